Source: an optimization exercise on an open RTL-to-GDS flow (aim: small area, a short achievable clock period and few clock cycles per item). Production flows keep margins and buffers that such runs may drop.
Function was checked by simulation only, so behaviour that the tests miss may differ from the original.
Order is by start time. A run may have started before the one above it ended, and the first run may already hold edits.
Not every run is shown, and edits may drop behaviour that the tests do not exercise.
Power figures rest on the tool's default switching activity, not on a simulated workload.

**flow/design.v**
```verilog
package oaht_pkg;
  localparam int MAX_SLOTS_DEF = 64;
  localparam int SIZE_STEPS_DEF = 4;
  localparam int KEY_W = 31;
  localparam int ORD_W = 32;
  localparam int CFG_W = 7;
  localparam int CFG_REGS = 4;
  typedef enum logic [2:0] {
    ST_INSERTED = 3'd0,
    ST_DUPLICATE = 3'd1,
    ST_REHASHED = 3'd2,
    ST_FOUND = 3'd3,
    ST_NOT_FOUND = 3'd4,
    ST_FULL = 3'd5
  } status_t;
  typedef enum logic [3:0] {
    S_IDLE, S_MOD, S_RD, S_CHK, S_STEP, S_DONE,
    S_COL_RD, S_COL_CHK, S_CLR, S_RE_RD, S_RE_MOD
  } state_t;
endpackage
import oaht_pkg::*;
module open_addressing_hash_table_core #(
  parameter int MAX_SLOTS = MAX_SLOTS_DEF,
  parameter int SIZE_STEPS = SIZE_STEPS_DEF
) (
  input  logic clk,
  input  logic rst,
  input  logic cfg_we,
  input  logic [1:0] cfg_index,
  input  logic [CFG_W-1:0] cfg_data,
  input  logic s_axis_tvalid,
  output logic s_axis_tready,
  input  logic [63:0] s_axis_tdata,
  input  logic s_axis_tuser,
  output logic m_axis_tvalid,
  input  logic m_axis_tready,
  output logic [47:0] m_axis_tdata
);
  localparam int AW = $clog2(MAX_SLOTS);
  localparam int MW = AW + 1;
  localparam int SW = (SIZE_STEPS > 1) ? $clog2(SIZE_STEPS) : 1;
  oaht_pkg::state_t state, state_next;
  logic [CFG_W-1:0] cfg_size [CFG_REGS];
  logic [MAX_SLOTS-1:0] vld;
  logic [KEY_W-1:0] keys [MAX_SLOTS];
  logic [ORD_W-1:0] ords [MAX_SLOTS];
  logic [KEY_W-1:0] spk [MAX_SLOTS];
  logic [ORD_W-1:0] spo [MAX_SLOTS];
  logic [KEY_W-1:0] rd_key;
  logic [ORD_W-1:0] rd_ord;
  logic rd_vld;
  logic mode, rehashing, lost;
  logic [KEY_W-1:0] key;
  logic [ORD_W-1:0] ord;
  logic [SW:0] step;
  logic [MW-1:0] m;
  logic [AW-1:0] pos;
  logic [MW-1:0] coll;
  logic [MW+KEY_W-1:0] rem;
  logic [5:0] bitc;
  logic [AW:0] idx, n, ri;
  logic [2:0] o_status;
  logic [5:0] o_slot, o_pc;
  logic [ORD_W-1:0] o_ord;
  function automatic logic [MW-1:0] size_of(input logic [CFG_W-1:0] v);
    logic [MW-1:0] r;
    if (v < 2) r = MW'(2);
    else if (32'(v) > MAX_SLOTS) r = MW'(MAX_SLOTS);
    else r = MW'(v);
    size_of = r;
  endfunction
  logic [SW:0] cstep;
  logic [MW-1:0] m_cur;
  always_comb begin
    cstep = (32'(step) < CFG_REGS - 1) ? step : (SW+1)'(CFG_REGS - 1);
    m_cur = size_of(cfg_size[cstep[1:0]]);
  end
  logic last_step;
  assign last_step = 32'(step) + 1 >= SIZE_STEPS;
  assign s_axis_tready = (state == S_IDLE) && !m_axis_tvalid;
  assign m_axis_tdata = {1'b0, o_pc, o_ord, o_slot, o_status};
  logic [MW+KEY_W-1:0] rem_sh;
  logic [MW:0] trial;
  logic [MW:0] pstep;
  always_comb begin
    rem_sh = {rem[MW+KEY_W-2:0], 1'b0};
    trial = {1'b0, rem_sh[MW+KEY_W-1:KEY_W]} - {1'b0, m};
    pstep = (MW+1)'(pos) + (MW+1)'(coll) + 1'b1;
    if (pstep >= (MW+1)'(m)) pstep = pstep - (MW+1)'(m);
  end
  logic hit, empty;
  assign empty = !rd_vld;
  assign hit = rd_vld && rd_key == key;
  logic half_ok, re_place, re_again, re_last, ins_grow;
  assign half_ok = 32'(coll) < 32'(m) / 2;
  assign re_place = !hit && (half_ok || (last_step && empty));
  assign re_again = !hit && !re_place && !last_step;
  assign re_last = 32'(ri) + 1 >= 32'(n);
  assign ins_grow = !mode && !hit && !half_ok && !last_step;
  always_comb begin
    state_next = state;
    unique case (state)
      S_IDLE: if (s_axis_tvalid && s_axis_tready) begin
        state_next = (s_axis_tdata[KEY_W-1:0] == '0) ? S_IDLE : S_MOD;
      end
      S_MOD: if (bitc == 0) state_next = S_RD;
      S_RD: state_next = S_CHK;
      S_CHK: state_next = (empty || hit || coll + 1 >= m) ? S_DONE : S_STEP;
      S_STEP: state_next = S_RD;
      S_DONE: begin
        if (rehashing) begin
          if (re_again) state_next = S_CLR;
          else state_next = re_last ? S_IDLE : S_RE_RD;
        end else begin
          state_next = ins_grow ? S_COL_RD : S_IDLE;
        end
      end
      S_COL_RD: state_next = S_COL_CHK;
      S_COL_CHK: state_next = (idx == (AW+1)'(MAX_SLOTS - 1)) ? S_CLR : S_COL_RD;
      S_CLR: state_next = (n == 0) ? S_IDLE : S_RE_RD;
      S_RE_RD: state_next = S_RE_MOD;
      S_RE_MOD: if (bitc == 0) state_next = S_RD;
      default: state_next = S_IDLE;
    endcase
  end
  always_ff @(posedge clk) begin
    if (rst) state <= S_IDLE;
    else state <= state_next;
  end
  always_ff @(posedge clk) begin
    if (state == S_RD || state == S_COL_RD) begin
      rd_key <= keys[state == S_RD ? pos : idx[AW-1:0]];
      rd_ord <= ords[state == S_RD ? pos : idx[AW-1:0]];
      rd_vld <= vld[state == S_RD ? pos : idx[AW-1:0]];
    end
    if (state == S_COL_CHK && rd_vld) begin
      spk[n[AW-1:0]] <= rd_key;
      spo[n[AW-1:0]] <= rd_ord;
    end
  end
  always_ff @(posedge clk) begin
    if (rst) begin
      cfg_size[0] <= 7'd11; cfg_size[1] <= 7'd19;
      cfg_size[2] <= 7'd29; cfg_size[3] <= 7'd37;
      vld <= '0;
      step <= '0;
      m_axis_tvalid <= 1'b0;
    end else begin
      if (cfg_we) cfg_size[cfg_index] <= cfg_data;
      if (m_axis_tvalid && m_axis_tready) m_axis_tvalid <= 1'b0;
      unique case (state)
        S_IDLE: if (s_axis_tvalid && s_axis_tready) begin
          key <= s_axis_tdata[KEY_W-1:0];
          ord <= s_axis_tdata[KEY_W+ORD_W-1:KEY_W];
          mode <= s_axis_tuser;
          rehashing <= 1'b0;
          m <= m_cur;
          coll <= '0;
          rem <= {{MW{1'b0}}, s_axis_tdata[KEY_W-1:0]};
          bitc <= 6'(KEY_W);
          if (s_axis_tdata[KEY_W-1:0] == 0) begin
            m_axis_tvalid <= 1'b1;
            o_status <= s_axis_tuser ? ST_NOT_FOUND : ST_DUPLICATE;
            o_slot <= '0; o_pc <= '0; o_ord <= '0;
          end
        end
        S_MOD, S_RE_MOD: begin
          if (bitc != 0) begin
            bitc <= bitc - 1'b1;
            if (!trial[MW]) rem <= {trial[MW-1:0], rem_sh[KEY_W-1:1], 1'b1};
            else rem <= rem_sh;
          end else begin
            pos <= AW'(rem[MW+KEY_W-1:KEY_W]);
          end
        end
        S_STEP: begin
          coll <= coll + 1'b1;
          pos <= AW'(pstep);
        end
        S_CHK: if (empty || hit || coll + 1 >= m) begin
          if (!(empty || hit)) coll <= coll + 1'b1;
        end
        S_DONE: begin
          if (rehashing) begin
            if (re_place) begin
              vld[pos] <= 1'b1;
              keys[pos] <= key;
              ords[pos] <= ord;
            end
            if (re_again) step <= step + 1'b1;
            else if (!hit && !re_place) lost <= 1'b1;
            if (!re_again && re_last) begin
              m_axis_tvalid <= 1'b1;
              o_status <= (lost || (!hit && !re_place)) ? ST_FULL : ST_REHASHED;
            end
            ri <= ri + 1'b1;
          end else begin
            o_slot <= 6'(pos);
            o_pc <= (coll > 63) ? 6'd63 : 6'(coll);
            o_ord <= (mode && hit) ? rd_ord : '0;
            if (ins_grow) begin
              idx <= '0; n <= '0;
              step <= step + 1'b1;
              rehashing <= 1'b1;
              lost <= 1'b0;
            end else begin
              m_axis_tvalid <= 1'b1;
            end
            if (mode) o_status <= hit ? ST_FOUND : ST_NOT_FOUND;
            else if (hit) o_status <= ST_DUPLICATE;
            else if (half_ok) begin
              o_status <= ST_INSERTED;
              vld[pos] <= 1'b1; keys[pos] <= key; ords[pos] <= ord;
            end else if (last_step) o_status <= ST_FULL;
          end
        end
        S_COL_CHK: begin
          if (rd_vld) n <= n + 1'b1;
          idx <= (idx == (AW+1)'(MAX_SLOTS - 1)) ? '0 : idx + 1'b1;
        end
        S_CLR: begin
          vld <= '0;
          ri <= '0;
          lost <= 1'b0;
          m <= m_cur;
          if (n == 0) begin
            m_axis_tvalid <= 1'b1;
            o_status <= ST_REHASHED;
          end
        end
        S_RE_RD: begin
          coll <= '0;
          bitc <= 6'(KEY_W);
          key <= spk[ri[AW-1:0]];
          ord <= spo[ri[AW-1:0]];
          rem <= {{MW{1'b0}}, spk[ri[AW-1:0]]};
        end
        default: ;
      endcase
    end
  end
endmodule
```
**flow/run.sh**
```bash
#!/bin/bash
# synth_recipe.tcl (not shown) runs the flow's synth.tcl, then flattens the netlist and writes it again
# the make line also repeats each setting of config.mk as NAME=value (left out here)
make -C /OpenROAD-flow-scripts/flow DESIGN_CONFIG=/design/flow/config.mk WORK_HOME=/design/flow/orfs CLKGATE_MAP_FILE= SYNTH_SCRIPT=/design/flow/synth_recipe.tcl finish
```
**flow/config.mk**
```make
export PLATFORM = sky130hd
export DESIGN_NAME = open_addressing_hash_table_core
export DESIGN_NICKNAME = open_addressing_hash_table_core
export VERILOG_FILES = /design/flow/design.v
export SDC_FILE = /design/flow/constraint.sdc
export NUM_CORES = 8
export LEC_CHECK = 0
export CAP_MARGIN = 20
export CORE_MARGIN = 2
export CORE_UTILIZATION = 45
export SLEW_MARGIN = 20
```
**flow/constraint.sdc**
```tcl
create_clock -name core_clock -period 10.0 [get_ports {clk}]
set_input_delay 2.0000 -clock core_clock [delete_from_list [all_inputs] [get_ports {clk}]]
set_output_delay 2.0000 -clock core_clock [all_outputs]
set_load 0.01 [all_outputs]
```
==> impl_results.md, run 1 <==
- Hold Violations, Final: 0
- Final HPWL DP: 538200 microns
- Clk Latency, worst-skew pair: 1200 ps
- Post-synth top cells: edfxtp_1 (8353), nand2_1 (2169), mux4_2 (1382), a21oi_1 (1145), clkbuf_1 (560)
- Core Util, Final: ~50%
- Synthesized area: 323900 sq um
- FF-to-FF Start: key[9]
- Synth top area share: 77.45%
- TritonCTS Buffers: 835
- Final min period: 6424 ps
- Largest net degree at the start of global routing: between 100 and 150
- Drt drc: 0
- Worst Max-Slew Pin Slew: 1258 ps
- Ports: around 130
- Peak VDD IR: 0.0002216 V
- Seq pwr share: 48.9%
- Avg Cell Area, Syn: roughly 19 sq um
- Critical path class: flip-flop to flip-flop
- Die area: 726500 sq um
- Number of synthesis warnings: 1
- Vias post-DR: 181489
- Post-CTS setup buffer count: 0
- DRT Wirelength: approximately 1100000 microns
- Comb pwr share: roughly 15%
- Synth area leaders: edfxtp_1 (77%), mux4_2 (9.6%), nand2_1 (2.5%)
- Top FF cell, synth: edfxtp_1
- First-pass GRT wire length: 1430000 microns
- Area growth syn-to-layout: 13.18%
- Worst clock skew: 58.80 ps
- Row Count: 311
- Bufs on Longest Clock Path: 4
- Core Region: 717200 sq um
- Detailed-route wire length per cell: 37.55 microns
- Die width: 852.4 microns
- Clk network pwr share: 35.9%
- Routed Antenna Nets: 0
- Clk sinks: 8431
- Syn_nets: 17361
- Gp weighted congestion: 0.8183
- Post-CTS Resized: 0
- Met2 wire length: 499600 microns
- Starting DRT DRC Count: just over 30000
- Reg2reg end: ords[2][17]
- Total track usage: 28.25%
- Count of cell types in the netlist: 77
- WL met3: 112900 microns
- Count leader, synth: edfxtp_1
- Synth async-reset ratio: 0%
- Worst Setup End Kind: flip-flop
- Pwr dens: 232.4 nW/um^2
- Sum Neg Setup Slack: 0 ps
- DR pass1 iterations: 6
- Worst slew margin: approximately 16%
- Clock transition at path regs: approximately 60 ps
- Post-layout nets: 17900
- Met1 wire length: 396300 microns
- Initial core utilization: between 40 and 50%
- Status: no timing/DRC/antenna violations
- Min-delay src: vld[44]
- F_max: 155.7 MHz
- Number of synthesized flops with an enable pin: 8353
- Hold_buf cts: 0
- Post-synthesis register bit count: 8431
- Switching power: 0.02311 W
- H-tree depth: 6
- Unrepaired setup endpoints after global routing: false
- DIE HEIGHT: about 850 microns
- Total grt overflow: 0
- Sw Share: 27.13%
- WP data arrival: 7220 ps
- PortBufs: 126
- CP Launch Type: flip-flop
- Hold Crit Class: flip-flop to flip-flop
- CTS tree: done
- Max-slew violations: 0
- Crit-path max FO: 65
- Max_cap viols: 0
- R2R cell count: 11
- FF-to-FF setup slack: 3580 ps
- Leakage Power: around 120 nW
- Share of layout cells above drive strength 1: between 15 and 20%
- Antenna violations before repair: 65
- Worst Path Required: approximately 11000 ps
- Synth Instances: between 15000 and 20000
- Hold path endpoint: vld[44]
- Root buf cell: clkbuf_16
- Fin crit share: 64.24%
- Hold depth: 2
- Highest Signal Layer: met5
- Sequential fraction of the synthesis area: between 70 and 80%
- Vias/cell: 6.468
- # setup viols final: 0
- Number of global-route vias before repair: 171775
- Synth area leader: edfxtp_1
- Internal: just over 0.06 W
- FILL cells: around 57000
## power groups by stage
stage	sequential (W)	clock [W]	combinational, W
2_1_floorplan	0.0435	0	0.00610
3_3_place_gp	0.0424	0	0.0125
3_5_place_dp	0.0424	0	0.0126
4_1_cts	0.0417	0.0308	0.0127
5_1_grt	0.0417	0.0321	0.0135
6_report	0.0417	0.0306	0.0129
## kinds of logic (layout without fill, tap and decap cells)
family                   count (synthesis)  after routing  synth area share, %
flip-flops                            8431           8431                77.93
AND/OR/NAND/NOR                       3060           3060                3.945
AO/OA/AOI/OAI                         2759           2759                5.463
multiplexers                          1780           1780                10.89
buffers and inverters                 1074           2313                1.375
XOR/XNOR                                69             69               0.1866
adder cells (fa/ha/maj)                 54             54               0.2156
other                                    1             46             0.001158
## layout by cell type, fill, tap and decap left out, types with 205 or more instances in the layout
cell type,synthesis,routed
nand2_1,2169,2164
clkbuf_16,0,845
clkinv_1,2,224
buf_4,14,496
a221o_1,205,205
edfxtp_1,8353,8353
mux2i_1,350,345
a21oi_1,1145,1142
nand3_1,235,234
mux4_2,1382,1382
o21ai_0,491,487
## flip-flops by register name (all words and copies together) (netlist names), 37 cells and up, named ones only
name / cells
spk: 1984
spo: 2048
rem: 37
ords: 2048
vld: 64
keys: 1984
## worst max-delay path: stages, from the launching register on
cell	delay, ps
edfxtp_1	330
buf_4	560
xnor2_1	290
nand4_1	330
nor4_1	140
nand3_1	190
o221ai_1	400
nor3_1	1070
nand2_1	740
nor2_4	220
buf_4	940
buf_4	740
## worst max path at each step
stage / startpoint / end / slack [ps] / cells after the start
after global placement: rst / ords[11][8] / 3230 / 5
after detailed placement: rst / ords[11][5] / 3200 / 5
after floorplan: rst / key[0] / 4020 / 3
after global routing: key[9] / ords[19][12] / 3740 / 10
final: key[9] / ords[2][17] / 3580 / 11
after CTS: key[9] / ords[11][8] / 3670 / 10
## per-stage QoR
stage	setup WS, ps	power [W]	cell area [sq um]	hold slack, ps	instances
after global placement	3230	0.05488	340000	431.0	26464
after global routing	3739	0.08730	366500	483.3	28032
after CTS	3667	0.08510	366400	455.7	28011
after detailed placement	3198	0.05505	340200	441.2	26474
final	3576	0.08518	366600	453.1	28058
after floorplan	4017	0.04965	323900	419.6	17228
## layer usage
layer  track usage, %  vias to the layer above
li1                 -                    71067
met1            39.29                    96535
met2            45.12                    11821
met3            4.862                     2056
met4            10.74                       10
met5                0                        -
## cell type report
cell class / instances / area [sq um] / share of cell area [%]
inverter: 39 / 146.4 / 0.03994
clock inverter: 484 / 4207 / 1.148
timing repair buffer: 737 / 7322 / 1.997
multi-input combinational: 7723 / 68470 / 18.68
sequential: 8431 / 252400 / 68.86
antenna: 45 / 112.6 / 0.03072
tap: 9546 / 11940 / 3.258
clock buffer: 1053 / 21950 / 5.989
Testbench counts, summed over its fixed seeds: cycles 646,442, items 9,600.
==> inputs of run 2 (changes only) <==
==> flow/design.v (replaced) <==
package oaht_pkg;
  localparam int MAX_SLOTS_DEF = 64;
  localparam int SIZE_STEPS_DEF = 4;
  localparam int KEY_W = 31;
  localparam int ORD_W = 32;
  localparam int CFG_W = 7;
  localparam int CFG_REGS = 4;
  typedef enum logic [2:0] {
    ST_INSERTED = 3'd0,
    ST_DUPLICATE = 3'd1,
    ST_REHASHED = 3'd2,
    ST_FOUND = 3'd3,
    ST_NOT_FOUND = 3'd4,
    ST_FULL = 3'd5
  } status_t;
  typedef enum logic [3:0] {
    S_IDLE, S_MOD, S_RD, S_CHK, S_STEP, S_DONE,
    S_COL_RD, S_COL_CHK, S_CLR, S_RE_RD, S_RE_MOD
  } state_t;
endpackage
module open_addressing_hash_table_core (
  input  logic clk,
  input  logic rst,
  input  logic cfg_we,
  input  logic [1:0] cfg_index,
  input  logic [6:0] cfg_data,
  input  logic s_axis_tvalid,
  output logic s_axis_tready,
  input  logic [63:0] s_axis_tdata,
  input  logic s_axis_tuser,
  output logic m_axis_tvalid,
  input  logic m_axis_tready,
  output logic [47:0] m_axis_tdata
);
  localparam int NL = 8;     
  localparam logic [2:0] ST_INSERTED = 3'd0;
  localparam logic [2:0] ST_DUPLICATE = 3'd1;
  localparam logic [2:0] ST_REHASHED = 3'd2;
  localparam logic [2:0] ST_FOUND = 3'd3;
  localparam logic [2:0] ST_NOT_FOUND = 3'd4;
  localparam logic [2:0] ST_FULL = 3'd5;
  localparam logic [111:0] CK = {7'd64, 7'd92, 7'd84, 7'd76, 7'd68, 7'd60, 7'd52, 7'd44, 7'd36, 7'd28, 7'd21, 7'd15, 7'd10, 7'd6, 7'd3, 7'd1};
  localparam logic [95:0] CK11 = {6'd9, 6'd4, 6'd7, 6'd10, 6'd2, 6'd5, 6'd8, 6'd0, 6'd3, 6'd6, 6'd10, 6'd4, 6'd10, 6'd6, 6'd3, 6'd1};
  localparam logic [185:0] RT11 = {6'd1, 6'd6, 6'd3, 6'd7, 6'd9, 6'd10, 6'd5, 6'd8, 6'd4, 6'd2, 6'd1, 6'd6, 6'd3, 6'd7, 6'd9, 6'd10, 6'd5, 6'd8, 6'd4, 6'd2, 6'd1, 6'd6, 6'd3, 6'd7, 6'd9, 6'd10, 6'd5, 6'd8, 6'd4, 6'd2, 6'd1};
  localparam logic [185:0] RT19 = {6'd11, 6'd15, 6'd17, 6'd18, 6'd9, 6'd14, 6'd7, 6'd13, 6'd16, 6'd8, 6'd4, 6'd2, 6'd1, 6'd10, 6'd5, 6'd12, 6'd6, 6'd3, 6'd11, 6'd15, 6'd17, 6'd18, 6'd9, 6'd14, 6'd7, 6'd13, 6'd16, 6'd8, 6'd4, 6'd2, 6'd1};
  localparam logic [95:0] CK19 = {6'd7, 6'd16, 6'd8, 6'd0, 6'd11, 6'd3, 6'd14, 6'd6, 6'd17, 6'd9, 6'd2, 6'd15, 6'd10, 6'd6, 6'd3, 6'd1};
  function automatic logic [5:0] addmod(input logic [5:0] a, input logic [5:0] b,
                                        input logic [6:0] mm);
    logic [6:0] s;
    logic [7:0] d;
    s = {1'b0, a} + {1'b0, b};
    d = {1'b0, s} - {1'b0, mm};
    addmod = d[7] ? s[5:0] : d[5:0];
  endfunction
  function automatic logic [5:0] rstep(input logic [5:0] r, input logic b,
                                       input logic [6:0] mm);
    logic [6:0] x;
    logic [7:0] d;
    x = {r, b};
    d = {1'b0, x} - {1'b0, mm};
    rstep = d[7] ? x[5:0] : d[5:0];
  endfunction
  function automatic logic [6:0] clampsz(input logic [6:0] v);
    if (v < 7'd2) clampsz = 7'd2;
    else if (v > 7'd64) clampsz = 7'd64;
    else clampsz = v;
  endfunction
  function automatic logic [7:0] first8(input logic [7:0] v);   
    logic seen;
    seen = 1'b0;
    for (int j = 0; j < 8; j++) begin
      first8[j] = v[j] && !seen;
      seen = seen || v[j];
    end
  endfunction
  function automatic logic [3:0] pe8(input logic [7:0] v);   
    logic [2:0] i;
    casez (v)
      8'b???????1: i = 3'd0;
      8'b??????10: i = 3'd1;
      8'b?????100: i = 3'd2;
      8'b????1000: i = 3'd3;
      8'b???10000: i = 3'd4;
      8'b??100000: i = 3'd5;
      8'b?1000000: i = 3'd6;
      default: i = 3'd7;
    endcase
    pe8 = {|v, i};
  endfunction
  function automatic logic [6:0] pe64(input logic [63:0] v);   
    logic [7:0] g;
    logic [3:0] gi, li;
    logic [7:0] sel;
    for (int k = 0; k < 8; k++) g[k] = |v[8*k +: 8];
    gi = pe8(g);
    sel = 8'd0;
    for (int k = 0; k < 8; k++) if (gi[2:0] == 3'(k)) sel = v[8*k +: 8];
    li = pe8(sel);
    pe64 = {gi[3], gi[2:0], li[2:0]};
  endfunction
  function automatic logic [63:0] dec64(input logic [5:0] a);
    for (int s = 0; s < 64; s++) dec64[s] = a == 6'(s);
  endfunction
  logic [6:0] cfg_size [4];
  logic [1:0] step;
  logic [6:0] m;           
  logic [8:0] m3, m5, m7;  
  logic gs_r, ag_r;        
  logic [1:0] step_n;
  logic [6:0] cfg_n [4];
  logic [6:0] m_n;
  logic mchg;
  always_comb begin
    step_n = step + {1'b0, gs_r || ag_r};
    for (int i = 0; i < 4; i++) cfg_n[i] = cfg_size[i];
    if (cfg_we) cfg_n[cfg_index] = cfg_data;
    m_n = clampsz(cfg_n[step_n]);
    mchg = m_n != m;
  end
  always_ff @(posedge clk) begin
    if (rst) begin
      cfg_size[0] <= 7'd11; cfg_size[1] <= 7'd19;
      cfg_size[2] <= 7'd29; cfg_size[3] <= 7'd37;
      step <= '0;
      m <= 7'd11;
      m3 <= 9'd33;
      m5 <= 9'd55;
      m7 <= 9'd77;
    end else begin
      for (int i = 0; i < 4; i++) cfg_size[i] <= cfg_n[i];
      step <= step_n;
      m <= m_n;
      m3 <= {2'b0, m_n} + {1'b0, m_n, 1'b0};
      m5 <= {2'b0, m_n} + {m_n, 2'b0};
      m7 <= {m_n, 3'b0} - {2'b0, m_n};
    end
  end
  logic [5:0] half;        
  logic [63:0] mask_m;     
  logic [6:0] m_nx;        
  always_comb begin
    half = m[6:1];
    for (int s = 0; s < 64; s++) mask_m[s] = 7'(s) < m;
    m_nx = clampsz(cfg_size[(step == 2'd3) ? 2'd3 : step + 2'd1]);
  end
  logic [5:0] rt [31];      
  logic [5:0] rtn [31];     
  logic [6:0] cur_m, nxt_m, eng_m;
  logic [3:0] eng_ph;
  logic eng_busy;
  logic [5:0] eng_r;
  logic cur_ok;
  logic [6:0] tgt_m;
  logic [5:0] eng_v1, eng_v2;
  logic [5:0] cst [16];
  logic [5:0] cstn [16];
  always_comb begin
    cur_ok = cur_m == m;
    tgt_m = cur_ok ? m_nx : m;
    eng_v1 = addmod(eng_r, eng_r, eng_m);
    eng_v2 = addmod(eng_v1, eng_v1, eng_m);
  end
  always_ff @(posedge clk) begin
    if (rst) begin
      for (int i = 1; i < 31; i++) rt[i] <= RT11[6*i +: 6];
      for (int i = 1; i < 31; i++) rtn[i] <= RT19[6*i +: 6];
      for (int k = 0; k < 16; k++) cst[k] <= CK11[6*k +: 6];
      for (int k = 0; k < 16; k++) cstn[k] <= CK19[6*k +: 6];
      cur_m <= 7'd11;
      nxt_m <= 7'd19;
      eng_busy <= 1'b0;
    end else begin
      if (cur_m != m_n && nxt_m == m_n) begin
        for (int i = 1; i < 31; i++) rt[i] <= rtn[i];
        for (int k = 0; k < 16; k++) cst[k] <= cstn[k];
        cur_m <= m_n;
      end
      if (eng_busy && eng_m != tgt_m) begin
        eng_busy <= 1'b0;
      end else if (eng_busy) begin
        for (int i = 1; i < 31; i++) begin
          if (i % 2 == 1 && eng_ph == 4'((i - 1) / 2)) rtn[i] <= eng_v1;
          if (i % 2 == 0 && eng_ph == 4'((i - 2) / 2)) rtn[i] <= eng_v2;
        end
        eng_r <= eng_v2;
        eng_ph <= eng_ph + 4'd1;
        for (int k = 0; k < 16; k++)
          for (int b = 0; b < 6; b++)
            if (eng_ph == 4'(5 - b)) cstn[k] <= rstep(cstn[k], CK[7*k+b], eng_m);
        if (eng_ph == 4'd14) begin
          eng_busy <= 1'b0;
          nxt_m <= eng_m;
        end
      end else if (nxt_m != tgt_m && !(cur_m != m_n && nxt_m == m_n)) begin
        eng_busy <= 1'b1;
        eng_m <= tgt_m;
        eng_ph <= '0;
        eng_r <= 6'd1;
        nxt_m <= '0;
        for (int k = 0; k < 16; k++) cstn[k] <= {5'd0, CK[7*k+6]};
      end
    end
  end
  logic [30:0] keyS [64];
  logic [31:0] ordS [64];
  logic [63:0] occ;        
  logic [63:0] vld_old;    
  logic [5:0] rd_addr;
  logic [63:0] rd_oh;
  logic [30:0] rd_key;
  logic [31:0] rd_ord;
  always_comb begin
    rd_oh = dec64(rd_addr);
    rd_key = '0;
    rd_ord = '0;
    for (int s = 0; s < 64; s++) begin
      rd_key = rd_key | (keyS[s] & {31{rd_oh[s]}});
      rd_ord = rd_ord | (ordS[s] & {32{rd_oh[s]}});
    end
  end
  logic rdy;                
  logic sk_v;
  logic [63:0] sk_d;
  logic r0_v, r1_v, r2_v, r3_v, r4_v;
  logic r0_k, r1_k, r2_k, r3_k, r4_k;
  logic r4_dup;             
  logic [5:0] r0_s, r1_s, r2_s, r3_s, r4_s;
  logic [63:0] r0_d, r1_d, r2_d, r3_d, r4_d;
  logic [32-1:0] r1_P;
  logic [10:0] r2_A, r2_B;
  logic [8:0] r3_S;
  logic [5:0] r4_h;
  logic [4:0] sh_v;
  logic [63:0] sh_d [5];
  logic [2:0] sh_n;         
  logic grow, phb, lost;
  logic sc_v;               
  logic [5:0] sc_s;
  logic [5:0] gr_slot, gr_pc;
  logic [63:0] pend;
  logic [5:0] dst [64];
  logic cy_v, nx_v, cy_cont;
  logic [5:0] cy_tgt, nx_s;   
  logic p_v, p_kind, p_mode, p_zero;
  logic [30:0] p_key;
  logic [31:0] p_ord;
  logic [5:0] p_s, p_end;
  logic [5:0] p_q [NL];
  logic [5:0] p_u [NL];
  logic [NL-1:0] p_E, p_H;       
  logic [63:0] p_M;
  logic [7:0] p_nrem, p_hrem;    
  logic [6:0] p_base;
  logic rs_v, rs_found;
  logic [2:0] rs_status;
  logic [5:0] rs_slot, rs_pc;
  logic [30:0] k;
  logic [5:0] rr [31];
  logic [32-1:0] csa1;
  logic [10:0] csa_A, csa_B;
  always_comb begin
    k = r0_d[30:0];
    rr[0] = 6'd1;
    for (int i = 1; i < 31; i++) rr[i] = rt[i];
  end
  logic wa_0, wa_1, wa_2, wa_3, wa_4, wa_5, wa_6, wa_7, wa_8, wa_9, wa_10, wa_11, wa_12, wa_13, wa_14, wa_15, wa_16, wa_17, wa_18, wa_19, wa_20, wa_21, wa_22, wa_23, wa_24, wa_25, wa_26, wa_27, wa_28, wa_29, wa_30, wa_31, wa_32, wa_33, wa_34, wa_35, wa_36, wa_37, wa_38, wa_39, wa_40, wa_41, wa_42, wa_43, wa_44, wa_45, wa_46, wa_47, wa_48, wa_49, wa_50, wa_51, wa_52, wa_53, wa_54, wa_55, wa_56, wa_57, wa_58, wa_59, wa_60, wa_61, wa_62, wa_63, wa_64, wa_65, wa_66, wa_67, wa_68, wa_69, wa_70, wa_71, wa_72, wa_73, wa_74, wa_75, wa_76, wa_77, wa_78, wa_79, wa_80, wa_81, wa_82, wa_83, wa_84, wa_85, wa_86, wa_87, wa_88, wa_89, wa_90, wa_91, wa_92, wa_93, wa_94, wa_95, wa_96, wa_97, wa_98, wa_99, wa_100, wa_101, wa_102, wa_103, wa_104, wa_105, wa_106, wa_107, wa_108, wa_109, wa_110, wa_111, wa_112, wa_113, wa_114, wa_115, wa_116, wa_117, wa_118, wa_119, wa_120, wa_121, wa_122, wa_123, wa_124, wa_125, wa_126, wa_127, wa_128, wa_129, wa_130, wa_131, wa_132, wa_133, wa_134, wa_135, wa_136, wa_137, wa_138, wa_139, wa_140, wa_141, wa_142, wa_143, wa_144, wa_145, wa_146, wa_147, wa_148, wa_149, wa_150, wa_151, wa_152, wa_153, wa_154, wa_155, wa_156, wa_157, wa_158, wa_159, wa_160, wa_161, wa_162, wa_163, wa_164, wa_165, wa_166, wa_167, wa_168, wa_169, wa_170, wa_171, wa_172, wa_173, wa_174, wa_175, wa_176, wa_177, wa_178, wa_179, wa_180, wa_181, wa_182, wa_183, wa_184, wa_185, wa_186, wa_187, wa_188, wa_189, wa_190, wa_191, wa_192, wa_193, wa_194, wa_195, wa_196, wa_197, wa_198, wa_199, wa_200, wa_201, wa_202, wa_203, wa_204, wa_205, wa_206, wa_207, wa_208, wa_209, wa_210, wa_211, wa_212, wa_213, wa_214, wa_215, wa_216, wa_217, wa_218, wa_219, wa_220, wa_221, wa_222, wa_223, wa_224, wa_225, wa_226, wa_227, wa_228, wa_229, wa_230, wa_231, wa_232, wa_233, wa_234, wa_235, wa_236, wa_237, wa_238, wa_239, wa_240, wa_241, wa_242, wa_243, wa_244, wa_245, wa_246, wa_247, wa_248, wa_249, wa_250, wa_251, wa_252, wa_253, wa_254, wa_255, wa_256, wa_257, wa_258, wa_259, wa_260, wa_261, wa_262, wa_263, wa_264, wa_265, wa_266, wa_267, wa_268, wa_269, wa_270, wa_271, wa_272, wa_273, wa_274, wa_275, wa_276, wa_277, wa_278, wa_279, wa_280, wa_281, wa_282, wa_283, wa_284, wa_285, wa_286, wa_287, wa_288, wa_289, wa_290, wa_291, wa_292, wa_293, wa_294, wa_295, wa_296, wa_297;
  always_comb begin
    wa_0 = k[0] ^ (k[1] & rr[1][0]) ^ (k[2] & rr[2][0]);
    wa_1 = (k[0] & (k[1] & rr[1][0])) | (k[0] & (k[2] & rr[2][0])) | ((k[1] & rr[1][0]) & (k[2] & rr[2][0]));
    wa_2 = (k[3] & rr[3][0]) ^ (k[4] & rr[4][0]) ^ (k[5] & rr[5][0]);
    wa_3 = ((k[3] & rr[3][0]) & (k[4] & rr[4][0])) | ((k[3] & rr[3][0]) & (k[5] & rr[5][0])) | ((k[4] & rr[4][0]) & (k[5] & rr[5][0]));
    wa_4 = (k[6] & rr[6][0]) ^ (k[7] & rr[7][0]) ^ (k[8] & rr[8][0]);
    wa_5 = ((k[6] & rr[6][0]) & (k[7] & rr[7][0])) | ((k[6] & rr[6][0]) & (k[8] & rr[8][0])) | ((k[7] & rr[7][0]) & (k[8] & rr[8][0]));
    wa_6 = (k[9] & rr[9][0]) ^ (k[10] & rr[10][0]) ^ (k[11] & rr[11][0]);
    wa_7 = ((k[9] & rr[9][0]) & (k[10] & rr[10][0])) | ((k[9] & rr[9][0]) & (k[11] & rr[11][0])) | ((k[10] & rr[10][0]) & (k[11] & rr[11][0]));
    wa_8 = (k[12] & rr[12][0]) ^ (k[13] & rr[13][0]) ^ (k[14] & rr[14][0]);
    wa_9 = ((k[12] & rr[12][0]) & (k[13] & rr[13][0])) | ((k[12] & rr[12][0]) & (k[14] & rr[14][0])) | ((k[13] & rr[13][0]) & (k[14] & rr[14][0]));
    wa_10 = (k[15] & rr[15][0]) ^ (k[16] & rr[16][0]) ^ (k[17] & rr[17][0]);
    wa_11 = ((k[15] & rr[15][0]) & (k[16] & rr[16][0])) | ((k[15] & rr[15][0]) & (k[17] & rr[17][0])) | ((k[16] & rr[16][0]) & (k[17] & rr[17][0]));
    wa_12 = (k[18] & rr[18][0]) ^ (k[19] & rr[19][0]) ^ (k[20] & rr[20][0]);
    wa_13 = ((k[18] & rr[18][0]) & (k[19] & rr[19][0])) | ((k[18] & rr[18][0]) & (k[20] & rr[20][0])) | ((k[19] & rr[19][0]) & (k[20] & rr[20][0]));
    wa_14 = (k[21] & rr[21][0]) ^ (k[22] & rr[22][0]) ^ (k[23] & rr[23][0]);
    wa_15 = ((k[21] & rr[21][0]) & (k[22] & rr[22][0])) | ((k[21] & rr[21][0]) & (k[23] & rr[23][0])) | ((k[22] & rr[22][0]) & (k[23] & rr[23][0]));
    wa_16 = (k[24] & rr[24][0]) ^ (k[25] & rr[25][0]) ^ (k[26] & rr[26][0]);
    wa_17 = ((k[24] & rr[24][0]) & (k[25] & rr[25][0])) | ((k[24] & rr[24][0]) & (k[26] & rr[26][0])) | ((k[25] & rr[25][0]) & (k[26] & rr[26][0]));
    wa_18 = (k[27] & rr[27][0]) ^ (k[28] & rr[28][0]) ^ (k[29] & rr[29][0]);
    wa_19 = ((k[27] & rr[27][0]) & (k[28] & rr[28][0])) | ((k[27] & rr[27][0]) & (k[29] & rr[29][0])) | ((k[28] & rr[28][0]) & (k[29] & rr[29][0]));
    wa_20 = (k[1] & rr[1][1]) ^ (k[2] & rr[2][1]) ^ (k[3] & rr[3][1]);
    wa_21 = ((k[1] & rr[1][1]) & (k[2] & rr[2][1])) | ((k[1] & rr[1][1]) & (k[3] & rr[3][1])) | ((k[2] & rr[2][1]) & (k[3] & rr[3][1]));
    wa_22 = (k[4] & rr[4][1]) ^ (k[5] & rr[5][1]) ^ (k[6] & rr[6][1]);
    wa_23 = ((k[4] & rr[4][1]) & (k[5] & rr[5][1])) | ((k[4] & rr[4][1]) & (k[6] & rr[6][1])) | ((k[5] & rr[5][1]) & (k[6] & rr[6][1]));
    wa_24 = (k[7] & rr[7][1]) ^ (k[8] & rr[8][1]) ^ (k[9] & rr[9][1]);
    wa_25 = ((k[7] & rr[7][1]) & (k[8] & rr[8][1])) | ((k[7] & rr[7][1]) & (k[9] & rr[9][1])) | ((k[8] & rr[8][1]) & (k[9] & rr[9][1]));
    wa_26 = (k[10] & rr[10][1]) ^ (k[11] & rr[11][1]) ^ (k[12] & rr[12][1]);
    wa_27 = ((k[10] & rr[10][1]) & (k[11] & rr[11][1])) | ((k[10] & rr[10][1]) & (k[12] & rr[12][1])) | ((k[11] & rr[11][1]) & (k[12] & rr[12][1]));
    wa_28 = (k[13] & rr[13][1]) ^ (k[14] & rr[14][1]) ^ (k[15] & rr[15][1]);
    wa_29 = ((k[13] & rr[13][1]) & (k[14] & rr[14][1])) | ((k[13] & rr[13][1]) & (k[15] & rr[15][1])) | ((k[14] & rr[14][1]) & (k[15] & rr[15][1]));
    wa_30 = (k[16] & rr[16][1]) ^ (k[17] & rr[17][1]) ^ (k[18] & rr[18][1]);
    wa_31 = ((k[16] & rr[16][1]) & (k[17] & rr[17][1])) | ((k[16] & rr[16][1]) & (k[18] & rr[18][1])) | ((k[17] & rr[17][1]) & (k[18] & rr[18][1]));
    wa_32 = (k[19] & rr[19][1]) ^ (k[20] & rr[20][1]) ^ (k[21] & rr[21][1]);
    wa_33 = ((k[19] & rr[19][1]) & (k[20] & rr[20][1])) | ((k[19] & rr[19][1]) & (k[21] & rr[21][1])) | ((k[20] & rr[20][1]) & (k[21] & rr[21][1]));
    wa_34 = (k[22] & rr[22][1]) ^ (k[23] & rr[23][1]) ^ (k[24] & rr[24][1]);
    wa_35 = ((k[22] & rr[22][1]) & (k[23] & rr[23][1])) | ((k[22] & rr[22][1]) & (k[24] & rr[24][1])) | ((k[23] & rr[23][1]) & (k[24] & rr[24][1]));
    wa_36 = (k[25] & rr[25][1]) ^ (k[26] & rr[26][1]) ^ (k[27] & rr[27][1]);
    wa_37 = ((k[25] & rr[25][1]) & (k[26] & rr[26][1])) | ((k[25] & rr[25][1]) & (k[27] & rr[27][1])) | ((k[26] & rr[26][1]) & (k[27] & rr[27][1]));
    wa_38 = (k[28] & rr[28][1]) ^ (k[29] & rr[29][1]) ^ (k[30] & rr[30][1]);
    wa_39 = ((k[28] & rr[28][1]) & (k[29] & rr[29][1])) | ((k[28] & rr[28][1]) & (k[30] & rr[30][1])) | ((k[29] & rr[29][1]) & (k[30] & rr[30][1]));
    wa_40 = (k[1] & rr[1][2]) ^ (k[2] & rr[2][2]) ^ (k[3] & rr[3][2]);
    wa_41 = ((k[1] & rr[1][2]) & (k[2] & rr[2][2])) | ((k[1] & rr[1][2]) & (k[3] & rr[3][2])) | ((k[2] & rr[2][2]) & (k[3] & rr[3][2]));
    wa_42 = (k[4] & rr[4][2]) ^ (k[5] & rr[5][2]) ^ (k[6] & rr[6][2]);
    wa_43 = ((k[4] & rr[4][2]) & (k[5] & rr[5][2])) | ((k[4] & rr[4][2]) & (k[6] & rr[6][2])) | ((k[5] & rr[5][2]) & (k[6] & rr[6][2]));
    wa_44 = (k[7] & rr[7][2]) ^ (k[8] & rr[8][2]) ^ (k[9] & rr[9][2]);
    wa_45 = ((k[7] & rr[7][2]) & (k[8] & rr[8][2])) | ((k[7] & rr[7][2]) & (k[9] & rr[9][2])) | ((k[8] & rr[8][2]) & (k[9] & rr[9][2]));
    wa_46 = (k[10] & rr[10][2]) ^ (k[11] & rr[11][2]) ^ (k[12] & rr[12][2]);
    wa_47 = ((k[10] & rr[10][2]) & (k[11] & rr[11][2])) | ((k[10] & rr[10][2]) & (k[12] & rr[12][2])) | ((k[11] & rr[11][2]) & (k[12] & rr[12][2]));
    wa_48 = (k[13] & rr[13][2]) ^ (k[14] & rr[14][2]) ^ (k[15] & rr[15][2]);
    wa_49 = ((k[13] & rr[13][2]) & (k[14] & rr[14][2])) | ((k[13] & rr[13][2]) & (k[15] & rr[15][2])) | ((k[14] & rr[14][2]) & (k[15] & rr[15][2]));
    wa_50 = (k[16] & rr[16][2]) ^ (k[17] & rr[17][2]) ^ (k[18] & rr[18][2]);
    wa_51 = ((k[16] & rr[16][2]) & (k[17] & rr[17][2])) | ((k[16] & rr[16][2]) & (k[18] & rr[18][2])) | ((k[17] & rr[17][2]) & (k[18] & rr[18][2]));
    wa_52 = (k[19] & rr[19][2]) ^ (k[20] & rr[20][2]) ^ (k[21] & rr[21][2]);
    wa_53 = ((k[19] & rr[19][2]) & (k[20] & rr[20][2])) | ((k[19] & rr[19][2]) & (k[21] & rr[21][2])) | ((k[20] & rr[20][2]) & (k[21] & rr[21][2]));
    wa_54 = (k[22] & rr[22][2]) ^ (k[23] & rr[23][2]) ^ (k[24] & rr[24][2]);
    wa_55 = ((k[22] & rr[22][2]) & (k[23] & rr[23][2])) | ((k[22] & rr[22][2]) & (k[24] & rr[24][2])) | ((k[23] & rr[23][2]) & (k[24] & rr[24][2]));
    wa_56 = (k[25] & rr[25][2]) ^ (k[26] & rr[26][2]) ^ (k[27] & rr[27][2]);
    wa_57 = ((k[25] & rr[25][2]) & (k[26] & rr[26][2])) | ((k[25] & rr[25][2]) & (k[27] & rr[27][2])) | ((k[26] & rr[26][2]) & (k[27] & rr[27][2]));
    wa_58 = (k[28] & rr[28][2]) ^ (k[29] & rr[29][2]) ^ (k[30] & rr[30][2]);
    wa_59 = ((k[28] & rr[28][2]) & (k[29] & rr[29][2])) | ((k[28] & rr[28][2]) & (k[30] & rr[30][2])) | ((k[29] & rr[29][2]) & (k[30] & rr[30][2]));
    wa_60 = (k[1] & rr[1][3]) ^ (k[2] & rr[2][3]) ^ (k[3] & rr[3][3]);
    wa_61 = ((k[1] & rr[1][3]) & (k[2] & rr[2][3])) | ((k[1] & rr[1][3]) & (k[3] & rr[3][3])) | ((k[2] & rr[2][3]) & (k[3] & rr[3][3]));
    wa_62 = (k[4] & rr[4][3]) ^ (k[5] & rr[5][3]) ^ (k[6] & rr[6][3]);
    wa_63 = ((k[4] & rr[4][3]) & (k[5] & rr[5][3])) | ((k[4] & rr[4][3]) & (k[6] & rr[6][3])) | ((k[5] & rr[5][3]) & (k[6] & rr[6][3]));
    wa_64 = (k[7] & rr[7][3]) ^ (k[8] & rr[8][3]) ^ (k[9] & rr[9][3]);
    wa_65 = ((k[7] & rr[7][3]) & (k[8] & rr[8][3])) | ((k[7] & rr[7][3]) & (k[9] & rr[9][3])) | ((k[8] & rr[8][3]) & (k[9] & rr[9][3]));
    wa_66 = (k[10] & rr[10][3]) ^ (k[11] & rr[11][3]) ^ (k[12] & rr[12][3]);
    wa_67 = ((k[10] & rr[10][3]) & (k[11] & rr[11][3])) | ((k[10] & rr[10][3]) & (k[12] & rr[12][3])) | ((k[11] & rr[11][3]) & (k[12] & rr[12][3]));
    wa_68 = (k[13] & rr[13][3]) ^ (k[14] & rr[14][3]) ^ (k[15] & rr[15][3]);
    wa_69 = ((k[13] & rr[13][3]) & (k[14] & rr[14][3])) | ((k[13] & rr[13][3]) & (k[15] & rr[15][3])) | ((k[14] & rr[14][3]) & (k[15] & rr[15][3]));
    wa_70 = (k[16] & rr[16][3]) ^ (k[17] & rr[17][3]) ^ (k[18] & rr[18][3]);
    wa_71 = ((k[16] & rr[16][3]) & (k[17] & rr[17][3])) | ((k[16] & rr[16][3]) & (k[18] & rr[18][3])) | ((k[17] & rr[17][3]) & (k[18] & rr[18][3]));
    wa_72 = (k[19] & rr[19][3]) ^ (k[20] & rr[20][3]) ^ (k[21] & rr[21][3]);
    wa_73 = ((k[19] & rr[19][3]) & (k[20] & rr[20][3])) | ((k[19] & rr[19][3]) & (k[21] & rr[21][3])) | ((k[20] & rr[20][3]) & (k[21] & rr[21][3]));
    wa_74 = (k[22] & rr[22][3]) ^ (k[23] & rr[23][3]) ^ (k[24] & rr[24][3]);
    wa_75 = ((k[22] & rr[22][3]) & (k[23] & rr[23][3])) | ((k[22] & rr[22][3]) & (k[24] & rr[24][3])) | ((k[23] & rr[23][3]) & (k[24] & rr[24][3]));
    wa_76 = (k[25] & rr[25][3]) ^ (k[26] & rr[26][3]) ^ (k[27] & rr[27][3]);
    wa_77 = ((k[25] & rr[25][3]) & (k[26] & rr[26][3])) | ((k[25] & rr[25][3]) & (k[27] & rr[27][3])) | ((k[26] & rr[26][3]) & (k[27] & rr[27][3]));
    wa_78 = (k[28] & rr[28][3]) ^ (k[29] & rr[29][3]) ^ (k[30] & rr[30][3]);
    wa_79 = ((k[28] & rr[28][3]) & (k[29] & rr[29][3])) | ((k[28] & rr[28][3]) & (k[30] & rr[30][3])) | ((k[29] & rr[29][3]) & (k[30] & rr[30][3]));
    wa_80 = (k[1] & rr[1][4]) ^ (k[2] & rr[2][4]) ^ (k[3] & rr[3][4]);
    wa_81 = ((k[1] & rr[1][4]) & (k[2] & rr[2][4])) | ((k[1] & rr[1][4]) & (k[3] & rr[3][4])) | ((k[2] & rr[2][4]) & (k[3] & rr[3][4]));
    wa_82 = (k[4] & rr[4][4]) ^ (k[5] & rr[5][4]) ^ (k[6] & rr[6][4]);
    wa_83 = ((k[4] & rr[4][4]) & (k[5] & rr[5][4])) | ((k[4] & rr[4][4]) & (k[6] & rr[6][4])) | ((k[5] & rr[5][4]) & (k[6] & rr[6][4]));
    wa_84 = (k[7] & rr[7][4]) ^ (k[8] & rr[8][4]) ^ (k[9] & rr[9][4]);
    wa_85 = ((k[7] & rr[7][4]) & (k[8] & rr[8][4])) | ((k[7] & rr[7][4]) & (k[9] & rr[9][4])) | ((k[8] & rr[8][4]) & (k[9] & rr[9][4]));
    wa_86 = (k[10] & rr[10][4]) ^ (k[11] & rr[11][4]) ^ (k[12] & rr[12][4]);
    wa_87 = ((k[10] & rr[10][4]) & (k[11] & rr[11][4])) | ((k[10] & rr[10][4]) & (k[12] & rr[12][4])) | ((k[11] & rr[11][4]) & (k[12] & rr[12][4]));
    wa_88 = (k[13] & rr[13][4]) ^ (k[14] & rr[14][4]) ^ (k[15] & rr[15][4]);
    wa_89 = ((k[13] & rr[13][4]) & (k[14] & rr[14][4])) | ((k[13] & rr[13][4]) & (k[15] & rr[15][4])) | ((k[14] & rr[14][4]) & (k[15] & rr[15][4]));
    wa_90 = (k[16] & rr[16][4]) ^ (k[17] & rr[17][4]) ^ (k[18] & rr[18][4]);
    wa_91 = ((k[16] & rr[16][4]) & (k[17] & rr[17][4])) | ((k[16] & rr[16][4]) & (k[18] & rr[18][4])) | ((k[17] & rr[17][4]) & (k[18] & rr[18][4]));
    wa_92 = (k[19] & rr[19][4]) ^ (k[20] & rr[20][4]) ^ (k[21] & rr[21][4]);
    wa_93 = ((k[19] & rr[19][4]) & (k[20] & rr[20][4])) | ((k[19] & rr[19][4]) & (k[21] & rr[21][4])) | ((k[20] & rr[20][4]) & (k[21] & rr[21][4]));
    wa_94 = (k[22] & rr[22][4]) ^ (k[23] & rr[23][4]) ^ (k[24] & rr[24][4]);
    wa_95 = ((k[22] & rr[22][4]) & (k[23] & rr[23][4])) | ((k[22] & rr[22][4]) & (k[24] & rr[24][4])) | ((k[23] & rr[23][4]) & (k[24] & rr[24][4]));
    wa_96 = (k[25] & rr[25][4]) ^ (k[26] & rr[26][4]) ^ (k[27] & rr[27][4]);
    wa_97 = ((k[25] & rr[25][4]) & (k[26] & rr[26][4])) | ((k[25] & rr[25][4]) & (k[27] & rr[27][4])) | ((k[26] & rr[26][4]) & (k[27] & rr[27][4]));
    wa_98 = (k[28] & rr[28][4]) ^ (k[29] & rr[29][4]) ^ (k[30] & rr[30][4]);
    wa_99 = ((k[28] & rr[28][4]) & (k[29] & rr[29][4])) | ((k[28] & rr[28][4]) & (k[30] & rr[30][4])) | ((k[29] & rr[29][4]) & (k[30] & rr[30][4]));
    wa_100 = (k[1] & rr[1][5]) ^ (k[2] & rr[2][5]) ^ (k[3] & rr[3][5]);
    wa_101 = ((k[1] & rr[1][5]) & (k[2] & rr[2][5])) | ((k[1] & rr[1][5]) & (k[3] & rr[3][5])) | ((k[2] & rr[2][5]) & (k[3] & rr[3][5]));
    wa_102 = (k[4] & rr[4][5]) ^ (k[5] & rr[5][5]) ^ (k[6] & rr[6][5]);
    wa_103 = ((k[4] & rr[4][5]) & (k[5] & rr[5][5])) | ((k[4] & rr[4][5]) & (k[6] & rr[6][5])) | ((k[5] & rr[5][5]) & (k[6] & rr[6][5]));
    wa_104 = (k[7] & rr[7][5]) ^ (k[8] & rr[8][5]) ^ (k[9] & rr[9][5]);
    wa_105 = ((k[7] & rr[7][5]) & (k[8] & rr[8][5])) | ((k[7] & rr[7][5]) & (k[9] & rr[9][5])) | ((k[8] & rr[8][5]) & (k[9] & rr[9][5]));
    wa_106 = (k[10] & rr[10][5]) ^ (k[11] & rr[11][5]) ^ (k[12] & rr[12][5]);
    wa_107 = ((k[10] & rr[10][5]) & (k[11] & rr[11][5])) | ((k[10] & rr[10][5]) & (k[12] & rr[12][5])) | ((k[11] & rr[11][5]) & (k[12] & rr[12][5]));
    wa_108 = (k[13] & rr[13][5]) ^ (k[14] & rr[14][5]) ^ (k[15] & rr[15][5]);
    wa_109 = ((k[13] & rr[13][5]) & (k[14] & rr[14][5])) | ((k[13] & rr[13][5]) & (k[15] & rr[15][5])) | ((k[14] & rr[14][5]) & (k[15] & rr[15][5]));
    wa_110 = (k[16] & rr[16][5]) ^ (k[17] & rr[17][5]) ^ (k[18] & rr[18][5]);
    wa_111 = ((k[16] & rr[16][5]) & (k[17] & rr[17][5])) | ((k[16] & rr[16][5]) & (k[18] & rr[18][5])) | ((k[17] & rr[17][5]) & (k[18] & rr[18][5]));
    wa_112 = (k[19] & rr[19][5]) ^ (k[20] & rr[20][5]) ^ (k[21] & rr[21][5]);
    wa_113 = ((k[19] & rr[19][5]) & (k[20] & rr[20][5])) | ((k[19] & rr[19][5]) & (k[21] & rr[21][5])) | ((k[20] & rr[20][5]) & (k[21] & rr[21][5]));
    wa_114 = (k[22] & rr[22][5]) ^ (k[23] & rr[23][5]) ^ (k[24] & rr[24][5]);
    wa_115 = ((k[22] & rr[22][5]) & (k[23] & rr[23][5])) | ((k[22] & rr[22][5]) & (k[24] & rr[24][5])) | ((k[23] & rr[23][5]) & (k[24] & rr[24][5]));
    wa_116 = (k[25] & rr[25][5]) ^ (k[26] & rr[26][5]) ^ (k[27] & rr[27][5]);
    wa_117 = ((k[25] & rr[25][5]) & (k[26] & rr[26][5])) | ((k[25] & rr[25][5]) & (k[27] & rr[27][5])) | ((k[26] & rr[26][5]) & (k[27] & rr[27][5]));
    wa_118 = (k[28] & rr[28][5]) ^ (k[29] & rr[29][5]) ^ (k[30] & rr[30][5]);
    wa_119 = ((k[28] & rr[28][5]) & (k[29] & rr[29][5])) | ((k[28] & rr[28][5]) & (k[30] & rr[30][5])) | ((k[29] & rr[29][5]) & (k[30] & rr[30][5]));
    wa_120 = wa_0 ^ wa_2 ^ wa_4;
    wa_121 = (wa_0 & wa_2) | (wa_0 & wa_4) | (wa_2 & wa_4);
    wa_122 = wa_6 ^ wa_8 ^ wa_10;
    wa_123 = (wa_6 & wa_8) | (wa_6 & wa_10) | (wa_8 & wa_10);
    wa_124 = wa_12 ^ wa_14 ^ wa_16;
    wa_125 = (wa_12 & wa_14) | (wa_12 & wa_16) | (wa_14 & wa_16);
    wa_126 = wa_1 ^ wa_3 ^ wa_5;
    wa_127 = (wa_1 & wa_3) | (wa_1 & wa_5) | (wa_3 & wa_5);
    wa_128 = wa_7 ^ wa_9 ^ wa_11;
    wa_129 = (wa_7 & wa_9) | (wa_7 & wa_11) | (wa_9 & wa_11);
    wa_130 = wa_13 ^ wa_15 ^ wa_17;
    wa_131 = (wa_13 & wa_15) | (wa_13 & wa_17) | (wa_15 & wa_17);
    wa_132 = wa_19 ^ wa_20 ^ wa_22;
    wa_133 = (wa_19 & wa_20) | (wa_19 & wa_22) | (wa_20 & wa_22);
    wa_134 = wa_24 ^ wa_26 ^ wa_28;
    wa_135 = (wa_24 & wa_26) | (wa_24 & wa_28) | (wa_26 & wa_28);
    wa_136 = wa_30 ^ wa_32 ^ wa_34;
    wa_137 = (wa_30 & wa_32) | (wa_30 & wa_34) | (wa_32 & wa_34);
    wa_138 = wa_21 ^ wa_23 ^ wa_25;
    wa_139 = (wa_21 & wa_23) | (wa_21 & wa_25) | (wa_23 & wa_25);
    wa_140 = wa_27 ^ wa_29 ^ wa_31;
    wa_141 = (wa_27 & wa_29) | (wa_27 & wa_31) | (wa_29 & wa_31);
    wa_142 = wa_33 ^ wa_35 ^ wa_37;
    wa_143 = (wa_33 & wa_35) | (wa_33 & wa_37) | (wa_35 & wa_37);
    wa_144 = wa_39 ^ wa_40 ^ wa_42;
    wa_145 = (wa_39 & wa_40) | (wa_39 & wa_42) | (wa_40 & wa_42);
    wa_146 = wa_44 ^ wa_46 ^ wa_48;
    wa_147 = (wa_44 & wa_46) | (wa_44 & wa_48) | (wa_46 & wa_48);
    wa_148 = wa_50 ^ wa_52 ^ wa_54;
    wa_149 = (wa_50 & wa_52) | (wa_50 & wa_54) | (wa_52 & wa_54);
    wa_150 = wa_41 ^ wa_43 ^ wa_45;
    wa_151 = (wa_41 & wa_43) | (wa_41 & wa_45) | (wa_43 & wa_45);
    wa_152 = wa_47 ^ wa_49 ^ wa_51;
    wa_153 = (wa_47 & wa_49) | (wa_47 & wa_51) | (wa_49 & wa_51);
    wa_154 = wa_53 ^ wa_55 ^ wa_57;
    wa_155 = (wa_53 & wa_55) | (wa_53 & wa_57) | (wa_55 & wa_57);
    wa_156 = wa_59 ^ wa_60 ^ wa_62;
    wa_157 = (wa_59 & wa_60) | (wa_59 & wa_62) | (wa_60 & wa_62);
    wa_158 = wa_64 ^ wa_66 ^ wa_68;
    wa_159 = (wa_64 & wa_66) | (wa_64 & wa_68) | (wa_66 & wa_68);
    wa_160 = wa_70 ^ wa_72 ^ wa_74;
    wa_161 = (wa_70 & wa_72) | (wa_70 & wa_74) | (wa_72 & wa_74);
    wa_162 = wa_61 ^ wa_63 ^ wa_65;
    wa_163 = (wa_61 & wa_63) | (wa_61 & wa_65) | (wa_63 & wa_65);
    wa_164 = wa_67 ^ wa_69 ^ wa_71;
    wa_165 = (wa_67 & wa_69) | (wa_67 & wa_71) | (wa_69 & wa_71);
    wa_166 = wa_73 ^ wa_75 ^ wa_77;
    wa_167 = (wa_73 & wa_75) | (wa_73 & wa_77) | (wa_75 & wa_77);
    wa_168 = wa_79 ^ wa_80 ^ wa_82;
    wa_169 = (wa_79 & wa_80) | (wa_79 & wa_82) | (wa_80 & wa_82);
    wa_170 = wa_84 ^ wa_86 ^ wa_88;
    wa_171 = (wa_84 & wa_86) | (wa_84 & wa_88) | (wa_86 & wa_88);
    wa_172 = wa_90 ^ wa_92 ^ wa_94;
    wa_173 = (wa_90 & wa_92) | (wa_90 & wa_94) | (wa_92 & wa_94);
    wa_174 = wa_81 ^ wa_83 ^ wa_85;
    wa_175 = (wa_81 & wa_83) | (wa_81 & wa_85) | (wa_83 & wa_85);
    wa_176 = wa_87 ^ wa_89 ^ wa_91;
    wa_177 = (wa_87 & wa_89) | (wa_87 & wa_91) | (wa_89 & wa_91);
    wa_178 = wa_93 ^ wa_95 ^ wa_97;
    wa_179 = (wa_93 & wa_95) | (wa_93 & wa_97) | (wa_95 & wa_97);
    wa_180 = wa_99 ^ wa_100 ^ wa_102;
    wa_181 = (wa_99 & wa_100) | (wa_99 & wa_102) | (wa_100 & wa_102);
    wa_182 = wa_104 ^ wa_106 ^ wa_108;
    wa_183 = (wa_104 & wa_106) | (wa_104 & wa_108) | (wa_106 & wa_108);
    wa_184 = wa_110 ^ wa_112 ^ wa_114;
    wa_185 = (wa_110 & wa_112) | (wa_110 & wa_114) | (wa_112 & wa_114);
    wa_186 = wa_101 ^ wa_103 ^ wa_105;
    wa_187 = (wa_101 & wa_103) | (wa_101 & wa_105) | (wa_103 & wa_105);
    wa_188 = wa_107 ^ wa_109 ^ wa_111;
    wa_189 = (wa_107 & wa_109) | (wa_107 & wa_111) | (wa_109 & wa_111);
    wa_190 = wa_113 ^ wa_115 ^ wa_117;
    wa_191 = (wa_113 & wa_115) | (wa_113 & wa_117) | (wa_115 & wa_117);
    wa_192 = wa_120 ^ wa_122 ^ wa_124;
    wa_193 = (wa_120 & wa_122) | (wa_120 & wa_124) | (wa_122 & wa_124);
    wa_194 = wa_121 ^ wa_123 ^ wa_125;
    wa_195 = (wa_121 & wa_123) | (wa_121 & wa_125) | (wa_123 & wa_125);
    wa_196 = wa_126 ^ wa_128 ^ wa_130;
    wa_197 = (wa_126 & wa_128) | (wa_126 & wa_130) | (wa_128 & wa_130);
    wa_198 = wa_132 ^ wa_134 ^ wa_136;
    wa_199 = (wa_132 & wa_134) | (wa_132 & wa_136) | (wa_134 & wa_136);
    wa_200 = wa_127 ^ wa_129 ^ wa_131;
    wa_201 = (wa_127 & wa_129) | (wa_127 & wa_131) | (wa_129 & wa_131);
    wa_202 = wa_133 ^ wa_135 ^ wa_137;
    wa_203 = (wa_133 & wa_135) | (wa_133 & wa_137) | (wa_135 & wa_137);
    wa_204 = wa_138 ^ wa_140 ^ wa_142;
    wa_205 = (wa_138 & wa_140) | (wa_138 & wa_142) | (wa_140 & wa_142);
    wa_206 = wa_144 ^ wa_146 ^ wa_148;
    wa_207 = (wa_144 & wa_146) | (wa_144 & wa_148) | (wa_146 & wa_148);
    wa_208 = wa_139 ^ wa_141 ^ wa_143;
    wa_209 = (wa_139 & wa_141) | (wa_139 & wa_143) | (wa_141 & wa_143);
    wa_210 = wa_145 ^ wa_147 ^ wa_149;
    wa_211 = (wa_145 & wa_147) | (wa_145 & wa_149) | (wa_147 & wa_149);
    wa_212 = wa_150 ^ wa_152 ^ wa_154;
    wa_213 = (wa_150 & wa_152) | (wa_150 & wa_154) | (wa_152 & wa_154);
    wa_214 = wa_156 ^ wa_158 ^ wa_160;
    wa_215 = (wa_156 & wa_158) | (wa_156 & wa_160) | (wa_158 & wa_160);
    wa_216 = wa_151 ^ wa_153 ^ wa_155;
    wa_217 = (wa_151 & wa_153) | (wa_151 & wa_155) | (wa_153 & wa_155);
    wa_218 = wa_157 ^ wa_159 ^ wa_161;
    wa_219 = (wa_157 & wa_159) | (wa_157 & wa_161) | (wa_159 & wa_161);
    wa_220 = wa_162 ^ wa_164 ^ wa_166;
    wa_221 = (wa_162 & wa_164) | (wa_162 & wa_166) | (wa_164 & wa_166);
    wa_222 = wa_168 ^ wa_170 ^ wa_172;
    wa_223 = (wa_168 & wa_170) | (wa_168 & wa_172) | (wa_170 & wa_172);
    wa_224 = wa_163 ^ wa_165 ^ wa_167;
    wa_225 = (wa_163 & wa_165) | (wa_163 & wa_167) | (wa_165 & wa_167);
    wa_226 = wa_169 ^ wa_171 ^ wa_173;
    wa_227 = (wa_169 & wa_171) | (wa_169 & wa_173) | (wa_171 & wa_173);
    wa_228 = wa_174 ^ wa_176 ^ wa_178;
    wa_229 = (wa_174 & wa_176) | (wa_174 & wa_178) | (wa_176 & wa_178);
    wa_230 = wa_180 ^ wa_182 ^ wa_184;
    wa_231 = (wa_180 & wa_182) | (wa_180 & wa_184) | (wa_182 & wa_184);
    wa_232 = wa_175 ^ wa_177 ^ wa_179;
    wa_233 = (wa_175 & wa_177) | (wa_175 & wa_179) | (wa_177 & wa_179);
    wa_234 = wa_181 ^ wa_183 ^ wa_185;
    wa_235 = (wa_181 & wa_183) | (wa_181 & wa_185) | (wa_183 & wa_185);
    wa_236 = wa_186 ^ wa_188 ^ wa_190;
    wa_237 = (wa_186 & wa_188) | (wa_186 & wa_190) | (wa_188 & wa_190);
    wa_238 = wa_187 ^ wa_189 ^ wa_191;
    wa_239 = (wa_187 & wa_189) | (wa_187 & wa_191) | (wa_189 & wa_191);
    wa_240 = wa_192 ^ wa_18 ^ (k[30] & rr[30][0]);
    wa_241 = (wa_192 & wa_18) | (wa_192 & (k[30] & rr[30][0])) | (wa_18 & (k[30] & rr[30][0]));
    wa_242 = wa_193 ^ wa_194 ^ wa_196;
    wa_243 = (wa_193 & wa_194) | (wa_193 & wa_196) | (wa_194 & wa_196);
    wa_244 = wa_198 ^ wa_36 ^ wa_38;
    wa_245 = (wa_198 & wa_36) | (wa_198 & wa_38) | (wa_36 & wa_38);
    wa_246 = wa_195 ^ wa_197 ^ wa_199;
    wa_247 = (wa_195 & wa_197) | (wa_195 & wa_199) | (wa_197 & wa_199);
    wa_248 = wa_200 ^ wa_202 ^ wa_204;
    wa_249 = (wa_200 & wa_202) | (wa_200 & wa_204) | (wa_202 & wa_204);
    wa_250 = wa_206 ^ wa_56 ^ wa_58;
    wa_251 = (wa_206 & wa_56) | (wa_206 & wa_58) | (wa_56 & wa_58);
    wa_252 = wa_201 ^ wa_203 ^ wa_205;
    wa_253 = (wa_201 & wa_203) | (wa_201 & wa_205) | (wa_203 & wa_205);
    wa_254 = wa_207 ^ wa_208 ^ wa_210;
    wa_255 = (wa_207 & wa_208) | (wa_207 & wa_210) | (wa_208 & wa_210);
    wa_256 = wa_212 ^ wa_214 ^ wa_76;
    wa_257 = (wa_212 & wa_214) | (wa_212 & wa_76) | (wa_214 & wa_76);
    wa_258 = wa_209 ^ wa_211 ^ wa_213;
    wa_259 = (wa_209 & wa_211) | (wa_209 & wa_213) | (wa_211 & wa_213);
    wa_260 = wa_215 ^ wa_216 ^ wa_218;
    wa_261 = (wa_215 & wa_216) | (wa_215 & wa_218) | (wa_216 & wa_218);
    wa_262 = wa_220 ^ wa_222 ^ wa_96;
    wa_263 = (wa_220 & wa_222) | (wa_220 & wa_96) | (wa_222 & wa_96);
    wa_264 = wa_217 ^ wa_219 ^ wa_221;
    wa_265 = (wa_217 & wa_219) | (wa_217 & wa_221) | (wa_219 & wa_221);
    wa_266 = wa_223 ^ wa_224 ^ wa_226;
    wa_267 = (wa_223 & wa_224) | (wa_223 & wa_226) | (wa_224 & wa_226);
    wa_268 = wa_228 ^ wa_230 ^ wa_116;
    wa_269 = (wa_228 & wa_230) | (wa_228 & wa_116) | (wa_230 & wa_116);
    wa_270 = wa_225 ^ wa_227 ^ wa_229;
    wa_271 = (wa_225 & wa_227) | (wa_225 & wa_229) | (wa_227 & wa_229);
    wa_272 = wa_231 ^ wa_232 ^ wa_234;
    wa_273 = (wa_231 & wa_232) | (wa_231 & wa_234) | (wa_232 & wa_234);
    wa_274 = wa_233 ^ wa_235 ^ wa_237;
    wa_275 = (wa_233 & wa_235) | (wa_233 & wa_237) | (wa_235 & wa_237);
    wa_276 = wa_241 ^ wa_242 ^ wa_244;
    wa_277 = (wa_241 & wa_242) | (wa_241 & wa_244) | (wa_242 & wa_244);
    wa_278 = wa_243 ^ wa_245 ^ wa_246;
    wa_279 = (wa_243 & wa_245) | (wa_243 & wa_246) | (wa_245 & wa_246);
    wa_280 = wa_247 ^ wa_249 ^ wa_251;
    wa_281 = (wa_247 & wa_249) | (wa_247 & wa_251) | (wa_249 & wa_251);
    wa_282 = wa_252 ^ wa_254 ^ wa_256;
    wa_283 = (wa_252 & wa_254) | (wa_252 & wa_256) | (wa_254 & wa_256);
    wa_284 = wa_253 ^ wa_255 ^ wa_257;
    wa_285 = (wa_253 & wa_255) | (wa_253 & wa_257) | (wa_255 & wa_257);
    wa_286 = wa_258 ^ wa_260 ^ wa_262;
    wa_287 = (wa_258 & wa_260) | (wa_258 & wa_262) | (wa_260 & wa_262);
    wa_288 = wa_259 ^ wa_261 ^ wa_263;
    wa_289 = (wa_259 & wa_261) | (wa_259 & wa_263) | (wa_261 & wa_263);
    wa_290 = wa_264 ^ wa_266 ^ wa_268;
    wa_291 = (wa_264 & wa_266) | (wa_264 & wa_268) | (wa_266 & wa_268);
    wa_292 = wa_265 ^ wa_267 ^ wa_269;
    wa_293 = (wa_265 & wa_267) | (wa_265 & wa_269) | (wa_267 & wa_269);
    wa_294 = wa_270 ^ wa_272 ^ wa_236;
    wa_295 = (wa_270 & wa_272) | (wa_270 & wa_236) | (wa_272 & wa_236);
    wa_296 = wa_271 ^ wa_273 ^ wa_274;
    wa_297 = (wa_271 & wa_273) | (wa_271 & wa_274) | (wa_273 & wa_274);
    csa1[0] = wa_240;
    csa1[1] = wa_276;
    csa1[2] = wa_277;
    csa1[3] = wa_278;
    csa1[4] = wa_248;
    csa1[5] = wa_250;
    csa1[6] = wa_279;
    csa1[7] = wa_280;
    csa1[8] = wa_282;
    csa1[9] = wa_78;
    csa1[10] = wa_281;
    csa1[11] = wa_283;
    csa1[12] = wa_284;
    csa1[13] = wa_286;
    csa1[14] = wa_98;
    csa1[15] = wa_285;
    csa1[16] = wa_287;
    csa1[17] = wa_288;
    csa1[18] = wa_290;
    csa1[19] = wa_118;
    csa1[20] = wa_289;
    csa1[21] = wa_291;
    csa1[22] = wa_292;
    csa1[23] = wa_294;
    csa1[24] = wa_119;
    csa1[25] = wa_293;
    csa1[26] = wa_295;
    csa1[27] = wa_296;
    csa1[28] = wa_238;
    csa1[29] = wa_297;
    csa1[30] = wa_275;
    csa1[31] = wa_239;
  end
  logic wb_0, wb_1, wb_2, wb_3, wb_4, wb_5, wb_6, wb_7, wb_8, wb_9, wb_10, wb_11, wb_12, wb_13, wb_14, wb_15, wb_16, wb_17, wb_18, wb_19, wb_20, wb_21, wb_22, wb_23, wb_24, wb_25, wb_26, wb_27, wb_28, wb_29, wb_30, wb_31, wb_32, wb_33;
  always_comb begin
    wb_0 = r1_P[2] ^ r1_P[3] ^ r1_P[4];
    wb_1 = (r1_P[2] & r1_P[3]) | (r1_P[2] & r1_P[4]) | (r1_P[3] & r1_P[4]);
    wb_2 = r1_P[6] ^ r1_P[7] ^ r1_P[8];
    wb_3 = (r1_P[6] & r1_P[7]) | (r1_P[6] & r1_P[8]) | (r1_P[7] & r1_P[8]);
    wb_4 = r1_P[10] ^ r1_P[11] ^ r1_P[12];
    wb_5 = (r1_P[10] & r1_P[11]) | (r1_P[10] & r1_P[12]) | (r1_P[11] & r1_P[12]);
    wb_6 = r1_P[15] ^ r1_P[16] ^ r1_P[17];
    wb_7 = (r1_P[15] & r1_P[16]) | (r1_P[15] & r1_P[17]) | (r1_P[16] & r1_P[17]);
    wb_8 = r1_P[20] ^ r1_P[21] ^ r1_P[22];
    wb_9 = (r1_P[20] & r1_P[21]) | (r1_P[20] & r1_P[22]) | (r1_P[21] & r1_P[22]);
    wb_10 = r1_P[25] ^ r1_P[26] ^ r1_P[27];
    wb_11 = (r1_P[25] & r1_P[26]) | (r1_P[25] & r1_P[27]) | (r1_P[26] & r1_P[27]);
    wb_12 = r1_P[29] ^ r1_P[30] ^ r1_P[31];
    wb_13 = (r1_P[29] & r1_P[30]) | (r1_P[29] & r1_P[31]) | (r1_P[30] & r1_P[31]);
    wb_14 = wb_1 ^ wb_2 ^ r1_P[9];
    wb_15 = (wb_1 & wb_2) | (wb_1 & r1_P[9]) | (wb_2 & r1_P[9]);
    wb_16 = wb_3 ^ wb_4 ^ r1_P[13];
    wb_17 = (wb_3 & wb_4) | (wb_3 & r1_P[13]) | (wb_4 & r1_P[13]);
    wb_18 = wb_5 ^ wb_6 ^ r1_P[18];
    wb_19 = (wb_5 & wb_6) | (wb_5 & r1_P[18]) | (wb_6 & r1_P[18]);
    wb_20 = wb_7 ^ wb_8 ^ r1_P[23];
    wb_21 = (wb_7 & wb_8) | (wb_7 & r1_P[23]) | (wb_8 & r1_P[23]);
    wb_22 = wb_9 ^ wb_10 ^ r1_P[28];
    wb_23 = (wb_9 & wb_10) | (wb_9 & r1_P[28]) | (wb_10 & r1_P[28]);
    wb_24 = wb_15 ^ wb_16 ^ r1_P[14];
    wb_25 = (wb_15 & wb_16) | (wb_15 & r1_P[14]) | (wb_16 & r1_P[14]);
    wb_26 = wb_17 ^ wb_18 ^ r1_P[19];
    wb_27 = (wb_17 & wb_18) | (wb_17 & r1_P[19]) | (wb_18 & r1_P[19]);
    wb_28 = wb_19 ^ wb_20 ^ r1_P[24];
    wb_29 = (wb_19 & wb_20) | (wb_19 & r1_P[24]) | (wb_20 & r1_P[24]);
    wb_30 = wb_23 ^ wb_11 ^ wb_12;
    wb_31 = (wb_23 & wb_11) | (wb_23 & wb_12) | (wb_11 & wb_12);
    wb_32 = wb_29 ^ wb_21 ^ wb_22;
    wb_33 = (wb_29 & wb_21) | (wb_29 & wb_22) | (wb_21 & wb_22);
    csa_A[0] = r1_P[0];
    csa_B[0] = 1'b0;
    csa_A[1] = r1_P[1];
    csa_B[1] = 1'b0;
    csa_A[2] = wb_0;
    csa_B[2] = r1_P[5];
    csa_A[3] = wb_14;
    csa_B[3] = 1'b0;
    csa_A[4] = wb_24;
    csa_B[4] = 1'b0;
    csa_A[5] = wb_25;
    csa_B[5] = wb_26;
    csa_A[6] = wb_27;
    csa_B[6] = wb_28;
    csa_A[7] = wb_32;
    csa_B[7] = 1'b0;
    csa_A[8] = wb_33;
    csa_B[8] = wb_30;
    csa_A[9] = wb_31;
    csa_B[9] = wb_13;
    csa_A[10] = 1'b0;
    csa_B[10] = 1'b0;
  end
  logic [8:0] l1_out;
  always_comb begin
    logic [12:0] s0, t8, t16, t24;
    s0 = {2'b0, r2_A} + {2'b0, r2_B};
    t8 = {2'b0, r2_A} + {2'b0, r2_B} - {3'b0, m, 3'b0};
    t16 = {2'b0, r2_A} + {2'b0, r2_B} - {2'b0, m, 4'b0};
    t24 = {2'b0, r2_A} + {2'b0, r2_B} - {1'b0, m3, 3'b0};
    if (!t24[12]) l1_out = t24[8:0];
    else if (!t16[12]) l1_out = t16[8:0];
    else if (!t8[12]) l1_out = t8[8:0];
    else l1_out = s0[8:0];
  end
  logic [5:0] l2_out;
  always_comb begin
    logic [9:0] d [8];
    d[0] = {1'b0, r3_S};
    d[1] = {1'b0, r3_S} - {3'b0, m};
    d[2] = {1'b0, r3_S} - {2'b0, m, 1'b0};
    d[3] = {1'b0, r3_S} - {1'b0, m3};
    d[4] = {1'b0, r3_S} - {1'b0, m, 2'b0};
    d[5] = {1'b0, r3_S} - {1'b0, m5};
    d[6] = {1'b0, r3_S} - {m3, 1'b0};
    d[7] = {1'b0, r3_S} - {1'b0, m7};
    l2_out = d[0][5:0];
    for (int j = 1; j < 8; j++) if (!d[j][9]) l2_out = d[j][5:0];
  end
  logic [5:0] ln_q [NL];
  logic [5:0] ln_end;
  logic [63:0] M, ln_M;
  logic [NL-1:0] ln_E, ln_H;
  always_comb begin
    for (int j = 0; j < NL; j++) ln_q[j] = (j == 0) ? r4_h : addmod(r4_h, cst[j-1], m);
    ln_end = addmod(r4_h, m[0] ? 6'd0 : half, m);
    for (int s = 0; s < 64; s++) M[s] = keyS[s] == ((grow && !phb) ? r3_d[30:0] : r4_d[30:0]);
    ln_M = r4_k ? ~vld_old : M;
    for (int j = 0; j < NL; j++) begin
      ln_E[j] = occ[ln_q[j]];
      ln_H[j] = ln_M[ln_q[j]];
    end
  end
  logic [NL-1:0] E, H, lv, hk, stop, fst;
  logic anystop, none, cm_end, resolved, hit, hok;
  logic [2:0] js;
  logic [6:0] c_res;
  logic [5:0] p_res, p_fq;
  logic [63:0] p_oh;
  always_comb begin
    for (int j = 0; j < NL; j++) begin
      E[j] = p_E[j];
      H[j] = p_H[j];
      lv[j] = !p_nrem[7] && p_nrem[6:0] > 7'(j);
      hk[j] = !p_hrem[7] && p_hrem[6:0] > 7'(j);
      stop[j] = lv[j] && (!E[j] || (H[j] && !p_kind));
    end
    fst = first8(stop);
    anystop = |stop;
    js = pe8(stop);
    none = ((~occ | (p_kind ? 64'd0 : p_M)) & mask_m) == 64'd0;
    cm_end = !anystop && (p_nrem[7] || p_nrem[6:0] <= 7'(NL));
    resolved = p_zero || anystop || cm_end || none;
    hit = |(fst & E);
    hok = |(fst & hk);
    p_fq = '0;
    p_oh = '0;
    for (int j = 0; j < NL; j++) begin
      p_fq = p_fq | (p_q[j] & {6{fst[j]}});
      p_oh = p_oh | (dec64(p_q[j]) & {64{fst[j]}});
    end
    if (!anystop) p_oh = dec64(p_end);
    p_res = anystop ? p_fq : p_end;
    c_res = anystop ? p_base + {4'd0, js} : m;
  end
  logic [5:0] nq [NL];
  logic [5:0] nu [NL];
  logic [NL-1:0] nE, nH;
  always_comb begin
    for (int j = 0; j < NL; j++) begin
      nq[j] = addmod(p_q[j], p_u[j], m);
      nu[j] = addmod(p_u[j], cst[15], m);
      nE[j] = occ[nq[j]];
      nH[j] = p_M[nq[j]];
    end
  end
  logic rs_free, out_adv;
  logic p_fin, req_fin, re_fin, grow_start, again, place, do_ins, imm;
  logic [2:0] req_status;
  logic req_found;
  always_comb begin
    req_status = ST_NOT_FOUND;
    req_found = 1'b0;
    do_ins = 1'b0;
    grow_start = 1'b0;
    if (p_zero) begin
      req_status = p_mode ? ST_NOT_FOUND : ST_DUPLICATE;
    end else if (p_mode) begin
      req_status = hit ? ST_FOUND : ST_NOT_FOUND;
      req_found = hit;
    end else if (hit) begin
      req_status = ST_DUPLICATE;
    end else if (hok) begin
      req_status = ST_INSERTED;
      do_ins = 1'b1;
    end else if (step == 2'd3) begin
      req_status = ST_FULL;
    end else begin
      grow_start = 1'b1;
    end
    req_fin = p_v && !p_kind && resolved && rs_free;
    re_fin = p_v && p_kind && resolved;
    p_fin = req_fin || re_fin;
    grow_start = grow_start && req_fin;
    do_ins = do_ins && req_fin;
    place = re_fin && anystop && (hok || step == 2'd3);
    again = re_fin && !place && step != 2'd3;
    imm = place && |(fst & H);
  end
  logic p_take, r4_take, dup, adv, acc;
  logic scan_go, restore_go, recs;
  logic [6:0] sc_pe, sc_pe0;
  logic [63:0] scan_mask, lt_r3;
  logic pha_end, phb_done;
  logic [6:0] pe_a, pe_b, pe_p;
  logic [5:0] pb_src, pb_dst;
  logic pb_srcv;
  logic wr_en;
  logic [63:0] wr_oh;
  always_comb begin
    out_adv = !m_axis_tvalid || m_axis_tready;
    rs_free = !rs_v || out_adv;
    for (int s = 0; s < 64; s++) lt_r3[s] = 6'(s) < r3_s;
    dup = r3_k && |(M & vld_old & lt_r3);
    p_take = r4_v && (r4_k ? (grow && !phb && !r4_dup) : !grow) && cur_ok && !ag_r &&
             (!p_v || (p_fin && !grow_start && !again));
    r4_take = p_take || (r4_v && r4_dup && grow && !phb && !ag_r);
    adv = cur_ok && !grow_start && !ag_r && (!r4_v || r4_take);
    acc = s_axis_tvalid && rdy;
    for (int s = 0; s < 64; s++) scan_mask[s] = vld_old[s] && 6'(s) > sc_s;
    sc_pe = pe64(scan_mask);
    sc_pe0 = grow_start ? pe64(occ) : pe64(vld_old);
    scan_go = grow && !phb && sc_v && !rs_v;
    recs = (r0_v && r0_k) || (r1_v && r1_k) || (r2_v && r2_k) || (r3_v && r3_k) ||
           (r4_v && r4_k);
    pha_end = grow && !phb && !sc_v && !recs && !p_v;
    restore_go = grow && !sc_v && sh_n != 3'd5;
    pb_src = cy_cont ? cy_tgt : nx_s;
    pb_dst = dst[pb_src];
    pb_srcv = cy_cont || nx_v;
    pe_a = pe64(pend & ~dec64(cy_tgt));
    pe_b = pe64(pend & ~dec64(nx_s));
    pe_p = pe64(pend);
    phb_done = phb && !cy_v && !nx_v && !rs_v && sh_n == 3'd5;
    if (rs_v) rd_addr = rs_slot;
    else if (phb) rd_addr = pb_src;
    else rd_addr = sc_s;
    wr_en = do_ins || imm || (phb && cy_v);
    wr_oh = (phb ? dec64(cy_tgt) : p_oh) & {64{wr_en}};
  end
  assign s_axis_tready = rdy;
  always_ff @(posedge clk) begin
    if (rst) begin
      rdy <= 1'b1;
      sk_v <= 1'b0;
      r0_v <= 1'b0;
      r1_v <= 1'b0;
      r2_v <= 1'b0;
      r3_v <= 1'b0;
      r4_v <= 1'b0;
    end else begin
      if (grow_start || ag_r) begin
        r0_v <= 1'b0;
        r1_v <= 1'b0;
        r2_v <= 1'b0;
        r3_v <= 1'b0;
        r4_v <= 1'b0;
      end else if (adv) begin
        r4_v <= r3_v;
        r4_k <= r3_k;
        r4_dup <= dup;
        r4_s <= r3_s;
        r4_d <= r3_d;
        r4_h <= l2_out;
        r3_v <= r2_v;
        r3_k <= r2_k;
        r3_s <= r2_s;
        r3_d <= r2_d;
        r3_S <= l1_out;
        r2_v <= r1_v;
        r2_k <= r1_k;
        r2_s <= r1_s;
        r2_d <= r1_d;
        r2_A <= csa_A;
        r2_B <= csa_B;
        r1_v <= r0_v;
        r1_k <= r0_k;
        r1_s <= r0_s;
        r1_d <= r0_d;
        r1_P <= csa1;
        if (grow) begin
          r0_v <= scan_go || (restore_go && sh_v[sh_n]);
          r0_k <= scan_go;
          r0_s <= sc_s;
          r0_d <= scan_go ? {1'b0, rd_ord, rd_key} : sh_d[sh_n];
        end else if (sk_v) begin
          r0_v <= 1'b1;
          r0_k <= 1'b0;
          r0_d <= sk_d;
        end else begin
          r0_v <= acc;
          r0_k <= 1'b0;
          r0_d <= {s_axis_tuser, s_axis_tdata[62:0]};
        end
      end else if (r4_take) begin
        r4_v <= 1'b0;
      end
      if (adv && !grow) sk_v <= sk_v && acc;
      else if (acc) sk_v <= 1'b1;
      if (acc && (sk_v || !adv || grow)) sk_d <= {s_axis_tuser, s_axis_tdata[62:0]};
      rdy <= !(sk_v || acc) || (adv && !grow && !(sk_v && acc));
    end
  end
  always_ff @(posedge clk) begin
    if (rst) begin
      grow <= 1'b0;
      phb <= 1'b0;
      gs_r <= 1'b0;
      ag_r <= 1'b0;
      cy_v <= 1'b0;
      cy_cont <= 1'b0;
      nx_v <= 1'b0;
      sc_v <= 1'b0;
      lost <= 1'b0;
      pend <= '0;
      sh_v <= '0;
      sh_n <= '0;
    end else begin
      gs_r <= grow_start;
      ag_r <= again;
      if (grow_start) begin
        sh_v <= {r0_v, r1_v, r2_v, r3_v, r4_v};
        sh_d[0] <= r4_d;
        sh_d[1] <= r3_d;
        sh_d[2] <= r2_d;
        sh_d[3] <= r1_d;
        sh_d[4] <= r0_d;
      end
      if (grow_start || again) begin
        grow <= 1'b1;
        phb <= 1'b0;
        cy_v <= 1'b0;
        cy_cont <= 1'b0;
        nx_v <= 1'b0;
        lost <= 1'b0;
        pend <= '0;
        sh_n <= '0;
        sc_v <= sc_pe0[6];
        sc_s <= sc_pe0[5:0];
        if (grow_start) begin
          gr_slot <= p_res;
          gr_pc <= (c_res > 7'd63) ? 6'd63 : c_res[5:0];
        end
      end else begin
        if (scan_go && adv) begin
          sc_v <= sc_pe[6];
          sc_s <= sc_pe[5:0];
        end
        if (place) begin
          dst[p_s] <= p_res;
          pend[p_s] <= p_res != p_s && !imm;
        end
        if (re_fin && !place && step == 2'd3) lost <= 1'b1;
        if (pha_end) begin
          phb <= 1'b1;
          nx_v <= pe_p[6];
          nx_s <= pe_p[5:0];
        end
        if (restore_go && adv) sh_n <= sh_n + 3'd1;
        if (phb) begin
          if (pb_srcv) begin
            cy_v <= 1'b1;
            cy_tgt <= pb_dst;
            cy_cont <= pend[pb_dst] && pb_dst != pb_src;
            pend[pb_src] <= 1'b0;
          end else begin
            cy_v <= 1'b0;
            cy_cont <= 1'b0;
          end
          if (cy_cont) begin
            nx_v <= pe_a[6];
            nx_s <= pe_a[5:0];
          end else begin
            nx_v <= pe_b[6];
            nx_s <= pe_b[5:0];
          end
        end
        if (phb_done) begin
          grow <= 1'b0;
          phb <= 1'b0;
        end
      end
    end
  end
  logic eqRP;
  assign eqRP = r4_d[30:0] == p_key;
  always_ff @(posedge clk) begin
    if (rst) begin
      p_v <= 1'b0;
    end else begin
      if (p_take) begin
        p_v <= 1'b1;
        p_kind <= r4_k;
        p_key <= r4_d[30:0];
        p_ord <= r4_d[62:31];
        p_mode <= r4_d[63];
        p_zero <= !r4_k && r4_d[30:0] == 31'd0;
        p_s <= r4_s;
        for (int j = 0; j < NL; j++) begin
          p_q[j] <= ln_q[j];
          p_u[j] <= cst[7+j];
          p_E[j] <= ln_E[j] || ((do_ins || place) && ln_q[j] == p_res);
          p_H[j] <= (!r4_k && do_ins && ln_q[j] == p_res) ? eqRP : ln_H[j];
        end
        p_end <= ln_end;
        p_nrem <= {1'b0, m};
        p_hrem <= {2'b0, half};
        p_base <= '0;
        for (int s = 0; s < 64; s++)
          p_M[s] <= r4_k ? !vld_old[s] : ((do_ins && p_oh[s]) ? eqRP : M[s]);
      end else if (p_fin || again) begin
        p_v <= 1'b0;
      end else if (p_v && !resolved) begin
        for (int j = 0; j < NL; j++) begin
          p_q[j] <= nq[j];
          p_u[j] <= nu[j];
          p_E[j] <= nE[j];
          p_H[j] <= nH[j];
        end
        p_nrem <= p_nrem - 8'(NL);
        p_hrem <= p_hrem - 8'(NL);
        p_base <= p_base + 7'(NL);
      end
      if (phb && pb_srcv) begin
        p_key <= rd_key;
        p_ord <= rd_ord;
      end
    end
  end
  always_ff @(posedge clk) begin
    for (int s = 0; s < 64; s++) begin
      if (wr_oh[s]) begin
        keyS[s] <= p_key;
        ordS[s] <= p_ord;
      end
    end
  end
  always_ff @(posedge clk) begin
    if (rst) begin
      occ <= '0;
    end else if (grow_start) begin
      occ <= '0;
      vld_old <= occ;
    end else if (again) begin
      occ <= '0;
    end else if (do_ins || place) begin
      occ <= occ | p_oh;
    end
  end
  always_ff @(posedge clk) begin
    if (rst) begin
      rs_v <= 1'b0;
      m_axis_tvalid <= 1'b0;
    end else begin
      if (out_adv) begin
        m_axis_tvalid <= rs_v;
        m_axis_tdata <= {1'b0, rs_pc, rs_found ? rd_ord : 32'd0, rs_slot, rs_status};
      end
      if (rs_free) begin
        rs_v <= 1'b0;
        if (req_fin && !grow_start) begin
          rs_v <= 1'b1;
          rs_status <= req_status;
          rs_found <= req_found;
          rs_slot <= p_zero ? 6'd0 : p_res;
          rs_pc <= p_zero ? 6'd0 : ((c_res > 7'd63) ? 6'd63 : c_res[5:0]);
        end else if (phb_done) begin
          rs_v <= 1'b1;
          rs_status <= lost ? ST_FULL : ST_REHASHED;
          rs_found <= 1'b0;
          rs_slot <= gr_slot;
          rs_pc <= gr_pc;
        end
      end
    end
  end
endmodule
--- a/flow/config.mk
+++ b/flow/config.mk
@@ -8,4 +8,6 @@
 export CAP_MARGIN = 20
 export CORE_MARGIN = 2
 export CORE_UTILIZATION = 45
+export SETUP_SLACK_MARGIN = 5
 export SLEW_MARGIN = 20
+export TNS_END_PERCENT = 100
==> impl_results.md, run 2 <==
- Status: did not finish
- Stop stage: global routing
- Run Error: [ERROR GRT-0116] Global routing finished with congestion. Check the congestion regions in the DRC Viewer.
- Post-synth top cells: edfxtp_1 (5664), nand2_1 (3337), nor2_1 (1756), clkbuf_1 (1654), a21oi_1 (1538)
- Synth area leader: edfxtp_1
- Row Count: 321 (+3.2%)
- Count of cell types in the netlist: 122 (+58%)
- First-pass GRT wire length: 5013000 microns
- Synth area leaders: edfxtp_1 (49%), dfxtp_1 (4.5%), nand2_1 (3.6%)
- DIE HEIGHT: 880.0 microns (+3.2%)
- Syn_nets: 32121 (+85%)
- Synth Instances: 31234 (+81%)
- Gp weighted congestion: 1.484 (+81%)
- TritonCTS Buffers: 697 (-17%)
- DP Worst Slack: 1886 ps (-1313 ps)
- Synthesized area: 345300 sq um (+6.6%)
- Final HPWL DP: 2227000 microns (+310%)
- Bufs on Longest Clock Path: 4 (unchanged)
- Synth async-reset ratio: 0% (unchanged)
- Largest net degree at the start of global routing: 158
- Clk sinks: 6445 (-24%)
- Total grt overflow: 24543
- Number of global-route vias before repair: 424635
- Number of synthesized flops with an enable pin: 5664 (-32%)
- Root buf cell: clkbuf_16
- Post-synthesis register bit count: 6445 (-24%)
- Initial core utilization: 45.18% (about the same)
- Hold_buf cts: 0 (unchanged)
- H-tree depth: 6 (unchanged)
- Count leader, synth: edfxtp_1
- Avg Cell Area, Syn: 11.06 sq um (-41%)
- Die width: 880.0 microns (+3.2%)
- Dpl cell area: 372400 sq um (+9.5%)
- PortBufs: 126 (unchanged)
- Top FF cell, synth: edfxtp_1
- Number of synthesis warnings: 17 (+16)
- Ports: 129 (unchanged)
- Synth top area share: 49.25% (-28 points)
- Sequential fraction of the synthesis area: 53.78% (-24 points)
- Total track usage: 94.93%
run 2: logic make-up after synthesis:
| family | share of synthesized area, % |
|---|---|
| compound gates | 18.72 |
| simple gates | 12.37 |
| flops | 53.78 |
| buf+inv | 3.730 |
| xor+xnor | 4.603 |
| mux | 3.304 |
| fa+ha+maj | 3.487 |
| other cells | 0.001086 |
run 2: how the worst max path moves through the flow:
stage	from	endpoint	slack (ps)
2_1_floorplan	p_nrem[4]	r0_s[0]	-360
3_3_place_gp	cfg_index[1]	cstn[10][3]	1940
3_5_place_dp	cfg_index[1]	cstn[3][4]	1890
4_1_cts	phb	p_H[6]	4490
run 2: per-stage QoR:
stage / total power [W] / std cells
floorplan: 0.04358 / 31234
CTS: 0.08421 / 43569
detailed placement: 0.05422 / 41231
global placement: 0.05384 / 41188
run 2: repair_timing:
action	in CTS
cloned	199
endpoints found under the setup margin	6846
setup buffers	845
gates resized for setup	1898
pin swaps	362
run 2: per-layer routing:
layer | track usage, % | GRT overflow
met1 | 93.16 | 2543
met2 | 104.2 | 13567
met3 | 88.65 | 2280
met4 | 93.95 | 5895
met5 | 75.59 | 258
run 2: power groups by stage:
stage | Sequential, W | Clock (W) | Combinational [W]
4_1_cts | 0.0300 | 0.0274 | 0.0268
3_3_place_gp | 0.0306 | 0 | 0.0233
2_1_floorplan | 0.0304 | 0 | 0.0132
3_5_place_dp | 0.0306 | 0 | 0.0236
Testbench counts for the RTL of run 2, summed over its fixed seeds: cycles 19,850, items 9,600.
==> inputs of run 3 (changes only) <==
--- a/flow/design.v
+++ b/flow/design.v
@@ -205,12 +205,11 @@
   logic [31:0] ordS [64];
   logic [63:0] occ;        
   logic [63:0] vld_old;    
-  logic [5:0] rd_addr;
+  logic [5:0] rd_addr_n;
   logic [63:0] rd_oh;
   logic [30:0] rd_key;
   logic [31:0] rd_ord;
   always_comb begin
-    rd_oh = dec64(rd_addr);
     rd_key = '0;
     rd_ord = '0;
     for (int s = 0; s < 64; s++) begin
@@ -221,17 +220,20 @@
   logic rdy;                
   logic sk_v;
   logic [63:0] sk_d;
-  logic r0_v, r1_v, r2_v, r3_v, r4_v;
-  logic r0_k, r1_k, r2_k, r3_k, r4_k;
-  logic r4_dup;             
-  logic [5:0] r0_s, r1_s, r2_s, r3_s, r4_s;
-  logic [63:0] r0_d, r1_d, r2_d, r3_d, r4_d;
+  logic r0_v, r1_v, r2_v, r3_v, r4_v, r5_v;
+  logic r0_k, r1_k, r2_k, r3_k, r4_k, r5_k;
+  logic [5:0] r0_s, r1_s, r2_s, r3_s, r4_s, r5_s;
+  logic [63:0] r0_d, r1_d, r2_d, r3_d, r4_d, r5_d;
+  logic [5:0] r5_q [NL];
+  logic [5:0] r5_end;
+  logic [63:0] r5_M;        
+  logic r5_dup;             
   logic [32-1:0] r1_P;
   logic [10:0] r2_A, r2_B;
   logic [8:0] r3_S;
   logic [5:0] r4_h;
-  logic [4:0] sh_v;
-  logic [63:0] sh_d [5];
+  logic [5:0] sh_v;
+  logic [63:0] sh_d [6];
   logic [2:0] sh_n;         
   logic grow, phb, lost;
   logic sc_v;               
@@ -241,7 +243,7 @@
   logic [5:0] dst [64];
   logic cy_v, nx_v, cy_cont;
   logic [5:0] cy_tgt, nx_s;   
-  logic p_v, p_kind, p_mode, p_zero;
+  logic p_v, p_kind, p_mode, p_zero, p_dup;
   logic [30:0] p_key;
   logic [31:0] p_ord;
   logic [5:0] p_s, p_end;
@@ -683,16 +685,17 @@
   end
   logic [5:0] ln_q [NL];
   logic [5:0] ln_end;
-  logic [63:0] M, ln_M;
-  logic [NL-1:0] ln_E, ln_H;
+  logic [63:0] M;
   always_comb begin
     for (int j = 0; j < NL; j++) ln_q[j] = (j == 0) ? r4_h : addmod(r4_h, cst[j-1], m);
     ln_end = addmod(r4_h, m[0] ? 6'd0 : half, m);
-    for (int s = 0; s < 64; s++) M[s] = keyS[s] == ((grow && !phb) ? r3_d[30:0] : r4_d[30:0]);
-    ln_M = r4_k ? ~vld_old : M;
+    for (int s = 0; s < 64; s++) M[s] = keyS[s] == r4_d[30:0];
+  end
+  logic [NL-1:0] ln_E, ln_H;
+  always_comb begin
     for (int j = 0; j < NL; j++) begin
-      ln_E[j] = occ[ln_q[j]];
-      ln_H[j] = ln_M[ln_q[j]];
+      ln_E[j] = occ[r5_q[j]];
+      ln_H[j] = r5_M[r5_q[j]];
     end
   end
   logic [NL-1:0] E, H, lv, hk, stop, fst;
@@ -714,17 +717,13 @@
     js = pe8(stop);
     none = ((~occ | (p_kind ? 64'd0 : p_M)) & mask_m) == 64'd0;
     cm_end = !anystop && (p_nrem[7] || p_nrem[6:0] <= 7'(NL));
-    resolved = p_zero || anystop || cm_end || none;
+    resolved = p_zero || p_dup || anystop || cm_end || none;
     hit = |(fst & E);
     hok = |(fst & hk);
     p_fq = '0;
-    p_oh = '0;
-    for (int j = 0; j < NL; j++) begin
-      p_fq = p_fq | (p_q[j] & {6{fst[j]}});
-      p_oh = p_oh | (dec64(p_q[j]) & {64{fst[j]}});
-    end
-    if (!anystop) p_oh = dec64(p_end);
+    for (int j = 0; j < NL; j++) p_fq = p_fq | (p_q[j] & {6{fst[j]}});
     p_res = anystop ? p_fq : p_end;
+    p_oh = dec64(p_res);
     c_res = anystop ? p_base + {4'd0, js} : m;
   end
   logic [5:0] nq [NL];
@@ -767,14 +766,14 @@
     p_fin = req_fin || re_fin;
     grow_start = grow_start && req_fin;
     do_ins = do_ins && req_fin;
-    place = re_fin && anystop && (hok || step == 2'd3);
-    again = re_fin && !place && step != 2'd3;
+    place = re_fin && !p_dup && anystop && (hok || step == 2'd3);
+    again = re_fin && !p_dup && !place && step != 2'd3;
     imm = place && |(fst & H);
   end
-  logic p_take, r4_take, dup, adv, acc;
-  logic scan_go, restore_go, recs;
+  logic p_take, r5_take, dup, adv, acc, restore_go;
+  logic scan_go, recs;
   logic [6:0] sc_pe, sc_pe0;
-  logic [63:0] scan_mask, lt_r3;
+  logic [63:0] scan_mask, lt_r4;
   logic pha_end, phb_done;
   logic [6:0] pe_a, pe_b, pe_p;
   logic [5:0] pb_src, pb_dst;
@@ -784,31 +783,48 @@
   always_comb begin
     out_adv = !m_axis_tvalid || m_axis_tready;
     rs_free = !rs_v || out_adv;
-    for (int s = 0; s < 64; s++) lt_r3[s] = 6'(s) < r3_s;
-    dup = r3_k && |(M & vld_old & lt_r3);
-    p_take = r4_v && (r4_k ? (grow && !phb && !r4_dup) : !grow) && cur_ok && !ag_r &&
+    for (int s = 0; s < 64; s++) lt_r4[s] = 6'(s) < r4_s;
+    dup = r4_k && |(M & vld_old & lt_r4);
+    p_take = r5_v && (r5_k ? (grow && !phb) : !grow) && cur_ok && !ag_r &&
              (!p_v || (p_fin && !grow_start && !again));
-    r4_take = p_take || (r4_v && r4_dup && grow && !phb && !ag_r);
-    adv = cur_ok && !grow_start && !ag_r && (!r4_v || r4_take);
+    r5_take = p_take;
+    adv = cur_ok && !grow_start && !ag_r && (!r5_v || r5_take) && !(grow && r4_v && !r4_k);
     acc = s_axis_tvalid && rdy;
     for (int s = 0; s < 64; s++) scan_mask[s] = vld_old[s] && 6'(s) > sc_s;
     sc_pe = pe64(scan_mask);
     sc_pe0 = grow_start ? pe64(occ) : pe64(vld_old);
     scan_go = grow && !phb && sc_v && !rs_v;
     recs = (r0_v && r0_k) || (r1_v && r1_k) || (r2_v && r2_k) || (r3_v && r3_k) ||
-           (r4_v && r4_k);
+           (r4_v && r4_k) || (r5_v && r5_k);
     pha_end = grow && !phb && !sc_v && !recs && !p_v;
-    restore_go = grow && !sc_v && sh_n != 3'd5;
+    restore_go = !sc_v && sh_n != 3'd6;
     pb_src = cy_cont ? cy_tgt : nx_s;
     pb_dst = dst[pb_src];
     pb_srcv = cy_cont || nx_v;
     pe_a = pe64(pend & ~dec64(cy_tgt));
     pe_b = pe64(pend & ~dec64(nx_s));
     pe_p = pe64(pend);
-    phb_done = phb && !cy_v && !nx_v && !rs_v && sh_n == 3'd5;
-    if (rs_v) rd_addr = rs_slot;
-    else if (phb) rd_addr = pb_src;
-    else rd_addr = sc_s;
+    phb_done = phb && !cy_v && !nx_v && !rs_v;
+    begin
+      logic rs_v_n, phb_n, cy_cont_n, gsag;
+      logic [5:0] rs_slot_n, cy_tgt_n, nx_s_n, sc_s_n;
+      gsag = grow_start || again;
+      rs_v_n = rs_free ? ((req_fin && !grow_start) || phb_done) : rs_v;
+      if (rs_free && req_fin && !grow_start) rs_slot_n = p_zero ? 6'd0 : p_res;
+      else if (rs_free && phb_done) rs_slot_n = gr_slot;
+      else rs_slot_n = rs_slot;
+      phb_n = gsag ? 1'b0 : (pha_end ? 1'b1 : (phb_done ? 1'b0 : phb));
+      cy_tgt_n = (!gsag && phb && pb_srcv) ? pb_dst : cy_tgt;
+      cy_cont_n = gsag ? 1'b0 : (phb ? (pb_srcv && pend[pb_dst] && pb_dst != pb_src) : cy_cont);
+      if (gsag) nx_s_n = nx_s;
+      else if (pha_end) nx_s_n = pe_p[5:0];
+      else if (phb) nx_s_n = cy_cont ? pe_a[5:0] : pe_b[5:0];
+      else nx_s_n = nx_s;
+      sc_s_n = gsag ? sc_pe0[5:0] : ((scan_go && adv) ? sc_pe[5:0] : sc_s);
+      if (rs_v_n) rd_addr_n = rs_slot_n;
+      else if (phb_n) rd_addr_n = cy_cont_n ? cy_tgt_n : nx_s_n;
+      else rd_addr_n = sc_s_n;
+    end
     wr_en = do_ins || imm || (phb && cy_v);
     wr_oh = (phb ? dec64(cy_tgt) : p_oh) & {64{wr_en}};
   end
@@ -822,6 +838,7 @@
       r2_v <= 1'b0;
       r3_v <= 1'b0;
       r4_v <= 1'b0;
+      r5_v <= 1'b0;
     end else begin
       if (grow_start || ag_r) begin
         r0_v <= 1'b0;
@@ -829,10 +846,19 @@
         r2_v <= 1'b0;
         r3_v <= 1'b0;
         r4_v <= 1'b0;
+        r5_v <= 1'b0;
       end else if (adv) begin
+        r5_v <= r4_v;
+        r5_k <= r4_k;
+        r5_s <= r4_s;
+        r5_d <= r4_d;
+        for (int j = 0; j < NL; j++) r5_q[j] <= ln_q[j];
+        r5_end <= ln_end;
+        for (int s = 0; s < 64; s++)
+          r5_M[s] <= r4_k ? !vld_old[s] : ((do_ins && p_oh[s]) ? eqR4P : M[s]);
+        r5_dup <= dup;
         r4_v <= r3_v;
         r4_k <= r3_k;
-        r4_dup <= dup;
         r4_s <= r3_s;
         r4_d <= r3_d;
         r4_h <= l2_out;
@@ -852,11 +878,13 @@
         r1_s <= r0_s;
         r1_d <= r0_d;
         r1_P <= csa1;
-        if (grow) begin
-          r0_v <= scan_go || (restore_go && sh_v[sh_n]);
+        if (scan_go || restore_go) begin
+          r0_v <= scan_go || sh_v[sh_n];
           r0_k <= scan_go;
           r0_s <= sc_s;
           r0_d <= scan_go ? {1'b0, rd_ord, rd_key} : sh_d[sh_n];
+        end else if (grow) begin
+          r0_v <= 1'b0;
         end else if (sk_v) begin
           r0_v <= 1'b1;
           r0_k <= 1'b0;
@@ -866,13 +894,14 @@
           r0_k <= 1'b0;
           r0_d <= {s_axis_tuser, s_axis_tdata[62:0]};
         end
-      end else if (r4_take) begin
-        r4_v <= 1'b0;
+      end else begin
+        if (r5_take) r5_v <= 1'b0;
+        if (do_ins && !r5_take) r5_M <= r5_M & ~p_oh | (p_oh & {64{eqR5P}});
       end
-      if (adv && !grow) sk_v <= sk_v && acc;
+      if (adv && !grow && !restore_go) sk_v <= sk_v && acc;
       else if (acc) sk_v <= 1'b1;
-      if (acc && (sk_v || !adv || grow)) sk_d <= {s_axis_tuser, s_axis_tdata[62:0]};
-      rdy <= !(sk_v || acc) || (adv && !grow && !(sk_v && acc));
+      if (acc && (sk_v || !adv || grow || restore_go)) sk_d <= {s_axis_tuser, s_axis_tdata[62:0]};
+      rdy <= !(sk_v || acc) || (adv && !grow && !restore_go && !(sk_v && acc));
     end
   end
   always_ff @(posedge clk) begin
@@ -888,17 +917,18 @@
       lost <= 1'b0;
       pend <= '0;
       sh_v <= '0;
-      sh_n <= '0;
+      sh_n <= 3'd6;
     end else begin
       gs_r <= grow_start;
       ag_r <= again;
       if (grow_start) begin
-        sh_v <= {r0_v, r1_v, r2_v, r3_v, r4_v};
-        sh_d[0] <= r4_d;
-        sh_d[1] <= r3_d;
-        sh_d[2] <= r2_d;
-        sh_d[3] <= r1_d;
-        sh_d[4] <= r0_d;
+        sh_v <= {r0_v, r1_v, r2_v, r3_v, r4_v, r5_v};
+        sh_d[0] <= r5_d;
+        sh_d[1] <= r4_d;
+        sh_d[2] <= r3_d;
+        sh_d[3] <= r2_d;
+        sh_d[4] <= r1_d;
+        sh_d[5] <= r0_d;
       end
       if (grow_start || again) begin
         grow <= 1'b1;
@@ -924,7 +954,7 @@
           dst[p_s] <= p_res;
           pend[p_s] <= p_res != p_s && !imm;
         end
-        if (re_fin && !place && step == 2'd3) lost <= 1'b1;
+        if (re_fin && !p_dup && !place && step == 2'd3) lost <= 1'b1;
         if (pha_end) begin
           phb <= 1'b1;
           nx_v <= pe_p[6];
@@ -956,32 +986,34 @@
       end
     end
   end
-  logic eqRP;
-  assign eqRP = r4_d[30:0] == p_key;
+  logic eqR4P, eqR5P;
+  assign eqR4P = r4_d[30:0] == p_key;
+  assign eqR5P = r5_d[30:0] == p_key;
   always_ff @(posedge clk) begin
     if (rst) begin
       p_v <= 1'b0;
     end else begin
       if (p_take) begin
         p_v <= 1'b1;
-        p_kind <= r4_k;
-        p_key <= r4_d[30:0];
-        p_ord <= r4_d[62:31];
-        p_mode <= r4_d[63];
-        p_zero <= !r4_k && r4_d[30:0] == 31'd0;
-        p_s <= r4_s;
+        p_kind <= r5_k;
+        p_key <= r5_d[30:0];
+        p_ord <= r5_d[62:31];
+        p_mode <= r5_d[63];
+        p_zero <= !r5_k && r5_d[30:0] == 31'd0;
+        p_dup <= r5_dup;
+        p_s <= r5_s;
         for (int j = 0; j < NL; j++) begin
-          p_q[j] <= ln_q[j];
+          p_q[j] <= r5_q[j];
           p_u[j] <= cst[7+j];
-          p_E[j] <= ln_E[j] || ((do_ins || place) && ln_q[j] == p_res);
-          p_H[j] <= (!r4_k && do_ins && ln_q[j] == p_res) ? eqRP : ln_H[j];
+          p_E[j] <= ln_E[j] || ((do_ins || place) && r5_q[j] == p_res);
+          p_H[j] <= (!r5_k && do_ins && r5_q[j] == p_res) ? eqR5P : ln_H[j];
         end
-        p_end <= ln_end;
+        p_end <= r5_end;
         p_nrem <= {1'b0, m};
         p_hrem <= {2'b0, half};
         p_base <= '0;
         for (int s = 0; s < 64; s++)
-          p_M[s] <= r4_k ? !vld_old[s] : ((do_ins && p_oh[s]) ? eqRP : M[s]);
+          p_M[s] <= (!r5_k && do_ins && p_oh[s]) ? eqR5P : r5_M[s];
       end else if (p_fin || again) begin
         p_v <= 1'b0;
       end else if (p_v && !resolved) begin
@@ -1021,6 +1053,7 @@
       occ <= occ | p_oh;
     end
   end
+  always_ff @(posedge clk) rd_oh <= dec64(rd_addr_n);
   always_ff @(posedge clk) begin
     if (rst) begin
       rs_v <= 1'b0;
--- a/flow/config.mk
+++ b/flow/config.mk
@@ -5,9 +5,9 @@
 export SDC_FILE = /design/flow/constraint.sdc
 export NUM_CORES = 8
 export LEC_CHECK = 0
-export CAP_MARGIN = 20
+export CAP_MARGIN = 30
 export CORE_MARGIN = 2
-export CORE_UTILIZATION = 45
+export CORE_UTILIZATION = 35
 export SETUP_SLACK_MARGIN = 5
-export SLEW_MARGIN = 20
+export SLEW_MARGIN = 30
 export TNS_END_PERCENT = 100
==> impl_results.md, run 3 <==
- Synth Instances: 25457 (-18%)
- Core Util, Final: a little over two fifths
- FF-to-FF setup slack: 4270 ps
- Failed Checks: capacitance limit, slew limit
- Vias post-DR: ~280k
- Post-layout nets: 27333
- Initial core utilization: 35.11% (-10 points)
- Synth top area share: 54.19% (+4.9 points)
- DIE HEIGHT: 972.0 microns (+10%)
- Internal: 0.05157 W
- Clock transition at path regs: 60 ps
- Reg2reg end: rd_oh[53]
- Final HPWL DP: 1299000 microns (-42%)
- Drt drc: 0
- Row Count: 355 (+11%)
- Clk sinks: 6765 (+5.0%)
- Max reg flops: 2048
- FILL cells: 84984
- Max-slew violations: 8
- Fin crit share: 57.35%
- Finished Cell Area: 393700 sq um
- Seq pwr share: 43.8%
- Largest net degree at the start of global routing: 184
- Vias/cell: roughly 7
- Count of cell types in the netlist: 117 (-4.1%)
- Bufs on Longest Clock Path: 5 (+1)
- Routed Antenna Nets: 0
- Count leader, synth: edfxtp_1
- Crit-path max FO: 27
- Antenna violations before repair: roughly 340
- Hold path endpoint: r4_s[4]
- Core Region: 934100 sq um
- Synth area leader: edfxtp_1
- Hold Crit Class: flip-flop to flip-flop
- Sum Neg Setup Slack: 0 ps
- Avg Cell Area, Syn: 12.88 sq um (+17%)
- Worst Path Required: 11120 ps
- Hold Slack: 347.0 ps
- Synthesized area: 328000 sq um (-5.0%)
- Area growth syn-to-layout: 20.04%
- DP Worst Slack: 1374 ps (-512.0 ps)
- Sw Share: 29.45%
- Switching power: between 0.02 and 0.025 W
- Register area: 194900 sq um
- Number of global-route vias before repair: 245084
- Die width: 972.0 microns (+10%)
- Pwr dens: 185.7 nW/um^2
- # setup viols final: 0
- Die area: about 940000 sq um
- Leakage Power: 134.4 nW
- Hold_buf cts: 0 (unchanged)
- Status: complete, but fails checks
- Number of synthesis warnings: 18 (+1)
- Peak VDD IR: roughly 0.00026 V
- Number of synthesized flops with an enable pin: 5918 (+4.5%)
- WP data arrival: 6860 ps
- TritonCTS Buffers: 776 (+11%)
- CTS tree: done
- H-tree depth: 6 (unchanged)
- DRT Wirelength: just over 2000000 microns
- Post-synth top cells: edfxtp_1 (5918), nand2_1 (1740), clkbuf_1 (1514), xnor2_1 (1397), nor2_1 (1321)
- Most flops, register: ordS
- Hold depth: 0
- Most common cell on crit path: buf_12
- Hold Violations, Final: 0
- Worst slew margin: -22.33%
- Cell breakdown of the critical path: buf_6 > buf_12 > buf_16 > mux2i_4 > buf_12 > buf_16 > and2_1 > o2111ai_1 > o311a_1 > a22oi_2 > o311ai_4 > xnor2_1 > a2111oi_2 > a31oi_1 > a21boi_4 > a32oi_4 > buf_12 > mux2_4 > a221oi_4 > buf_6 > nand3_4 > buf_12 > buf_16 > nor2_2
- Total track usage: 41.29%
- Synth area leaders: edfxtp_1 (54%), dfxtp_1 (5.2%), mux2i_1 (3.9%)
- Min-delay src: r3_s[4]
- Dpl cell area: 350700 sq um (-5.8%)
- FF-to-FF Start: nx_s[0]
- Max_cap viols: 1
- Worst Setup End Kind: flip-flop
- Comb pwr share: 17.2%
- PortBufs: 126 (unchanged)
- CP max-delay cell: edfxtp_1
- R2R cell count: 24
- Critical path class: flip-flop to flip-flop
- Worst clock skew: 166.6 ps
- CP Launch Point: nx_s[0]
- PnR worst setup slack: between 4000 and 5000 ps
- CP max stage delay: 380 ps
- Syn_nets: 26344 (-18%)
- Clk network pwr share: 39.0%
- Root buf cell: clkbuf_16
- Total grt overflow: 0
- Share of layout cells above drive strength 1: 16.98%
- F_max: approximately 170 MHz
- Sequential fraction of the synthesis area: 59.36% (+5.6 points)
- DR pass1 iterations: 13
- Gp weighted congestion: 1.194 (-20%)
- Worst Max-Slew Pin Slew: about 1800 ps
- Post-synthesis register bit count: 6765 (+5.0%)
- First-pass GRT wire length: 2562000 microns
- Detailed-route wire length per cell: 51.24 microns
- Most frequent cells in the layout: edfxtp_1 (5918), nand2_1 (1681), xnor2_1 (1328), mux2i_1 (1235), buf_4 (1207)
- Commonest non-fill, non-tap cell in the layout: edfxtp_1
- Multi-input gate area: 130400 sq um
- CP Launch Type: flip-flop
- Ports: 129 (unchanged)
- Starting DRT DRC Count: 58617
- Unrepaired setup endpoints after global routing: true
- Clk Latency, worst-skew pair: around 1300 ps
- Top FF cell, synth: edfxtp_1
- Final min period: 5735 ps
- Synth async-reset ratio: 0% (unchanged)
==> run 3: cell count changes after synthesis, sizes merged, moves of 313 or more <==
cell and delta:
nand2 -1597, nand3 -545, mux2i +536, o21ai -522, a21oi -430, nor2 -426, a22oi -400, xnor2 +358
inv -348, buf -329, nor2b -319, o221ai -313
==> run 3: layer usage <==
| layer | up-vias | global-route usage [%] | wire [microns] |
|---|---|---|---|
| li1 | 100746 | - | - |
| met1 | 142639 | 48.89 | 700700 |
| met2 | 29019 | 55.07 | 782200 |
| met3 | 7828 | 23.00 | 348300 |
| met4 | 194 | 29.85 | 201600 |
| met5 | - | 8.738 | 9668 |
==> run 3: logic make-up (layout without fill, tap and decap cells) <==
family / count (synthesis) / count (layout) / synth area share [%]
flops: 6765 / 6765 / 59.36
mux: 1826 / 1826 / 6.951
other cells: 1 / 327 / 0.001143
simple gates: 5270 / 5278 / 7.695
buf+inv: 2399 / 3974 / 2.804
fa+ha+maj: 811 / 811 / 3.678
xor+xnor: 2466 / 2466 / 6.585
compound gates: 5919 / 5922 / 12.93
==> run 3: what timing repair did <==
| item | in CTS | in global routing |
|---|---|---|
| gates resized for setup | 1008 | 382 |
| setup buffers | 451 | 140 |
| setup endpoints to repair | 6890 | 6043 |
| pin swaps | 180 | 106 |
| gates cloned | 130 | 45 |
==> run 3: critical path: cells and delay by family (launching register included) <==
family                    cells  cell delay [ps]
xor gates and xnor gates      1              220
muxes                         2              640
AOI/OAI and AO/OA             9             2490
and+or+nand+nor               3              350
buffers and inverters         9             1440
DFF                           1              380
==> run 3: cell type report <==
type                       count  area share [%]
tap                        12495           3.971
clock inverter               391          0.8898
antenna                      326          0.2072
timing repair buffer        2089           6.538
multi-input combinational  16304           33.13
inverter                     510          0.5094
clock buffer                 984           5.240
sequential                  6765           49.51
==> run 3: worst max-delay path by stage <==
stage / slack, ps / to
2_1_floorplan: -630 / r1_P[0]
3_3_place_gp: 1500 / eng_r[2]
3_5_place_dp: 1370 / eng_r[2]
4_1_cts: 4620 / rd_oh[61]
5_1_grt: 4290 / rd_oh[57]
6_report: 4270 / rd_oh[53]
==> run 3: power groups by stage <==
| stage | clock network (W) | logic [W] | registers, W |
|---|---|---|---|
| CTS | 0.0283 | 0.0118 | 0.0320 |
| global placement | 0 | 0.0111 | 0.0326 |
| detailed placement | 0 | 0.0113 | 0.0326 |
| global route | 0.0294 | 0.0130 | 0.0321 |
| floorplan | 0 | 0.00699 | 0.0322 |
| finish | 0.0285 | 0.0126 | 0.0320 |
==> run 3: per-stage QoR <==
stage | std cells | total power (W)
global placement | 37294 | 0.04370
floorplan | 25457 | 0.03919
CTS | 39304 | 0.07210
finish | 39864 | 0.07309
global route | 39677 | 0.07440
detailed placement | 37348 | 0.04393
Testbench counts for the RTL of run 3, summed over its fixed seeds: cycles 20,293, items 9,600.
==> inputs of run 4 (changes only) <==
--- a/flow/config.mk
+++ b/flow/config.mk
@@ -8,6 +8,4 @@
 export CAP_MARGIN = 30
 export CORE_MARGIN = 2
 export CORE_UTILIZATION = 35
-export SETUP_SLACK_MARGIN = 5
 export SLEW_MARGIN = 30
-export TNS_END_PERCENT = 100
==> impl_results.md, run 4 <==
- Largest net degree at the start of global routing: 181 (-1.6%)
- Met1 Use GR: 49.19% (+0.29 points)
- Vias post-DR: 270986 (-3.4%)
- Number of synthesis warnings: 18 (unchanged)
- FF-to-FF setup slack: 2230 ps (-2040 ps)
- Reg2reg end: rd_oh[36]
- Count of cell types in the netlist: 117 (unchanged)
- Failed Checks: slew limit
- Row Count: 355 (unchanged)
- Met2 Use GR: 54.88% (-0.18 points)
- Number of synthesized flops with an enable pin: 5918 (unchanged)
- Top Usage Layer GRT: met2
- Drt drc: 0 (unchanged)
- Internal: 0.05138 W (-0.36%)
- Core Region: 934100 sq um (unchanged)
- Hold Violations, Final: 0 (unchanged)
- Area growth syn-to-layout: 15.55%
- Worst slew margin: -0.1613% (+22 points)
- Detailed-route wire length per cell: 50.69 microns (-1.1%)
- Clk Latency, worst-skew pair: 1240 ps (-80 ps)
- Total grt overflow: 0 (unchanged)
- Seq pwr share: 44.0% (+0.2 points)
- Peak VDD IR: 0.0002502 V (-3.4%)
- Root buf cell: clkbuf_16
- Ports: 129 (unchanged)
- H-tree depth: 6 (unchanged)
- Most frequent cells in the layout: edfxtp_1 (5918), nand2_1 (1733), xnor2_1 (1359), mux2i_1 (1257), nor2_1 (1234)
- Number of global-route vias before repair: 239219 (-2.4%)
- Die area: 944800 sq um (unchanged)
- FF-to-FF Start: p_nrem[3]
- Avg Cell Area, Syn: 12.88 sq um (unchanged)
- Synth async-reset ratio: 0% (unchanged)
- Switching power: 0.02141 W (-0.55%)
- Max reg flops: 2048 (unchanged)
- TritonCTS Buffers: 762 (-1.8%)
- M3 GR Usage: 21.03% (-2.0 points)
- Clock transition at path regs: 60 ps (about the same)
- WP data arrival: 8820 ps (+1960 ps)
- Status: complete, but fails checks
- Top FF cell, synth: edfxtp_1
- DRT Wirelength: 1988000 microns (-2.7%)
- Worst clock skew: 136.1 ps (-30.44 ps)
- Post-CTS Resized: 0 (-100%)
- Sequential fraction of the synthesis area: 59.36% (unchanged)
- Worst Path Required: 11050 ps (-70 ps)
- DR pass1 iterations: 7 (-6)
- Total track usage: 40.57% (-0.72 points)
- Hold Slack: 399.8 ps (+52.74 ps)
- Post-synthesis register bit count: 6765 (unchanged)
- Worst Max-Slew Pin Slew: 1502 ps (-330.1 ps)
- Die width: 972.0 microns (unchanged)
- Max-slew violations: 1 (-7)
- CP Launch Type: flip-flop
- # setup viols final: 0 (unchanged)
- R2R cell count: 19 (-21%)
- Most flops, register: ordS
- Post-CTS setup buffer count: 0 (-100%)
- Starting DRT DRC Count: 56209 (-4.1%)
- F_max: 128.7 MHz (-26%)
- Synth area leader: edfxtp_1
- CTS tree: done
- Critical path class: flip-flop to flip-flop
- Final min period: 7772 ps (+2038 ps)
- DIE HEIGHT: 972.0 microns (unchanged)
- Unrepaired setup endpoints after global routing: false
- Hold_buf cts: 0 (unchanged)
- PortBufs: 126 (unchanged)
- Count leader, synth: edfxtp_1
- Clk sinks: 6765 (unchanged)
- Leakage Power: 128.0 nW (-4.8%)
- Min-delay src: r5_s[3]
- Max_cap viols: 0 (-1)
- Fin crit share: 77.72% (+20 points)
- Synthesized area: 328000 sq um (unchanged)
- Vias/cell: 6.909 (-1.8%)
- Routed Antenna Nets: 0 (unchanged)
- Share of layout cells above drive strength 1: 13.45% (-3.5 points)
- Bufs on Longest Clock Path: 5 (unchanged)
- Synth area leaders: edfxtp_1 (54%), dfxtp_1 (5.2%), mux2i_1 (3.9%)
- Comb pwr share: 16.5% (-0.7 points)
- Syn_nets: 26344 (unchanged)
- Gp weighted congestion: 1.192 (-0.22%)
- First-pass GRT wire length: 2516000 microns (-1.8%)
- Final HPWL DP: 1343000 microns (+3.4%)
- PnR worst setup slack: 2228 ps (-2038 ps)
- Hold depth: 0 (unchanged)
- Hold path endpoint: p_s[3]
- Clk network pwr share: 39.5% (+0.5 points)
- Pwr dens: 192.1 nW/um^2 (+3.5%)
- Crit-path max FO: 14 (-48%)
- Post-layout nets: 26666 (-2.4%)
- Initial core utilization: 35.11% (unchanged)
- Commonest non-fill, non-tap cell in the layout: edfxtp_1
- DP Worst Slack: 1823 ps (+449.0 ps)
- Hold Crit Class: flip-flop to flip-flop
- Synth top area share: 54.19% (unchanged)
- Overall power: 0.07279 W (-0.42%)
- Worst Setup End Kind: flip-flop
- Antenna violations before repair: 316 (-6.8%)
- Sw Share: 29.41% (-0.038 points)
- Synth Instances: 25457 (unchanged)
- Post-synth top cells: edfxtp_1 (5918), nand2_1 (1740), clkbuf_1 (1514), xnor2_1 (1397), nor2_1 (1321)
## run 4: worst max path at each step
| stage | from | to | slack, ps | cells past startpoint |
|---|---|---|---|---|
| finish | p_nrem[3] | rd_oh[36] | 2230 | 19 |
| global route | cy_cont | rd_oh[48] | 2110 | 17 |
| global placement | cfg_we | cstn[13][1] | 1830 | 18 |
| floorplan | m_axis_tready | r1_P[0] | -640 | 10 |
| detailed placement | cfg_we | cstn[13][2] | 1820 | 18 |
| CTS | p_nrem[3] | rd_oh[36] | 2540 | 19 |
## run 4: area by class of cell
type | instances | area (sq um)
flip-flops and latches | 6765 | 194900
clock inverters | 420 | 4126
inverters | 510 | 1928
multi-input cells | 16293 | 127400
diodes | 334 | 835.8
clock buffers | 960 | 20350
well taps | 12495 | 15630
fillers | 86760 | 555100
repair buffers | 1447 | 13760
## run 4: metrics by stage
step	TNS, ps	instance area, sq um	std cells	utilization (%)
after floorplan	-346560	328100	25457	-
after global placement	0	350700	37381	37.55
after detailed placement	0	352100	37444	37.69
after CTS	0	376600	38824	40.31
after global routing	0	378400	39005	40.51
final	0	379000	39224	40.57
## run 4: power by group through the flow
stage | registers, W | clock network (W) | logic (W)
global route | 0.0320 | 0.0297 | 0.0125
finish | 0.0320 | 0.0287 | 0.0120
global placement | 0.0326 | 0 | 0.0112
detailed placement | 0.0326 | 0 | 0.0114
CTS | 0.0320 | 0.0286 | 0.0115
floorplan | 0.0322 | 0 | 0.00699
## run 4: critical path, cell delays in order (launching register included)
cell and delay [ps]:
edfxtp_1 560, inv_1 150, ha_1 190, nor3b_2 530, nand2_1 160, o221ai_1 320, o211a_1 350, nand3_1 160
a311oi_2 790, o31ai_2 170, buf_4 270, nand2_1 770, nand2_1 680, buf_4 410, or4_1 570, o21bai_1 210
nand2b_1 180, o211a_1 500, nand4_1 400, nor2_1 250
## run 4: cells by family after synthesis
group                    Yosys count  synth area share [%]
flip-flops                      6765                 59.36
AO/OA/AOI/OAI                   5919                 12.93
AND/OR/NAND/NOR                 5270                 7.695
XOR/XNOR                        2466                 6.585
buffers and inverters           2399                 2.804
multiplexers                    1826                 6.951
adder cells (fa/ha/maj)          811                 3.678
other                              1              0.001143
## run 4: metal layers
layer,up-vias,routed length [microns]
li1,99277,-
met1,138585,709100
met2,26348,775600
met3,6638,316300
met4,138,181000
met5,-,6253
==> inputs of run 5 (changes only) <==
--- a/flow/config.mk
+++ b/flow/config.mk
@@ -5,7 +5,9 @@
 export SDC_FILE = /design/flow/constraint.sdc
 export NUM_CORES = 8
 export LEC_CHECK = 0
-export CAP_MARGIN = 30
+export CAP_MARGIN = 50
 export CORE_MARGIN = 2
 export CORE_UTILIZATION = 35
-export SLEW_MARGIN = 30
+export SETUP_SLACK_MARGIN = 4
+export SLEW_MARGIN = 50
+export TNS_END_PERCENT = 100
==> impl_results.md, run 5 <==
- Synth async-reset ratio: 0% (unchanged)
- CP max-delay cell: edfxtp_1
- Worst clock skew: 134.5 ps (-1.642 ps)
- Count leader, synth: edfxtp_1
- Most frequent cells in the layout: edfxtp_1 (5918), nand2_1 (1715), xnor2_1 (1285), mux2i_1 (1248), nor2_1 (1210)
- Hold Violations, Final: 0 (unchanged)
- Die area: 944800 sq um (unchanged)
- Crit-path max FO: 23 (+9)
- Synth Instances: 25457 (unchanged)
- Starting DRT DRC Count: 55412 (-1.4%)
- Worst Path Required: 10800 ps (-250 ps)
- Initial core utilization: 35.11% (unchanged)
- Synth area leaders: edfxtp_1 (54%), dfxtp_1 (5.2%), mux2i_1 (3.9%)
- Cell breakdown of the critical path: buf_4 > inv_1 > buf_4 > a211o_1 > nor4_1 > o2111ai_1 > o2bb2ai_1 > nand3_1 > o31ai_4 > buf_4 > nor2b_4 > nand3_4 > nand2_1 > nor2_4 > buf_8 > buf_8 > nor2_4 > buf_12 > buf_16 > buf_16
- Leakage Power: 131.0 nW (+2.3%)
- Worst Max-Slew Pin Slew: 1013 ps (-489.7 ps)
- Worst slew margin: 32.48% (+33 points)
- Hold_buf cts: 0 (unchanged)
- Clk sinks: 6765 (unchanged)
- Routed Antenna Nets: 0 (unchanged)
- Row Count: 355 (unchanged)
- Post-synth top cells: edfxtp_1 (5918), nand2_1 (1740), clkbuf_1 (1514), xnor2_1 (1397), nor2_1 (1321)
- CP max stage delay: 530 ps (-260 ps)
- # setup viols final: 0 (unchanged)
- H-tree depth: 6 (unchanged)
- DIE HEIGHT: 972.0 microns (unchanged)
- Max reg flops: 2048 (unchanged)
- Synth top area share: 54.19% (unchanged)
- Root buf cell: clkbuf_16
- Most flops, register: ordS
- Vias post-DR: 272108 (+0.41%)
- Number of global-route vias before repair: 240284 (+0.45%)
- First-pass GRT wire length: 2471000 microns (-1.8%)
- Core Region: 934100 sq um (unchanged)
- Max_cap viols: 0 (unchanged)
- Hold Crit Class: flip-flop to flip-flop
- Count of cell types in the netlist: 117 (unchanged)
- Most common cell on crit path: buf_4
- Detailed-route wire length per cell: 49.46 microns (-2.4%)
- Avg Cell Area, Syn: 12.88 sq um (unchanged)
- Total grt overflow: 0 (unchanged)
- Sequential fraction of the synthesis area: 59.36% (unchanged)
- Share of layout cells above drive strength 1: 15.62% (+2.2 points)
- Die width: 972.0 microns (unchanged)
- Overall power: 0.07302 W (+0.32%)
- Syn_nets: 26344 (unchanged)
- Bufs on Longest Clock Path: 5 (unchanged)
- Synth area leader: edfxtp_1
- Largest net degree at the start of global routing: 143 (-21%)
- Post-layout nets: 26952 (+1.1%)
- Sum Neg Setup Slack: 0 ps (unchanged)
- DRT Wirelength: 1950000 microns (-1.9%)
- Critical path class: flip-flop to flip-flop
- Post-synthesis register bit count: 6765 (unchanged)
- Unrepaired setup endpoints after global routing: true
- Number of synthesis warnings: 18 (unchanged)
- Drt drc: 0 (unchanged)
- Total track usage: 39.66% (-0.91 points)
- Top FF cell, synth: edfxtp_1
- TritonCTS Buffers: 773 (+1.4%)
- Area growth syn-to-layout: 17.74%
- WP data arrival: 6960 ps (-1860 ps)
- Number of synthesized flops with an enable pin: 5918 (unchanged)
- Vias/cell: 6.903 (about the same)
- Status: no timing/DRC/antenna violations
- Fin crit share: 61.56% (-16 points)
- PortBufs: 126 (unchanged)
- Final min period: 6156 ps (-1616 ps)
- Max-slew violations: 0 (-1)
- CTS tree: done
- DR pass1 iterations: 8 (+1)
- Worst Setup End Kind: flip-flop
- Commonest non-fill, non-tap cell in the layout: edfxtp_1
- CP Launch Type: flip-flop
- Final HPWL DP: 1322000 microns (-1.6%)
- Clock transition at path regs: 70 ps (about the same)
- F_max: 162.4 MHz (+26%)
- Peak VDD IR: 0.0002301 V (-8.0%)
- Ports: 129 (unchanged)
- Clk Latency, worst-skew pair: 1190 ps (-50 ps)
- Antenna violations before repair: 276 (-13%)
- Synthesized area: 328000 sq um (unchanged)
- Gp weighted congestion: 1.194 (+0.22%)
- Pwr dens: 189.1 nW/um^2 (-1.5%)
run 5: cell counts after synthesis:
Identical to the previous run, type by type.
run 5: cells by family (layout without fill, tap and decap cells):
group	Yosys count	after routing	synth area share, %
simple gates	5270	5272	7.695
xor+xnor	2466	2466	6.585
compound gates	5919	5920	12.93
buf+inv	2399	3591	2.804
fa+ha+maj	811	811	3.678
mux	1826	1826	6.951
other cells	1	273	0.001143
flops	6765	6765	59.36
run 5: layout make-up:
cell class	count	area [sq um]
flip-flops and latches	6765	194900
diodes	272	680.7
repair buffers	1719	18200
clock inverters	387	3770
multi-input cells	16296	130400
clock buffers	975	20620
fillers	85959	548000
inverters	510	1937
well taps	12495	15630
run 5: repair_timing:
| item | 4_1_cts | 5_1_grt |
|---|---|---|
| setup buffers | 52 | 47 |
| pin swaps | 27 | 25 |
| endpoints found under the setup margin | 5295 | 2064 |
| gates cloned | 8 | 11 |
| resized for setup | 133 | 97 |
run 5: path summary, 6_finish.rpt:
path                               from           end  slack, ps  cells after the start
worst min-delay path            r3_s[1]       r4_s[1]        330                      0
worst max-delay path             p_kind  keyS[18][28]       3840                     20
worst max register to register   p_kind  keyS[18][28]       3840                     20
worst min register to register  r3_s[1]       r4_s[1]        330                      0
run 5: power breakdown:
part	total (W)	internal [W]	switching, W	leakage, nW
Combinational	0.0124	0.00431	0.00811	58.6
Clock	0.0287	0.0163	0.0124	11.9
Sequential	0.0319	0.0312	0.000705	60.5
run 5: stage by stage:
stage          utilization, %  hold slack (ps)  cells  instance area [sq um]  setup WS (ps)
2_1_floorplan               -            400.3  25457                 328100         -631.4
3_3_place_gp            37.42            400.8  37294                 349500           1504
3_5_place_dp            38.14            405.2  37552                 356300           1504
4_1_cts                 40.90            340.3  38974                 382100           3887
5_1_grt                 41.30            361.3  39271                 385800           3958
6_report                41.34            332.9  39419                 386100           3844
run 5: layer usage:
layer | track usage [%] | routed length, microns
met2 | 53.51 | 756800
met5 | 5.211 | 5724
met3 | 20.56 | 316100
met1 | 48.07 | 688600
met4 | 27.81 | 182700
run 5: worst max-delay path: cells and delay by family (launching register included):
family	cells	cell delay [ps]
buf+inv	9	2130
flops	1	530
simple gates	7	1860
compound gates	4	1020
==> inputs of run 6 (changes only) <==
--- a/flow/config.mk
+++ b/flow/config.mk
@@ -8,6 +8,6 @@
 export CAP_MARGIN = 50
 export CORE_MARGIN = 2
 export CORE_UTILIZATION = 35
-export SETUP_SLACK_MARGIN = 4
+export SETUP_SLACK_MARGIN = 5
 export SLEW_MARGIN = 50
 export TNS_END_PERCENT = 100
==> impl_results.md, run 6 <==
- Status: no timing/DRC/antenna violations
- Root buf cell: clkbuf_16
- Worst clock skew: 121.2 ps (-13.28 ps)
- DR pass1 iterations: 10 (+2)
- Worst Setup End Kind: flip-flop
- Bufs on Longest Clock Path: 5 (unchanged)
- Post-synthesis compound-gate area fraction: 12.93% (unchanged)
- Hold Violations, Final: 0 (unchanged)
- Synth async-reset ratio: 0% (unchanged)
- Syn_nets: 26344 (unchanged)
- Max-slew violations: 0 (unchanged)
- CP Launch Type: flip-flop
- Clk network pwr share: 39.1% (-0.2 points)
- Dpl cell area: 356300 sq um (unchanged)
- Detailed-route wire length per cell: 51.15 microns (+3.4%)
- Max reg flops: 2048 (unchanged)
- Initial core utilization: 35.11% (unchanged)
- Peak VDD IR: 0.0002356 V (+2.4%)
- Synthesized area: 328000 sq um (unchanged)
- Row Count: 355 (unchanged)
- Worst slew margin: 35.39% (+2.9 points)
- Critical path class: flip-flop to flip-flop
- Switching power: 0.02159 W (+1.7%)
- Seq pwr share: 43.3% (-0.4 points)
- Sum Neg Setup Slack: 0 ps (unchanged)
- Core Region: 934100 sq um (unchanged)
- Total grt overflow: 0 (unchanged)
- Count leader, synth: edfxtp_1
- PortBufs: 126 (unchanged)
- XOR/XNOR Fraction of Synth Area: 6.585% (unchanged)
- Most flops, register: ordS
- Clock transition at path regs: 70 ps (about the same)
- # setup viols final: 0 (unchanged)
- Synth top area share: 54.19% (unchanged)
- Sw Share: 29.31% (+0.25 points)
- Hold Crit Class: flip-flop to flip-flop
- Top FF cell, synth: edfxtp_1
- Gp weighted congestion: 1.194 (unchanged)
- Post-synth top cells: edfxtp_1 (5918), nand2_1 (1740), clkbuf_1 (1514), xnor2_1 (1397), nor2_1 (1321)
- Die area: 944800 sq um (unchanged)
- Internal: 0.05207 W (+0.53%)
- Clk sinks: 6765 (unchanged)
- Clk Latency, worst-skew pair: 1230 ps (+40 ps)
- Mux cell area share after synthesis: 6.951% (unchanged)
- Pwr dens: 184.0 nW/um^2 (-2.7%)
- Vias post-DR: 282362 (+3.8%)
- Worst Max-Slew Pin Slew: 969.1 ps (-43.61 ps)
- Fin crit share: 55.26% (-6.3 points)
- Routed Antenna Nets: 0 (unchanged)
- Post-synthesis simple-gate area fraction: 7.695% (unchanged)
- Commonest non-fill, non-tap cell in the layout: edfxtp_1
- TritonCTS Buffers: 773 (unchanged)
- Total track usage: 40.99% (+1.3 points)
- Most frequent cells in the layout: edfxtp_1 (5918), nand2_1 (1682), xnor2_1 (1282), mux2i_1 (1225), buf_4 (1182)
- F_max: 181.0 MHz (+11%)
- Largest net degree at the start of global routing: 143 (unchanged)
- DIE HEIGHT: 972.0 microns (unchanged)
- # placed instances: 37552 (unchanged)
- Avg Cell Area, Syn: 12.88 sq um (unchanged)
- WP data arrival: 6500 ps (-460 ps)
- Final HPWL DP: 1322000 microns (unchanged)
- Share of layout cells above drive strength 1: 18.81% (+3.2 points)
- Antenna violations before repair: 295 (+6.9%)
- Die width: 972.0 microns (unchanged)
- Worst Path Required: 10970 ps (+170 ps)
- First-pass GRT wire length: 2545000 microns (+3.0%)
- CTS tree: done
- Post-layout nets: 27612 (+2.4%)
- Area growth syn-to-layout: 22.05%
- Synth area leader: edfxtp_1
- Non-filler instance count after layout: 40103 (+1.7%)
- Number of synthesis warnings: 18 (unchanged)
- Core Util, Final: 42.85% (+1.5 points)
- DRT Wirelength: 2051000 microns (+5.2%)
- Max_cap viols: 0 (unchanged)
- Vias/cell: 7.041 (+2.0%)
- Adder and majority gate portion of the synthesized area: 3.678% (unchanged)
- Comb pwr share: 17.6% (+0.6 points)
- Post-synthesis register bit count: 6765 (unchanged)
- Overall power: 0.07367 W (+0.88%)
- H-tree depth: 6 (unchanged)
- Leakage Power: 137.2 nW (+4.8%)
- Largest family of logic cells by synthesized area: compound AO/OA/AOI/OAI gates
- Hold_buf cts: 0 (unchanged)
- Starting DRT DRC Count: 58692 (+5.9%)
- Crit-path max FO: 32 (+39%)
- Sequential fraction of the synthesis area: 59.36% (unchanged)
- Drt drc: 0 (unchanged)
- Finished Cell Area: 400300 sq um (+3.7%)
- Ports: 129 (unchanged)
- Synth area leaders: edfxtp_1 (54%), dfxtp_1 (5.2%), mux2i_1 (3.9%)
- Number of global-route vias before repair: 245065 (+2.0%)
- Synth Instances: 25457 (unchanged)
- Count of cell types in the netlist: 117 (unchanged)
- Number of synthesized flops with an enable pin: 5918 (unchanged)
- Final min period: 5526 ps (-630.0 ps)
- Unrepaired setup endpoints after global routing: true
-- run 6: changes by cell type in the layout (fill, tap and decap cells not counted), sizes merged --
| cell | change |
|---|---|
| buf | +532 |
| diode | +24 |
| nand2b | +1 |
| clkdlybuf4s50 | -2 |
| or2 | +2 |
| clkinv | +1 |
| clkinvlp | +3 |
| inv | -4 |
| bufbuf | +43 |
| nand2 | +2 |
| clkbuf | +80 |
| nand3 | +1 |
| clkdlybuf4s15 | +1 |
-- run 6: critical path: stages, from the launching register on --
cell and delay (ps):
edfxtp_1 630, buf_12 280, xnor2_2 570, nand4_1 790, nor4_2 590, nand4_1 620
buf_8 390, o22ai_1 200, a211oi_2 100, o211ai_1 160, o21ai_0 130, o2111ai_1 110
a21oi_1 200, nor2b_2 320
-- run 6: per-layer routing --
metal	vias to the layer above	routed length (microns)	global-route usage (%)
met5	-	7210	6.090
met4	171	210200	30.26
met3	8107	351900	22.71
met2	29393	780300	54.56
met1	143389	701800	48.68
li1	101302	-	-
-- run 6: cell type report --
class                   count  area [sq um]
fillers                 84609        533800
inverters                 510          1994
diodes                    296         740.7
clock inverters           387          3770
well taps               12495         15630
clock buffers             975         20620
multi-input cells       16302        132500
flip-flops and latches   6765        194900
repair buffers           2373         30100
-- run 6: kinds of logic after synthesis --
group | Yosys count
other | 1
flip-flops | 6765
AND/OR/NAND/NOR | 5270
adder cells (fa/ha/maj) | 811
XOR/XNOR | 2466
buffers and inverters | 2399
multiplexers | 1826
AO/OA/AOI/OAI | 5919
-- run 6: stage by stage --
| step | setup WS [ps] | hold WS [ps] |
|---|---|---|
| after CTS | 4769 | 340.3 |
| after detailed placement | 1504 | 405.2 |
| after global placement | 1504 | 400.8 |
| after global routing | 4480 | 360.3 |
| after floorplan | -631.4 | 400.3 |
| final | 4474 | 336.2 |
-- run 6: final timing paths --
path	end	slack, ps	startpoint	depth (start not counted)
setup / recovery	r5_dup	4470	r4_d[23]	13
hold / removal	r4_s[1]	340	r3_s[1]	0
setup reg to reg	r5_dup	4470	r4_d[23]	13
hold reg to reg	r4_s[1]	340	r3_s[1]	0
-- run 6: what timing repair did --
item	4_1_cts	5_1_grt
pin swaps	158	142
resized for setup	898	451
setup endpoints to repair	6730	5521
setup buffers	360	210
gates cloned	119	89
-- run 6: power by group through the flow --
stage	clock, W	sequential (W)	combinational, W
6_report	0.0288	0.0319	0.0130
5_1_grt	0.0296	0.0319	0.0134
4_1_cts	0.0286	0.0319	0.0121
3_5_place_dp	0	0.0325	0.0117
3_3_place_gp	0	0.0326	0.0111
2_1_floorplan	0	0.0322	0.00699
==> inputs of run 7 (changes only) <==
--- a/flow/config.mk
+++ b/flow/config.mk
@@ -8,6 +8,6 @@
 export CAP_MARGIN = 50
 export CORE_MARGIN = 2
 export CORE_UTILIZATION = 35
-export SETUP_SLACK_MARGIN = 5
+export SETUP_SLACK_MARGIN = 4.5
 export SLEW_MARGIN = 50
 export TNS_END_PERCENT = 100
==> impl_results.md, run 7 <==
- Status: no timing/DRC/antenna violations
- Internal: 0.05185 W (-0.42%)
- Core Region: 934100 sq um (unchanged)
- Clk sinks: 6765 (unchanged)
- Max_cap viols: 0 (unchanged)
- Antenna violations before repair: 294 (-0.34%)
- Synth area leader: edfxtp_1
- Worst clock skew: 124.3 ps (+3.038 ps)
- Total grt overflow: 0 (unchanged)
- Share of layout cells above drive strength 1: 16.83% (-2.0 points)
- CTS tree: done
- Sequential fraction of the synthesis area: 59.36% (unchanged)
- Synth top area share: 54.19% (unchanged)
- Comb pwr share: 17.1% (-0.5 points)
- Worst Max-Slew Pin Slew: 1079 ps (+109.6 ps)
- Bufs on Longest Clock Path: 5 (unchanged)
- Total track usage: 40.08% (-0.91 points)
- Max reg flops: 2048 (unchanged)
- Vias/cell: 6.948 (-1.3%)
- # setup viols final: 0 (unchanged)
- Finished Cell Area: 390700 sq um (-2.4%)
- Core Util, Final: 41.82% (-1.0 points)
- Post-synth top cells: edfxtp_1 (5918), nand2_1 (1740), clkbuf_1 (1514), xnor2_1 (1397), nor2_1 (1321)
- Peak VDD IR: 0.0002224 V (-5.6%)
- Starting DRT DRC Count: 56358 (-4.0%)
- DIE HEIGHT: 972.0 microns (unchanged)
- Largest net degree at the start of global routing: 143 (unchanged)
- Synth async-reset ratio: 0% (unchanged)
- Gp weighted congestion: 1.194 (unchanged)
- FILL cells: 85542 (+1.1%)
- Routed Antenna Nets: 0 (unchanged)
- Drt drc: 0 (unchanged)
- Number of synthesis warnings: 18 (unchanged)
- Worst Path Required: 10970 ps (about the same)
- Die width: 972.0 microns (unchanged)
- Clock transition at path regs: 80 ps (about the same)
- Post-synthesis register bit count: 6765 (unchanged)
- Seq pwr share: 43.6% (+0.3 points)
- CP Launch Type: flip-flop
- Ports: 129 (unchanged)
- Sum Neg Setup Slack: 0 ps (unchanged)
- Worst slew margin: 28.09% (-7.3 points)
- Final HPWL DP: 1322000 microns (unchanged)
- Number of synthesized flops with an enable pin: 5918 (unchanged)
- Fin crit share: 58.45% (+3.2 points)
- Root buf cell: clkbuf_16
- DP Worst Slack: 1504 ps (unchanged)
- Synthesized area: 328000 sq um (unchanged)
- Switching power: 0.02132 W (-1.2%)
- Avg Cell Area, Syn: 12.88 sq um (unchanged)
- Initial core utilization: 35.11% (unchanged)
- Leakage Power: 133.0 nW (-3.1%)
- DR pass1 iterations: 8 (-2)
- WP data arrival: 6810 ps (+310 ps)
- Number of global-route vias before repair: 241876 (-1.3%)
- Hold_buf cts: 0 (unchanged)
- Count of cell types in the netlist: 117 (unchanged)
- Critical path class: flip-flop to flip-flop
- Top FF cell, synth: edfxtp_1
- Row Count: 355 (unchanged)
- PnR worst setup slack: 4155 ps (-319.2 ps)
- Dpl cell area: 356300 sq um (unchanged)
- H-tree depth: 6 (unchanged)
- Unrepaired setup endpoints after global routing: true
- Hold Crit Class: flip-flop to flip-flop
- First-pass GRT wire length: 2494000 microns (-2.0%)
- Synth Instances: 25457 (unchanged)
- DRT Wirelength: 1977000 microns (-3.6%)
- Max-slew violations: 0 (unchanged)
- Count leader, synth: edfxtp_1
- Most frequent cells in the layout: edfxtp_1 (5918), nand2_1 (1693), xnor2_1 (1286), mux2i_1 (1239), nor2_1 (1183)
- Sw Share: 29.14% (-0.17 points)
- Final min period: 5845 ps (+319.2 ps)
- Overall power: 0.07318 W (-0.66%)
- PortBufs: 126 (unchanged)
- Register area: 194900 sq um (about the same)
- Area growth syn-to-layout: 19.12%
- Die area: 944800 sq um (unchanged)
- Commonest non-fill, non-tap cell in the layout: edfxtp_1
- Detailed-route wire length per cell: 49.92 microns (-2.4%)
- Hold Violations, Final: 0 (unchanged)
- Syn_nets: 26344 (unchanged)
- Clk Latency, worst-skew pair: 1240 ps (about the same)
- Multi-input gate area: 131300 sq um (-0.92%)
- F_max: 171.1 MHz (-5.5%)
- Worst Setup End Kind: flip-flop
- Synth area leaders: edfxtp_1 (54%), dfxtp_1 (5.2%), mux2i_1 (3.9%)
- Vias post-DR: 275140 (-2.6%)
- Crit-path max FO: 46 (+44%)
- Pwr dens: 187.3 nW/um^2 (+1.8%)
- Post-layout nets: 27160 (-1.6%)
- Clk network pwr share: 39.3% (+0.2 points)
- Most flops, register: ordS
- TritonCTS Buffers: 773 (unchanged)
[run 7: area by class of cell]
cell class	count	area share, %
diodes	246	0.1576
clock buffers	975	5.278
clock inverters	387	0.9649
inverters	510	0.5018
multi-input cells	16300	33.60
flip-flops and latches	6765	49.90
well taps	12495	4.002
repair buffers	1923	5.603
[run 7: timing repair]
item | in CTS | in global routing
gates resized for setup | 393 | 291
pin swaps | 74 | 78
setup buffers | 165 | 101
setup endpoints to repair | 5922 | 3023
gates cloned | 44 | 28
[run 7: power groups by stage]
stage | clock network (W) | logic [W] | registers (W)
2_1_floorplan | 0 | 0.00699 | 0.0322
3_3_place_gp | 0 | 0.0111 | 0.0326
3_5_place_dp | 0 | 0.0117 | 0.0325
4_1_cts | 0.0286 | 0.0118 | 0.0319
5_1_grt | 0.0296 | 0.0130 | 0.0319
6_report | 0.0287 | 0.0125 | 0.0319
[run 7: worst max-delay path, stage by stage (launching register included)]
cell and delay (ps):
edfxtp_1 330, buf_4 550, buf_12 510, xnor2_1 250, nand4_1 730, nor4_1 840
nand4_1 640, buf_8 380, o22ai_1 180, a211oi_1 130, o211ai_1 170, o21ai_0 130
o2111ai_1 110, a21oi_1 180, nor2b_2 300
[run 7: cells by family after synthesis]
kind of cell	share of synthesized area, %
buffers and inverters	2.804
multiplexers	6.951
AO/OA/AOI/OAI	12.93
AND/OR/NAND/NOR	7.695
flip-flops	59.36
other	0.001143
adder cells (fa/ha/maj)	3.678
XOR/XNOR	6.585
[run 7: final timing paths]
check,to,slack (ps),from,cells past startpoint
setup / recovery,r5_dup,4150,r4_d[18],14
hold / removal,r4_s[1],340,r3_s[1],0
setup reg to reg,r5_dup,4150,r4_d[18],14
hold reg to reg,r4_s[1],340,r3_s[1],0
[run 7: metal layers]
metal	track usage, %	vias to the layer above	share of wire (%)
met1	48.21	140260	35
met2	53.90	27458	39
met5	6.220	-	0.27
met4	28.59	124	9.6
li1	-	100198	-
met3	21.11	7100	17
[run 7: per-stage QoR]
stage	hold slack (ps)	std cells
2_1_floorplan	400.3	25457
3_3_place_gp	400.8	37294
3_5_place_dp	405.2	37552
4_1_cts	340.3	39123
5_1_grt	362.6	39457
6_report	341.7	39601

==> static timing again, ports no longer ideal <==
No port has a modelled driver above. Below, the same layouts with a new extraction and two added sets of constraints. Step 1 sets driving cells, clkbuf_16 on the clock port and buf_2 on the other inputs (assumed; they add their load-dependent delay and slew). Step 2, shift: input delay + t, output delay - t, t = (earliest + latest rising clock arrival at the registers) / 2. This alone moves slack from input paths to output paths. a / b / c = ideal ports / drivers / drivers and shift; a / b = the first two.
run | t (ns) | setup WS [ns] | worst hold slack (ns)
run 1 | 1.304 | 3.576 / 3.576 / 3.206 | 0.453 / 0.453 / 0.453
run 3 | 1.386 | 4.265 / 4.265 / 3.846 | 0.347 / 0.347 / 0.347
run 4 | 1.331 | 2.228 / 2.228 / 1.774 | 0.400 / 0.400 / 0.400
run 5 | 1.287 | 3.844 / 3.844 / 3.033 | 0.333 / 0.333 / 0.333
run 6 | 1.334 | 4.474 / 4.474 / 3.958 | 0.336 / 0.336 / 0.336
run 7 | 1.331 | 4.155 / 4.155 / 3.560 | 0.342 / 0.342 / 0.342
For run 5, which loses most, drivers alone change the setup slack by 0.000 ns; drivers and shift together by -0.811 ns.
